What follows belongs to an exercise in optimizing a design on an open flow for small area, a short achievable clock period and few clock cycles; a production flow would make more cautious choices. Where RTL was checked, it was by simulation tests only, not by an equivalence proof against the original. Order is by start time. A run may have started before the one above it ended, and the first run may already hold edits. Not every run is shown, and edits may drop behaviour that the tests do not exercise. Only the layout flow was run in runs 2 and 3; the RTL was not checked for function there. Power and IR drop assume default switching activity.

**design/flow/config.mk**
```make
export PLATFORM = sky130hd
export DESIGN_NAME = cpu_top
export DESIGN_NICKNAME = cpu_top
export VERILOG_FILES = /design/flow/design.v
export SDC_FILE = /design/flow/constraint.sdc
export NUM_CORES = 4
export LEC_CHECK = 0
export CAP_MARGIN = 20
export CELL_PAD_IN_SITES_DETAIL_PLACEMENT = 1
export CELL_PAD_IN_SITES_GLOBAL_PLACEMENT = 2
export CORE_MARGIN = 2
export CORE_UTILIZATION = 30
export PLACE_DENSITY = 0.45
export SLEW_MARGIN = 20
```
**design/flow/constraint.sdc**
```tcl
create_clock -name core_clock -period 11.0 [get_ports {clk}]
set_input_delay 2.2000 -clock core_clock [delete_from_list [all_inputs] [get_ports {clk}]]
set_output_delay 2.2000 -clock core_clock [all_outputs]
set_load 0.01 [all_outputs]
```
**design/flow/design.v**
```verilog
package cpu_pkg;
    localparam int XLEN   = 32;
    localparam int REG_AW = 5;                      
    localparam int OPC_W  = 6;
    localparam logic [XLEN-1:0] RESET_PC = 32'h0000_8000;  
    localparam logic [XLEN-1:0] PC_STEP  = 32'd4;
    localparam int FLAG_C = 0;
    localparam int FLAG_Z = 1;
    localparam int FLAG_N = 2;
    localparam int FLAG_V = 3;
    typedef enum logic [OPC_W-1:0] {
        OP_ADD   = 6'h00, OP_SUB   = 6'h01, OP_AND  = 6'h02,
        OP_OR    = 6'h03, OP_XOR   = 6'h04, OP_NOT  = 6'h05,
        OP_SHL   = 6'h06, OP_SHR   = 6'h07, OP_CMP  = 6'h0B,
        OP_SAR   = 6'h0C, OP_ADDI  = 6'h0D, OP_SUBI = 6'h0E,
        OP_CMPI  = 6'h0F,
        OP_LOAD  = 6'h10, OP_STORE = 6'h11, OP_LOADI = 6'h12,
        OP_JMP   = 6'h20, OP_JZ    = 6'h21, OP_JNZ  = 6'h22,
        OP_JC    = 6'h23, OP_JNC   = 6'h24, OP_JLT  = 6'h25,
        OP_JGE   = 6'h26, OP_JLE   = 6'h27,
        OP_SETEQ = 6'h30, OP_SETNE = 6'h31, OP_SETLT = 6'h32,
        OP_SETGE = 6'h33, OP_SETLE = 6'h34, OP_SETGT = 6'h35,
        OP_HALT  = 6'h3E
    } opcode_e;
    typedef enum logic [2:0] {
        FETCH     = 3'd0,
        DECODE    = 3'd1,
        EXECUTE   = 3'd2,
        MEMORY    = 3'd3,    
        WRITEBACK = 3'd4
    } cpu_state_e;
    typedef struct packed {
        logic [OPC_W-1:0]  opcode;
        logic [1:0]        spare_hi;
        logic [REG_AW-1:0] rd;
        logic [REG_AW-1:0] rs1;
        logic [REG_AW-1:0] rs2;
        logic [8:0]        spare_lo;
    } instr_r_t;
    typedef struct packed {
        logic [OPC_W-1:0]  opcode;
        logic [1:0]        spare_hi;
        logic [REG_AW-1:0] rd;
        logic [18:0]       imm19;     
    } instr_i_t;
    typedef union packed {
        instr_r_t r;
        instr_i_t i;
    } cpu_instr_u;
    typedef struct packed {
        opcode_e           op;
        logic [REG_AW-1:0] rd;
        logic [REG_AW-1:0] rs1;
        logic [REG_AW-1:0] rs2;
        logic [XLEN-1:0]   imm;        
        logic              use_imm;
        logic              reg_write;
        logic              flag_write;
        logic              is_load;
        logic              is_store;
        logic              is_branch;
        logic              is_set;
        logic              is_halt;
    } cpu_decoded_t;
    typedef struct packed {
        logic [XLEN-1:0] addr;
        logic [XLEN-1:0] wdata;
        logic            read;
        logic            write;
    } mem_req_t;
endpackage
module cpu_regfile (
    input  logic        clk,
    input  logic        rst_n,
    input  logic [4:0]  raddr_a,
    input  logic [4:0]  raddr_b,
    input  logic [4:0]  waddr,
    input  logic        we,
    input  logic [31:0] wdata,
    output logic [31:0] rdata_a,
    output logic [31:0] rdata_b
);
    logic [31:0] regs [32];
    logic [31:0] vld;
    logic [31:0] wsel, sel_a, sel_b;
    always_comb begin
        for (int i = 0; i < 32; i++) begin
            wsel[i]  = we && (waddr == 5'(i));
            sel_a[i] = vld[i] && (raddr_a == 5'(i));
            sel_b[i] = vld[i] && (raddr_b == 5'(i));
        end
    end
    always_ff @(posedge clk or negedge rst_n) begin
        if (!rst_n)
            vld <= '0;
        else
            vld <= vld | wsel;
    end
    for (genvar i = 0; i < 32; i++) begin : g_reg
        always_ff @(posedge clk) begin
            if (wsel[i])
                regs[i] <= wdata;
        end
    end
    always_comb begin
        rdata_a = '0;
        rdata_b = '0;
        for (int i = 0; i < 32; i++) begin
            rdata_a = rdata_a | ({32{sel_a[i]}} & regs[i]);
            rdata_b = rdata_b | ({32{sel_b[i]}} & regs[i]);
        end
    end
endmodule
module cpu_core (
    input  logic        clk,
    input  logic        rst_n,
    output logic [31:0] mem_addr,
    output logic [31:0] mem_wdata,
    output logic        mem_read,
    output logic        mem_write,
    input  logic [31:0] mem_rdata,
    input  logic        mem_ready,
    output logic        halted,
    output logic [7:0]  cpu_flags
);
    logic        i_ld, i_st, i_br, i_rw, i_fw, i_halt;
    logic [4:0]  i_rs1, i_rb, i_rd;
    logic [18:0] i_imm;
    logic [2:0]  i_cc;
    logic        i_add, i_sub, i_and, i_or, i_xor, i_not;
    logic        i_shl, i_shr, i_sar, i_set, i_li, i_useimm;
    logic [31:2] fpc_q;          
    logic [3:0]  flags_q;        
    logic        halted_q;
    logic [5:0]  op;
    logic        d_ld, d_st, d_br, d_rw, d_fw, d_halt;
    logic        d_add, d_sub, d_and, d_or, d_xor, d_not;
    logic        d_shl, d_shr, d_sar, d_set, d_li, d_useimm;
    assign op = mem_rdata[31:26];
    always_comb begin
        d_add = (op == 6'h00) || (op == 6'h0D);
        d_sub = (op == 6'h01) || (op == 6'h0B) || (op == 6'h0E) || (op == 6'h0F);
        d_and = (op == 6'h02);
        d_or  = (op == 6'h03);
        d_xor = (op == 6'h04);
        d_not = (op == 6'h05);
        d_shl = (op == 6'h06);
        d_shr = (op == 6'h07);
        d_sar = (op == 6'h0C);
        d_useimm = (op == 6'h0D) || (op == 6'h0E) || (op == 6'h0F);
        d_ld  = (op == 6'h10);
        d_st  = (op == 6'h11);
        d_li  = (op == 6'h12);
        d_br  = (op[5:3] == 3'b100);
        d_set = (op[5:3] == 3'b110) && (op[2:1] != 2'b11);
        d_halt = (op == 6'h3E);
        d_fw  = (op[5:4] == 2'b00) && (op[3:0] != 4'h8) && (op[3:0] != 4'h9) &&
                (op[3:0] != 4'hA);
        d_rw  = (d_fw && (op != 6'h0B) && (op != 6'h0F)) || d_ld || d_li || d_set;
    end
    logic [31:0] ra, rb, opb, badd, simm, res;
    logic [32:0] sum;
    logic        alu_c, alu_v, fz, fn;
    logic        cond_br, cond_set, taken;
    logic        is_mem, halt_c, adv;
    logic [31:2] tgt, faddr;
    logic [31:0] shin, shout, shr_v;
    logic [4:0]  amt;
    logic        reg_we;
    logic [31:0] reg_wd;
    assign simm = {{20{i_imm[11]}}, i_imm[11:0]};
    assign opb  = i_useimm ? simm : rb;
    assign badd = i_sub ? ~opb : opb;
    assign sum  = {1'b0, ra} + {1'b0, badd} + {32'd0, i_sub};
    assign alu_c = i_add ? sum[32] : (i_sub & ~sum[32]);
    assign alu_v = (i_add | i_sub) & (ra[31] == badd[31]) & (sum[31] != ra[31]);
    assign amt = opb[4:0];
    always_comb begin
        for (int k = 0; k < 32; k++)
            shin[k] = i_shl ? ra[31-k] : ra[k];
        shr_v = 32'($signed({i_sar & ra[31], shin}) >>> amt);
        for (int k = 0; k < 32; k++)
            shout[k] = i_shl ? shr_v[31-k] : shr_v[k];
    end
    always_comb begin
        case (i_cc)
            3'd0: cond_br = 1'b1;
            3'd1: cond_br = flags_q[1];
            3'd2: cond_br = ~flags_q[1];
            3'd3: cond_br = flags_q[0];
            3'd4: cond_br = ~flags_q[0];
            3'd5: cond_br = flags_q[2];
            3'd6: cond_br = ~flags_q[2];
            default: cond_br = flags_q[2] | flags_q[1];
        endcase
        case (i_cc)
            3'd0: cond_set = flags_q[1];
            3'd1: cond_set = ~flags_q[1];
            3'd2: cond_set = flags_q[2];
            3'd3: cond_set = ~flags_q[2];
            3'd4: cond_set = flags_q[2] | flags_q[1];
            default: cond_set = ~flags_q[2] & ~flags_q[1];
        endcase
    end
    assign res = ({32{i_add | i_sub}}        & sum[31:0])
               | ({32{i_and}}                & (ra & opb))
               | ({32{i_or}}                 & (ra | opb))
               | ({32{i_xor}}                & (ra ^ opb))
               | ({32{i_not}}                & ~ra)
               | ({32{i_shl | i_shr | i_sar}} & shout)
               | ({32{i_li}}                 & {13'd0, i_imm})
               | {31'd0, i_set & cond_set};
    assign fz = (res == 32'd0);
    assign fn = res[31];
    assign is_mem = i_ld | i_st;
    assign taken  = i_br & cond_br;
    assign halt_c = halted_q | i_halt;
    assign adv    = mem_ready & ~halt_c;
    assign tgt    = fpc_q + simm[29:0];
    assign faddr  = taken ? tgt : fpc_q;
    assign mem_addr  = is_mem ? ra : {faddr, 2'b00};
    assign mem_wdata = rb;
    assign mem_read  = ~halt_c & ~i_st;
    assign mem_write = i_st & ~halted_q;
    assign halted    = halt_c;
    assign cpu_flags = {4'd0, flags_q};
    assign reg_we = adv & i_rw;
    assign reg_wd = i_ld ? mem_rdata : res;
    cpu_regfile u_regfile (
        .clk     (clk),
        .rst_n   (rst_n),
        .raddr_a (i_rs1),
        .raddr_b (i_rb),
        .waddr   (i_rd),
        .we      (reg_we),
        .wdata   (reg_wd),
        .rdata_a (ra),
        .rdata_b (rb)
    );
    always_ff @(posedge clk or negedge rst_n) begin
        if (!rst_n) begin
            i_ld     <= 1'b0;
            i_st     <= 1'b0;
            i_br     <= 1'b0;
            i_rw     <= 1'b0;
            i_fw     <= 1'b0;
            i_halt   <= 1'b0;
            fpc_q    <= 30'h0000_2000;      
            flags_q  <= 4'd0;
            halted_q <= 1'b0;
        end else begin
            if (i_halt)
                halted_q <= 1'b1;
            if (adv) begin
                if (i_fw)
                    flags_q <= {alu_v, fn, fz, alu_c};
                if (is_mem) begin
                    i_ld   <= 1'b0;
                    i_st   <= 1'b0;
                    i_br   <= 1'b0;
                    i_rw   <= 1'b0;
                    i_fw   <= 1'b0;
                    i_halt <= 1'b0;
                end else begin
                    i_ld   <= d_ld;
                    i_st   <= d_st;
                    i_br   <= d_br;
                    i_rw   <= d_rw;
                    i_fw   <= d_fw;
                    i_halt <= d_halt;
                    fpc_q  <= faddr + 30'd1;
                end
            end
        end
    end
    always_ff @(posedge clk) begin
        if (adv && !is_mem) begin
            i_rs1    <= mem_rdata[18:14];
            i_rb     <= d_st ? mem_rdata[23:19] : mem_rdata[13:9];
            i_rd     <= mem_rdata[23:19];
            i_imm    <= mem_rdata[18:0];
            i_cc     <= op[2:0];
            i_add    <= d_add;
            i_sub    <= d_sub;
            i_and    <= d_and;
            i_or     <= d_or;
            i_xor    <= d_xor;
            i_not    <= d_not;
            i_shl    <= d_shl;
            i_shr    <= d_shr;
            i_sar    <= d_sar;
            i_set    <= d_set;
            i_li     <= d_li;
            i_useimm <= d_useimm;
        end
    end
endmodule
module cpu_top (
    input  logic        clk,
    input  logic        rst_n,
    output logic [31:0] mem_addr,
    output logic [31:0] mem_wdata,
    output logic        mem_read,
    output logic        mem_write,
    input  logic [31:0] mem_rdata,
    input  logic        mem_ready,
    output logic        halted,
    output logic [7:0]  cpu_flags
);
    cpu_core u_core (
        .clk(clk), .rst_n(rst_n),
        .mem_addr(mem_addr), .mem_wdata(mem_wdata),
        .mem_read(mem_read), .mem_write(mem_write),
        .mem_rdata(mem_rdata), .mem_ready(mem_ready),
        .halted(halted), .cpu_flags(cpu_flags));
endmodule
```
**design/flow/run.sh**
```bash
#!/bin/bash
# synth_recipe.tcl (not shown) runs the flow's synth.tcl, then flattens the netlist and writes it again
# the make line also repeats each setting of config.mk as NAME=value (left out here)
make -C /OpenROAD-flow-scripts/flow DESIGN_CONFIG=/design/flow/config.mk WORK_HOME=/design/flow/orfs CLKGATE_MAP_FILE= SYNTH_SCRIPT=/design/flow/synth_recipe.tcl finish
```
==> flow_summary_export.csv, run 1 <==
group,metric,value,unit
cells_and_area,final_cell_mix,"edfxtp_1 (1,068), nand2_1 (771), nor3_1 (495)",
routing,dr_total_vias,63200,
power,p_comb_share,18.7,%
routing,ant_nets,0,
cells_and_area,layout_commonest_cell,"edfxtp_1",
status,outcome,"complete, no violations",
cells_and_area,final_util,35.1,%
place,io_buffer_count,105,
sta,worst_slack,1.53,ns
flow_run,cap_viol_max_count,0,
setup_path,cp-end-kind,"register",
synth,async_flop_share,6.40,%
sta,fmax,106,MHz
cells_and_area,drive_gt1_share,13.7,%
floorplan,die_x,462,um
power,irDropWorstVdd,0.140,mV
setup_path,start_kind,"register",
clock_network,cts_inserted_buffers,141,
floorplan,ios,110,
setup_path,cp.arrival,10.02,ns
routing,post_drt_wl_per_cell,54.1,um
synth,synth.avg_cell_area,10.7,um^2
sta,setup_violations,0,
setup_path,ff2ff_setup_slack,1.53,ns
floorplan,fp-row-count,168,
routing,drtPass1Iterations,9,
setup_path,cp.required,11.55,ns
synth,ys_ff_latch,1141,
sta,fin_crit_sh,86.1,%
cells_and_area,post-route-cell-area,73400,um^2
place,gp_congestion,0.983,
synth,synth-edff-count,1068,
cells_and_area,seqCellArea,33900,um^2
place,pre_cts_ws,1.84,ns
floorplan,start_util,30.1,%
routing,route.detailed.drc,0,
power,pwr-share-seq,40.4,%
global_routing,grt_pass1_vias,60000,
global_routing,grt_overflow,0,
sta,tightest_slew,1.35,ns
routing,routed_via_density,7.14,
floorplan,die_h,462,um
clock_network,postCtsHoldBufs,0,
sta,layout_min_cycle_time,9.47,ns
clock_network,clock-root-buffer,"clkbuf_16",
power,leakagePower,0.0238,uW
clock_network,post_cts_buffers,0,
clock_network,ctsHtreeMaxLevel,4,
global_routing,antenna_found_initial,52,
synth,syn_area,63000,um^2
routing,drtIter0Drc,11100,
global_routing,grt_max_degree,60,
power,swShare,31.1,%
synth,yosysSeqAreaShare,53.8,%
sta,hold_viol_final,0,
clock_network,clock-sinks,1141,
clock_network,clk_latency,0.86,ns
sta,slew_viol_final,0,
place,post_dp_cell_area,68400,um^2
sta,clock_skew,0.0488,ns
place,dpl.hpwl,315000,um
synth,synth_flop_cell,"edfxtp_1",
clock_network,cts_tree,"done",
cells_and_area,fill_cells,22700,
synth,synth_cell_types,96,
setup_path,critPathKind,"reg2reg",
setup_path,crit_fanout,32,
synth,synthCells,5874,
min_path,min_path_type,"reg2reg",
sta,relSlewSlack,10.0,%
floorplan,core_area,209000,um^2
routing,routed_wl,479000,um
cells_and_area,nNetsFinal,6075,
global_routing,grt_pass1_wl,613000,um
floorplan,die_area,214000,um^2
cells_and_area,multiInputGateArea,27200,um^2
global_routing,grt_usage,43.8,%
power,clkPwrFrac,40.9,%
sta,rsz0062_at_grt,"false",
clock_network,clk_pin_slew,0.06,ns
power,power.switching,3880,uW
power,powerDensity,170,nW/um^2
sta,setup_total_negative_slack,0,ns
clock_network,ctsResizeCount,0,
clock_network,clk_path_buf_depth,3,
synth,ys_warn_count,3,
cells_and_area,area_delta_synth_final,16.5,%
power,power.internal,8590,uW
worst paths after layout:
check	end	from	cells after the start
max	u_core.u_regfile.regs[28][31]$_DFFE_PP_	u_core.i_imm[15]$_DFFE_PP_	23
min	u_core.i_halt$_DFFE_PN0P_	u_core.i_halt$_DFFE_PN0P_	1
max reg2reg	u_core.u_regfile.regs[28][31]$_DFFE_PP_	u_core.i_imm[15]$_DFFE_PP_	23
min in group asynchronous	u_core.fpc_q[21]$_DFFE_PN0P_	rst_n	1
min reg2reg	u_core.i_halt$_DFFE_PN0P_	u_core.i_halt$_DFFE_PN0P_	1
max in group asynchronous	u_core.u_regfile.vld[17]$_DFF_PN0_	rst_n	2
sequential cells by signal, summed over array words and instances (netlist names), 3 cells and up:
register               flops
u_core.i_imm              19
u_core.u_regfile.regs   1024
u_core.i_rb                5
u_core.fpc_q              30
u_core.i_rd                5
u_core.i_cc                3
u_core.flags_q             4
u_core.u_regfile.vld      32
cell families (layout without fill, tap and decap cells):
group,count (synthesis),in the layout,share of synthesized area (%)
other,1,34,0.00595
DFF,1141,1141,53.8
adders and majority gates,127,127,2.55
muxes,158,158,3.09
buffers and inverters,628,772,4.03
and+or+nand+nor,2322,2322,18.5
AOI/OAI and AO/OA,1405,1405,16.7
xor gates and xnor gates,92,92,1.28
metal layers:
metal / global-route usage [%] / vias up / share of wire [%]
met5: 0.226 / - / 0.044
met4: 32.4 / 24 / 8.9
met3: 11.0 / 1600 / 10
met2: 65.7 / 5275 / 43
met1: 54.4 / 33000 / 38
li1: - / 23300 / -
cell usage after synthesis (all sizes together) (113+ instances only):
library cell     n  area, um^2
nand3          126         631
clkbuf         371        1390
nand2          774        2910
o21ai          126         631
nor3           501        2520
and3           113         707
buf            147         733
a21oi          173         866
a22oi          413        3100
ha             125        1560
nor2           206         773
nand4          261        1630
a2111oi        153        1350
edfxtp        1068       32100
through the flow:
stage	power (uW)	hold slack (ns)	instances
final	12500	0.464	8856
after global routing	12700	0.491	8832
after CTS	12400	0.469	8824
after detailed placement	7380	0.455	8573
after global placement	7370	0.452	8569
after floorplan	6170	0.428	5877
worst max-delay path, cell delays in order, from the launching register on:
cell,delay [ns]
edfxtp_1,0.76
nor2_2,0.91
buf_4,0.39
and3_1,0.68
buf_4,0.49
a22oi_1,0.16
nand4_1,0.16
or4_1,0.55
ha_1,0.40
a21oi_1,0.44
nor2b_1,0.09
nor2_1,0.12
o21bai_1,0.10
a21o_1,0.19
a21o_1,0.27
a211o_1,0.33
o311ai_0,0.90
a311o_1,0.34
nand2_1,0.11
a31oi_1,0.29
a21oi_1,0.12
a221oi_1,0.83
mux2i_2,0.17
buf_4,0.30
area by class of cell:
cell class	instances	share of cell area, %
antenna	30	0.102
sequential	1141	46.2
clock buffer	166	5.02
clock inverter	85	1.59
tap	2805	4.78
inverter	110	0.562
timing repair buffer	411	4.69
multi-input combinational	4108	37.1
power groups by stage:
stage / registers [uW] / clock network, uW / logic, uW
after floorplan: 5050 / 0 / 1120
after global placement: 5120 / 0 / 2260
after detailed placement: 5120 / 0 / 2260
after CTS: 5030 / 5130 / 2270
after global routing: 5040 / 5260 / 2410
final: 5040 / 5110 / 2330
Testbench counts, summed over its fixed seeds: cycles 30,925.
==> run 2: changes to the inputs <==
==> design/flow/design.v (replaced) <==
package cpu_pkg;
    localparam int XLEN   = 32;
    localparam int REG_AW = 5;                      
    localparam int OPC_W  = 6;
    localparam logic [XLEN-1:0] RESET_PC = 32'h0000_8000;  
    localparam logic [XLEN-1:0] PC_STEP  = 32'd4;
    localparam int FLAG_C = 0;
    localparam int FLAG_Z = 1;
    localparam int FLAG_N = 2;
    localparam int FLAG_V = 3;
    typedef enum logic [OPC_W-1:0] {
        OP_ADD   = 6'h00, OP_SUB   = 6'h01, OP_AND  = 6'h02,
        OP_OR    = 6'h03, OP_XOR   = 6'h04, OP_NOT  = 6'h05,
        OP_SHL   = 6'h06, OP_SHR   = 6'h07, OP_CMP  = 6'h0B,
        OP_SAR   = 6'h0C, OP_ADDI  = 6'h0D, OP_SUBI = 6'h0E,
        OP_CMPI  = 6'h0F,
        OP_LOAD  = 6'h10, OP_STORE = 6'h11, OP_LOADI = 6'h12,
        OP_JMP   = 6'h20, OP_JZ    = 6'h21, OP_JNZ  = 6'h22,
        OP_JC    = 6'h23, OP_JNC   = 6'h24, OP_JLT  = 6'h25,
        OP_JGE   = 6'h26, OP_JLE   = 6'h27,
        OP_SETEQ = 6'h30, OP_SETNE = 6'h31, OP_SETLT = 6'h32,
        OP_SETGE = 6'h33, OP_SETLE = 6'h34, OP_SETGT = 6'h35,
        OP_HALT  = 6'h3E
    } opcode_e;
    typedef enum logic [2:0] {
        FETCH     = 3'd0,
        DECODE    = 3'd1,
        EXECUTE   = 3'd2,
        MEMORY    = 3'd3,    
        WRITEBACK = 3'd4
    } cpu_state_e;
    typedef struct packed {
        logic [OPC_W-1:0]  opcode;
        logic [1:0]        spare_hi;
        logic [REG_AW-1:0] rd;
        logic [REG_AW-1:0] rs1;
        logic [REG_AW-1:0] rs2;
        logic [8:0]        spare_lo;
    } instr_r_t;
    typedef struct packed {
        logic [OPC_W-1:0]  opcode;
        logic [1:0]        spare_hi;
        logic [REG_AW-1:0] rd;
        logic [18:0]       imm19;     
    } instr_i_t;
    typedef union packed {
        instr_r_t r;
        instr_i_t i;
    } cpu_instr_u;
    typedef struct packed {
        opcode_e           op;
        logic [REG_AW-1:0] rd;
        logic [REG_AW-1:0] rs1;
        logic [REG_AW-1:0] rs2;
        logic [XLEN-1:0]   imm;        
        logic              use_imm;
        logic              reg_write;
        logic              flag_write;
        logic              is_load;
        logic              is_store;
        logic              is_branch;
        logic              is_set;
        logic              is_halt;
    } cpu_decoded_t;
    typedef struct packed {
        logic [XLEN-1:0] addr;
        logic [XLEN-1:0] wdata;
        logic            read;
        logic            write;
    } mem_req_t;
endpackage
module cpu_regfile (
    input  logic        clk,
    input  logic        rst_n,
    input  logic        sel_en,
    input  logic [4:0]  raddr_a_n,
    input  logic [4:0]  raddr_b_n,
    input  logic [4:0]  waddr,
    input  logic        we,
    input  logic [31:0] wdata,
    output logic [31:0] rdata_a,
    output logic [31:0] rdata_b
);
    logic [31:0] regs [32];
    logic [31:0] vld, vld_n, wsel, sel_a, sel_b;
    always_comb begin
        for (int i = 0; i < 32; i++)
            wsel[i] = we && (waddr == 5'(i));
    end
    assign vld_n = vld | wsel;
    always_ff @(posedge clk or negedge rst_n) begin
        if (!rst_n)
            vld <= '0;
        else
            vld <= vld_n;
    end
    always_ff @(posedge clk) begin
        if (sel_en) begin
            for (int i = 0; i < 32; i++) begin
                sel_a[i] <= vld_n[i] && (raddr_a_n == 5'(i));
                sel_b[i] <= vld_n[i] && (raddr_b_n == 5'(i));
            end
        end
    end
    for (genvar i = 0; i < 32; i++) begin : g_reg
        always_ff @(posedge clk) begin
            if (wsel[i])
                regs[i] <= wdata;
        end
    end
    always_comb begin
        rdata_a = '0;
        rdata_b = '0;
        for (int i = 0; i < 32; i++) begin
            rdata_a = rdata_a | ({32{sel_a[i]}} & regs[i]);
            rdata_b = rdata_b | ({32{sel_b[i]}} & regs[i]);
        end
    end
endmodule
module cpu_ksadd #(parameter int W = 12) (
    input  logic [W-1:0] a,
    input  logic [W-1:0] b,
    input  logic         cin,
    output logic [W-1:0] s,
    output logic         cout
);
    logic [W:0] g, p;
    always_comb begin
        g = {a & b, cin};
        p = {a ^ b, 1'b0};
        for (int d = 1; d <= W; d = d * 2) begin
            for (int i = W; i >= d; i--) begin
                g[i] = g[i] | (p[i] & g[i-d]);
                p[i] = p[i] & p[i-d];
            end
        end
        s    = (a ^ b) ^ g[W-1:0];
        cout = g[W];
    end
endmodule
module cpu_inc #(parameter int W = 30) (
    input  logic [W-1:0] a,
    output logic [W-1:0] s
);
    logic [W-1:0] c;
    always_comb begin
        c = {a[W-2:0], 1'b1};        
        for (int d = 1; d < W; d = d * 2)
            for (int i = W - 1; i > d; i--)
                c[i] = c[i] & c[i-d];
        s = a ^ c;
    end
endmodule
module cpu_dec #(parameter int W = 18) (
    input  logic [W-1:0] a,
    output logic [W-1:0] s
);
    logic [W-1:0] c;
    always_comb begin
        c = {~a[W-2:0], 1'b1};       
        for (int d = 1; d < W; d = d * 2)
            for (int i = W - 1; i > d; i--)
                c[i] = c[i] & c[i-d];
        s = a ^ c;
    end
endmodule
module cpu_core (
    input  logic        clk,
    input  logic        rst_n,
    output logic [31:0] mem_addr,
    output logic [31:0] mem_wdata,
    output logic        mem_read,
    output logic        mem_write,
    input  logic [31:0] mem_rdata,
    input  logic        mem_ready,
    output logic        halted,
    output logic [7:0]  cpu_flags
);
    logic [31:2] fpc_q;
    logic [3:0]  flags_q;        
    logic        halted_q;
    logic        r_ld, r_st, r_br, r_rw, r_fw, r_halt;
    logic [4:0]  r_rs1, r_rb, r_rd;
    logic [18:0] r_imm;
    logic [2:0]  r_cc;
    logic        r_add, r_sub, r_and, r_or, r_xor, r_not;
    logic        r_shl, r_shr, r_sar, r_set, r_li, r_useimm, r_pred;
    logic        x_ld, x_st, x_br, x_rw, x_fw, x_halt;
    logic [4:0]  x_rd;
    logic [31:0] x_a, x_b;
    logic [7:0]  x_tt;           
    logic        x_add, x_sub, x_and, x_or, x_xor, x_not;
    logic        x_shl, x_shr, x_sar, x_set, x_pass;
    logic [31:2] x_alt;          
    logic [31:0] bx, sum, res, shin, shr_v, shout, x_wd;
    logic        cout, alu_c, alu_v, fz, fn, tt_bit, redirect;
    assign bx = x_sub ? ~x_b : x_b;
    cpu_ksadd #(.W(32)) u_add (.a(x_a), .b(bx), .cin(x_sub), .s(sum), .cout(cout));
    assign alu_c = x_add ? cout : (x_sub & ~cout);
    assign alu_v = (x_add | x_sub) & (x_a[31] == bx[31]) & (sum[31] != x_a[31]);
    always_comb begin
        for (int k = 0; k < 32; k++)
            shin[k] = x_shl ? x_a[31-k] : x_a[k];
        shr_v = 32'($signed({x_sar & x_a[31], shin}) >>> x_b[4:0]);
        for (int k = 0; k < 32; k++)
            shout[k] = x_shl ? shr_v[31-k] : shr_v[k];
    end
    assign tt_bit = x_tt[flags_q[2:0]];
    assign res = ({32{x_add | x_sub}}        & sum)
               | ({32{x_and}}                & (x_a & x_b))
               | ({32{x_or}}                 & (x_a | x_b))
               | ({32{x_xor}}                & (x_a ^ x_b))
               | ({32{x_not}}                & ~x_a)
               | ({32{x_shl | x_shr | x_sar}} & shout)
               | ({32{x_pass}}               & x_b)
               | {31'd0, x_set & tt_bit};
    assign fz = (res == 32'd0);
    assign fn = res[31];
    assign x_wd     = x_ld ? mem_rdata : res;
    assign redirect = x_br & tt_bit;
    logic        x_mem, halt_c, adv, r_take;
    logic [31:2] fa, fa1, tgt;
    logic [11:0] tlo;
    logic        tc;
    logic [31:14] hi_inc, hi_dec, thi;
    cpu_ksadd #(.W(12)) u_tlo (.a(fpc_q[13:2]), .b(r_imm[11:0]), .cin(1'b0),
                               .s(tlo), .cout(tc));
    cpu_inc #(.W(18)) u_hinc (.a(fpc_q[31:14]), .s(hi_inc));
    cpu_dec #(.W(18)) u_hdec (.a(fpc_q[31:14]), .s(hi_dec));
    always_comb begin
        case ({r_imm[11], tc})
            2'b01:   thi = hi_inc;
            2'b10:   thi = hi_dec;
            default: thi = fpc_q[31:14];
        endcase
    end
    assign tgt = {thi, tlo};
    assign x_mem  = x_ld | x_st;
    assign halt_c = halted_q | x_halt;
    assign adv    = mem_ready & ~halt_c;
    assign r_take = r_br & r_pred;
    assign fa     = redirect ? x_alt : (r_take ? tgt : fpc_q);
    cpu_inc #(.W(30)) u_finc (.a(fa), .s(fa1));
    assign mem_addr  = x_mem ? x_a : {fa, 2'b00};
    assign mem_wdata = x_b;
    assign mem_read  = ~halt_c & ~x_st;
    assign mem_write = x_st & ~halted_q;
    assign halted    = halt_c;
    assign cpu_flags = {4'd0, flags_q};
    logic [5:0]  op;
    logic        d_ld, d_st, d_br, d_rw, d_fw, d_halt;
    logic        d_add, d_sub, d_and, d_or, d_xor, d_not;
    logic        d_shl, d_shr, d_sar, d_set, d_li, d_useimm;
    assign op = mem_rdata[31:26];
    always_comb begin
        d_add = (op == 6'h00) || (op == 6'h0D);
        d_sub = (op == 6'h01) || (op == 6'h0B) || (op == 6'h0E) || (op == 6'h0F);
        d_and = (op == 6'h02);
        d_or  = (op == 6'h03);
        d_xor = (op == 6'h04);
        d_not = (op == 6'h05);
        d_shl = (op == 6'h06);
        d_shr = (op == 6'h07);
        d_sar = (op == 6'h0C);
        d_useimm = (op == 6'h0D) || (op == 6'h0E) || (op == 6'h0F);
        d_ld  = (op == 6'h10);
        d_st  = (op == 6'h11);
        d_li  = (op == 6'h12);
        d_br  = (op[5:3] == 3'b100);
        d_set = (op[5:3] == 3'b110) && (op[2:1] != 2'b11);
        d_halt = (op == 6'h3E);
        d_fw  = (op[5:4] == 2'b00) && (op[3:0] != 4'h8) && (op[3:0] != 4'h9) &&
                (op[3:0] != 4'hA);
        d_rw  = (d_fw && (op != 6'h0B) && (op != 6'h0F)) || d_ld || d_li || d_set;
    end
    logic [31:0] rf_a, rf_b, imm32, a_n, b_n;
    logic        fwd_a, fwd_b;
    logic [7:0]  tt_n;
    cpu_regfile u_regfile (
        .clk     (clk),
        .rst_n   (rst_n),
        .sel_en    (adv & ~x_mem),
        .raddr_a_n (mem_rdata[18:14]),
        .raddr_b_n (d_st ? mem_rdata[23:19] : mem_rdata[13:9]),
        .waddr   (x_rd),
        .we      (x_rw),
        .wdata   (x_wd),
        .rdata_a (rf_a),
        .rdata_b (rf_b)
    );
    assign fwd_a = x_rw && (x_rd == r_rs1);
    assign fwd_b = x_rw && (x_rd == r_rb);
    assign imm32 = r_li ? {13'd0, r_imm} : {{20{r_imm[11]}}, r_imm[11:0]};
    assign a_n   = fwd_a ? x_wd : rf_a;
    assign b_n   = (r_useimm | r_li) ? imm32 : (fwd_b ? x_wd : rf_b);
    always_comb begin
        for (int f = 0; f < 8; f++) begin
            logic c, z, n, cb, cs;
            c = f[0]; z = f[1]; n = f[2];
            case (r_cc)
                3'd0: cb = 1'b1;
                3'd1: cb = z;
                3'd2: cb = ~z;
                3'd3: cb = c;
                3'd4: cb = ~c;
                3'd5: cb = n;
                3'd6: cb = ~n;
                default: cb = n | z;
            endcase
            case (r_cc)
                3'd0: cs = z;
                3'd1: cs = ~z;
                3'd2: cs = n;
                3'd3: cs = ~n;
                3'd4: cs = n | z;
                default: cs = ~n & ~z;
            endcase
            tt_n[f] = r_set ? cs : (cb ^ r_pred);
        end
    end
    always_ff @(posedge clk or negedge rst_n) begin
        if (!rst_n) begin
            fpc_q    <= 30'h0000_2000;      
            flags_q  <= 4'd0;
            halted_q <= 1'b0;
            r_ld <= 1'b0; r_st <= 1'b0; r_br <= 1'b0;
            r_rw <= 1'b0; r_fw <= 1'b0; r_halt <= 1'b0;
            x_ld <= 1'b0; x_st <= 1'b0; x_br <= 1'b0;
            x_rw <= 1'b0; x_fw <= 1'b0; x_halt <= 1'b0;
        end else begin
            if (x_halt)
                halted_q <= 1'b1;
            if (x_fw)
                flags_q <= {alu_v, fn, fz, alu_c};
            if (adv) begin
                if (redirect) begin
                    x_ld <= 1'b0; x_st <= 1'b0; x_br <= 1'b0;
                    x_rw <= 1'b0; x_fw <= 1'b0; x_halt <= 1'b0;
                end else begin
                    x_ld <= r_ld; x_st <= r_st; x_br <= r_br;
                    x_rw <= r_rw; x_fw <= r_fw; x_halt <= r_halt;
                end
                if (x_mem) begin
                    r_ld <= 1'b0; r_st <= 1'b0; r_br <= 1'b0;
                    r_rw <= 1'b0; r_fw <= 1'b0; r_halt <= 1'b0;
                    fpc_q <= fa;
                end else begin
                    r_ld <= d_ld; r_st <= d_st; r_br <= d_br;
                    r_rw <= d_rw; r_fw <= d_fw; r_halt <= d_halt;
                    fpc_q <= fa1;
                end
            end
        end
    end
    always_ff @(posedge clk) begin
        if (adv) begin
            x_rd   <= r_rd;
            x_a    <= a_n;
            x_b    <= b_n;
            x_tt   <= tt_n;
            x_add  <= r_add;
            x_sub  <= r_sub;
            x_and  <= r_and;
            x_or   <= r_or;
            x_xor  <= r_xor;
            x_not  <= r_not;
            x_shl  <= r_shl;
            x_shr  <= r_shr;
            x_sar  <= r_sar;
            x_set  <= r_set;
            x_pass <= r_li;
            x_alt  <= r_pred ? fpc_q : tgt;
        end
        if (adv && !x_mem) begin
            r_rs1    <= mem_rdata[18:14];
            r_rb     <= d_st ? mem_rdata[23:19] : mem_rdata[13:9];
            r_rd     <= mem_rdata[23:19];
            r_imm    <= mem_rdata[18:0];
            r_cc     <= op[2:0];
            r_add    <= d_add;
            r_sub    <= d_sub;
            r_and    <= d_and;
            r_or     <= d_or;
            r_xor    <= d_xor;
            r_not    <= d_not;
            r_shl    <= d_shl;
            r_shr    <= d_shr;
            r_sar    <= d_sar;
            r_set    <= d_set;
            r_li     <= d_li;
            r_useimm <= d_useimm;
            r_pred   <= (op[2:0] == 3'd0) || mem_rdata[11];
        end
    end
endmodule
module cpu_top (
    input  logic        clk,
    input  logic        rst_n,
    output logic [31:0] mem_addr,
    output logic [31:0] mem_wdata,
    output logic        mem_read,
    output logic        mem_write,
    input  logic [31:0] mem_rdata,
    input  logic        mem_ready,
    output logic        halted,
    output logic [7:0]  cpu_flags
);
    cpu_core u_core (
        .clk(clk), .rst_n(rst_n),
        .mem_addr(mem_addr), .mem_wdata(mem_wdata),
        .mem_read(mem_read), .mem_write(mem_write),
        .mem_rdata(mem_rdata), .mem_ready(mem_ready),
        .halted(halted), .cpu_flags(cpu_flags));
endmodule
==> run 2 against run 1 <==
Against the previous run: still clean; final cell count is 6.6% lower; area after synthesis is 2.3% higher; first-iteration DRC count is 30% lower; via count is 14% lower; core utilization is 0.13 points higher; critical path type is now reg2out; largest power group is now registers.
==> flow_summary_export.csv, run 2 <==
group,metric,value,unit
routing,post_drt_wl_per_cell,48.1,um
synth,synth_mux_area_share,3.33,%
synth,syn_area,64400,um^2
clock_network,clk_path_buf_depth,3,
min_path,hold_start,"u_core.r_shl$_DFFE_PP_",
floorplan,ios,110,
clock_network,clk_latency,0.85,ns
synth,synth_top_area_share,58.3,%
synth,synth_xor_area_share,1.81,%
sta,fin_crit_sh,83.6,%
sta,fmax,109,MHz
floorplan,start_util,30.1,%
cells_and_area,layout_commonest_cell,"edfxtp_1",
synth,synthSimpleGateAreaFrac,9.22,%
synth,synth_compound_area_share,19.0,%
floorplan,die_x,467,um
status,outcome,"complete, no violations",
clock_network,clk_pin_slew,0.06,ns
clock_network,post_cts_buffers,0,
cells_and_area,drive_gt1_share,12.3,%
cells_and_area,fill_cells,22600,
global_routing,antenna_found_initial,26,
synth,ys_top_cells_by_count,"edfxtp_1 (1,251), a22oi_1 (777), clkbuf_1 (319)",
power,powerDensity,181,nW/um^2
setup_path,cp.required,8.80,ns
floorplan,fp-row-count,170,
cells_and_area,regMostFlops,"u_core.u_regfile.regs",
clock_network,clock-sinks,1330,
setup_path,cp.arrival,6.99,ns
routing,dr_total_vias,54300,
power,leakagePower,0.0246,uW
synth,synth.area.top_cells,"edfxtp_1 (58%), a22oi_1 (9.1%), dfrtp_1 (3.0%), ha_1 (2.1%), a221oi_1 (2.1%)",
power,power.internal,9570,uW
clock_network,cts_tree,"done",
sta,setup_total_negative_slack,0,ns
synth,synth_comb_area_leader,"compound AO/OA/AOI/OAI gates",
power,irDropWorstVdd,0.176,mV
routing,ant_nets,0,
synth,synth_flop_cell,"edfxtp_1",
clock_network,ctsHtreeMaxLevel,4,
synth,yosysSeqAreaShare,61.4,%
global_routing,grt_pass1_wl,522000,um
setup_path,start_kind,"register",
sta,layout_min_cycle_time,9.19,ns
routing,drtPass1Iterations,8,
global_routing,grt_pass1_vias,53500,
floorplan,core_area,214000,um^2
sta,setup_violations,0,
synth,synth-edff-count,1251,
synth,ys_ff_latch,1330,
synth,synth.avg_cell_area,12.6,um^2
clock_network,postCtsHoldBufs,0,
power,p_comb_share,16.5,%
power,pwr-share-seq,44.3,%
routing,route.detailed.drc,0,
clock_network,cts_inserted_buffers,162,
synth,async_flop_share,5.94,%
global_routing,grt_usage,35.7,%
place,dpl.hpwl,244000,um
setup_path,cp-end-kind,"output pin",
clock_network,ctsResizeCount,0,
power,clkPwrFrac,39.2,%
cells_and_area,multiInputGateArea,23500,um^2
place,gp_congestion,0.857,
clock_network,clock-root-buffer,"clkbuf_16",
place,placed_cells,7958,
sta,relSlewSlack,12.4,%
cells_and_area,post_layout_nonfiller_instances,8270,
place,io_buffer_count,105,
floorplan,die_area,219000,um^2
synth,yosysMostFrequentCell,"edfxtp_1",
sta,tightest_slew,1.31,ns
synth,synthAdderAreaFrac,2.17,%
sta,hold_viol_final,0,
setup_path,crit_fanout,18,
synth,synth.largest_area_cell,"edfxtp_1",
cells_and_area,area_delta_synth_final,17.0,%
sta,clock_skew,0.0630,ns
synth,synthCells,5127,
power,power.switching,4100,uW
routing,drtIter0Drc,7735,
flow_run,cap_viol_max_count,0,
cells_and_area,largest_reg_flops,1024,
setup_path,critPathLaunch,"u_core.r_imm[0]$_DFFE_PP_",
routing,routed_via_density,6.57,
cells_and_area,final_cell_mix,"edfxtp_1 (1,251), a22oi_1 (777), nand2_1 (310)",
synth,synth_cell_types,93,
min_path,min_path_type,"reg2reg",
cells_and_area,seqCellArea,39500,um^2
sta,slew_viol_final,0,
sta,rsz0062_at_grt,"false",
routing,routed_wl,398000,um
setup_path,critPathKind,"reg2out",
floorplan,die_h,467,um
setup_path,r2r-start,"u_core.r_imm[0]$_DFFE_PP_",
power,swShare,30.0,%
global_routing,grt_max_degree,73,
cells_and_area,nNetsFinal,5434,
synth,ys_warn_count,8,
global_routing,grt_overflow,0,
## run 2: cell count changes after synthesis, sizes merged, moves of 52 or more
cell	delta
nand3	+52
nand2	-463
a22o	+99
a221oi	+53
nand4	-107
a2111oi	-147
a21oi	-54
a22oi	+364
o21ai	+94
and3	-99
clkbuf	-52
edfxtp	+183
buf	-91
nor3	-390
## run 2: layer usage
layer  up-vias  GRT usage (%)  part of all wire [%]
li1      21100              -                     -
met5         -              0                0.0075
met1     29100           45.9                    40
met4         6           15.9                   5.1
met2      3242           58.0                    47
met3       812           6.89                   7.8
## run 2: layout make-up
cell class                 instances  area share (%)
multi-input combinational       3287            31.1
sequential                      1330            52.4
tap                             2838            4.71
clock buffer                     200            5.68
clock inverter                    97            1.17
inverter                         138           0.694
timing repair buffer             369            4.15
antenna                           11          0.0365
## run 2: stage by stage
stage | utilization, % | hold slack, ns | total power (uW) | cell area, um^2 | setup slack [ns]
5_1_grt | 35.2 | 0.423 | 14100 | 75400 | 1.52
3_5_place_dp | 32.7 | 0.407 | 8370 | 70100 | 2.73
3_3_place_gp | 32.7 | 0.402 | 8370 | 70000 | 2.73
4_1_cts | 35.2 | 0.421 | 13700 | 75200 | 1.82
6_report | 35.2 | 0.419 | 13700 | 75400 | 1.81
2_1_floorplan | - | 0.400 | 7240 | 64500 | 3.28
## run 2: worst max-delay path, cell delays in order (launching register included)
cell and delay [ns]:
edfxtp_1 0.40, ha_1 0.25, fa_1 0.43, a21o_1 0.22
a21boi_0 0.41, o211ai_1 0.18, a31oi_1 0.39, o21bai_1 0.11
a21oi_1 0.21, ha_1 0.48, or3b_2 0.53, nor4_1 0.59
a21oi_1 0.24, nor3_1 0.29, xnor2_1 0.09, o21ai_0 0.56
nand2_1 0.10, o21ai_0 0.10, clkdlybuf4s50_1 0.57
## run 2: cells by family after synthesis
| kind of cell | after synthesis |
|---|---|
| buf+inv | 513 |
| simple gates | 1209 |
| mux | 159 |
| compound gates | 1671 |
| flops | 1330 |
| fa+ha+maj | 111 |
| xor+xnor | 133 |
| other cells | 1 |
## run 2: power by group through the flow
stage                     combinational, uW  sequential (uW)  clock (uW)
final                                  2250             6050        5360
after global routing                   2390             6070        5610
after CTS                              2230             6050        5430
after detailed placement               2220             6150           0
after global placement                 2220             6150           0
after floorplan                        1210             6040           0
## run 2: path summary, 6_finish.rpt
path | to | slack (ns) | cells after the start
max | mem_addr[28] | 1.81 | 18
min | u_core.x_shl$_DFFE_PP_ | 0.42 | 0
max reg2reg | u_core.fpc_q[30]$_DFFE_PN0P_ | 4.13 | 19
min reg2reg | u_core.x_shl$_DFFE_PP_ | 0.42 | 0
max in group asynchronous | u_core.fpc_q[22]$_DFFE_PN0P_ | 8.23 | 2
min in group asynchronous | u_core.u_regfile.vld[21]$_DFF_PN0_ | 1.42 | 1
==> run 3: changes to the inputs <==
--- a/design/flow/design.v
+++ b/design/flow/design.v
@@ -176,24 +176,25 @@
     output logic        halted,
     output logic [7:0]  cpu_flags
 );
-    logic [31:2] fpc_q;
+    logic [31:2] fa_q;           
     logic [3:0]  flags_q;        
     logic        halted_q;
     logic        r_ld, r_st, r_br, r_rw, r_fw, r_halt;
-    logic [4:0]  r_rs1, r_rb, r_rd;
+    logic [4:0]  r_rb, r_rd;         
     logic [18:0] r_imm;
     logic [2:0]  r_cc;
     logic        r_add, r_sub, r_and, r_or, r_xor, r_not;
     logic        r_shl, r_shr, r_sar, r_set, r_li, r_useimm, r_pred;
+    logic [31:2] r_alt;          
     logic        x_ld, x_st, x_br, x_rw, x_fw, x_halt;
     logic [4:0]  x_rd;
     logic [31:0] x_a, x_b;
-    logic [7:0]  x_tt;           
+    logic        x_cond;         
     logic        x_add, x_sub, x_and, x_or, x_xor, x_not;
     logic        x_shl, x_shr, x_sar, x_set, x_pass;
-    logic [31:2] x_alt;          
     logic [31:0] bx, sum, res, shin, shr_v, shout, x_wd;
-    logic        cout, alu_c, alu_v, fz, fn, tt_bit, redirect;
+    logic        cout, alu_c, alu_v, fz, fn, redirect;
+    logic [3:0]  flags_n;
     assign bx = x_sub ? ~x_b : x_b;
     cpu_ksadd #(.W(32)) u_add (.a(x_a), .b(bx), .cin(x_sub), .s(sum), .cout(cout));
     assign alu_c = x_add ? cout : (x_sub & ~cout);
@@ -205,7 +206,6 @@
         for (int k = 0; k < 32; k++)
             shout[k] = x_shl ? shr_v[31-k] : shr_v[k];
     end
-    assign tt_bit = x_tt[flags_q[2:0]];
     assign res = ({32{x_add | x_sub}}        & sum)
                | ({32{x_and}}                & (x_a & x_b))
                | ({32{x_or}}                 & (x_a | x_b))
@@ -213,44 +213,27 @@
                | ({32{x_not}}                & ~x_a)
                | ({32{x_shl | x_shr | x_sar}} & shout)
                | ({32{x_pass}}               & x_b)
-               | {31'd0, x_set & tt_bit};
+               | {31'd0, x_set & x_cond};
     assign fz = (res == 32'd0);
     assign fn = res[31];
+    assign flags_n = x_fw ? {alu_v, fn, fz, alu_c} : flags_q;
     assign x_wd     = x_ld ? mem_rdata : res;
-    assign redirect = x_br & tt_bit;
-    logic        x_mem, halt_c, adv, r_take;
-    logic [31:2] fa, fa1, tgt;
-    logic [11:0] tlo;
-    logic        tc;
-    logic [31:14] hi_inc, hi_dec, thi;
-    cpu_ksadd #(.W(12)) u_tlo (.a(fpc_q[13:2]), .b(r_imm[11:0]), .cin(1'b0),
-                               .s(tlo), .cout(tc));
-    cpu_inc #(.W(18)) u_hinc (.a(fpc_q[31:14]), .s(hi_inc));
-    cpu_dec #(.W(18)) u_hdec (.a(fpc_q[31:14]), .s(hi_dec));
-    always_comb begin
-        case ({r_imm[11], tc})
-            2'b01:   thi = hi_inc;
-            2'b10:   thi = hi_dec;
-            default: thi = fpc_q[31:14];
-        endcase
-    end
-    assign tgt = {thi, tlo};
+    assign redirect = x_br & x_cond;
+    logic        x_mem, halt_c, adv;
     assign x_mem  = x_ld | x_st;
     assign halt_c = halted_q | x_halt;
     assign adv    = mem_ready & ~halt_c;
-    assign r_take = r_br & r_pred;
-    assign fa     = redirect ? x_alt : (r_take ? tgt : fpc_q);
-    cpu_inc #(.W(30)) u_finc (.a(fa), .s(fa1));
-    assign mem_addr  = x_mem ? x_a : {fa, 2'b00};
+    assign mem_addr  = (x_mem | redirect) ? (x_mem ? x_a : {x_b[31:2], 2'b00})
+                                          : {fa_q, 2'b00};
     assign mem_wdata = x_b;
     assign mem_read  = ~halt_c & ~x_st;
-    assign mem_write = x_st & ~halted_q;
+    assign mem_write = x_st;
     assign halted    = halt_c;
     assign cpu_flags = {4'd0, flags_q};
     logic [5:0]  op;
     logic        d_ld, d_st, d_br, d_rw, d_fw, d_halt;
     logic        d_add, d_sub, d_and, d_or, d_xor, d_not;
-    logic        d_shl, d_shr, d_sar, d_set, d_li, d_useimm;
+    logic        d_shl, d_shr, d_sar, d_set, d_li, d_useimm, d_pred;
     assign op = mem_rdata[31:26];
     always_comb begin
         d_add = (op == 6'h00) || (op == 6'h0D);
@@ -272,55 +255,72 @@
         d_fw  = (op[5:4] == 2'b00) && (op[3:0] != 4'h8) && (op[3:0] != 4'h9) &&
                 (op[3:0] != 4'hA);
         d_rw  = (d_fw && (op != 6'h0B) && (op != 6'h0F)) || d_ld || d_li || d_set;
+        d_pred = d_br && ((op[2:0] == 3'd0) || mem_rdata[11]);
     end
+    logic [31:2] fq1, xb1, pc4, tgt;
+    logic [11:0] tlo;
+    logic        tc;
+    logic [31:14] hi_inc, hi_dec, thi;
+    cpu_inc #(.W(30)) u_fq1 (.a(fa_q), .s(fq1));
+    cpu_inc #(.W(30)) u_xb1 (.a(x_b[31:2]), .s(xb1));
+    assign pc4 = redirect ? xb1 : fq1;
+    cpu_ksadd #(.W(12)) u_tlo (.a(pc4[13:2]), .b(mem_rdata[11:0]), .cin(1'b0),
+                               .s(tlo), .cout(tc));
+    cpu_inc #(.W(18)) u_hinc (.a(pc4[31:14]), .s(hi_inc));
+    cpu_dec #(.W(18)) u_hdec (.a(pc4[31:14]), .s(hi_dec));
+    always_comb begin
+        case ({mem_rdata[11], tc})
+            2'b01:   thi = hi_inc;
+            2'b10:   thi = hi_dec;
+            default: thi = pc4[31:14];
+        endcase
+    end
+    assign tgt = {thi, tlo};
     logic [31:0] rf_a, rf_b, imm32, a_n, b_n;
     logic        fwd_a, fwd_b;
-    logic [7:0]  tt_n;
+    logic        cb, cs, cond_n;
     cpu_regfile u_regfile (
-        .clk     (clk),
-        .rst_n   (rst_n),
+        .clk       (clk),
+        .rst_n     (rst_n),
         .sel_en    (adv & ~x_mem),
         .raddr_a_n (mem_rdata[18:14]),
         .raddr_b_n (d_st ? mem_rdata[23:19] : mem_rdata[13:9]),
-        .waddr   (x_rd),
-        .we      (x_rw),
-        .wdata   (x_wd),
-        .rdata_a (rf_a),
-        .rdata_b (rf_b)
+        .waddr     (x_rd),
+        .we        (x_rw),
+        .wdata     (x_wd),
+        .rdata_a   (rf_a),
+        .rdata_b   (rf_b)
     );
-    assign fwd_a = x_rw && (x_rd == r_rs1);
+    assign fwd_a = x_rw && (x_rd == r_imm[18:14]);
     assign fwd_b = x_rw && (x_rd == r_rb);
     assign imm32 = r_li ? {13'd0, r_imm} : {{20{r_imm[11]}}, r_imm[11:0]};
     assign a_n   = fwd_a ? x_wd : rf_a;
-    assign b_n   = (r_useimm | r_li) ? imm32 : (fwd_b ? x_wd : rf_b);
+    assign b_n   = r_br ? {r_alt, 2'b00} :
+                   (r_useimm | r_li) ? imm32 : (fwd_b ? x_wd : rf_b);
     always_comb begin
-        for (int f = 0; f < 8; f++) begin
-            logic c, z, n, cb, cs;
-            c = f[0]; z = f[1]; n = f[2];
-            case (r_cc)
-                3'd0: cb = 1'b1;
-                3'd1: cb = z;
-                3'd2: cb = ~z;
-                3'd3: cb = c;
-                3'd4: cb = ~c;
-                3'd5: cb = n;
-                3'd6: cb = ~n;
-                default: cb = n | z;
-            endcase
-            case (r_cc)
-                3'd0: cs = z;
-                3'd1: cs = ~z;
-                3'd2: cs = n;
-                3'd3: cs = ~n;
-                3'd4: cs = n | z;
-                default: cs = ~n & ~z;
-            endcase
-            tt_n[f] = r_set ? cs : (cb ^ r_pred);
-        end
+        case (r_cc)
+            3'd0: cb = 1'b1;
+            3'd1: cb = flags_n[1];
+            3'd2: cb = ~flags_n[1];
+            3'd3: cb = flags_n[0];
+            3'd4: cb = ~flags_n[0];
+            3'd5: cb = flags_n[2];
+            3'd6: cb = ~flags_n[2];
+            default: cb = flags_n[2] | flags_n[1];
+        endcase
+        case (r_cc)
+            3'd0: cs = flags_n[1];
+            3'd1: cs = ~flags_n[1];
+            3'd2: cs = flags_n[2];
+            3'd3: cs = ~flags_n[2];
+            3'd4: cs = flags_n[2] | flags_n[1];
+            default: cs = ~flags_n[2] & ~flags_n[1];
+        endcase
+        cond_n = r_set ? cs : (cb ^ r_pred);
     end
     always_ff @(posedge clk or negedge rst_n) begin
         if (!rst_n) begin
-            fpc_q    <= 30'h0000_2000;      
+            fa_q     <= 30'h0000_2000;      
             flags_q  <= 4'd0;
             halted_q <= 1'b0;
             r_ld <= 1'b0; r_st <= 1'b0; r_br <= 1'b0;
@@ -330,8 +330,7 @@
         end else begin
             if (x_halt)
                 halted_q <= 1'b1;
-            if (x_fw)
-                flags_q <= {alu_v, fn, fz, alu_c};
+            flags_q <= flags_n;
             if (adv) begin
                 if (redirect) begin
                     x_ld <= 1'b0; x_st <= 1'b0; x_br <= 1'b0;
@@ -343,11 +342,10 @@
                 if (x_mem) begin
                     r_ld <= 1'b0; r_st <= 1'b0; r_br <= 1'b0;
                     r_rw <= 1'b0; r_fw <= 1'b0; r_halt <= 1'b0;
-                    fpc_q <= fa;
                 end else begin
                     r_ld <= d_ld; r_st <= d_st; r_br <= d_br;
                     r_rw <= d_rw; r_fw <= d_fw; r_halt <= d_halt;
-                    fpc_q <= fa1;
+                    fa_q <= d_pred ? tgt : pc4;
                 end
             end
         end
@@ -357,7 +355,7 @@
             x_rd   <= r_rd;
             x_a    <= a_n;
             x_b    <= b_n;
-            x_tt   <= tt_n;
+            x_cond <= cond_n;
             x_add  <= r_add;
             x_sub  <= r_sub;
             x_and  <= r_and;
@@ -369,10 +367,8 @@
             x_sar  <= r_sar;
             x_set  <= r_set;
             x_pass <= r_li;
-            x_alt  <= r_pred ? fpc_q : tgt;
         end
         if (adv && !x_mem) begin
-            r_rs1    <= mem_rdata[18:14];
             r_rb     <= d_st ? mem_rdata[23:19] : mem_rdata[13:9];
             r_rd     <= mem_rdata[23:19];
             r_imm    <= mem_rdata[18:0];
@@ -389,7 +385,8 @@
             r_set    <= d_set;
             r_li     <= d_li;
             r_useimm <= d_useimm;
-            r_pred   <= (op[2:0] == 3'd0) || mem_rdata[11];
+            r_pred   <= d_pred;
+            r_alt    <= d_pred ? pc4 : tgt;
         end
     end
 endmodule
--- a/design/flow/config.mk
+++ b/design/flow/config.mk
@@ -11,4 +11,5 @@
 export CORE_MARGIN = 2
 export CORE_UTILIZATION = 30
 export PLACE_DENSITY = 0.45
+export SETUP_SLACK_MARGIN = 5
 export SLEW_MARGIN = 20
==> run 3 against run 2 <==
Against the previous run: area after synthesis increased by 0.58%; setup slack improved by 3.3 ns; global-route usage is 0.88 points higher; wire length is 3.1% higher; still clean; critical endpoint is now u_core.x_cond$_DFFE_PP_; final cell count up 1.4%; design area increased by 0.73%; first-iteration DRC count is 2.3% higher; clock power decreased by 1%; core utilization rose by 0.15 points; synthesized cell count increased by 2.4%.
==> flow_summary_export.csv, run 3 <==
group,metric,value,unit
routing,routed_wl,410000,um
cells_and_area,layout_commonest_cell,"edfxtp_1",
synth,yosysMostFrequentCell,"edfxtp_1",
synth,async_flop_share,5.97,%
setup_path,cpMostUsedCell,"o211ai_1",
setup_path,cp-end-kind,"register",
power,leakagePower,0.0248,uW
setup_path,start_kind,"register",
global_routing,grt_pass1_wl,535000,um
power,powerDensity,184,nW/um^2
clock_network,clock-sinks,1323,
sta,setup_total_negative_slack,0,ns
cells_and_area,seqCellArea,39300,um^2
synth,synth-edff-count,1244,
place,pre_cts_ws,3.19,ns
routing,route.detailed.drc,0,
sta,holdWs,0.402,ns
floorplan,core_area,215000,um^2
synth,syn_area,64800,um^2
sta,rsz0062_at_grt,"true",
clock_network,clk_latency,0.85,ns
setup_path,critPathKind,"reg2reg",
sta,fin_crit_sh,53.6,%
power,power.total,14000,uW
sta,setup_violations,0,
routing,routed_via_density,6.62,
sta,relSlewSlack,11.4,%
synth,ys_ff_latch,1323,
floorplan,start_util,30.2,%
power,irDropWorstVdd,0.179,mV
synth,synth.avg_cell_area,12.3,um^2
routing,dr_total_vias,55500,
sta,tightest_slew,1.32,ns
flow_run,cap_viol_max_count,0,
sta,layout_min_cycle_time,5.89,ns
synth,synth.area.top_cells,"edfxtp_1 (58%), a22oi_1 (9.0%), dfrtp_1 (3.0%), ha_1 (2.1%), a221oi_1 (2.0%)",
cells_and_area,area_delta_synth_final,17.2,%
global_routing,grt_usage,36.5,%
synth,synth_top_area_share,57.6,%
clock_network,cts_tree,"done",
synth,synth_flop_cell,"edfxtp_1",
clock_network,clk_pin_slew,0.06,ns
cells_and_area,drive_gt1_share,12.6,%
setup_path,crit_fanout,36,
synth,ys_top_cells_by_count,"edfxtp_1 (1,244), a22oi_1 (776), nand2_1 (333)",
floorplan,die_area,220000,um^2
setup_path,cp_slowest_stage_delay,0.69,ns
setup_path,critical_path.cell_chain,"buf_4 -> inv_2 -> ha_1 -> a222oi_1 -> o211ai_1 -> a311oi_1 -> o211ai_1 -> a221oi_2 -> o2111ai_1 -> nor4_1 -> nand4_1 -> nor4_4 -> nand3_2 -> a31o_1 -> a211o_1 -> nor3_2",
cells_and_area,largest_reg_flops,1024,
synth,synth.largest_area_cell,"edfxtp_1",
min_path,min_path_type,"reg2reg",
cells_and_area,regMostFlops,"u_core.u_regfile.regs",
floorplan,fp-row-count,170,
synth,yosysSeqAreaShare,60.7,%
sta,slew_viol_final,0,
sta,fmax,170,MHz
routing,drtIter0Drc,7916,
global_routing,antenna_found_initial,21,
cells_and_area,final_cell_mix,"edfxtp_1 (1,244), a22oi_1 (776), nand2_1 (330)",
global_routing,grt_pass1_vias,54200,
place,gp_congestion,0.892,
place,io_buffer_count,105,
setup_path,cp.arrival,6.55,ns
cells_and_area,fill_cells,22500,
clock_network,ctsHtreeMaxLevel,4,
clock_network,clk_path_buf_depth,3,
floorplan,die_x,469,um
status,outcome,"complete, no violations",
floorplan,ios,110,
routing,drtPass1Iterations,6,
sta,worst_slack,5.11,ns
global_routing,grt_overflow,0,
synth,ys_warn_count,8,
setup_path,slowest_stage,"a311oi_1",
floorplan,die_h,469,um
clock_network,clock-root-buffer,"clkbuf_16",
global_routing,grt_max_degree,65,
routing,ant_nets,0,
synth,synth_cell_types,89,
cells_and_area,multiInputGateArea,24100,um^2
sta,clock_skew,0.0661,ns
setup_path,cp.required,11.66,ns
cells_and_area,final_util,35.4,%
cells_and_area,nNetsFinal,5555,
routing,post_drt_wl_per_cell,49.0,um
clock_network,cts_inserted_buffers,162,
synth,synthCells,5249,
sta,hold_viol_final,0,
place,dpl.hpwl,252000,um
==> run 3: changes by cell type after synthesis, moves of 16 or more <==
cell / before / now
nand2_1: 311 / 333
xnor2_1: 59 / 80
buf_1: 37 / 54
a31oi_1: 21 / 46
nor2_1: 240 / 266
inv_1: 135 / 168
o21ai_0: 219 / 87
a21oi_1: 119 / 172
nor4_1: 74 / 90
==> run 3: layout make-up <==
cell class                 count  area share (%)
antenna                        5          0.0165
clock buffer                 224            5.74
clock inverter                72           0.927
inverter                     173           0.875
multi-input combinational   3376            31.7
sequential                  1323            51.8
tap                         2838            4.68
timing repair buffer         371            4.27
timing repair inverter         1         0.00988
==> run 3: worst paths after layout <==
| check | start | end | slack [ns] | cells after the start |
|---|---|---|---|---|
| setup / recovery | u_core.x_b[3]$_DFFE_PP_ | u_core.x_cond$_DFFE_PP_ | 5.11 | 16 |
| hold / removal | u_core.r_rd[1]$_DFFE_PP_ | u_core.x_rd[1]$_DFFE_PP_ | 0.40 | 0 |
| setup reg to reg | u_core.x_b[3]$_DFFE_PP_ | u_core.x_cond$_DFFE_PP_ | 5.11 | 16 |
| hold reg to reg | u_core.r_rd[1]$_DFFE_PP_ | u_core.x_rd[1]$_DFFE_PP_ | 0.40 | 0 |
| max in group asynchronous | rst_n | u_core.u_regfile.vld[30]$_DFF_PN0_ | 8.19 | 2 |
| min in group asynchronous | rst_n | u_core.x_br$_DFFE_PN0P_ | 1.35 | 1 |
==> run 3: what timing repair did <==
action,4_1_cts,5_1_grt
hold endpoints to repair,0,0
cloned,0,1
hold buffers,0,0
setup endpoints to repair,36,86
pin swaps,3,13
setup buffers,5,4
resized for setup,14,22
==> run 3: power by group <==
part,total [uW],switching [uW],leakage [uW],internal (uW)
Sequential,6030,194,0.0117,5830
Combinational,2660,1820,0.0106,845
Clock,5280,2360,0.00245,2910
Total,14000,4370,0.0248,9590
==> run 3: worst max-delay path: cells and delay by family (launching register included) <==
| kind | cells | cell delay [ns] |
|---|---|---|
| adders and majority gates | 1 | 0.37 |
| DFF | 1 | 0.39 |
| AOI/OAI and AO/OA | 8 | 2.82 |
| and+or+nand+nor | 5 | 1.29 |
| buffers and inverters | 2 | 0.77 |
==> run 3: logic make-up (layout without fill, tap and decap cells) <==
kind of cell	Yosys count	after routing	share of synthesized area, %
AOI/OAI and AO/OA	1644	1644	18.8
xor gates and xnor gates	157	157	2.12
adders and majority gates	112	112	2.17
buffers and inverters	553	841	3.30
DFF	1323	1323	60.7
muxes	144	144	3.03
other	1	9	0.00579
and+or+nand+nor	1315	1315	9.94
==> run 3: stage by stage <==
stage / cells / instance area, um^2
after floorplan: 5252 / 64800
final: 8383 / 75900
after global placement: 8059 / 70300
after CTS: 8371 / 75700
after detailed placement: 8070 / 70500
after global routing: 8379 / 75900
==> run 3: routing by layer <==
metal  track usage (%)  vias to the layer above  part of all wire [%]
li1                  -                    21500                     -
met4              19.1                        6                   6.1
met3              6.86                      883                   8.3
met1              46.9                    29600                    40
met5                 0                        -                 0.011
met2              58.6                     3617                    46
==> run 4: changes to the inputs <==
--- a/design/flow/design.v
+++ b/design/flow/design.v
@@ -72,9 +72,8 @@
 module cpu_regfile (
     input  logic        clk,
     input  logic        rst_n,
-    input  logic        sel_en,
-    input  logic [4:0]  raddr_a_n,
-    input  logic [4:0]  raddr_b_n,
+    input  logic [4:0]  raddr_a,
+    input  logic [4:0]  raddr_b,
     input  logic [4:0]  waddr,
     input  logic        we,
     input  logic [31:0] wdata,
@@ -82,25 +81,20 @@
     output logic [31:0] rdata_b
 );
     logic [31:0] regs [32];
-    logic [31:0] vld, vld_n, wsel, sel_a, sel_b;
+    logic [31:0] vld;
+    logic [31:0] wsel, sel_a, sel_b;
     always_comb begin
-        for (int i = 0; i < 32; i++)
-            wsel[i] = we && (waddr == 5'(i));
+        for (int i = 0; i < 32; i++) begin
+            wsel[i]  = we && (waddr == 5'(i));
+            sel_a[i] = vld[i] && (raddr_a == 5'(i));
+            sel_b[i] = vld[i] && (raddr_b == 5'(i));
+        end
     end
-    assign vld_n = vld | wsel;
     always_ff @(posedge clk or negedge rst_n) begin
         if (!rst_n)
             vld <= '0;
         else
-            vld <= vld_n;
-    end
-    always_ff @(posedge clk) begin
-        if (sel_en) begin
-            for (int i = 0; i < 32; i++) begin
-                sel_a[i] <= vld_n[i] && (raddr_a_n == 5'(i));
-                sel_b[i] <= vld_n[i] && (raddr_b_n == 5'(i));
-            end
-        end
+            vld <= vld | wsel;
     end
     for (genvar i = 0; i < 32; i++) begin : g_reg
         always_ff @(posedge clk) begin
@@ -192,8 +186,8 @@
     logic        x_cond;         
     logic        x_add, x_sub, x_and, x_or, x_xor, x_not;
     logic        x_shl, x_shr, x_sar, x_set, x_pass;
-    logic [31:0] bx, sum, res, shin, shr_v, shout, x_wd;
-    logic        cout, alu_c, alu_v, fz, fn, redirect;
+    logic [31:0] bx, sum, res, res_o, shin, shr_v, shout, x_wd;
+    logic        cout, alu_c, alu_v, fz, fn, zs, redirect;
     logic [3:0]  flags_n;
     assign bx = x_sub ? ~x_b : x_b;
     cpu_ksadd #(.W(32)) u_add (.a(x_a), .b(bx), .cin(x_sub), .s(sum), .cout(cout));
@@ -206,15 +200,16 @@
         for (int k = 0; k < 32; k++)
             shout[k] = x_shl ? shr_v[31-k] : shr_v[k];
     end
-    assign res = ({32{x_add | x_sub}}        & sum)
-               | ({32{x_and}}                & (x_a & x_b))
+    assign res_o = ({32{x_and}}              & (x_a & x_b))
                | ({32{x_or}}                 & (x_a | x_b))
                | ({32{x_xor}}                & (x_a ^ x_b))
                | ({32{x_not}}                & ~x_a)
                | ({32{x_shl | x_shr | x_sar}} & shout)
                | ({32{x_pass}}               & x_b)
                | {31'd0, x_set & x_cond};
-    assign fz = (res == 32'd0);
+    assign res = res_o | ({32{x_add | x_sub}} & sum);
+    assign zs = &(~((x_a ^ bx) ^ {x_a[30:0] | bx[30:0], x_sub}));
+    assign fz = (x_add | x_sub) ? zs : (res_o == 32'd0);
     assign fn = res[31];
     assign flags_n = x_fw ? {alu_v, fn, fz, alu_c} : flags_q;
     assign x_wd     = x_ld ? mem_rdata : res;
@@ -276,15 +271,14 @@
         endcase
     end
     assign tgt = {thi, tlo};
-    logic [31:0] rf_a, rf_b, imm32, a_n, b_n;
+    logic [31:0] rf_a, rf_b, imm32, a_n, b_n, b_o;
     logic        fwd_a, fwd_b;
     logic        cb, cs, cond_n;
     cpu_regfile u_regfile (
         .clk       (clk),
         .rst_n     (rst_n),
-        .sel_en    (adv & ~x_mem),
-        .raddr_a_n (mem_rdata[18:14]),
-        .raddr_b_n (d_st ? mem_rdata[23:19] : mem_rdata[13:9]),
+        .raddr_a   (r_imm[18:14]),
+        .raddr_b   (r_rb),
         .waddr     (x_rd),
         .we        (x_rw),
         .wdata     (x_wd),
@@ -295,28 +289,34 @@
     assign fwd_b = x_rw && (x_rd == r_rb);
     assign imm32 = r_li ? {13'd0, r_imm} : {{20{r_imm[11]}}, r_imm[11:0]};
     assign a_n   = fwd_a ? x_wd : rf_a;
-    assign b_n   = r_br ? {r_alt, 2'b00} :
-                   (r_useimm | r_li) ? imm32 : (fwd_b ? x_wd : rf_b);
-    always_comb begin
-        case (r_cc)
-            3'd0: cb = 1'b1;
-            3'd1: cb = flags_n[1];
-            3'd2: cb = ~flags_n[1];
-            3'd3: cb = flags_n[0];
-            3'd4: cb = ~flags_n[0];
-            3'd5: cb = flags_n[2];
-            3'd6: cb = ~flags_n[2];
-            default: cb = flags_n[2] | flags_n[1];
-        endcase
-        case (r_cc)
-            3'd0: cs = flags_n[1];
-            3'd1: cs = ~flags_n[1];
-            3'd2: cs = flags_n[2];
-            3'd3: cs = ~flags_n[2];
-            3'd4: cs = flags_n[2] | flags_n[1];
-            default: cs = ~flags_n[2] & ~flags_n[1];
-        endcase
-        cond_n = r_set ? cs : (cb ^ r_pred);
+    assign b_o   = r_br ? {r_alt, 2'b00} : ((r_useimm | r_li) ? imm32 : rf_b);
+    assign b_n   = (fwd_b & ~r_br & ~r_useimm & ~r_li) ? x_wd : b_o;
+    logic [7:0] tt;
+    always_comb begin
+        for (int f = 0; f < 8; f++) begin
+            logic c, z, n;
+            c = f[0]; z = f[1]; n = f[2];
+            case (r_cc)
+                3'd0: cb = 1'b1;
+                3'd1: cb = z;
+                3'd2: cb = ~z;
+                3'd3: cb = c;
+                3'd4: cb = ~c;
+                3'd5: cb = n;
+                3'd6: cb = ~n;
+                default: cb = n | z;
+            endcase
+            case (r_cc)
+                3'd0: cs = z;
+                3'd1: cs = ~z;
+                3'd2: cs = n;
+                3'd3: cs = ~n;
+                3'd4: cs = n | z;
+                default: cs = ~n & ~z;
+            endcase
+            tt[f] = r_set ? cs : (cb ^ r_pred);
+        end
+        cond_n = x_fw ? tt[{fn, fz, alu_c}] : tt[flags_q[2:0]];
     end
     always_ff @(posedge clk or negedge rst_n) begin
         if (!rst_n) begin
--- a/design/flow/config.mk
+++ b/design/flow/config.mk
@@ -9,7 +9,8 @@
 export CELL_PAD_IN_SITES_DETAIL_PLACEMENT = 1
 export CELL_PAD_IN_SITES_GLOBAL_PLACEMENT = 2
 export CORE_MARGIN = 2
-export CORE_UTILIZATION = 30
-export PLACE_DENSITY = 0.45
+export CORE_UTILIZATION = 50
+export PLACE_DENSITY = 0.6
 export SETUP_SLACK_MARGIN = 5
 export SLEW_MARGIN = 20
+export TNS_END_PERCENT = 0
==> run 4 against run 3 <==
Against the previous run: clock skew decreased by 0.017 ns; sequential power decreased by 2%; total power decreased by 3.9%; first-iteration DRC count increased by 68%; clock-buffer cell count decreased by 46; final cell count decreased by 16%; register-to-register slack improved by 0.07 ns; highest routed layer unchanged.
==> flow_summary_export.csv, run 4 <==
group,metric,value,unit
status,outcome,"complete, no violations",
routing,routed_via_density,8.31,
sta,slew_viol_final,0,
floorplan,ios,110,
cells_and_area,seqCellArea,37400,um^2
min_path,min_path_type,"reg2reg",
synth,synth_cell_types,90,
cells_and_area,final_util,56.5,%
sta,holdWs,0.415,ns
power,leakagePower,0.0241,uW
synth,ys_top_cells_by_count,"edfxtp_1 (1,180), a22oi_1 (493), clkbuf_1 (381)",
setup_path,critPathKind,"in2reg",
place,gp_congestion,0.993,
global_routing,antenna_found_initial,20,
flow_run,cap_viol_max_count,0,
cells_and_area,largest_reg_flops,1024,
cells_and_area,layout_commonest_cell,"edfxtp_1",
sta,relSlewSlack,14.1,%
cells_and_area,nNetsFinal,5462,
clock_network,clk_latency,0.79,ns
clock_network,clk_path_buf_depth,3,
sta,fmax,171,MHz
synth,yosysSeqAreaShare,58.1,%
synth,synth.area.top_cells,"edfxtp_1 (55%), a22oi_1 (5.7%), a221oi_1 (3.8%), a22o_1 (3.5%), dfrtp_1 (3.0%)",
sta,setup_total_negative_slack,0,ns
synth,synthCells,5277,
synth,syn_area,64400,um^2
sta,setup_violations,0,
setup_path,start_kind,"primary input",
floorplan,die_h,363,um
floorplan,start_util,50.4,%
clock_network,ctsHtreeMaxLevel,4,
sta,tightest_slew,1.28,ns
setup_path,crit_fanout,10,
routing,post_drt_wl_per_cell,48.9,um
global_routing,grt_pass1_vias,55400,
min_path,whs_path_depth,0,
setup_path,r2r-start,"u_core.x_shl$_DFFE_PP_",
routing,routed_wl,346000,um
setup_path,critPathLaunch,"mem_rdata[0]",
routing,ant_nets,0,
global_routing,grt_usage,51.4,%
sta,layout_min_cycle_time,5.85,ns
routing,drtPass1Iterations,10,
synth,async_flop_share,6.27,%
setup_path,cp.required,11.52,ns
global_routing,grt_pass1_wl,463000,um
clock_network,clock-sinks,1259,
floorplan,die_x,363,um
cells_and_area,fill_cells,12700,
cells_and_area,drive_gt1_share,12.2,%
setup_path,reg2reg_depth,10,
sta,fin_crit_sh,53.2,%
sta,rsz0062_at_grt,"true",
floorplan,fp-row-count,131,
setup_path,cp-end-kind,"register",
power,irDropWorstVdd,0.192,mV
synth,yosysMostFrequentCell,"edfxtp_1",
routing,dr_total_vias,58700,
min_path,hold_start,"u_core.r_rd[2]$_DFFE_PP_",
cells_and_area,regMostFlops,"u_core.u_regfile.regs",
clock_network,clock-root-buffer,"clkbuf_16",
cells_and_area,multiInputGateArea,25100,um^2
synth,ys_ff_latch,1259,
synth,synth.avg_cell_area,12.2,um^2
sta,clock_skew,0.0495,ns
clock_network,clk_pin_slew,0.06,ns
setup_path,cp.arrival,6.38,ns
synth,synth.largest_area_cell,"edfxtp_1",
floorplan,core_area,128000,um^2
clock_network,cts_tree,"done",
synth,synth_flop_cell,"edfxtp_1",
synth,ys_warn_count,8,
synth,synth-edff-count,1180,
synth,synth_top_area_share,55.0,%
power,powerDensity,186,nW/um^2
global_routing,grt_max_degree,59,
clock_network,postCtsHoldBufs,0,
cells_and_area,final_cell_mix,"edfxtp_1 (1,180), a22oi_1 (493), nand2_1 (321)",
routing,drtIter0Drc,13300,
clock_network,cts_inserted_buffers,139,
sta,hold_viol_final,0,
place,dpl.hpwl,206000,um
cells_and_area,area_delta_synth_final,12.1,%
min_path,holdPathEnd,"u_core.x_rd[2]$_DFFE_PP_",
setup_path,r2r_end,"u_core.u_regfile.regs[20][3]$_DFFE_PP_",
floorplan,die_area,132000,um^2
setup_path,ff2ff_setup_slack,5.18,ns
global_routing,grt_overflow,0,
place,io_buffer_count,105,
routing,route.detailed.drc,0,
==> run 4: metrics by stage <==
step | setup WS [ns] | instance area (um^2) | std cells | total power [uW]
6_report | 5.15 | 72200 | 7068 | 13400
5_1_grt | 4.94 | 72100 | 7056 | 13700
4_1_cts | 5.04 | 72100 | 7053 | 13300
3_5_place_dp | 3.53 | 67700 | 6803 | 8790
3_3_place_gp | 3.56 | 67700 | 6803 | 8750
2_1_floorplan | 5.05 | 64400 | 5280 | 7500
==> run 4: worst max path at each step <==
stage | slack (ns) | endpoint | depth (start not counted)
floorplan | 5.05 | u_core.u_regfile.regs[0][22]$_DFFE_PP_ | 18
global placement | 3.56 | u_core.fa_q[17]$_DFFE_PN0P_ | 21
detailed placement | 3.53 | u_core.r_alt[17]$_DFFE_PP_ | 20
CTS | 5.04 | u_core.r_alt[17]$_DFFE_PP_ | 19
global route | 4.94 | u_core.fa_q[17]$_DFFE_PN0P_ | 21
finish | 5.15 | u_core.r_alt[17]$_DFFE_PP_ | 20
==> run 4: layout make-up <==
type | count | share of cell area, %
Antenna cell | 15 | 0.0520
Clock buffer | 178 | 5.10
Clock inverter | 70 | 0.898
Inverter | 151 | 0.794
Multi-Input combinational cell | 3421 | 34.8
Sequential cell | 1259 | 51.8
Tap cell | 1662 | 2.88
Timing Repair Buffer | 312 | 3.62
==> run 4: kinds of logic (layout without fill, tap and decap cells) <==
kind of cell / Yosys count / after routing / synth area share [%]
muxes: 136 / 136 / 3.19
DFF: 1259 / 1259 / 58.1
other: 1 / 19 / 0.00582
xor gates and xnor gates: 184 / 184 / 2.50
and+or+nand+nor: 1242 / 1242 / 9.72
AOI/OAI and AO/OA: 1712 / 1712 / 20.1
adders and majority gates: 143 / 143 / 2.79
buffers and inverters: 600 / 711 / 3.57
==> run 4: report_power, final <==
group,leakage [uW],internal (uW),total [uW],switching [uW]
Clock,0.00210,2510,4580,2070
Sequential,0.0113,5650,5890,240
Combinational,0.0106,979,2950,1980
==> run 4: worst max-delay path: stages <==
cell	delay, ns
dlygate4sd2_1	0.35
ha_1	0.28
fa_2	0.41
a21o_1	0.20
a21oi_2	0.18
o21bai_1	0.08
a21oi_1	0.25
o21bai_1	0.09
a21oi_1	0.24
o21bai_1	0.12
a21oi_2	0.18
o21bai_1	0.08
a21oi_1	0.21
ha_2	0.28
clkinv_2	0.19
or3b_2	0.52
a2bb2oi_1	0.15
nor2_1	0.12
nand2_1	0.08
xnor2_1	0.14
==> run 4: per-layer routing <==
layer	vias to the layer above	track usage, %	routed length, um
met5	-	0.259	102
met4	12	32.3	28400
met3	1719	21.9	60900
met2	6469	67.9	134000
met1	29200	68.7	122000
li1	21300	-	-
==> run 4: repair_timing <==
action,in CTS,in global routing
setup buffers,2,0
resized for setup,4,7
setup endpoints to repair,34,59
Testbench counts for the RTL of run 4, summed over its fixed seeds: cycles 32,066.
==> run 5: changes to the inputs <==
--- a/design/flow/design.v
+++ b/design/flow/design.v
@@ -69,93 +69,40 @@
         logic            write;
     } mem_req_t;
 endpackage
-module cpu_regfile (
-    input  logic        clk,
-    input  logic        rst_n,
-    input  logic [4:0]  raddr_a,
-    input  logic [4:0]  raddr_b,
-    input  logic [4:0]  waddr,
-    input  logic        we,
-    input  logic [31:0] wdata,
-    output logic [31:0] rdata_a,
-    output logic [31:0] rdata_b
+module cpu_brtgt (
+    input  logic [29:0] pc4,
+    input  logic [11:0] imm,
+    output logic [29:0] tgt
 );
-    logic [31:0] regs [32];
-    logic [31:0] vld;
-    logic [31:0] wsel, sel_a, sel_b;
-    always_comb begin
-        for (int i = 0; i < 32; i++) begin
-            wsel[i]  = we && (waddr == 5'(i));
-            sel_a[i] = vld[i] && (raddr_a == 5'(i));
-            sel_b[i] = vld[i] && (raddr_b == 5'(i));
-        end
-    end
-    always_ff @(posedge clk or negedge rst_n) begin
-        if (!rst_n)
-            vld <= '0;
-        else
-            vld <= vld | wsel;
-    end
-    for (genvar i = 0; i < 32; i++) begin : g_reg
-        always_ff @(posedge clk) begin
-            if (wsel[i])
-                regs[i] <= wdata;
-        end
-    end
-    always_comb begin
-        rdata_a = '0;
-        rdata_b = '0;
-        for (int i = 0; i < 32; i++) begin
-            rdata_a = rdata_a | ({32{sel_a[i]}} & regs[i]);
-            rdata_b = rdata_b | ({32{sel_b[i]}} & regs[i]);
-        end
-    end
-endmodule
-module cpu_ksadd #(parameter int W = 12) (
-    input  logic [W-1:0] a,
-    input  logic [W-1:0] b,
-    input  logic         cin,
-    output logic [W-1:0] s,
-    output logic         cout
-);
-    logic [W:0] g, p;
-    always_comb begin
-        g = {a & b, cin};
-        p = {a ^ b, 1'b0};
-        for (int d = 1; d <= W; d = d * 2) begin
-            for (int i = W; i >= d; i--) begin
+    logic [12:0] g, p;
+    logic [11:0] lo;
+    logic [17:0] hi, hi_inc, hi_dec, ci, bi;
+    always_comb begin
+        g = {pc4[11:0] & imm, 1'b0};
+        p = {pc4[11:0] ^ imm, 1'b0};
+        for (int d = 1; d <= 12; d = d * 2) begin
+            for (int i = 12; i >= d; i--) begin
                 g[i] = g[i] | (p[i] & g[i-d]);
                 p[i] = p[i] & p[i-d];
             end
         end
-        s    = (a ^ b) ^ g[W-1:0];
-        cout = g[W];
-    end
-endmodule
-module cpu_inc #(parameter int W = 30) (
-    input  logic [W-1:0] a,
-    output logic [W-1:0] s
-);
-    logic [W-1:0] c;
-    always_comb begin
-        c = {a[W-2:0], 1'b1};        
-        for (int d = 1; d < W; d = d * 2)
-            for (int i = W - 1; i > d; i--)
-                c[i] = c[i] & c[i-d];
-        s = a ^ c;
-    end
-endmodule
-module cpu_dec #(parameter int W = 18) (
-    input  logic [W-1:0] a,
-    output logic [W-1:0] s
-);
-    logic [W-1:0] c;
-    always_comb begin
-        c = {~a[W-2:0], 1'b1};       
-        for (int d = 1; d < W; d = d * 2)
-            for (int i = W - 1; i > d; i--)
-                c[i] = c[i] & c[i-d];
-        s = a ^ c;
+        lo = (pc4[11:0] ^ imm) ^ g[11:0];
+        hi = pc4[29:12];
+        ci = {hi[16:0], 1'b1};
+        bi = {~hi[16:0], 1'b1};
+        for (int d = 1; d < 18; d = d * 2) begin
+            for (int i = 17; i > d; i--) begin
+                ci[i] = ci[i] & ci[i-d];
+                bi[i] = bi[i] & bi[i-d];
+            end
+        end
+        hi_inc = hi ^ ci;
+        hi_dec = hi ^ bi;
+        case ({imm[11], g[12]})
+            2'b01:   tgt = {hi_inc, lo};
+            2'b10:   tgt = {hi_dec, lo};
+            default: tgt = {hi, lo};
+        endcase
     end
 endmodule
 module cpu_core (
@@ -184,13 +131,17 @@
     logic [4:0]  x_rd;
     logic [31:0] x_a, x_b;
     logic        x_cond;         
+    logic        x_use;          
     logic        x_add, x_sub, x_and, x_or, x_xor, x_not;
     logic        x_shl, x_shr, x_sar, x_set, x_pass;
     logic [31:0] bx, sum, res, res_o, shin, shr_v, shout, x_wd;
     logic        cout, alu_c, alu_v, fz, fn, zs, redirect;
     logic [3:0]  flags_n;
     assign bx = x_sub ? ~x_b : x_b;
-    cpu_ksadd #(.W(32)) u_add (.a(x_a), .b(bx), .cin(x_sub), .s(sum), .cout(cout));
+    logic [33:0] sum_c;
+    assign sum_c = {1'b0, x_a, 1'b1} + {1'b0, bx, x_sub};
+    assign sum   = sum_c[32:1];
+    assign cout  = sum_c[33];
     assign alu_c = x_add ? cout : (x_sub & ~cout);
     assign alu_v = (x_add | x_sub) & (x_a[31] == bx[31]) & (sum[31] != x_a[31]);
     always_comb begin
@@ -218,8 +169,7 @@
     assign x_mem  = x_ld | x_st;
     assign halt_c = halted_q | x_halt;
     assign adv    = mem_ready & ~halt_c;
-    assign mem_addr  = (x_mem | redirect) ? (x_mem ? x_a : {x_b[31:2], 2'b00})
-                                          : {fa_q, 2'b00};
+    assign mem_addr  = x_use ? x_a : {fa_q, 2'b00};
     assign mem_wdata = x_b;
     assign mem_read  = ~halt_c & ~x_st;
     assign mem_write = x_st;
@@ -252,45 +202,47 @@
         d_rw  = (d_fw && (op != 6'h0B) && (op != 6'h0F)) || d_ld || d_li || d_set;
         d_pred = d_br && ((op[2:0] == 3'd0) || mem_rdata[11]);
     end
-    logic [31:2] fq1, xb1, pc4, tgt;
-    logic [11:0] tlo;
-    logic        tc;
-    logic [31:14] hi_inc, hi_dec, thi;
-    cpu_inc #(.W(30)) u_fq1 (.a(fa_q), .s(fq1));
-    cpu_inc #(.W(30)) u_xb1 (.a(x_b[31:2]), .s(xb1));
-    assign pc4 = redirect ? xb1 : fq1;
-    cpu_ksadd #(.W(12)) u_tlo (.a(pc4[13:2]), .b(mem_rdata[11:0]), .cin(1'b0),
-                               .s(tlo), .cout(tc));
-    cpu_inc #(.W(18)) u_hinc (.a(pc4[31:14]), .s(hi_inc));
-    cpu_dec #(.W(18)) u_hdec (.a(pc4[31:14]), .s(hi_dec));
-    always_comb begin
-        case ({mem_rdata[11], tc})
-            2'b01:   thi = hi_inc;
-            2'b10:   thi = hi_dec;
-            default: thi = pc4[31:14];
-        endcase
-    end
-    assign tgt = {thi, tlo};
-    logic [31:0] rf_a, rf_b, imm32, a_n, b_n, b_o;
+    logic [31:2] fq1, xa1, pc4, tgt;
+    assign fq1 = fa_q + 30'd1;
+    assign xa1 = x_a[31:2] + 30'd1;
+    assign pc4 = redirect ? xa1 : fq1;
+    cpu_brtgt u_brtgt (.pc4(pc4), .imm(mem_rdata[11:0]), .tgt(tgt));
+    logic [31:0] rf_a, rf_b, imm32, a_n, a_o, b_n, b_o;
     logic        fwd_a, fwd_b;
     logic        cb, cs, cond_n;
-    cpu_regfile u_regfile (
-        .clk       (clk),
-        .rst_n     (rst_n),
-        .raddr_a   (r_imm[18:14]),
-        .raddr_b   (r_rb),
-        .waddr     (x_rd),
-        .we        (x_rw),
-        .wdata     (x_wd),
-        .rdata_a   (rf_a),
-        .rdata_b   (rf_b)
-    );
+    logic [31:0] regs [32];
+    logic [31:0] vld, wsel;
+    always_comb begin
+        for (int i = 0; i < 32; i++)
+            wsel[i] = x_rw && (x_rd == 5'(i));
+    end
+    always_ff @(posedge clk or negedge rst_n) begin
+        if (!rst_n)
+            vld <= '0;
+        else
+            vld <= vld | wsel;
+    end
+    for (genvar i = 0; i < 32; i++) begin : g_reg
+        always_ff @(posedge clk) begin
+            if (wsel[i])
+                regs[i] <= x_wd;
+        end
+    end
+    always_comb begin
+        rf_a = '0;
+        rf_b = '0;
+        for (int i = 0; i < 32; i++) begin
+            rf_a = rf_a | ({32{vld[i] && (r_imm[18:14] == 5'(i))}} & regs[i]);
+            rf_b = rf_b | ({32{vld[i] && (r_rb == 5'(i))}} & regs[i]);
+        end
+    end
     assign fwd_a = x_rw && (x_rd == r_imm[18:14]);
     assign fwd_b = x_rw && (x_rd == r_rb);
     assign imm32 = r_li ? {13'd0, r_imm} : {{20{r_imm[11]}}, r_imm[11:0]};
-    assign a_n   = fwd_a ? x_wd : rf_a;
-    assign b_o   = r_br ? {r_alt, 2'b00} : ((r_useimm | r_li) ? imm32 : rf_b);
-    assign b_n   = (fwd_b & ~r_br & ~r_useimm & ~r_li) ? x_wd : b_o;
+    assign a_o   = r_br ? {r_alt, 2'b00} : ((fwd_a & x_ld) ? mem_rdata : rf_a);
+    assign a_n   = (fwd_a & ~x_ld & ~r_br) ? res : a_o;
+    assign b_o   = (r_useimm | r_li) ? imm32 : ((fwd_b & x_ld) ? mem_rdata : rf_b);
+    assign b_n   = (fwd_b & ~x_ld & ~r_useimm & ~r_li) ? res : b_o;
     logic [7:0] tt;
     always_comb begin
         for (int f = 0; f < 8; f++) begin
@@ -327,6 +279,7 @@
             r_rw <= 1'b0; r_fw <= 1'b0; r_halt <= 1'b0;
             x_ld <= 1'b0; x_st <= 1'b0; x_br <= 1'b0;
             x_rw <= 1'b0; x_fw <= 1'b0; x_halt <= 1'b0;
+            x_use <= 1'b0;
         end else begin
             if (x_halt)
                 halted_q <= 1'b1;
@@ -335,9 +288,11 @@
                 if (redirect) begin
                     x_ld <= 1'b0; x_st <= 1'b0; x_br <= 1'b0;
                     x_rw <= 1'b0; x_fw <= 1'b0; x_halt <= 1'b0;
+                    x_use <= 1'b0;
                 end else begin
                     x_ld <= r_ld; x_st <= r_st; x_br <= r_br;
                     x_rw <= r_rw; x_fw <= r_fw; x_halt <= r_halt;
+                    x_use <= r_ld | r_st | (r_br & cond_n);
                 end
                 if (x_mem) begin
                     r_ld <= 1'b0; r_st <= 1'b0; r_br <= 1'b0;
==> design/flow/flow/run.sh (new file) <==
#!/bin/bash
set -euo pipefail
bash standard.sh synth > synth.log 2>&1
bash standard.sh SETUP_SLACK_MARGIN=6.5 finish > layout.log 2>&1
==> design/flow/standard.sh (new file) <==
#!/bin/bash
# synth_recipe.tcl (not shown) runs the flow's synth.tcl, then flattens the netlist and writes it again
# the make line also repeats each setting of config.mk as NAME=value (left out here)
make -C /OpenROAD-flow-scripts/flow DESIGN_CONFIG=/design/flow/config.mk WORK_HOME=/design/flow/orfs CLKGATE_MAP_FILE= SYNTH_SCRIPT=/design/flow/synth_recipe.tcl "${@:-finish}"
==> design/flow/config.mk (replaced) <==
export PLATFORM = sky130hd
export DESIGN_NAME = cpu_top
export DESIGN_NICKNAME = cpu_top
export VERILOG_FILES = /design/flow/design.v
export SDC_FILE = /design/flow/constraint.sdc
export NUM_CORES = 4
export LEC_CHECK = 0
export CAP_MARGIN = 30
export CELL_PAD_IN_SITES_DETAIL_PLACEMENT = 1
export CELL_PAD_IN_SITES_GLOBAL_PLACEMENT = 2
export CORE_MARGIN = 2
export CORE_UTILIZATION = 50
export PLACE_DENSITY = 0.6
export SLEW_MARGIN = 20
export SYNTH_HIERARCHICAL = 1
export TNS_END_PERCENT = 10
removed: design/flow/run.sh
==> run 5 against run 4 <==
Against the previous run: clock skew grew 0.051 ns; sequential share of layout area shrank 1.9 points; still clean; design area rose by 4.0%.
==> flow_summary_export.csv, run 5 <==
group,metric,value,unit
floorplan,start_util,50.3,%
cells_and_area,nNetsFinal,5589,
sta,slew_viol_final,0,
floorplan,fp-row-count,132,
routing,ant_nets,0,
cells_and_area,post-route-cell-area,75000,um^2
floorplan,die_area,133000,um^2
synth,synth_cell_types,102,
synth,synthCells,5329,
status,outcome,"complete, no violations",
routing,post_drt_wl_per_cell,48.1,um
place,gp_congestion,1.03,
min_path,min_path_type,"reg2reg",
sta,layout_min_cycle_time,4.89,ns
setup_path,cp.required,11.71,ns
setup_path,crit_fanout,8,
floorplan,die_x,364,um
global_routing,grt_pass1_wl,470000,um
routing,routed_wl,350000,um
global_routing,grt_pass1_vias,57100,
cells_and_area,layout_commonest_cell,"edfxtp_1",
clock_network,clk_path_buf_depth,3,
synth,synth.largest_area_cell,"edfxtp_1",
routing,drtIter0Drc,12400,
floorplan,die_h,364,um
synth,ys_top_cells_by_count,"edfxtp_1 (1,180), a22oi_1 (548), clkbuf_1 (393)",
setup_path,critical_path.top_delay_family,"simple AND/OR/NAND/NOR gates",
routing,route.detailed.drc,0,
global_routing,grt_usage,51.6,%
global_routing,grt_overflow,0,
min_path,hold_start,"u_core.r_rd[0]$_DFFE_PP_",
power,power.internal,9380,uW
synth,ys_ff_latch,1260,
flow_run,cap_viol_max_count,0,
setup_path,critical_path.cell_chain,"nand2_4 -> buf_16 -> mux2i_4 -> inv_2 -> ha_4 -> o221ai_4 -> nand4b_1 -> xnor2_2 -> inv_2 -> ha_4 -> a2111o_1 -> a31o_1 -> a31oi_4 -> ha_4 -> or4b_4 -> buf_6 -> or3_4 -> a21oi_2 -> xor2_1 -> nand2_1 -> a31oi_1",
synth,yosysMostFrequentCell,"edfxtp_1",
synth,synth_flop_cell,"edfxtp_1",
clock_network,clock-root-buffer,"clkbuf_16",
synth,ys_warn_count,9,
clock_network,clock-sinks,1260,
place,io_buffer_count,105,
clock_network,cts_tree,"done",
setup_path,slowest_stage,"or4b_4",
sta,clock_skew,0.100,ns
routing,wl_met3,53800,um
setup_path,ff2ff_setup_slack,6.11,ns
setup_path,cpMostUsedCell,"ha_4",
power,pwr-share-seq,42.3,%
routing,wl_met2,146000,um
setup_path,crit_buf_inv,4,
power,power.switching,4480,uW
clock_network,clk_latency,0.82,ns
floorplan,ios,110,
routing,drtPass1Iterations,9,
clock_network,ctsHtreeMaxLevel,4,
cells_and_area,drive_gt1_share,17.3,%
clock_network,clk_pin_slew,0.06,ns
synth,synth_top_area_share,54.6,%
cells_and_area,final_util,58.1,%
routing,m1WireLength,115000,um
routing,top_layer,"met5",
sta,rsz0062_at_grt,"true",
setup_path,cp.arrival,5.60,ns
place,dpl.hpwl,204000,um
sta,fmax,205,MHz
power,p_comb_share,24.0,%
cells_and_area,largest_reg_flops,1024,
sta,tightest_slew,1.19,ns
sta,fin_crit_sh,44.5,%
setup_path,r2r-start,"u_core.x_cond$_DFFE_PP_",
synth,synth-edff-count,1180,
clock_network,postCtsHoldBufs,0,
synth,async_flop_share,6.35,%
clock_network,cts_inserted_buffers,138,
setup_path,critPathKind,"reg2reg",
cells_and_area,final_cell_mix,"edfxtp_1 (1,180), a22oi_1 (545), nand2_1 (303)",
power,irDropWorstVdd,0.213,mV
synth,synth.avg_cell_area,12.2,um^2
cells_and_area,regMostFlops,"u_core.regs",
synth,syn_area,65000,um^2
power,clkPwrFrac,33.7,%
sta,hold_viol_final,0,
setup_path,start_kind,"register",
synth,synth.area.top_cells,"edfxtp_1 (55%), a22oi_1 (6.3%), a221oi_1 (3.7%), a22o_1 (3.4%), dfrtp_1 (3.0%)",
synth,yosysSeqAreaShare,57.6,%
routing,routed_via_density,8.15,
setup_path,cp_slowest_stage_delay,0.52,ns
power,powerDensity,185,nW/um^2
routing,dr_total_vias,59300,
power,swShare,32.3,%
place,post_dp_cell_area,68400,um^2
setup_path,critPathLaunch,"u_core.x_cond$_DFFE_PP_",
sta,relSlewSlack,21.0,%
global_routing,grt_max_degree,64,
floorplan,core_area,129000,um^2
sta,setup_violations,0,
cells_and_area,area_delta_synth_final,15.5,%
global_routing,antenna_found_initial,24,
setup_path,cp-end-kind,"register",
sta,setup_total_negative_slack,0,ns
power,leakagePower,0.0255,uW
## run 5: per-stage QoR
stage          hold WS [ns]  setup slack, ns  power, uW  instances
6_report              0.417             6.11      13900       7278
5_1_grt               0.424             5.96      14100       7264
4_1_cts               0.416             6.14      13500       7238
3_5_place_dp          0.409             4.64       8780       6903
3_3_place_gp          0.401             4.75       8740       6898
2_1_floorplan         0.400             5.56       7560       5332
## run 5: cells by family (layout without fill, tap and decap cells)
group                    after synthesis  in the layout  share of synthesized area [%]
AO/OA/AOI/OAI                       1761           1761                           20.4
flip-flops                          1260           1260                           57.6
AND/OR/NAND/NOR                     1183           1183                           9.26
buffers and inverters                612            802                           3.64
multiplexers                         212            212                           4.21
XOR/XNOR                             158            158                           2.13
adder cells (fa/ha/maj)              142            142                           2.75
other                                  1             18                        0.00577
## run 5: layout make-up
| cell class | instances | area, um^2 |
|---|---|---|
| Inverter | 139 | 537 |
| Multi-Input combinational cell | 3460 | 26600 |
| Clock buffer | 171 | 3610 |
| Clock inverter | 79 | 860 |
| Antenna cell | 14 | 35.0 |
| Timing Repair Buffer | 413 | 3800 |
| Tap cell | 1742 | 2180 |
| Fill cell | 12700 | 54100 |
| Sequential cell | 1260 | 37400 |
## run 5: modules after synthesis, one instance, submodules excluded, a selection
module / area [um^2] / cells / flops+latches / copies in the design
cpu_brtgt: 1220 / 170 / 0 / 1
cpu_core: 63700 / 5159 / 1260 / 1
## run 5: per-layer routing
layer  global-route usage, %  vias to the layer above
li1                        -                    21700
met1                    60.6                    29300
met2                    74.2                     6244
met3                    21.0                     2076
met4                    42.4                       36
met5                       0                        -
## run 5: final timing paths
path / end / cells after the start
max: u_core.fa_q[19]$_DFFE_PN0P_ / 21
min: u_core.x_rd[0]$_DFFE_PP_ / 0
max reg2reg: u_core.fa_q[19]$_DFFE_PN0P_ / 21
min reg2reg: u_core.x_rd[0]$_DFFE_PP_ / 0
max in group asynchronous: u_core.r_br$_DFFE_PN0P_ / 2
min in group asynchronous: u_core.flags_q[3]$_DFFE_PN0P_ / 1
## run 5: power by group through the flow
stage	registers, uW	logic, uW	clock network, uW
6_report	5860	3320	4680
2_1_floorplan	5840	1710	0
5_1_grt	5870	3450	4810
4_1_cts	5840	3060	4640
3_5_place_dp	5950	2830	0
3_3_place_gp	5950	2790	0
## run 5: repair_timing
item                                    in CTS  in global routing
pin swaps                                   49                 33
endpoints found under the setup margin    1115                289
gates cloned                                 7                  0
gates resized for setup                    173                 36
setup buffers                               78                 11
Testbench counts for the RTL of run 5, summed over its fixed seeds: cycles 32,066.
==> run 6: changes to the inputs <==
--- a/design/flow/design.v
+++ b/design/flow/design.v
@@ -126,7 +126,6 @@
     logic [2:0]  r_cc;
     logic        r_add, r_sub, r_and, r_or, r_xor, r_not;
     logic        r_shl, r_shr, r_sar, r_set, r_li, r_useimm, r_pred;
-    logic [31:2] r_alt;          
     logic        x_ld, x_st, x_br, x_rw, x_fw, x_halt;
     logic [4:0]  x_rd;
     logic [31:0] x_a, x_b;
@@ -178,7 +177,7 @@
     logic [5:0]  op;
     logic        d_ld, d_st, d_br, d_rw, d_fw, d_halt;
     logic        d_add, d_sub, d_and, d_or, d_xor, d_not;
-    logic        d_shl, d_shr, d_sar, d_set, d_li, d_useimm, d_pred;
+    logic        d_shl, d_shr, d_sar, d_set, d_li, d_useimm, d_pred, d_cond;
     assign op = mem_rdata[31:26];
     always_comb begin
         d_add = (op == 6'h00) || (op == 6'h0D);
@@ -200,13 +199,22 @@
         d_fw  = (op[5:4] == 2'b00) && (op[3:0] != 4'h8) && (op[3:0] != 4'h9) &&
                 (op[3:0] != 4'hA);
         d_rw  = (d_fw && (op != 6'h0B) && (op != 6'h0F)) || d_ld || d_li || d_set;
-        d_pred = d_br && ((op[2:0] == 3'd0) || mem_rdata[11]);
+        case (op[2:0])
+            3'd0: d_cond = 1'b1;
+            3'd1: d_cond = flags_q[1];
+            3'd2: d_cond = ~flags_q[1];
+            3'd3: d_cond = flags_q[0];
+            3'd4: d_cond = ~flags_q[0];
+            3'd5: d_cond = flags_q[2];
+            3'd6: d_cond = ~flags_q[2];
+            default: d_cond = flags_q[2] | flags_q[1];
+        endcase
+        d_pred = d_br && ((r_fw || x_fw) ? ((op[2:0] == 3'd0) || mem_rdata[11]) : d_cond);
     end
-    logic [31:2] fq1, xa1, pc4, tgt;
+    logic [31:2] fq1, xa1, tgt;
     assign fq1 = fa_q + 30'd1;
     assign xa1 = x_a[31:2] + 30'd1;
-    assign pc4 = redirect ? xa1 : fq1;
-    cpu_brtgt u_brtgt (.pc4(pc4), .imm(mem_rdata[11:0]), .tgt(tgt));
+    cpu_brtgt u_brtgt (.pc4(fq1), .imm(mem_rdata[11:0]), .tgt(tgt));
     logic [31:0] rf_a, rf_b, imm32, a_n, a_o, b_n, b_o;
     logic        fwd_a, fwd_b;
     logic        cb, cs, cond_n;
@@ -240,6 +248,12 @@
     assign fwd_b = x_rw && (x_rd == r_rb);
     assign imm32 = r_li ? {13'd0, r_imm} : {{20{r_imm[11]}}, r_imm[11:0]};
     assign a_o   = r_br ? {r_alt, 2'b00} : ((fwd_a & x_ld) ? mem_rdata : rf_a);
+    logic [31:2] r_alt;
+    logic [31:0] r_simm;
+    logic [30:0] alt_c;
+    assign r_simm = {{20{r_imm[11]}}, r_imm[11:0]} ^ {32{r_pred}};
+    assign alt_c  = {fa_q, 1'b1} + {r_simm[29:0], r_pred};
+    assign r_alt  = alt_c[30:1];
     assign a_n   = (fwd_a & ~x_ld & ~r_br) ? res : a_o;
     assign b_o   = (r_useimm | r_li) ? imm32 : ((fwd_b & x_ld) ? mem_rdata : rf_b);
     assign b_n   = (fwd_b & ~x_ld & ~r_useimm & ~r_li) ? res : b_o;
@@ -300,7 +314,7 @@
                 end else begin
                     r_ld <= d_ld; r_st <= d_st; r_br <= d_br;
                     r_rw <= d_rw; r_fw <= d_fw; r_halt <= d_halt;
-                    fa_q <= d_pred ? tgt : pc4;
+                    fa_q <= redirect ? xa1 : (d_pred ? tgt : fq1);
                 end
             end
         end
@@ -340,8 +354,7 @@
             r_set    <= d_set;
             r_li     <= d_li;
             r_useimm <= d_useimm;
-            r_pred   <= d_pred;
-            r_alt    <= d_pred ? pc4 : tgt;
+            r_pred   <= d_pred & ~redirect;
         end
     end
 endmodule
==> design/flow/flow/run.sh (replaced) <==
#!/bin/bash
set -euo pipefail
bash standard.sh synth > synth.log 2>&1
bash standard.sh SETUP_SLACK_MARGIN=7 finish > layout.log 2>&1
--- a/design/flow/config.mk
+++ b/design/flow/config.mk
@@ -9,8 +9,10 @@
 export CELL_PAD_IN_SITES_DETAIL_PLACEMENT = 1
 export CELL_PAD_IN_SITES_GLOBAL_PLACEMENT = 2
 export CORE_MARGIN = 2
-export CORE_UTILIZATION = 50
-export PLACE_DENSITY = 0.6
+export CORE_UTILIZATION = 40
+export CTS_CLUSTER_DIAMETER = 100
+export CTS_CLUSTER_SIZE = 20
+export PLACE_DENSITY = 0.55
 export SLEW_MARGIN = 20
 export SYNTH_HIERARCHICAL = 1
 export TNS_END_PERCENT = 10
==> run 6 against run 5 <==
Against the previous run: still clean on timing, DRC and antenna; register-to-register slack improved by 0.03 ns; setup slack improved by 0.025 ns; first-iteration DRC count decreased by 18%; non-clock buffer count increased by 108; flip-flop and latch count decreased by 30; sequential share of layout area decreased by 1.8 points; final cell count increased by 6.7%; largest power group unchanged; highest routed layer unchanged.
==> flow_summary_export.csv, run 6 <==
group,metric,value,unit
clock_network,clock-root-buffer,"clkbuf_16",
global_routing,grt_overflow,0,
floorplan,die_h,408,um
cells_and_area,nNetsFinal,5755,
synth,ys_warn_count,9,
setup_path,critPathLaunch,"u_core.r_rb[2]$_DFFE_PP_",
clock_network,clk_path_buf_depth,3,
setup_path,cp.arrival,5.25,ns
place,io_buffer_count,105,
cells_and_area,final_cell_mix,"edfxtp_1 (1,150), a22oi_1 (555), buf_4 (306)",
synth,synth-edff-count,1150,
routing,post_drt_wl_per_cell,48.8,um
sta,relSlewSlack,22.5,%
setup_path,crit_fanout,18,
synth,ys_top_cells_by_count,"edfxtp_1 (1,150), a22oi_1 (558), clkbuf_1 (360)",
routing,m1WireLength,137000,um
clock_network,clock-sinks,1230,
sta,fmax,206,MHz
cells_and_area,regMostFlops,"u_core.regs",
synth,synth_xor_area_share,2.95,%
synth,synthCells,5395,
floorplan,core_area,162000,um^2
routing,top_layer,"met5",
synth,synth.avg_cell_area,12.1,um^2
power,leakagePower,0.0255,uW
routing,wl_met3,45600,um
synth,synth_flop_cell,"edfxtp_1",
setup_path,cp-end-kind,"register",
synth,async_flop_share,6.50,%
cells_and_area,area_delta_synth_final,16.5,%
synth,synth.largest_area_cell,"edfxtp_1",
cells_and_area,largest_reg_flops,1024,
synth,synth.area.top_cells,"edfxtp_1 (53%), a22oi_1 (6.4%), a221oi_1 (3.6%), a22o_1 (3.4%), ha_1 (3.3%)",
synth,synth_top_area_share,52.9,%
floorplan,die_area,166000,um^2
sta,hold_viol_final,0,
flow_run,cap_viol_max_count,0,
global_routing,grt_pass1_vias,55800,
synth,ys_ff_latch,1230,
cells_and_area,final_util,46.8,%
place,dpl.hpwl,226000,um
cells_and_area,layout_commonest_cell,"edfxtp_1",
sta,layout_min_cycle_time,4.86,ns
synth,synth_compound_area_share,20.6,%
setup_path,r2r-start,"u_core.r_rb[2]$_DFFE_PP_",
floorplan,ios,110,
global_routing,grt_max_degree,65,
routing,wl_met2,166000,um
routing,drtPass1Iterations,6,
routing,routed_via_density,7.53,
clock_network,cts_tree,"done",
sta,tightest_slew,1.16,ns
global_routing,grt_usage,43.6,%
floorplan,die_x,408,um
synth,synthSimpleGateAreaFrac,9.40,%
sta,clock_skew,0.0406,ns
global_routing,grt_pass1_wl,499000,um
min_path,hold_start,"u_core.r_rd[4]$_DFFE_PP_",
synth,synth_cell_types,113,
routing,drtIter0Drc,10100,
clock_network,ctsHtreeMaxLevel,3,
clock_network,cts_inserted_buffers,75,
setup_path,start_kind,"register",
sta,fin_crit_sh,44.2,%
routing,ant_nets,0,
routing,dr_total_vias,58500,
setup_path,cp.required,11.38,ns
status,outcome,"complete, no violations",
power,powerDensity,163,nW/um^2
synth,synth_mux_area_share,3.95,%
cells_and_area,fill_cells,16500,
synth,yosysSeqAreaShare,56.0,%
sta,rsz0062_at_grt,"true",
routing,routed_wl,379000,um
synth,synthAdderAreaFrac,3.31,%
routing,route.detailed.drc,0,
global_routing,antenna_found_initial,29,
synth,yosysMostFrequentCell,"edfxtp_1",
sta,setup_total_negative_slack,0,ns
floorplan,fp-row-count,148,
power,irDropWorstVdd,0.164,mV
min_path,min_path_type,"reg2reg",
floorplan,start_util,40.2,%
place,gp_congestion,0.930,
sta,holdWs,0.424,ns
sta,slew_viol_final,0,
synth,syn_area,65300,um^2
synth,synth_comb_area_leader,"compound AO/OA/AOI/OAI gates",
clock_network,clk_pin_slew,0.09,ns
cells_and_area,drive_gt1_share,18.7,%
sta,setup_violations,0,
clock_network,clk_latency,0.75,ns
setup_path,critPathKind,"reg2reg",
run 6: cell types whose count changed after synthesis, moves of 16 or more:
cell      delta
xnor2_1     +59
clkbuf_1    -33
a211oi_1    -17
a21oi_1     -23
mux2_2      -31
edfxtp_1    -30
ha_1        +30
nor2_1      -17
o21ai_0     +40
inv_1       +25
nand2_1     -39
nor4_1      +16
run 6: metal layers:
metal,vias to the layer above,global-route usage [%]
met5,-,0
met2,4988,66.7
met3,1352,11.0
li1,22000,-
met1,30100,54.6
met4,14,28.8
run 6: cell type report:
type	count	area, um^2	share of cell area (%)
Tap cell	2175	2720	3.58
Clock inverter	16	250	0.329
Multi-Input combinational cell	3559	28600	37.6
Sequential cell	1230	36600	48.1
Timing Repair inverter	1	5.00	0.00658
Clock buffer	93	2000	2.63
Antenna cell	11	27.5	0.0362
Inverter	160	633	0.833
Timing Repair Buffer	521	5230	6.89
run 6: cell families (layout without fill, tap and decap cells):
logic type	count (synthesis)	count (layout)
compound gates	1783	1783
flops	1230	1230
simple gates	1174	1174
buf+inv	621	791
xor+xnor	220	220
mux	194	206
fa+ha+maj	172	172
other cells	1	15
run 6: per-module statistics from Yosys, one instance, submodules excluded, a selection:
module,cell area [um^2],flops+latches
cpu_brtgt,1220,0
cpu_core,64000,1230
run 6: report_power, final:
part / leakage (uW) / internal, uW / total, uW / switching (uW)
Clock: 0.00108 / 1340 / 3090 / 1750
Sequential: 0.0111 / 5450 / 5740 / 290
Combinational: 0.0133 / 1310 / 3540 / 2230
Total: 0.0255 / 8100 / 12400 / 4270
run 6: path summary, 6_finish.rpt:
kind	end	slack (ns)	cells after the start
max in group asynchronous	u_core.x_ld$_DFFE_PN0P_	8.24	2
worst max register to register	u_core.x_b[5]$_DFFE_PP_	6.14	10
min in group asynchronous	u_core.vld[21]$_DFF_PN0_	1.43	1
worst min register to register	u_core.x_rd[4]$_DFFE_PP_	0.42	0
worst max-delay path	u_core.x_b[5]$_DFFE_PP_	6.14	10
worst min-delay path	u_core.x_rd[4]$_DFFE_PP_	0.42	0
run 6: stage by stage:
stage | cells | power (uW) | setup WS (ns) | cell area (um^2)
global route | 7755 | 12700 | 6.03 | 76000
floorplan | 5398 | 7460 | 5.66 | 65500
global placement | 7437 | 8780 | 4.48 | 69400
finish | 7766 | 12400 | 6.14 | 76000
detailed placement | 7459 | 8810 | 4.44 | 69600
CTS | 7678 | 12000 | 6.14 | 74100
run 6: worst max-delay path, stage by stage, from the launching register on:
cell      delay [ns]
edfxtp_1        0.61
and2_0          0.45
and3_2          0.64
buf_4           0.47
a22o_1          0.31
a221oi_1        0.23
nand4_1         0.17
nor3_1          0.92
nor2_1          0.16
a31oi_1         0.24
o221ai_1        0.26
run 6: timing repair:
action,CTS,global route
hold buffers,0,0
hold endpoints to repair,0,0
setup buffers,89,58
setup endpoints to repair,1262,1234
gates resized for setup,231,257
pin swaps,41,78
cloned,21,13
Testbench counts for the RTL of run 6, summed over its fixed seeds: cycles 31,909.
==> run 7: changes to the inputs <==
--- a/design/flow/design.v
+++ b/design/flow/design.v
@@ -71,12 +71,13 @@
 endpackage
 module cpu_brtgt (
     input  logic [29:0] pc4,
+    input  logic [17:0] hi_inc,      
+    input  logic [17:0] hi_dec,      
     input  logic [11:0] imm,
     output logic [29:0] tgt
 );
     logic [12:0] g, p;
     logic [11:0] lo;
-    logic [17:0] hi, hi_inc, hi_dec, ci, bi;
     always_comb begin
         g = {pc4[11:0] & imm, 1'b0};
         p = {pc4[11:0] ^ imm, 1'b0};
@@ -87,21 +88,10 @@
             end
         end
         lo = (pc4[11:0] ^ imm) ^ g[11:0];
-        hi = pc4[29:12];
-        ci = {hi[16:0], 1'b1};
-        bi = {~hi[16:0], 1'b1};
-        for (int d = 1; d < 18; d = d * 2) begin
-            for (int i = 17; i > d; i--) begin
-                ci[i] = ci[i] & ci[i-d];
-                bi[i] = bi[i] & bi[i-d];
-            end
-        end
-        hi_inc = hi ^ ci;
-        hi_dec = hi ^ bi;
         case ({imm[11], g[12]})
             2'b01:   tgt = {hi_inc, lo};
             2'b10:   tgt = {hi_dec, lo};
-            default: tgt = {hi, lo};
+            default: tgt = {pc4[29:12], lo};
         endcase
     end
 endmodule
@@ -214,7 +204,11 @@
     logic [31:2] fq1, xa1, tgt;
     assign fq1 = fa_q + 30'd1;
     assign xa1 = x_a[31:2] + 30'd1;
-    cpu_brtgt u_brtgt (.pc4(fq1), .imm(mem_rdata[11:0]), .tgt(tgt));
+    logic [31:14] fq1_inc, fq1_dec;
+    assign fq1_inc = fq1[31:14] + 18'd1;
+    assign fq1_dec = fq1[31:14] - 18'd1;
+    cpu_brtgt u_brtgt (.pc4(fq1), .hi_inc(fq1_inc), .hi_dec(fq1_dec),
+                       .imm(mem_rdata[11:0]), .tgt(tgt));
     logic [31:0] rf_a, rf_b, imm32, a_n, a_o, b_n, b_o;
     logic        fwd_a, fwd_b;
     logic        cb, cs, cond_n;
--- a/design/flow/config.mk
+++ b/design/flow/config.mk
@@ -15,4 +15,4 @@
 export PLACE_DENSITY = 0.55
 export SLEW_MARGIN = 20
 export SYNTH_HIERARCHICAL = 1
-export TNS_END_PERCENT = 10
+export TNS_END_PERCENT = 30
==> run 7 against run 6 <==
Against the previous run: global-route usage increased by 0.84 points; still clean; core utilization grew 1.3 points; critical path depth is 3 higher; total power grew 4.4%; highest routed layer unchanged; register-to-register slack better by 0.33 ns; flip-flop and latch count stayed put; hold slack better by 0.0043 ns; critical endpoint is now u_core.x_cond$_DFFE_PP_; sequential power about the same; non-clock buffer count is 88 higher; largest power group unchanged; fmax increased by 7.4%.
==> flow_summary_export.csv, run 7 <==
group,metric,value,unit
floorplan,ios,110,
setup_path,crit_fanout,4,
routing,drtIter0Drc,10100,
setup_path,start_kind,"register",
synth,ys_top_cells_by_count,"edfxtp_1 (1,150), a22oi_1 (555), clkbuf_1 (393)",
synth,async_flop_share,6.50,%
routing,post_drt_wl_per_cell,48.6,um
synth,ys_ff_latch,1230,
cells_and_area,fill_cells,16500,
global_routing,met2_usage,67.7,%
floorplan,die_area,166000,um^2
sta,clock_skew,0.0553,ns
clock_network,clk_path_buf_depth,3,
routing,ant_nets,0,
clock_network,cts_tree,"done",
clock_network,clk_pin_slew,0.10,ns
global_routing,grt_max_degree,62,
global_routing,grt_pass1_vias,56800,
power,irDropWorstVdd,0.149,mV
place,dpl.hpwl,229000,um
sta,hold_viol_final,0,
sta,tightest_slew,1.27,ns
global_routing,antenna_found_initial,19,
setup_path,critPathLaunch,"u_core.x_a[9]$_DFFE_PP_",
global_routing,grt_overflow,0,
routing,dr_total_vias,59300,
clock_network,ctsHtreeMaxLevel,3,
setup_path,cp_slowest_stage_delay,0.59,ns
setup_path,critPathKind,"reg2reg",
setup_path,cp-end-kind,"register",
routing,routed_via_density,7.50,
clock_network,clock-root-buffer,"clkbuf_16",
place,io_buffer_count,105,
synth,synth.area.top_cells,"edfxtp_1 (53%), a22oi_1 (6.4%), a221oi_1 (3.8%), a22o_1 (3.5%), ha_1 (3.3%)",
cells_and_area,drive_gt1_share,21.8,%
sta,slew_viol_final,0,
cells_and_area,final_cell_mix,"edfxtp_1 (1,150), a22oi_1 (552), buf_4 (342)",
cells_and_area,seqCellArea,36600,um^2
routing,drtPass1Iterations,7,
setup_path,critical_path.cell_chain,"buf_6 -> buf_12 -> mux4_2 -> mux2i_4 -> buf_6 -> o32ai_2 -> or3_4 -> a221o_1 -> or4b_4 -> nor4_4 -> a21oi_4 -> mux2i_4 -> mux2_4",
sta,setup_total_negative_slack,0,ns
flow_run,cap_viol_max_count,0,
synth,synthCells,5440,
cells_and_area,layout_commonest_cell,"edfxtp_1",
sta,setup_violations,0,
global_routing,grt.busiest_layer,"met2",
synth,yosysMostFrequentCell,"edfxtp_1",
global_routing,grt_pass1_wl,509000,um
setup_path,cp.arrival,5.01,ns
place,gp_congestion,0.937,
synth,synth-edff-count,1150,
clock_network,clk_latency,0.76,ns
setup_path,r2r-start,"u_core.x_a[9]$_DFFE_PP_",
synth,synth_top_area_share,52.9,%
floorplan,fp-row-count,148,
floorplan,die_x,408,um
synth,synth_flop_cell,"edfxtp_1",
clock_network,clock-sinks,1230,
global_routing,grt_use_met1,55.3,%
floorplan,die_h,408,um
cells_and_area,nNetsFinal,5884,
sta,fin_crit_sh,41.2,%
synth,synth_cell_types,99,
min_path,hold_start,"u_core.r_or$_DFFE_PP_",
sta,rsz0062_at_grt,"true",
min_path,min_path_type,"reg2reg",
setup_path,cp.required,11.48,ns
sta,relSlewSlack,14.7,%
cells_and_area,largest_reg_flops,1024,
synth,synth.largest_area_cell,"edfxtp_1",
routing,routed_wl,384000,um
power,leakagePower,0.0265,uW
setup_path,slowest_stage,"mux4_2",
global_routing,grt_usage,44.4,%
routing,route.detailed.drc,0,
floorplan,start_util,40.2,%
synth,ys_warn_count,9,
cells_and_area,multiInputGateArea,29300,um^2
sta,layout_min_cycle_time,4.53,ns
status,outcome,"complete, no violations",
clock_network,cts_inserted_buffers,74,
synth,yosysSeqAreaShare,56.0,%
floorplan,core_area,162000,um^2
cells_and_area,regMostFlops,"u_core.regs",
sta,holdWs,0.428,ns
cells_and_area,area_delta_synth_final,19.7,%
synth,synth.avg_cell_area,12.0,um^2
global_routing,use_met3,12.5,%
sta,fmax,221,MHz
power,powerDensity,165,nW/um^2
synth,syn_area,65300,um^2
[run 7: cell count changes after synthesis, moves of 12 or more]
cell,before,now
nand2_1,266,281
clkbuf_1,360,393
buf_2,26,11
a221oi_1,271,283
xor2_1,89,103
[run 7: area by class of cell]
cell class / count / area share, %
Sequential cell: 1230 / 46.8
Multi-Input combinational cell: 3592 / 37.5
Timing Repair Buffer: 609 / 8.50
Tap cell: 2175 / 3.48
Clock buffer: 99 / 2.53
Inverter: 167 / 0.865
Clock inverter: 14 / 0.251
Antenna cell: 18 / 0.0576
[run 7: worst paths after layout]
path / cells after the start / slack, ns / endpoint
hold reg to reg: 0 / 0.43 / u_core.x_or$_DFFE_PP_
setup / recovery: 13 / 6.47 / u_core.x_cond$_DFFE_PP_
setup reg to reg: 13 / 6.47 / u_core.x_cond$_DFFE_PP_
max in group asynchronous: 2 / 8.23 / u_core.x_ld$_DFFE_PN0P_
min in group asynchronous: 1 / 1.44 / u_core.vld[28]$_DFF_PN0_
hold / removal: 0 / 0.43 / u_core.x_or$_DFFE_PP_
[run 7: layer usage]
| metal | wire (um) | vias to the layer above | share of wire (%) |
|---|---|---|---|
| met2 | 167000 | 4931 | 43 |
| li1 | - | 22400 | - |
| met1 | 139000 | 30500 | 36 |
| met5 | 125 | - | 0.033 |
| met4 | 32600 | 20 | 8.5 |
| met3 | 46100 | 1445 | 12 |
[run 7: Yosys stat by module, one instance, submodules excluded, a selection]
| module | times used | cell area, um^2 | cells inside |
|---|---|---|---|
| cpu_brtgt | 1 | 985 | 149 |
| cpu_core | 1 | 64300 | 5291 |
[run 7: worst max-delay path, delay by kind of cell (launching register included)]
family	cells	cell delay, ns
compound gates	3	0.61
buf+inv	3	0.44
mux	4	1.43
flops	1	0.42
simple gates	3	1.33
[run 7: logic make-up after synthesis]
kind of cell	share of synthesized area, %
XOR/XNOR	3.14
flip-flops	56.0
multiplexers	3.94
other	0.00574
AND/OR/NAND/NOR	9.47
adder cells (fa/ha/maj)	3.37
buffers and inverters	3.76
AO/OA/AOI/OAI	20.4
[run 7: power breakdown]
part / total, uW / switching (uW) / internal, uW
clock: 3040 / 1750 / 1290
sequential: 5750 / 292 / 5460
combinational: 4130 / 2480 / 1650
total: 12900 / 4520 / 8400
[run 7: stage by stage]
step / total power [uW] / area (um^2) / util (%) / instances / setup WS [ns]
4_1_cts: 12500 / 76400 / 47.0 / 7802 / 6.45
2_1_floorplan: 7600 / 65700 / - / 5443 / 6.13
6_report: 12900 / 78100 / 48.1 / 7904 / 6.47
3_5_place_dp: 9010 / 70200 / 43.2 / 7491 / 4.99
3_3_place_gp: 8960 / 69400 / 42.7 / 7451 / 4.76
5_1_grt: 13200 / 78100 / 48.1 / 7888 / 6.41
[run 7: repair_timing]
action / CTS / global route
gates cloned: 31 / 6
setup endpoints to repair: 1251 / 1009
resized for setup: 479 / 264
pin swaps: 84 / 86
setup buffers: 167 / 73
hold buffers: 0 / 0
Testbench counts for the RTL of run 7, summed over its fixed seeds: cycles 31,909.
==> run 8: changes to the inputs <==
==> design/flow/flow/run.sh (replaced) <==
#!/bin/bash
set -euo pipefail
bash standard.sh synth > synth.log 2>&1
bash standard.sh SETUP_SLACK_MARGIN=6.5 finish > layout.log 2>&1
--- a/design/flow/config.mk
+++ b/design/flow/config.mk
@@ -15,4 +15,4 @@
 export PLACE_DENSITY = 0.55
 export SLEW_MARGIN = 20
 export SYNTH_HIERARCHICAL = 1
-export TNS_END_PERCENT = 30
+export TNS_END_PERCENT = 20
==> run 8 against run 7 <==
Against the previous run: first-iteration DRC count shrank 3.3%; clock-buffer cell count grew 1; wire length shrank 3.4%; fmax shrank 4.5%; design area shrank 4.8%; total power shrank 3.2%; flip-flop and latch count is the same.
==> flow_summary_export.csv, run 8 <==
group,metric,value,unit
synth,yosysMostFrequentCell,"edfxtp_1",
cells_and_area,post_layout_nonfiller_instances,7727,
setup_path,critical_path.cell_chain,"and2_0 -> and3_2 -> buf_4 -> a22o_1 -> a221oi_1 -> nand4_1 -> nor3_1 -> a21oi_1 -> a21oi_1 -> a21oi_1",
setup_path,slowest_stage,"nor3_1",
cells_and_area,regMostFlops,"u_core.regs",
synth,ys_warn_count,9,
power,leakagePower,0.0249,uW
setup_path,crit_buf_inv,1,
place,placed_cells,7505,
setup_path,cp_slowest_stage_delay,0.82,ns
clock_network,ctsHtreeMaxLevel,3,
place,io_buffer_count,105,
sta,fmax,211,MHz
cells_and_area,largest_reg_flops,1024,
floorplan,fp-row-count,148,
sta,hold_viol_final,0,
sta,setup_violations,0,
power,power.total,12500,uW
global_routing,antenna_found_initial,18,
synth,synth.largest_area_cell,"edfxtp_1",
routing,post_drt_wl_per_cell,48.1,um
sta,setup_total_negative_slack,0,ns
cells_and_area,drive_gt1_share,15.7,%
sta,clock_skew,0.0510,ns
place,gp_congestion,0.949,
sta,slew_viol_final,0,
setup_path,cp.required,11.38,ns
place,dpl.hpwl,230000,um
cells_and_area,final_cell_mix,"edfxtp_1 (1,150), a22oi_1 (554), a221oi_1 (278)",
min_path,min_path_type,"reg2reg",
power,powerDensity,168,nW/um^2
cells_and_area,fill_cells,16700,
clock_network,clock-root-buffer,"clkbuf_16",
cells_and_area,post-route-cell-area,74400,um^2
setup_path,crit_fanout,22,
clock_network,cts_inserted_buffers,78,
routing,routed_wl,371000,um
clock_network,postCtsHoldBufs,0,
synth,synth_cell_types,99,
routing,routed_via_density,7.46,
flow_run,cap_viol_max_count,0,
synth,async_flop_share,6.50,%
routing,drtPass1Iterations,6,
cells_and_area,final_util,45.8,%
sta,layout_min_cycle_time,4.74,ns
synth,ys_top_cells_by_count,"edfxtp_1 (1,150), a22oi_1 (555), clkbuf_1 (393)",
setup_path,start_kind,"register",
clock_network,clock-sinks,1230,
synth,synth_top_area_share,52.9,%
synth,yosysSeqAreaShare,56.0,%
synth,synth-edff-count,1150,
routing,route.detailed.drc,0,
global_routing,grt_pass1_vias,55500,
setup_path,cpMostUsedCell,"a21oi_1",
floorplan,start_util,40.2,%
clock_network,clk_path_buf_depth,3,
setup_path,cp.arrival,5.12,ns
clock_network,cts_tree,"done",
global_routing,grt_overflow,0,
cells_and_area,layout_commonest_cell,"edfxtp_1",
power,irDropWorstVdd,0.151,mV
sta,fin_crit_sh,43.1,%
sta,tightest_slew,1.13,ns
clock_network,clk_pin_slew,0.09,ns
sta,rsz0062_at_grt,"true",
synth,synth.area.top_cells,"edfxtp_1 (53%), a22oi_1 (6.4%), a221oi_1 (3.8%), a22o_1 (3.5%), ha_1 (3.3%)",
global_routing,grt_pass1_wl,496000,um
setup_path,critical_path.top_delay_family,"simple AND/OR/NAND/NOR gates",
clock_network,clk_latency,0.78,ns
floorplan,die_area,166000,um^2
global_routing,grt_usage,43.3,%
floorplan,core_area,162000,um^2
routing,dr_total_vias,57700,
place,post_dp_cell_area,70000,um^2
global_routing,grt_max_degree,62,
synth,ys_ff_latch,1230,
status,outcome,"complete, no violations",
cells_and_area,area_delta_synth_final,13.9,%
floorplan,die_h,408,um
sta,relSlewSlack,25.0,%
synth,synthCells,5440,
synth,synth.avg_cell_area,12.0,um^2
synth,syn_area,65300,um^2
floorplan,die_x,408,um
cells_and_area,nNetsFinal,5718,
floorplan,ios,110,
setup_path,cp-end-kind,"register",
routing,ant_nets,0,
setup_path,critPathKind,"reg2reg",
routing,drtIter0Drc,9801,
synth,synth_flop_cell,"edfxtp_1",
## run 8: logic make-up after synthesis
kind of cell,after synthesis,share of synthesized area [%]
compound gates,1768,20.4
other cells,1,0.00574
mux,195,3.94
buf+inv,634,3.76
simple gates,1203,9.47
xor+xnor,234,3.14
fa+ha+maj,175,3.37
flops,1230,56.0
## run 8: area by class of cell
cell class | count | area (um^2) | share of cell area [%]
flip-flops and latches | 1230 | 36600 | 49.1
clock inverters | 17 | 258 | 0.347
clock buffers | 100 | 2100 | 2.82
diodes | 7 | 17.5 | 0.0235
multi-input cells | 3586 | 27700 | 37.3
repair buffers | 445 | 4360 | 5.86
inverters | 167 | 646 | 0.868
well taps | 2175 | 2720 | 3.66
## run 8: Yosys stat by module, one instance, submodules excluded, a selection
module	cell area (um^2)	cells
cpu_core	64300	5291
cpu_brtgt	985	149
## run 8: worst paths after layout
path | from | cells past startpoint | slack (ns) | to
worst max-delay path | u_core.r_rb[2]$_DFFE_PP_ | 10 | 6.26 | u_core.x_b[26]$_DFFE_PP_
worst min-delay path | u_core.r_sub$_DFFE_PP_ | 0 | 0.43 | u_core.x_sub$_DFFE_PP_
worst max register to register | u_core.r_rb[2]$_DFFE_PP_ | 10 | 6.26 | u_core.x_b[26]$_DFFE_PP_
worst min register to register | u_core.r_sub$_DFFE_PP_ | 0 | 0.43 | u_core.x_sub$_DFFE_PP_
max in group asynchronous | rst_n | 2 | 8.28 | u_core.fa_q[3]$_DFFE_PN0P_
min in group asynchronous | rst_n | 1 | 1.40 | u_core.vld[29]$_DFF_PN0_
## run 8: routing by layer
layer	GRT usage, %	vias up	share of wire (%)
met2	66.7	4624	44
li1	-	22000	-
met4	28.7	18	8.3
met3	10.3	1388	11
met5	0	-	0.027
met1	54.2	29700	36
## run 8: per-stage QoR
stage | hold slack [ns] | setup WS, ns
final | 0.426 | 6.26
after global placement | 0.402 | 4.52
after detailed placement | 0.406 | 4.71
after floorplan | 0.400 | 6.13
after CTS | 0.426 | 6.32
after global routing | 0.428 | 6.27
## run 8: report_power, final
group          switching (uW)  total (uW)  internal (uW)
clock network            1790        3180           1390
registers                 286        5740           5460
logic                    2290        3580           1290
## run 8: repair_timing
action / 4_1_cts / 5_1_grt
setup buffers: 51 / 29
resized for setup: 148 / 73
pin swaps: 30 / 21
cloned: 12 / 3
endpoints found under the setup margin: 1055 / 390
==> run 9: changes to the inputs <==
--- a/design/flow/design.v
+++ b/design/flow/design.v
@@ -199,7 +199,7 @@
             3'd6: d_cond = ~flags_q[2];
             default: d_cond = flags_q[2] | flags_q[1];
         endcase
-        d_pred = d_br && ((r_fw || x_fw) ? ((op[2:0] == 3'd0) || mem_rdata[11]) : d_cond);
+        d_pred = d_br && ((r_fw || x_fw) ? (~op[0] || mem_rdata[11]) : d_cond);
     end
     logic [31:2] fq1, xa1, tgt;
     assign fq1 = fa_q + 30'd1;
==> run 9 against run 8 <==
Against the previous run: still clean; clock-buffer cell count shrank 6; wire length increased by 4.4%; setup slack better by 0.073 ns; clock power is 4% lower; non-clock buffer count down 2; final cell count increased by 0.94%; largest power group unchanged.
==> flow_summary_export.csv, run 9 <==
group,metric,value,unit
status,outcome,"complete, no violations",
synth,synth.avg_cell_area,11.9,um^2
cells_and_area,area_delta_synth_final,14.5,%
min_path,min_path_type,"reg2reg",
place,dpl.hpwl,237000,um
sta,worst_slack,6.33,ns
routing,m1WireLength,138000,um
cells_and_area,layout_commonest_cell,"edfxtp_1",
place,io_buffer_count,105,
clock_network,cts_inserted_buffers,75,
global_routing,antenna_found_initial,21,
synth,ys_warn_count,9,
synth,synth-edff-count,1150,
setup_path,critical_path.cell_chain,"and2_0 -> and4b_2 -> buf_4 -> buf_4 -> a22o_1 -> a221oi_1 -> nand4_1 -> nor3_1 -> nor2_1 -> a31oi_1 -> nor2_1 -> a221o_1",
clock_network,clock-root-buffer,"clkbuf_16",
synth,synth_cell_types,94,
clock_network,ctsHtreeMaxLevel,3,
sta,layout_min_cycle_time,4.67,ns
power,p_comb_share,29.4,%
synth,syn_area,65700,um^2
synth,async_flop_share,6.50,%
global_routing,grt_max_degree,62,
flow_run,cap_viol_max_count,0,
cells_and_area,nNetsFinal,5792,
clock_network,clk_path_buf_depth,3,
power,swShare,35.1,%
power,clkPwrFrac,24.4,%
clock_network,clk_pin_slew,0.09,ns
floorplan,core_area,163000,um^2
synth,synth_flop_cell,"edfxtp_1",
synth,synth.area.top_cells,"edfxtp_1 (53%), a22oi_1 (6.7%), a221oi_1 (3.5%), a22o_1 (3.3%), ha_1 (3.3%)",
global_routing,grt_overflow,0,
synth,ys_ff_latch,1230,
global_routing,grt_pass1_vias,57100,
synth,yosysMostFrequentCell,"edfxtp_1",
floorplan,die_h,409,um
power,power.switching,4400,uW
routing,post_drt_wl_per_cell,49.7,um
floorplan,fp-row-count,148,
sta,setup_total_negative_slack,0,ns
synth,ys_top_cells_by_count,"edfxtp_1 (1,150), a22oi_1 (585), clkbuf_1 (386)",
cells_and_area,drive_gt1_share,16.7,%
clock_network,cts_tree,"done",
place,post_dp_cell_area,70100,um^2
sta,setup_violations,0,
setup_path,critPathKind,"reg2reg",
floorplan,start_util,40.3,%
cells_and_area,final_util,46.2,%
sta,relSlewSlack,11.1,%
setup_path,cp_slowest_stage_delay,0.89,ns
floorplan,die_x,409,um
sta,fmax,214,MHz
setup_path,crit_fanout,17,
routing,drtPass1Iterations,8,
setup_path,cp.required,11.50,ns
global_routing,grt_pass1_wl,510000,um
synth,synth_top_area_share,52.6,%
cells_and_area,regMostFlops,"u_core.regs",
setup_path,critPathLaunch,"u_core.r_rb[3]$_DFFE_PP_",
synth,yosysSeqAreaShare,55.6,%
routing,top_layer,"met5",
clock_network,clk_latency,0.76,ns
power,pwr-share-seq,46.2,%
sta,fin_crit_sh,42.5,%
sta,rsz0062_at_grt,"true",
clock_network,postCtsHoldBufs,0,
floorplan,die_area,167000,um^2
routing,routed_via_density,7.62,
cells_and_area,largest_reg_flops,1024,
cells_and_area,post-route-cell-area,75200,um^2
floorplan,ios,110,
sta,slew_viol_final,0,
routing,drtIter0Drc,10100,
setup_path,r2r-start,"u_core.r_rb[3]$_DFFE_PP_",
synth,synthCells,5530,
cells_and_area,final_cell_mix,"edfxtp_1 (1,150), a22oi_1 (585), nand2_1 (291)",
power,leakagePower,0.0250,uW
routing,wl_met2,171000,um
routing,routed_wl,388000,um
clock_network,clock-sinks,1230,
setup_path,cp.arrival,5.17,ns
routing,dr_total_vias,59400,
synth,synth.largest_area_cell,"edfxtp_1",
setup_path,start_kind,"register",
setup_path,slowest_stage,"nor3_1",
min_path,hold_start,"u_core.r_sar$_DFFE_PP_",
routing,route.detailed.drc,0,
routing,ant_nets,0,
sta,clock_skew,0.0539,ns
place,pre_cts_ws,4.56,ns
sta,hold_viol_final,0,
place,gp_congestion,0.953,
sta,tightest_slew,1.33,ns
setup_path,cp-end-kind,"register",
routing,wl_met3,44100,um
global_routing,grt_usage,44.4,%
power,power.internal,8150,uW
power,powerDensity,167,nW/um^2
power,irDropWorstVdd,0.148,mV
run 9: routing by layer:
metal / vias up / GRT usage [%]
met1: 30500 / 54.6
met4: 16 / 32.3
li1: 22300 / -
met2: 5056 / 68.6
met3: 1512 / 10.3
met5: - / 0
run 9: final timing paths:
| path | to | slack, ns | cells after the start |
|---|---|---|---|
| min | u_core.x_sar$_DFFE_PP_ | 0.43 | 0 |
| max in group asynchronous | u_core.fa_q[9]$_DFFE_PN0P_ | 8.26 | 2 |
| max reg2reg | u_core.x_b[8]$_DFFE_PP_ | 6.33 | 12 |
| min reg2reg | u_core.x_sar$_DFFE_PP_ | 0.43 | 0 |
| max | u_core.x_b[8]$_DFFE_PP_ | 6.33 | 12 |
| min in group asynchronous | u_core.flags_q[3]$_DFFE_PN0P_ | 1.61 | 1 |
run 9: logic make-up (layout without fill, tap and decap cells):
| family | Yosys count | count (layout) | share of synthesized area, % |
|---|---|---|---|
| compound gates | 1811 | 1814 | 20.6 |
| simple gates | 1266 | 1266 | 9.83 |
| flops | 1230 | 1230 | 55.6 |
| buf+inv | 630 | 702 | 3.73 |
| xor+xnor | 229 | 229 | 3.05 |
| mux | 188 | 192 | 3.80 |
| fa+ha+maj | 175 | 175 | 3.34 |
| other cells | 1 | 17 | 0.00571 |
run 9: cell type report:
class	count	area, um^2
Antenna cell	13	32.5
Clock buffer	94	2020
Clock inverter	13	196
Fill cell	16700	87700
Inverter	152	599
Multi-Input combinational cell	3680	28700
Sequential cell	1230	36600
Tap cell	2175	2720
Timing Repair Buffer	443	4400
run 9: power by group through the flow:
stage                     combinational (uW)  clock [uW]  sequential [uW]
final                                   3690        3060             5800
after detailed placement                3290           0             5880
after global routing                    3870        3200             5810
after CTS                               3430        3050             5780
after floorplan                         1940           0             5710
after global placement                  3260           0             5880
run 9: what timing repair did:
| action | in CTS | in global routing |
|---|---|---|
| cloned | 11 | 13 |
| resized for setup | 161 | 214 |
| endpoints found under the setup margin | 1076 | 233 |
| pin swaps | 19 | 58 |
| setup buffers | 29 | 38 |
run 9: per-module statistics from Yosys, one instance, submodules excluded, a selection:
module / copies in the design / area [um^2] / flops+latches / cells inside
cpu_brtgt: 1 / 985 / 0 / 149
cpu_core: 1 / 64700 / 1230 / 5381
run 9: per-stage QoR:
step                std cells  hold WS (ns)  power [uW]
finish                   7800         0.427       12500
global route             7788         0.437       12900
CTS                      7731         0.428       12300
detailed placement       7584         0.406        9180
global placement         7566         0.403        9140
floorplan                5533         0.400        7650
run 9: worst max-delay path: cells and delay by family (launching register included):
family,cells,cell delay [ns]
buffers and inverters,2,0.72
flip-flops,1,0.49
AND/OR/NAND/NOR,6,2.07
AO/OA/AOI/OAI,4,1.11
Testbench counts for the RTL of run 9, summed over its fixed seeds: cycles 31,599.
==> run 10: changes to the inputs <==
--- a/design/flow/config.mk
+++ b/design/flow/config.mk
@@ -9,10 +9,10 @@
 export CELL_PAD_IN_SITES_DETAIL_PLACEMENT = 1
 export CELL_PAD_IN_SITES_GLOBAL_PLACEMENT = 2
 export CORE_MARGIN = 2
-export CORE_UTILIZATION = 40
+export CORE_UTILIZATION = 45
 export CTS_CLUSTER_DIAMETER = 100
 export CTS_CLUSTER_SIZE = 20
-export PLACE_DENSITY = 0.55
+export PLACE_DENSITY = 0.6
 export SLEW_MARGIN = 20
 export SYNTH_HIERARCHICAL = 1
 export TNS_END_PERCENT = 20
==> run 10 against run 9 <==
Against the previous run: the layout now fails its checks (capacitance limit, slew limit); register-to-register slack got worse by 0.22 ns; synthesized cell count stayed put; first-iteration DRC count increased by 9.4%; core utilization grew 5.2 points; flip-flop and latch count stayed put; design area decreased by 0.86%; global-route usage grew 3.7 points; total power fell by 0.87%; wire length down 4.8%; clock power is essentially flat; critical endpoint is now u_core.x_b[2]$_DFFE_PP_; largest cell class unchanged.
==> flow_summary_export.csv, run 10 <==
group,metric,value,unit
status,so_faults,"capacitance limit, slew limit",
floorplan,fp-row-count,140,
global_routing,antenna_found_initial,26,
min_path,whs_path_depth,0,
synth,syn_area,65700,um^2
sta,setup_violations,0,
routing,ant_nets,0,
clock_network,clk_path_buf_depth,3,
synth,synth_flop_cell,"edfxtp_1",
global_routing,grt_overflow,0,
sta,fin_crit_sh,44.4,%
cells_and_area,nNetsFinal,5801,
setup_path,r2r_end,"u_core.x_b[2]$_DFFE_PP_",
clock_network,clk_latency,0.76,ns
sta,layout_min_cycle_time,4.89,ns
sta,relSlewSlack,-0.641,%
setup_path,cp.arrival,5.22,ns
min_path,hold_start,"u_core.r_rd[2]$_DFFE_PP_",
setup_path,cpMostUsedCell,"buf_4",
synth,synth.avg_cell_area,11.9,um^2
min_path,holdPathEnd,"u_core.x_rd[2]$_DFFE_PP_",
setup_path,crit_fanout,13,
routing,drtPass1Iterations,8,
sta,setup_total_negative_slack,0,ns
power,leakagePower,0.0249,uW
setup_path,critPathLaunch,"u_core.r_rb[3]$_DFFE_PP_",
synth,ys_warn_count,9,
sta,tightest_slew,1.50,ns
floorplan,core_area,145000,um^2
cells_and_area,largest_reg_flops,1024,
clock_network,cts_inserted_buffers,75,
place,gp_congestion,0.984,
cells_and_area,fill_cells,14700,
global_routing,grt_usage,48.1,%
routing,dr_total_vias,60100,
power,pwr-share-seq,46.3,%
power,clkPwrFrac,24.4,%
cells_and_area,final_cell_mix,"edfxtp_1 (1,150), a22oi_1 (583), nand2_1 (292)",
clock_network,postCtsHoldBufs,0,
clock_network,ctsHtreeMaxLevel,3,
cells_and_area,drive_gt1_share,16.2,%
cells_and_area,layout_commonest_cell,"edfxtp_1",
sta,worst_slack,6.11,ns
clock_network,clock-sinks,1230,
routing,routed_wl,369000,um
setup_path,cp.required,11.33,ns
synth,yosysMostFrequentCell,"edfxtp_1",
sta,rsz0062_at_grt,"true",
power,power.internal,8110,uW
place,post_dp_cell_area,69600,um^2
power,swShare,34.8,%
synth,synth.largest_area_cell,"edfxtp_1",
synth,synth-edff-count,1150,
floorplan,die_h,386,um
floorplan,die_area,149000,um^2
global_routing,grt_pass1_vias,56700,
setup_path,reg2reg_depth,11,
place,io_buffer_count,105,
setup_path,start_kind,"register",
synth,async_flop_share,6.50,%
cells_and_area,area_delta_synth_final,13.6,%
sta,hold_viol_final,0,
setup_path,r2r-start,"u_core.r_rb[3]$_DFFE_PP_",
sta,slew_viol_final,5,
sta,fmax,205,MHz
routing,drtIter0Drc,11100,
synth,synth_top_area_share,52.6,%
power,power.switching,4330,uW
routing,routed_via_density,7.96,
sta,clock_skew,0.0505,ns
routing,post_drt_wl_per_cell,48.9,um
synth,ys_ff_latch,1230,
setup_path,critPathKind,"reg2reg",
synth,synth_cell_types,94,
flow_run,cap_viol_max_count,1,
power,powerDensity,167,nW/um^2
power,irDropWorstVdd,0.164,mV
routing,route.detailed.drc,0,
global_routing,grt_max_degree,65,
cells_and_area,regMostFlops,"u_core.regs",
setup_path,critical_path.cell_chain,"and2_0 -> and3_2 -> buf_4 -> buf_4 -> a22o_1 -> a221oi_1 -> nand4_1 -> nor3_2 -> nor2_1 -> a31oi_1 -> o221ai_1",
clock_network,clk_pin_slew,0.09,ns
floorplan,start_util,45.2,%
clock_network,clock-root-buffer,"clkbuf_16",
place,dpl.hpwl,220000,um
clock_network,cts_tree,"done",
cells_and_area,post-route-cell-area,74600,um^2
setup_path,cp-end-kind,"register",
place,placed_cells,7311,
cells_and_area,post_layout_nonfiller_instances,7551,
floorplan,ios,110,
synth,ys_top_cells_by_count,"edfxtp_1 (1,150), a22oi_1 (585), clkbuf_1 (386)",
setup_path,ff2ff_setup_slack,6.11,ns
min_path,min_path_type,"reg2reg",
global_routing,grt_pass1_wl,489000,um
status,outcome,"complete, but fails checks",
setup_path,slowest_stage,"nor3_2",
synth,synthCells,5530,
place,pre_cts_ws,4.62,ns
setup_path,cp_slowest_stage_delay,0.65,ns
power,power.total,12400,uW
floorplan,die_x,386,um
synth,yosysSeqAreaShare,55.6,%
synth,synth.area.top_cells,"edfxtp_1 (53%), a22oi_1 (6.7%), a221oi_1 (3.5%), a22o_1 (3.3%), ha_1 (3.3%)",
power,p_comb_share,29.3,%
run 10: cell counts after synthesis:
No cell type changed its count.
run 10: logic make-up after synthesis:
logic type / share of synthesized area (%)
and+or+nand+nor: 9.83
xor gates and xnor gates: 3.05
other: 0.00571
DFF: 55.6
muxes: 3.80
buffers and inverters: 3.73
adders and majority gates: 3.34
AOI/OAI and AO/OA: 20.6
run 10: final cells by class:
type / count / area [um^2] / share of cell area, %
sequential: 1230 / 36600 / 49.0
multi-input combinational: 3678 / 28400 / 38.1
timing repair buffer: 453 / 4400 / 5.90
tap: 1917 / 2400 / 3.22
clock buffer: 93 / 1990 / 2.66
inverter: 152 / 603 / 0.808
clock inverter: 16 / 234 / 0.314
antenna: 11 / 27.5 / 0.0369
timing repair inverter: 1 / 5.00 / 0.00671
run 10: power groups by stage:
stage               registers, uW  clock network, uW  logic [uW]
finish                       5760               3040        3640
detailed placement           5860                  0        3210
floorplan                    5710                  0        1940
global route                 5780               3150        3810
global placement             5850                  0        3180
CTS                          5750               3010        3360
run 10: timing repair:
action | in CTS | in global routing
gates resized for setup | 154 | 171
pin swaps | 22 | 44
endpoints found under the setup margin | 1023 | 299
gates cloned | 11 | 10
setup buffers | 37 | 54
run 10: how the worst max path moves through the flow:
stage	endpoint	cells past startpoint
4_1_cts	u_core.x_use$_DFFE_PN0P_	17
3_3_place_gp	u_core.fa_q[25]$_DFFE_PN0P_	11
2_1_floorplan	u_core.fa_q[25]$_DFFE_PN0P_	14
5_1_grt	u_core.x_a[22]$_DFFE_PP_	18
3_5_place_dp	u_core.x_use$_DFFE_PN0P_	14
6_report	u_core.x_b[2]$_DFFE_PP_	11
run 10: worst max-delay path, delay by kind of cell (launching register included):
family | cells | cell delay, ns
buf+inv | 2 | 0.69
compound gates | 4 | 1.20
flops | 1 | 0.48
simple gates | 5 | 2.05
run 10: per-stage QoR:
step / util, % / hold WS [ns]
floorplan: - / 0.400
global placement: 47.8 / 0.401
detailed placement: 47.9 / 0.407
CTS: 50.3 / 0.425
global route: 51.4 / 0.430
finish: 51.4 / 0.422
run 10: metal layers:
metal  part of all wire [%]  GRT usage (%)
met1                     34           58.5
met2                     43           72.0
met3                     14           15.0
met4                    9.6           35.6
met5                  0.045          0.422
run 10: per-module statistics from Yosys, one instance, submodules excluded, excerpt:
| module | copies in the design | cells |
|---|---|---|
| cpu_core | 1 | 5381 |
| cpu_brtgt | 1 | 149 |
==> run 11: changes to the inputs <==
==> design/flow/flow/run.sh (replaced) <==
#!/bin/bash
set -euo pipefail
bash standard.sh synth > synth.log 2>&1
bash standard.sh SETUP_SLACK_MARGIN=6.7 finish > layout.log 2>&1
--- a/design/flow/config.mk
+++ b/design/flow/config.mk
@@ -9,10 +9,10 @@
 export CELL_PAD_IN_SITES_DETAIL_PLACEMENT = 1
 export CELL_PAD_IN_SITES_GLOBAL_PLACEMENT = 2
 export CORE_MARGIN = 2
-export CORE_UTILIZATION = 45
+export CORE_UTILIZATION = 40
 export CTS_CLUSTER_DIAMETER = 100
 export CTS_CLUSTER_SIZE = 20
-export PLACE_DENSITY = 0.6
+export PLACE_DENSITY = 0.55
 export SLEW_MARGIN = 20
 export SYNTH_HIERARCHICAL = 1
 export TNS_END_PERCENT = 20
==> run 11 against run 10 <==
Against the previous run: now clean on timing, DRC and antenna; combinational power increased by 7.7%; clock-buffer cell count decreased by 3; total power increased by 2.4%; via count decreased by 0.77%; hold slack improved by 0.0085 ns; global-route usage decreased by 3.4 points; non-clock buffer count increased by 39; register-to-register slack improved by 0.26 ns; wire length increased by 5.0%; clock power about the same; critical path type unchanged; critical endpoint unchanged; largest cell class unchanged; highest routed layer unchanged.
==> flow_summary_export.csv, run 11 <==
group,metric,value,unit
floorplan,start_util,40.3,%
min_path,min_path_type,"reg2reg",
synth,synth-edff-count,1150,
synth,synth_flop_cell,"edfxtp_1",
global_routing,grt_usage,44.7,%
synth,yosysSeqAreaShare,55.6,%
synth,ys_warn_count,9,
setup_path,cp.required,11.41,ns
setup_path,critPathKind,"reg2reg",
setup_path,cp.arrival,5.04,ns
cells_and_area,nNetsFinal,5843,
clock_network,clock-root-buffer,"clkbuf_16",
setup_path,cp-end-kind,"register",
synth,synth.area.top_cells,"edfxtp_1 (53%), a22oi_1 (6.7%), a221oi_1 (3.5%), a22o_1 (3.3%), ha_1 (3.3%)",
cells_and_area,largest_reg_flops,1024,
synth,synth_top_area_share,52.6,%
setup_path,slowest_stage,"and4b_2",
sta,layout_min_cycle_time,4.63,ns
floorplan,core_area,163000,um^2
clock_network,cts_inserted_buffers,74,
routing,ant_nets,0,
floorplan,ios,110,
power,powerDensity,168,nW/um^2
sta,tightest_slew,1.21,ns
synth,ys_ff_latch,1230,
sta,slew_viol_final,0,
sta,setup_violations,0,
setup_path,critical_path.cell_chain,"nor2b_1 -> and4b_2 -> buf_4 -> a221oi_1 -> nand4_1 -> nor3_1 -> buf_2 -> nor2_1 -> a31oi_1 -> o221ai_1",
synth,synth.avg_cell_area,11.9,um^2
routing,routed_wl,388000,um
power,leakagePower,0.0253,uW
clock_network,clock-sinks,1230,
synth,async_flop_share,6.50,%
global_routing,grt_overflow,0,
clock_network,ctsHtreeMaxLevel,3,
clock_network,cts_tree,"done",
global_routing,grt_pass1_vias,57400,
synth,yosysMostFrequentCell,"edfxtp_1",
place,io_buffer_count,105,
synth,synth_cell_types,94,
place,dpl.hpwl,237000,um
routing,route.detailed.drc,0,
cells_and_area,final_cell_mix,"edfxtp_1 (1,150), a22oi_1 (584), buf_4 (306)",
sta,clock_skew,0.0902,ns
clock_network,clk_latency,0.79,ns
clock_network,postCtsHoldBufs,0,
routing,drtPass1Iterations,8,
place,gp_congestion,0.956,
setup_path,cp_slowest_stage_delay,0.87,ns
sta,fin_crit_sh,42.1,%
floorplan,die_h,409,um
sta,holdWs,0.430,ns
routing,post_drt_wl_per_cell,49.4,um
floorplan,die_x,409,um
sta,setup_total_negative_slack,0,ns
power,irDropWorstVdd,0.207,mV
sta,hold_viol_final,0,
floorplan,die_area,167000,um^2
synth,ys_top_cells_by_count,"edfxtp_1 (1,150), a22oi_1 (585), clkbuf_1 (386)",
status,outcome,"complete, no violations",
setup_path,start_kind,"register",
global_routing,grt_max_degree,67,
routing,routed_via_density,7.60,
clock_network,clk_pin_slew,0.09,ns
cells_and_area,regMostFlops,"u_core.regs",
cells_and_area,post-route-cell-area,75900,um^2
flow_run,cap_viol_max_count,0,
routing,dr_total_vias,59600,
synth,syn_area,65700,um^2
synth,synth.largest_area_cell,"edfxtp_1",
global_routing,grt_pass1_wl,513000,um
routing,drtIter0Drc,10400,
cells_and_area,drive_gt1_share,18.1,%
sta,relSlewSlack,18.8,%
setup_path,crit_fanout,20,
sta,fmax,216,MHz
floorplan,fp-row-count,148,
global_routing,antenna_found_initial,24,
sta,rsz0062_at_grt,"true",
cells_and_area,area_delta_synth_final,15.5,%
clock_network,clk_path_buf_depth,3,
cells_and_area,layout_commonest_cell,"edfxtp_1",
place,post_dp_cell_area,70100,um^2
synth,synthCells,5530,
run 11: cell counts after synthesis:
Identical to the previous run, type by type.
run 11: power breakdown:
| group | internal (uW) | switching, uW | leakage, uW | total (uW) |
|---|---|---|---|---|
| registers | 5480 | 322 | 0.0111 | 5800 |
| logic | 1480 | 2440 | 0.0131 | 3920 |
| clock network | 1270 | 1750 | 0.00105 | 3020 |
run 11: per-stage QoR:
| step | utilization (%) | setup WS, ns | std cells | power [uW] |
|---|---|---|---|---|
| after floorplan | - | 6.29 | 5533 | 7670 |
| after global placement | 42.9 | 4.57 | 7562 | 9140 |
| after CTS | 45.9 | 6.50 | 7784 | 12400 |
| final | 46.6 | 6.37 | 7852 | 12700 |
| after detailed placement | 43.0 | 4.78 | 7578 | 9170 |
| after global routing | 46.5 | 6.39 | 7841 | 13100 |
run 11: logic make-up after synthesis:
logic type	after synthesis	share of synthesized area [%]
AO/OA/AOI/OAI	1811	20.6
XOR/XNOR	229	3.05
adder cells (fa/ha/maj)	175	3.34
buffers and inverters	630	3.73
flip-flops	1230	55.6
multiplexers	188	3.80
other	1	0.00571
AND/OR/NAND/NOR	1266	9.83
run 11: path summary, 6_finish.rpt:
path | startpoint | to | slack [ns] | depth (start not counted)
max | u_core.r_rb[2]$_DFFE_PP_ | u_core.x_b[2]$_DFFE_PP_ | 6.37 | 10
min | u_core.r_and$_DFFE_PP_ | u_core.x_and$_DFFE_PP_ | 0.43 | 0
max reg2reg | u_core.r_rb[2]$_DFFE_PP_ | u_core.x_b[2]$_DFFE_PP_ | 6.37 | 10
min reg2reg | u_core.r_and$_DFFE_PP_ | u_core.x_and$_DFFE_PP_ | 0.43 | 0
max in group asynchronous | rst_n | u_core.r_br$_DFFE_PN0P_ | 8.21 | 2
min in group asynchronous | rst_n | u_core.vld[26]$_DFF_PN0_ | 1.45 | 1
run 11: cell type report:
| class | count | area, um^2 |
|---|---|---|
| antenna | 14 | 35.0 |
| clock buffer | 90 | 1910 |
| tap | 2175 | 2720 |
| timing repair buffer | 492 | 4820 |
| sequential | 1230 | 36600 |
| multi-input combinational | 3683 | 29000 |
| inverter | 152 | 598 |
| clock inverter | 16 | 274 |
| fill | 16700 | 87100 |
run 11: worst max-delay path: cells and delay by family, from the launching register on:
kind / cells / cell delay [ns]
compound gates: 3 / 0.89
buf+inv: 2 / 0.85
flops: 1 / 0.47
simple gates: 5 / 2.02
run 11: modules after synthesis, one instance, submodules excluded, a selection:
module,times used,cell area (um^2),flops+latches,cells inside
cpu_brtgt,1,985,0,149
cpu_core,1,64700,1230,5381
run 11: repair_timing:
action	in CTS	in global routing
hold endpoints to repair	0	0
setup buffers	79	42
gates cloned	21	6
pin swaps	64	29
setup endpoints to repair	909	449
gates resized for setup	364	122
run 11: metal layers:
| metal | GRT usage, % | wire length, um |
|---|---|---|
| met5 | 0 | 87 |
| met2 | 69.8 | 172000 |
| met1 | 54.5 | 136000 |
| met3 | 10.7 | 44400 |
| met4 | 31.5 | 35700 |
==> run 12: changes to the inputs <==
==> design/flow/flow/run.sh (replaced) <==
#!/bin/bash
set -euo pipefail
bash standard.sh synth > synth.log 2>&1
bash standard.sh SETUP_SLACK_MARGIN=6.9 finish > layout.log 2>&1
--- a/design/flow/config.mk
+++ b/design/flow/config.mk
@@ -15,4 +15,4 @@
 export PLACE_DENSITY = 0.55
 export SLEW_MARGIN = 20
 export SYNTH_HIERARCHICAL = 1
-export TNS_END_PERCENT = 20
+export TNS_END_PERCENT = 15
==> run 12 against run 11 <==
Against the previous run: non-clock buffer count grew 27; wire length is 0.55% higher; clock-buffer cell count increased by 2; design area grew 0.73%; critical endpoint is now u_core.x_use$_DFFE_PN0P_.
==> flow_summary_export.csv, run 12 <==
group,metric,value,unit
status,outcome,"complete, no violations",
sta,fin_crit_sh,41.4,%
sta,holdWs,0.424,ns
synth,synth.avg_cell_area,11.9,um^2
synth,yosysMostFrequentCell,"edfxtp_1",
routing,ant_nets,0,
cells_and_area,final_cell_mix,"edfxtp_1 (1,150), a22oi_1 (583), buf_4 (319)",
power,irDropWorstVdd,0.168,mV
min_path,whs_path_depth,0,
setup_path,cpMostUsedCell,"or4_4",
synth,synth_top_area_share,52.6,%
floorplan,die_h,409,um
flow_run,cap_viol_max_count,0,
cells_and_area,regMostFlops,"u_core.regs",
clock_network,clk_path_buf_depth,3,
global_routing,antenna_found_initial,26,
cells_and_area,largest_reg_flops,1024,
setup_path,r2r-start,"u_core.x_shl$_DFFE_PP_",
setup_path,cp_slowest_stage_delay,0.56,ns
global_routing,met2_usage,69.4,%
cells_and_area,fill_cells,16700,
sta,setup_total_negative_slack,0,ns
power,power.internal,8330,uW
cells_and_area,nNetsFinal,5875,
sta,clock_skew,0.0895,ns
synth,synth_flop_cell,"edfxtp_1",
cells_and_area,area_delta_synth_final,16.4,%
global_routing,grt_pass1_vias,57200,
floorplan,die_x,409,um
setup_path,cp.required,11.66,ns
setup_path,reg2reg_depth,15,
clock_network,cts_tree,"done",
min_path,holdPathEnd,"u_core.x_rd[4]$_DFFE_PP_",
routing,route.detailed.drc,0,
setup_path,critical_path.cell_chain,"buf_4 -> buf_12 -> mux4_2 -> nand3_1 -> o2111ai_1 -> a311oi_2 -> o2111ai_2 -> or4_4 -> or4_4 -> nor4_4 -> buf_6 -> or2_4 -> mux2i_4 -> o41ai_2 -> a22o_1",
global_routing,grt_overflow,0,
clock_network,ctsHtreeMaxLevel,3,
synth,ys_top_cells_by_count,"edfxtp_1 (1,150), a22oi_1 (585), clkbuf_1 (386)",
place,dpl.hpwl,234000,um
power,clkPwrFrac,24.1,%
routing,dr_total_vias,59700,
clock_network,clock-sinks,1230,
global_routing,grt_max_degree,63,
routing,drtPass1Iterations,6,
sta,fmax,220,MHz
routing,drtIter0Drc,10300,
clock_network,clock-root-buffer,"clkbuf_16",
setup_path,crit_buf_inv,3,
cells_and_area,drive_gt1_share,19.1,%
sta,layout_min_cycle_time,4.55,ns
synth,yosysSeqAreaShare,55.6,%
floorplan,ios,110,
synth,syn_area,65700,um^2
cells_and_area,layout_commonest_cell,"edfxtp_1",
setup_path,ff2ff_setup_slack,6.45,ns
min_path,min_path_type,"reg2reg",
sta,relSlewSlack,21.5,%
synth,synthCells,5530,
sta,hold_viol_final,0,
setup_path,critPathKind,"reg2reg",
setup_path,cp-end-kind,"register",
clock_network,clk_latency,0.79,ns
global_routing,grt_usage,44.9,%
floorplan,fp-row-count,148,
power,p_comb_share,31.3,%
setup_path,critical_path.top_delay_family,"simple AND/OR/NAND/NOR gates",
power,pwr-share-seq,44.7,%
routing,routed_via_density,7.57,
setup_path,critPathLaunch,"u_core.x_shl$_DFFE_PP_",
power,power.switching,4570,uW
routing,post_drt_wl_per_cell,49.5,um
sta,slew_viol_final,0,
place,io_buffer_count,105,
setup_path,crit_fanout,18,
cells_and_area,seqCellArea,36600,um^2
synth,synth.largest_area_cell,"edfxtp_1",
setup_path,start_kind,"register",
power,leakagePower,0.0257,uW
sta,rsz0062_at_grt,"true",
clock_network,cts_inserted_buffers,76,
floorplan,start_util,40.3,%
global_routing,use_met3,12.1,%
sta,tightest_slew,1.18,ns
cells_and_area,multiInputGateArea,29000,um^2
global_routing,grt_pass1_wl,515000,um
global_routing,grt_use_met1,54.7,%
global_routing,grt.busiest_layer,"met2",
setup_path,cp.arrival,5.21,ns
power,powerDensity,169,nW/um^2
synth,async_flop_share,6.50,%
sta,setup_violations,0,
min_path,hold_start,"u_core.r_rd[4]$_DFFE_PP_",
synth,ys_ff_latch,1230,
power,swShare,35.4,%
floorplan,core_area,163000,um^2
place,gp_congestion,0.956,
synth,synth_cell_types,94,
synth,synth.area.top_cells,"edfxtp_1 (53%), a22oi_1 (6.7%), a221oi_1 (3.5%), a22o_1 (3.3%), ha_1 (3.3%)",
clock_network,clk_pin_slew,0.10,ns
synth,ys_warn_count,9,
routing,routed_wl,390000,um
power,power.total,12900,uW
floorplan,die_area,167000,um^2
synth,synth-edff-count,1150,
setup_path,slowest_stage,"or4_4",
clock_network,postCtsHoldBufs,0,
setup_path,r2r_end,"u_core.x_use$_DFFE_PN0P_",
==> run 12: layer usage <==
metal | routed length [um] | part of all wire (%)
met5 | 260 | 0.067
met4 | 34600 | 8.9
met3 | 46900 | 12
met2 | 172000 | 44
met1 | 136000 | 35
==> run 12: metrics by stage <==
stage / instance area [um^2] / setup slack, ns / instances / utilization, %
6_report: 76400 / 6.45 / 7880 / 46.9
5_1_grt: 76400 / 6.33 / 7873 / 46.9
4_1_cts: 75200 / 6.54 / 7807 / 46.1
3_5_place_dp: 70200 / 4.91 / 7574 / 43.1
3_3_place_gp: 69800 / 4.74 / 7556 / 42.9
2_1_floorplan: 66000 / 6.29 / 5533 / -
==> run 12: what timing repair did <==
item                       in CTS  in global routing
gates cloned                   26                  8
pin swaps                      59                 37
setup buffers                  98                 53
resized for setup             417                173
setup endpoints to repair    1152                620
==> run 12: how the worst max path moves through the flow <==
stage	end	slack, ns	cells past startpoint
finish	u_core.x_use$_DFFE_PN0P_	6.45	15
global route	u_core.x_use$_DFFE_PN0P_	6.33	18
CTS	u_core.x_use$_DFFE_PN0P_	6.54	17
detailed placement	u_core.fa_q[22]$_DFFE_PN0P_	4.91	12
global placement	u_core.fa_q[29]$_DFFE_PN0P_	4.74	11
floorplan	u_core.fa_q[25]$_DFFE_PN0P_	6.29	14
==> run 12: worst register-to-register path, cell delays in order (launching register included) <==
cell and delay (ns):
edfxtp_1 0.44, buf_4 0.16, buf_12 0.18, mux4_2 0.55, nand3_1 0.18, o2111ai_1 0.25, a311oi_2 0.31, o2111ai_2 0.20
or4_4 0.56, or4_4 0.56, nor4_4 0.18, buf_6 0.19, or2_4 0.17, mux2i_4 0.25, o41ai_2 0.10, a22o_1 0.19
==> run 12: cell type report <==
type	instances	area share, %
diodes	9	0.0295
clock inverters	17	0.349
flip-flops and latches	1230	47.8
clock buffers	92	2.62
multi-input cells	3686	37.9
inverters	152	0.792
repair buffers	519	6.87
well taps	2175	3.56
==> run 12: power groups by stage <==
stage                     combinational, uW  sequential, uW  clock [uW]
after floorplan                        1960            5710           0
after detailed placement               3300            5860           0
after CTS                              3700            5760        3110
after global placement                 3270            5860           0
final                                  4030            5760        3110
after global routing                   4200            5770        3240
==> run 12: cells by family (layout without fill, tap and decap cells) <==
kind of cell             after synthesis  after routing  synth area share, %
XOR/XNOR                             229            229                 3.05
AND/OR/NAND/NOR                     1266           1266                 9.83
other                                  1             13              0.00571
AO/OA/AOI/OAI                       1811           1816                 20.6
adder cells (fa/ha/maj)              175            175                 3.34
multiplexers                         188            196                 3.80
flip-flops                          1230           1230                 55.6
buffers and inverters                630            780                 3.73
==> run 12: modules after synthesis, one instance, submodules excluded, a selection <==
| module | area [um^2] | flops+latches | cells inside | copies in the design |
|---|---|---|---|---|
| cpu_core | 64700 | 1230 | 5381 | 1 |
| cpu_brtgt | 985 | 0 | 149 | 1 |

-- static timing again, ports no longer ideal --
In the flow no input, the clock included, has a driving cell. The finished layouts below were timed again as built, in two steps.
Step 1 (the two cells are an assumption about what drives the block):
set clk [get_ports {clk}]
set_driving_cell -lib_cell sky130_fd_sc_hd__clkbuf_16 $clk
set_driving_cell -lib_cell sky130_fd_sc_hd__buf_2 [delete_from_list [all_inputs] $clk]
Step 2 times the ports against the registers' clock, not the clock port: input delays grow and output delays shrink by t, the midpoint of the rising clock arrivals with the driver on.
Slacks: ideal / step 1 / step 2; pairs: ideal / step 1.
run | shift t [ns] | slack for setup (ns) | worst hold slack (ns)
run 1 | 0.928 | 1.528 / 1.528 / 1.528 | 0.464 / 0.464 / 0.464
run 2 | 0.917 | 1.809 / 1.715 / 2.632 | 0.419 / 0.419 / 0.419
run 3 | 0.898 | 5.109 / 5.109 / 4.324 | 0.402 / 0.402 / 0.402
run 4 | 0.853 | 5.145 / 5.133 / 4.340 | 0.415 / 0.415 / 0.415
run 5 | 0.861 | 6.110 / 6.110 / 5.311 | 0.417 / 0.417 / 0.417
run 6 | 0.821 | 6.135 / 6.135 / 5.410 | 0.424 / 0.424 / 0.424
run 7 | 0.833 | 6.470 / 6.461 / 6.009 | 0.428 / 0.428 / 0.428
run 8 | 0.843 | 6.257 / 6.257 / 5.674 | 0.426 / 0.426 / 0.426
run 9 | 0.828 | 6.330 / 6.318 / 5.623 | 0.427 / 0.427 / 0.427
run 10 | 0.825 | 6.114 / 6.114 / 5.879 | 0.422 / 0.422 / 0.422
run 11 | 0.833 | 6.374 / 6.374 / 5.772 | 0.430 / 0.430 / 0.430
run 12 | 0.840 | 6.447 / 6.447 / 5.988 | 0.424 / 0.424 / 0.424
For run 4, which loses most, drivers alone change the setup slack by -0.012 ns; drivers and shift together by -0.805 ns.
